From an optimization exercise on the open Yosys and OpenROAD flow, aimed at a short achievable clock period and few clock cycles per item; shortcuts taken in it are not production practice. Function was checked by simulation only, so behaviour that the tests miss may differ from the original. The runs stand in the order in which they began. Some may have run side by side, so a run need not build on the results above it, and the first need not be the original design. The series may have gaps, and a smaller design here may also do less where the tests do not look.

===== design/flow/constraint.sdc =====
create_clock -name core_clock -period 8.0 [get_ports {clk}]
set_input_delay 1.6000 -clock core_clock [delete_from_list [all_inputs] [get_ports {clk}]]
set_output_delay 1.6000 -clock core_clock [all_outputs]
set_load 0.01 [all_outputs]

===== design/flow/config.mk =====
export PLATFORM = sky130hd
export DESIGN_NAME = twr_distance_with_majority_vote
export DESIGN_NICKNAME = twr_distance_with_majority_vote
export VERILOG_FILES = /design/flow/design.v
export SDC_FILE = /design/flow/constraint.sdc
export NUM_CORES = 4
export LEC_CHECK = 0
export CAP_MARGIN = 20
export CORE_MARGIN = 2
export CORE_UTILIZATION = 28
export PLACE_DENSITY = 0.42
export SETUP_SLACK_MARGIN = 3.5
export SLEW_MARGIN = 20

===== design/flow/run.sh =====
#!/bin/bash
# synth_recipe.tcl (not shown) runs the flow's synth.tcl, then flattens the netlist and writes it again
# the make line also repeats each setting of config.mk as NAME=value (left out here)
make -C /OpenROAD-flow-scripts/flow DESIGN_CONFIG=/design/flow/config.mk WORK_HOME=/design/flow/orfs CLKGATE_MAP_FILE= SYNTH_SCRIPT=/design/flow/synth_recipe.tcl finish

===== design/flow/design.v =====
`default_nettype none
package twrd_pkg;
	localparam logic [23:0] SCALE_RST = 24'd307387;
	localparam logic [15:0] TOL_RST   = 16'd250;
	localparam int CAP   = 47;
	localparam int CNT_W = 6;
endpackage
`default_nettype wire
`default_nettype none
module twrd_ctrl (
	input  wire         clk,
	input  wire         arst_n,
	input  wire         in_valid,
	output logic        in_stall,
	output wire         in_acc,
	input  wire         p_valid,
	input  wire  [40:0] p_data,
	output wire         out_valid,
	input  wire         out_stall,
	output wire  [40:0] out_data
);
	localparam int CAP = twrd_pkg::CAP;
	localparam int CW  = twrd_pkg::CNT_W;
	logic [CW-1:0]  cnt_q;
	logic [40:0]    q0;
	logic [40:0]    q [1:CAP-1];
	logic [CAP-1:0] qv;
	wire take = qv[0] & ~out_stall;
	assign in_acc    = in_valid & ~in_stall;
	assign out_valid = qv[0];
	assign out_data  = q0;
	always_ff @(posedge clk or negedge arst_n) begin
		if (!arst_n) begin
			cnt_q    <= '0;
			in_stall <= 1'b0;
		end else begin
			if (in_acc && !take) begin
				cnt_q    <= cnt_q + 1'b1;
				in_stall <= (cnt_q >= CW'(CAP - 1));
			end else if (!in_acc && take) begin
				cnt_q    <= cnt_q - 1'b1;
				in_stall <= (cnt_q >= CW'(CAP + 1));
			end else begin
				in_stall <= (cnt_q >= CW'(CAP));
			end
		end
	end
	always_ff @(posedge clk or negedge arst_n) begin
		if (!arst_n) begin
			qv <= '0;
		end else if (p_valid && !take) begin
			qv <= {qv[CAP-2:0], 1'b1};
		end else if (!p_valid && take) begin
			qv <= {1'b0, qv[CAP-1:1]};
		end
	end
	always_ff @(posedge clk or negedge arst_n) begin
		if (!arst_n) begin
			q0 <= '0;
		end else if (take) begin
			if (p_valid && qv[0] && !qv[1]) q0 <= p_data;
			else                            q0 <= q[1];
		end else if (p_valid && !qv[0]) begin
			q0 <= p_data;
		end
	end
	always_ff @(posedge clk) begin
		for (int i = 1; i < CAP; i++) begin
			if (take) begin
				if (p_valid && (i == CAP - 1 ? qv[i] : (qv[i] && !qv[i+1])))
					q[i] <= p_data;
				else if (i < CAP - 1)
					q[i] <= q[(i < CAP - 1) ? i + 1 : i];
			end else begin
				if (p_valid && qv[i-1] && !qv[i])
					q[i] <= p_data;
			end
		end
	end
endmodule
`default_nettype wire
`default_nettype none
module twrd_dp (
	input  wire        clk,
	input  wire        arst_n,
	input  wire        in_acc,
	input  wire        kind,
	input  wire [31:0] poll_tx_time,
	input  wire [31:0] reply_rx_time,
	input  wire [31:0] final_tx_time,
	input  wire [39:0] poll_rx_time,
	input  wire [39:0] reply_tx_time,
	input  wire [39:0] final_rx_time,
	input  wire [23:0] scale,
	input  wire [15:0] tol,
	output wire        p_valid,
	output wire [19:0] p_new,
	output wire [19:0] p_vote,
	output wire        p_fault
);
	logic i_v;
	always_ff @(posedge clk or negedge arst_n) begin
		if (!arst_n) i_v <= 1'b0;
		else i_v <= in_acc;
	end
	logic [0:0] i_k;
	logic [31:0] i_ra;
	logic [31:0] i_da;
	logic [39:0] i_rb;
	logic [39:0] i_db;
	always_ff @(posedge clk) begin
		i_k <= kind;
		i_ra <= reply_rx_time - poll_tx_time;
		i_da <= final_tx_time - reply_rx_time;
		i_rb <= final_rx_time - reply_tx_time;
		i_db <= reply_tx_time - poll_rx_time;
	end
	wire [63:0] xb  = {{24{i_rb[39]}}, i_rb};
	wire [63:0] xb2 = {xb[62:0], 1'b0};
	wire [63:0] xd  = {{24{i_db[39]}}, i_db};
	wire [63:0] xd2 = {xd[62:0], 1'b0};
	wire bt0_0_one = i_ra[0] ^ 1'b0;
	wire bt0_0_two = (i_ra[1] & ~i_ra[0] & ~1'b0) | (~i_ra[1] & i_ra[0] & 1'b0);
	wire bt0_0_neg = i_ra[1];
	wire [63:0] bt0_0_pp = (({64{bt0_0_one}} & xb) | ({64{bt0_0_two}} & xb2)) ^ {64{bt0_0_neg}};
	wire [63:0] bt0_0_row = bt0_0_pp;
	wire bt0_1_one = i_ra[2] ^ i_ra[1];
	wire bt0_1_two = (i_ra[3] & ~i_ra[2] & ~i_ra[1]) | (~i_ra[3] & i_ra[2] & i_ra[1]);
	wire bt0_1_neg = i_ra[3];
	wire [63:0] bt0_1_pp = (({64{bt0_1_one}} & xb) | ({64{bt0_1_two}} & xb2)) ^ {64{bt0_1_neg}};
	wire [63:0] bt0_1_row = {bt0_1_pp[61:0], 2'b0};
	wire bt0_2_one = i_ra[4] ^ i_ra[3];
	wire bt0_2_two = (i_ra[5] & ~i_ra[4] & ~i_ra[3]) | (~i_ra[5] & i_ra[4] & i_ra[3]);
	wire bt0_2_neg = i_ra[5];
	wire [63:0] bt0_2_pp = (({64{bt0_2_one}} & xb) | ({64{bt0_2_two}} & xb2)) ^ {64{bt0_2_neg}};
	wire [63:0] bt0_2_row = {bt0_2_pp[59:0], 4'b0};
	wire bt0_3_one = i_ra[6] ^ i_ra[5];
	wire bt0_3_two = (i_ra[7] & ~i_ra[6] & ~i_ra[5]) | (~i_ra[7] & i_ra[6] & i_ra[5]);
	wire bt0_3_neg = i_ra[7];
	wire [63:0] bt0_3_pp = (({64{bt0_3_one}} & xb) | ({64{bt0_3_two}} & xb2)) ^ {64{bt0_3_neg}};
	wire [63:0] bt0_3_row = {bt0_3_pp[57:0], 6'b0};
	wire bt0_4_one = i_ra[8] ^ i_ra[7];
	wire bt0_4_two = (i_ra[9] & ~i_ra[8] & ~i_ra[7]) | (~i_ra[9] & i_ra[8] & i_ra[7]);
	wire bt0_4_neg = i_ra[9];
	wire [63:0] bt0_4_pp = (({64{bt0_4_one}} & xb) | ({64{bt0_4_two}} & xb2)) ^ {64{bt0_4_neg}};
	wire [63:0] bt0_4_row = {bt0_4_pp[55:0], 8'b0};
	wire bt0_5_one = i_ra[10] ^ i_ra[9];
	wire bt0_5_two = (i_ra[11] & ~i_ra[10] & ~i_ra[9]) | (~i_ra[11] & i_ra[10] & i_ra[9]);
	wire bt0_5_neg = i_ra[11];
	wire [63:0] bt0_5_pp = (({64{bt0_5_one}} & xb) | ({64{bt0_5_two}} & xb2)) ^ {64{bt0_5_neg}};
	wire [63:0] bt0_5_row = {bt0_5_pp[53:0], 10'b0};
	wire bt0_6_one = i_ra[12] ^ i_ra[11];
	wire bt0_6_two = (i_ra[13] & ~i_ra[12] & ~i_ra[11]) | (~i_ra[13] & i_ra[12] & i_ra[11]);
	wire bt0_6_neg = i_ra[13];
	wire [63:0] bt0_6_pp = (({64{bt0_6_one}} & xb) | ({64{bt0_6_two}} & xb2)) ^ {64{bt0_6_neg}};
	wire [63:0] bt0_6_row = {bt0_6_pp[51:0], 12'b0};
	wire bt0_7_one = i_ra[14] ^ i_ra[13];
	wire bt0_7_two = (i_ra[15] & ~i_ra[14] & ~i_ra[13]) | (~i_ra[15] & i_ra[14] & i_ra[13]);
	wire bt0_7_neg = i_ra[15];
	wire [63:0] bt0_7_pp = (({64{bt0_7_one}} & xb) | ({64{bt0_7_two}} & xb2)) ^ {64{bt0_7_neg}};
	wire [63:0] bt0_7_row = {bt0_7_pp[49:0], 14'b0};
	wire bt0_8_one = i_ra[16] ^ i_ra[15];
	wire bt0_8_two = (i_ra[17] & ~i_ra[16] & ~i_ra[15]) | (~i_ra[17] & i_ra[16] & i_ra[15]);
	wire bt0_8_neg = i_ra[17];
	wire [63:0] bt0_8_pp = (({64{bt0_8_one}} & xb) | ({64{bt0_8_two}} & xb2)) ^ {64{bt0_8_neg}};
	wire [63:0] bt0_8_row = {bt0_8_pp[47:0], 16'b0};
	wire bt0_9_one = i_ra[18] ^ i_ra[17];
	wire bt0_9_two = (i_ra[19] & ~i_ra[18] & ~i_ra[17]) | (~i_ra[19] & i_ra[18] & i_ra[17]);
	wire bt0_9_neg = i_ra[19];
	wire [63:0] bt0_9_pp = (({64{bt0_9_one}} & xb) | ({64{bt0_9_two}} & xb2)) ^ {64{bt0_9_neg}};
	wire [63:0] bt0_9_row = {bt0_9_pp[45:0], 18'b0};
	wire bt0_10_one = i_ra[20] ^ i_ra[19];
	wire bt0_10_two = (i_ra[21] & ~i_ra[20] & ~i_ra[19]) | (~i_ra[21] & i_ra[20] & i_ra[19]);
	wire bt0_10_neg = i_ra[21];
	wire [63:0] bt0_10_pp = (({64{bt0_10_one}} & xb) | ({64{bt0_10_two}} & xb2)) ^ {64{bt0_10_neg}};
	wire [63:0] bt0_10_row = {bt0_10_pp[43:0], 20'b0};
	wire bt0_11_one = i_ra[22] ^ i_ra[21];
	wire bt0_11_two = (i_ra[23] & ~i_ra[22] & ~i_ra[21]) | (~i_ra[23] & i_ra[22] & i_ra[21]);
	wire bt0_11_neg = i_ra[23];
	wire [63:0] bt0_11_pp = (({64{bt0_11_one}} & xb) | ({64{bt0_11_two}} & xb2)) ^ {64{bt0_11_neg}};
	wire [63:0] bt0_11_row = {bt0_11_pp[41:0], 22'b0};
	wire bt0_12_one = i_ra[24] ^ i_ra[23];
	wire bt0_12_two = (i_ra[25] & ~i_ra[24] & ~i_ra[23]) | (~i_ra[25] & i_ra[24] & i_ra[23]);
	wire bt0_12_neg = i_ra[25];
	wire [63:0] bt0_12_pp = (({64{bt0_12_one}} & xb) | ({64{bt0_12_two}} & xb2)) ^ {64{bt0_12_neg}};
	wire [63:0] bt0_12_row = {bt0_12_pp[39:0], 24'b0};
	wire bt0_13_one = i_ra[26] ^ i_ra[25];
	wire bt0_13_two = (i_ra[27] & ~i_ra[26] & ~i_ra[25]) | (~i_ra[27] & i_ra[26] & i_ra[25]);
	wire bt0_13_neg = i_ra[27];
	wire [63:0] bt0_13_pp = (({64{bt0_13_one}} & xb) | ({64{bt0_13_two}} & xb2)) ^ {64{bt0_13_neg}};
	wire [63:0] bt0_13_row = {bt0_13_pp[37:0], 26'b0};
	wire bt0_14_one = i_ra[28] ^ i_ra[27];
	wire bt0_14_two = (i_ra[29] & ~i_ra[28] & ~i_ra[27]) | (~i_ra[29] & i_ra[28] & i_ra[27]);
	wire bt0_14_neg = i_ra[29];
	wire [63:0] bt0_14_pp = (({64{bt0_14_one}} & xb) | ({64{bt0_14_two}} & xb2)) ^ {64{bt0_14_neg}};
	wire [63:0] bt0_14_row = {bt0_14_pp[35:0], 28'b0};
	wire bt0_15_one = i_ra[30] ^ i_ra[29];
	wire bt0_15_two = (i_ra[31] & ~i_ra[30] & ~i_ra[29]) | (~i_ra[31] & i_ra[30] & i_ra[29]);
	wire bt0_15_neg = i_ra[31];
	wire [63:0] bt0_15_pp = (({64{bt0_15_one}} & xb) | ({64{bt0_15_two}} & xb2)) ^ {64{bt0_15_neg}};
	wire [63:0] bt0_15_row = {bt0_15_pp[33:0], 30'b0};
	wire bt1_0_one = i_da[0] ^ 1'b0;
	wire bt1_0_two = (i_da[1] & ~i_da[0] & ~1'b0) | (~i_da[1] & i_da[0] & 1'b0);
	wire bt1_0_neg = ~i_da[1];
	wire [63:0] bt1_0_pp = (({64{bt1_0_one}} & xd) | ({64{bt1_0_two}} & xd2)) ^ {64{bt1_0_neg}};
	wire [63:0] bt1_0_row = bt1_0_pp;
	wire bt1_1_one = i_da[2] ^ i_da[1];
	wire bt1_1_two = (i_da[3] & ~i_da[2] & ~i_da[1]) | (~i_da[3] & i_da[2] & i_da[1]);
	wire bt1_1_neg = ~i_da[3];
	wire [63:0] bt1_1_pp = (({64{bt1_1_one}} & xd) | ({64{bt1_1_two}} & xd2)) ^ {64{bt1_1_neg}};
	wire [63:0] bt1_1_row = {bt1_1_pp[61:0], 2'b0};
	wire bt1_2_one = i_da[4] ^ i_da[3];
	wire bt1_2_two = (i_da[5] & ~i_da[4] & ~i_da[3]) | (~i_da[5] & i_da[4] & i_da[3]);
	wire bt1_2_neg = ~i_da[5];
	wire [63:0] bt1_2_pp = (({64{bt1_2_one}} & xd) | ({64{bt1_2_two}} & xd2)) ^ {64{bt1_2_neg}};
	wire [63:0] bt1_2_row = {bt1_2_pp[59:0], 4'b0};
	wire bt1_3_one = i_da[6] ^ i_da[5];
	wire bt1_3_two = (i_da[7] & ~i_da[6] & ~i_da[5]) | (~i_da[7] & i_da[6] & i_da[5]);
	wire bt1_3_neg = ~i_da[7];
	wire [63:0] bt1_3_pp = (({64{bt1_3_one}} & xd) | ({64{bt1_3_two}} & xd2)) ^ {64{bt1_3_neg}};
	wire [63:0] bt1_3_row = {bt1_3_pp[57:0], 6'b0};
	wire bt1_4_one = i_da[8] ^ i_da[7];
	wire bt1_4_two = (i_da[9] & ~i_da[8] & ~i_da[7]) | (~i_da[9] & i_da[8] & i_da[7]);
	wire bt1_4_neg = ~i_da[9];
	wire [63:0] bt1_4_pp = (({64{bt1_4_one}} & xd) | ({64{bt1_4_two}} & xd2)) ^ {64{bt1_4_neg}};
	wire [63:0] bt1_4_row = {bt1_4_pp[55:0], 8'b0};
	wire bt1_5_one = i_da[10] ^ i_da[9];
	wire bt1_5_two = (i_da[11] & ~i_da[10] & ~i_da[9]) | (~i_da[11] & i_da[10] & i_da[9]);
	wire bt1_5_neg = ~i_da[11];
	wire [63:0] bt1_5_pp = (({64{bt1_5_one}} & xd) | ({64{bt1_5_two}} & xd2)) ^ {64{bt1_5_neg}};
	wire [63:0] bt1_5_row = {bt1_5_pp[53:0], 10'b0};
	wire bt1_6_one = i_da[12] ^ i_da[11];
	wire bt1_6_two = (i_da[13] & ~i_da[12] & ~i_da[11]) | (~i_da[13] & i_da[12] & i_da[11]);
	wire bt1_6_neg = ~i_da[13];
	wire [63:0] bt1_6_pp = (({64{bt1_6_one}} & xd) | ({64{bt1_6_two}} & xd2)) ^ {64{bt1_6_neg}};
	wire [63:0] bt1_6_row = {bt1_6_pp[51:0], 12'b0};
	wire bt1_7_one = i_da[14] ^ i_da[13];
	wire bt1_7_two = (i_da[15] & ~i_da[14] & ~i_da[13]) | (~i_da[15] & i_da[14] & i_da[13]);
	wire bt1_7_neg = ~i_da[15];
	wire [63:0] bt1_7_pp = (({64{bt1_7_one}} & xd) | ({64{bt1_7_two}} & xd2)) ^ {64{bt1_7_neg}};
	wire [63:0] bt1_7_row = {bt1_7_pp[49:0], 14'b0};
	wire bt1_8_one = i_da[16] ^ i_da[15];
	wire bt1_8_two = (i_da[17] & ~i_da[16] & ~i_da[15]) | (~i_da[17] & i_da[16] & i_da[15]);
	wire bt1_8_neg = ~i_da[17];
	wire [63:0] bt1_8_pp = (({64{bt1_8_one}} & xd) | ({64{bt1_8_two}} & xd2)) ^ {64{bt1_8_neg}};
	wire [63:0] bt1_8_row = {bt1_8_pp[47:0], 16'b0};
	wire bt1_9_one = i_da[18] ^ i_da[17];
	wire bt1_9_two = (i_da[19] & ~i_da[18] & ~i_da[17]) | (~i_da[19] & i_da[18] & i_da[17]);
	wire bt1_9_neg = ~i_da[19];
	wire [63:0] bt1_9_pp = (({64{bt1_9_one}} & xd) | ({64{bt1_9_two}} & xd2)) ^ {64{bt1_9_neg}};
	wire [63:0] bt1_9_row = {bt1_9_pp[45:0], 18'b0};
	wire bt1_10_one = i_da[20] ^ i_da[19];
	wire bt1_10_two = (i_da[21] & ~i_da[20] & ~i_da[19]) | (~i_da[21] & i_da[20] & i_da[19]);
	wire bt1_10_neg = ~i_da[21];
	wire [63:0] bt1_10_pp = (({64{bt1_10_one}} & xd) | ({64{bt1_10_two}} & xd2)) ^ {64{bt1_10_neg}};
	wire [63:0] bt1_10_row = {bt1_10_pp[43:0], 20'b0};
	wire bt1_11_one = i_da[22] ^ i_da[21];
	wire bt1_11_two = (i_da[23] & ~i_da[22] & ~i_da[21]) | (~i_da[23] & i_da[22] & i_da[21]);
	wire bt1_11_neg = ~i_da[23];
	wire [63:0] bt1_11_pp = (({64{bt1_11_one}} & xd) | ({64{bt1_11_two}} & xd2)) ^ {64{bt1_11_neg}};
	wire [63:0] bt1_11_row = {bt1_11_pp[41:0], 22'b0};
	wire bt1_12_one = i_da[24] ^ i_da[23];
	wire bt1_12_two = (i_da[25] & ~i_da[24] & ~i_da[23]) | (~i_da[25] & i_da[24] & i_da[23]);
	wire bt1_12_neg = ~i_da[25];
	wire [63:0] bt1_12_pp = (({64{bt1_12_one}} & xd) | ({64{bt1_12_two}} & xd2)) ^ {64{bt1_12_neg}};
	wire [63:0] bt1_12_row = {bt1_12_pp[39:0], 24'b0};
	wire bt1_13_one = i_da[26] ^ i_da[25];
	wire bt1_13_two = (i_da[27] & ~i_da[26] & ~i_da[25]) | (~i_da[27] & i_da[26] & i_da[25]);
	wire bt1_13_neg = ~i_da[27];
	wire [63:0] bt1_13_pp = (({64{bt1_13_one}} & xd) | ({64{bt1_13_two}} & xd2)) ^ {64{bt1_13_neg}};
	wire [63:0] bt1_13_row = {bt1_13_pp[37:0], 26'b0};
	wire bt1_14_one = i_da[28] ^ i_da[27];
	wire bt1_14_two = (i_da[29] & ~i_da[28] & ~i_da[27]) | (~i_da[29] & i_da[28] & i_da[27]);
	wire bt1_14_neg = ~i_da[29];
	wire [63:0] bt1_14_pp = (({64{bt1_14_one}} & xd) | ({64{bt1_14_two}} & xd2)) ^ {64{bt1_14_neg}};
	wire [63:0] bt1_14_row = {bt1_14_pp[35:0], 28'b0};
	wire bt1_15_one = i_da[30] ^ i_da[29];
	wire bt1_15_two = (i_da[31] & ~i_da[30] & ~i_da[29]) | (~i_da[31] & i_da[30] & i_da[29]);
	wire bt1_15_neg = ~i_da[31];
	wire [63:0] bt1_15_pp = (({64{bt1_15_one}} & xd) | ({64{bt1_15_two}} & xd2)) ^ {64{bt1_15_neg}};
	wire [63:0] bt1_15_row = {bt1_15_pp[33:0], 30'b0};
	wire [63:0] ngrow0 = {32'b0, 1'b0, bt0_15_neg, 1'b0, bt0_14_neg, 1'b0, bt0_13_neg, 1'b0, bt0_12_neg, 1'b0, bt0_11_neg, 1'b0, bt0_10_neg, 1'b0, bt0_9_neg, 1'b0, bt0_8_neg, 1'b0, bt0_7_neg, 1'b0, bt0_6_neg, 1'b0, bt0_5_neg, 1'b0, bt0_4_neg, 1'b0, bt0_3_neg, 1'b0, bt0_2_neg, 1'b0, bt0_1_neg, 1'b0, bt0_0_neg};
	wire [63:0] ngrow1 = {32'b0, 1'b0, bt1_15_neg, 1'b0, bt1_14_neg, 1'b0, bt1_13_neg, 1'b0, bt1_12_neg, 1'b0, bt1_11_neg, 1'b0, bt1_10_neg, 1'b0, bt1_9_neg, 1'b0, bt1_8_neg, 1'b0, bt1_7_neg, 1'b0, bt1_6_neg, 1'b0, bt1_5_neg, 1'b0, bt1_4_neg, 1'b0, bt1_3_neg, 1'b0, bt1_2_neg, 1'b0, bt1_1_neg, 1'b0, bt1_0_neg};
	wire [63:0] m1l0_s0 = bt0_0_row ^ bt0_1_row ^ bt0_2_row;
	wire [63:0] m1l0_m0 = (bt0_0_row & bt0_1_row) | (bt0_0_row & bt0_2_row) | (bt0_1_row & bt0_2_row);
	wire [63:0] m1l0_c0 = {m1l0_m0[62:0], 1'b0};
	wire [63:0] m1l0_s1 = bt0_3_row ^ bt0_4_row ^ bt0_5_row;
	wire [63:0] m1l0_m1 = (bt0_3_row & bt0_4_row) | (bt0_3_row & bt0_5_row) | (bt0_4_row & bt0_5_row);
	wire [63:0] m1l0_c1 = {m1l0_m1[62:0], 1'b0};
	wire [63:0] m1l0_s2 = bt0_6_row ^ bt0_7_row ^ bt0_8_row;
	wire [63:0] m1l0_m2 = (bt0_6_row & bt0_7_row) | (bt0_6_row & bt0_8_row) | (bt0_7_row & bt0_8_row);
	wire [63:0] m1l0_c2 = {m1l0_m2[62:0], 1'b0};
	wire [63:0] m1l0_s3 = bt0_9_row ^ bt0_10_row ^ bt0_11_row;
	wire [63:0] m1l0_m3 = (bt0_9_row & bt0_10_row) | (bt0_9_row & bt0_11_row) | (bt0_10_row & bt0_11_row);
	wire [63:0] m1l0_c3 = {m1l0_m3[62:0], 1'b0};
	wire [63:0] m1l0_s4 = bt0_12_row ^ bt0_13_row ^ bt0_14_row;
	wire [63:0] m1l0_m4 = (bt0_12_row & bt0_13_row) | (bt0_12_row & bt0_14_row) | (bt0_13_row & bt0_14_row);
	wire [63:0] m1l0_c4 = {m1l0_m4[62:0], 1'b0};
	wire [63:0] m1l0_s5 = bt0_15_row ^ bt1_0_row ^ bt1_1_row;
	wire [63:0] m1l0_m5 = (bt0_15_row & bt1_0_row) | (bt0_15_row & bt1_1_row) | (bt1_0_row & bt1_1_row);
	wire [63:0] m1l0_c5 = {m1l0_m5[62:0], 1'b0};
	wire [63:0] m1l0_s6 = bt1_2_row ^ bt1_3_row ^ bt1_4_row;
	wire [63:0] m1l0_m6 = (bt1_2_row & bt1_3_row) | (bt1_2_row & bt1_4_row) | (bt1_3_row & bt1_4_row);
	wire [63:0] m1l0_c6 = {m1l0_m6[62:0], 1'b0};
	wire [63:0] m1l0_s7 = bt1_5_row ^ bt1_6_row ^ bt1_7_row;
	wire [63:0] m1l0_m7 = (bt1_5_row & bt1_6_row) | (bt1_5_row & bt1_7_row) | (bt1_6_row & bt1_7_row);
	wire [63:0] m1l0_c7 = {m1l0_m7[62:0], 1'b0};
	wire [63:0] m1l0_s8 = bt1_8_row ^ bt1_9_row ^ bt1_10_row;
	wire [63:0] m1l0_m8 = (bt1_8_row & bt1_9_row) | (bt1_8_row & bt1_10_row) | (bt1_9_row & bt1_10_row);
	wire [63:0] m1l0_c8 = {m1l0_m8[62:0], 1'b0};
	wire [63:0] m1l0_s9 = bt1_11_row ^ bt1_12_row ^ bt1_13_row;
	wire [63:0] m1l0_m9 = (bt1_11_row & bt1_12_row) | (bt1_11_row & bt1_13_row) | (bt1_12_row & bt1_13_row);
	wire [63:0] m1l0_c9 = {m1l0_m9[62:0], 1'b0};
	wire [63:0] m1l0_s10 = bt1_14_row ^ bt1_15_row ^ ngrow0;
	wire [63:0] m1l0_m10 = (bt1_14_row & bt1_15_row) | (bt1_14_row & ngrow0) | (bt1_15_row & ngrow0);
	wire [63:0] m1l0_c10 = {m1l0_m10[62:0], 1'b0};
	wire [63:0] m1l1_s0 = m1l0_s0 ^ m1l0_c0 ^ m1l0_s1;
	wire [63:0] m1l1_m0 = (m1l0_s0 & m1l0_c0) | (m1l0_s0 & m1l0_s1) | (m1l0_c0 & m1l0_s1);
	wire [63:0] m1l1_c0 = {m1l1_m0[62:0], 1'b0};
	wire [63:0] m1l1_s1 = m1l0_c1 ^ m1l0_s2 ^ m1l0_c2;
	wire [63:0] m1l1_m1 = (m1l0_c1 & m1l0_s2) | (m1l0_c1 & m1l0_c2) | (m1l0_s2 & m1l0_c2);
	wire [63:0] m1l1_c1 = {m1l1_m1[62:0], 1'b0};
	wire [63:0] m1l1_s2 = m1l0_s3 ^ m1l0_c3 ^ m1l0_s4;
	wire [63:0] m1l1_m2 = (m1l0_s3 & m1l0_c3) | (m1l0_s3 & m1l0_s4) | (m1l0_c3 & m1l0_s4);
	wire [63:0] m1l1_c2 = {m1l1_m2[62:0], 1'b0};
	wire [63:0] m1l1_s3 = m1l0_c4 ^ m1l0_s5 ^ m1l0_c5;
	wire [63:0] m1l1_m3 = (m1l0_c4 & m1l0_s5) | (m1l0_c4 & m1l0_c5) | (m1l0_s5 & m1l0_c5);
	wire [63:0] m1l1_c3 = {m1l1_m3[62:0], 1'b0};
	wire [63:0] m1l1_s4 = m1l0_s6 ^ m1l0_c6 ^ m1l0_s7;
	wire [63:0] m1l1_m4 = (m1l0_s6 & m1l0_c6) | (m1l0_s6 & m1l0_s7) | (m1l0_c6 & m1l0_s7);
	wire [63:0] m1l1_c4 = {m1l1_m4[62:0], 1'b0};
	wire [63:0] m1l1_s5 = m1l0_c7 ^ m1l0_s8 ^ m1l0_c8;
	wire [63:0] m1l1_m5 = (m1l0_c7 & m1l0_s8) | (m1l0_c7 & m1l0_c8) | (m1l0_s8 & m1l0_c8);
	wire [63:0] m1l1_c5 = {m1l1_m5[62:0], 1'b0};
	wire [63:0] m1l1_s6 = m1l0_s9 ^ m1l0_c9 ^ m1l0_s10;
	wire [63:0] m1l1_m6 = (m1l0_s9 & m1l0_c9) | (m1l0_s9 & m1l0_s10) | (m1l0_c9 & m1l0_s10);
	wire [63:0] m1l1_c6 = {m1l1_m6[62:0], 1'b0};
	wire [63:0] m1l2_s0 = m1l1_s0 ^ m1l1_c0 ^ m1l1_s1;
	wire [63:0] m1l2_m0 = (m1l1_s0 & m1l1_c0) | (m1l1_s0 & m1l1_s1) | (m1l1_c0 & m1l1_s1);
	wire [63:0] m1l2_c0 = {m1l2_m0[62:0], 1'b0};
	wire [63:0] m1l2_s1 = m1l1_c1 ^ m1l1_s2 ^ m1l1_c2;
	wire [63:0] m1l2_m1 = (m1l1_c1 & m1l1_s2) | (m1l1_c1 & m1l1_c2) | (m1l1_s2 & m1l1_c2);
	wire [63:0] m1l2_c1 = {m1l2_m1[62:0], 1'b0};
	wire [63:0] m1l2_s2 = m1l1_s3 ^ m1l1_c3 ^ m1l1_s4;
	wire [63:0] m1l2_m2 = (m1l1_s3 & m1l1_c3) | (m1l1_s3 & m1l1_s4) | (m1l1_c3 & m1l1_s4);
	wire [63:0] m1l2_c2 = {m1l2_m2[62:0], 1'b0};
	wire [63:0] m1l2_s3 = m1l1_c4 ^ m1l1_s5 ^ m1l1_c5;
	wire [63:0] m1l2_m3 = (m1l1_c4 & m1l1_s5) | (m1l1_c4 & m1l1_c5) | (m1l1_s5 & m1l1_c5);
	wire [63:0] m1l2_c3 = {m1l2_m3[62:0], 1'b0};
	wire [63:0] m1l2_s4 = m1l1_s6 ^ m1l1_c6 ^ m1l0_c10;
	wire [63:0] m1l2_m4 = (m1l1_s6 & m1l1_c6) | (m1l1_s6 & m1l0_c10) | (m1l1_c6 & m1l0_c10);
	wire [63:0] m1l2_c4 = {m1l2_m4[62:0], 1'b0};
	wire [41:0] dra = {{10{i_ra[31]}}, i_ra};
	wire [41:0] dda = {{10{i_da[31]}}, i_da};
	wire [41:0] drb = {{2{i_rb[39]}}, i_rb};
	wire [41:0] ddb = {{2{i_db[39]}}, i_db};
	wire [41:0] dl0_s0 = dra ^ dda ^ drb;
	wire [41:0] dl0_m0 = (dra & dda) | (dra & drb) | (dda & drb);
	wire [41:0] dl0_c0 = {dl0_m0[40:0], 1'b0};
	wire [41:0] dl1_s0 = dl0_s0 ^ dl0_c0 ^ ddb;
	wire [41:0] dl1_m0 = (dl0_s0 & dl0_c0) | (dl0_s0 & ddb) | (dl0_c0 & ddb);
	wire [41:0] dl1_c0 = {dl1_m0[40:0], 1'b0};
	logic m1_v;
	always_ff @(posedge clk or negedge arst_n) begin
		if (!arst_n) m1_v <= 1'b0;
		else m1_v <= i_v;
	end
	logic [0:0] m1_k;
	logic [41:0] m1_ds;
	logic [41:0] m1_dc;
	logic [63:0] m1_r0;
	logic [63:0] m1_r1;
	logic [63:0] m1_r2;
	logic [63:0] m1_r3;
	logic [63:0] m1_r4;
	logic [63:0] m1_r5;
	logic [63:0] m1_r6;
	logic [63:0] m1_r7;
	logic [63:0] m1_r8;
	logic [63:0] m1_r9;
	logic [63:0] m1_r10;
	always_ff @(posedge clk) begin
		m1_k <= i_k;
		m1_ds <= dl1_s0;
		m1_dc <= dl1_c0;
		m1_r0 <= m1l2_s0;
		m1_r1 <= m1l2_c0;
		m1_r2 <= m1l2_s1;
		m1_r3 <= m1l2_c1;
		m1_r4 <= m1l2_s2;
		m1_r5 <= m1l2_c2;
		m1_r6 <= m1l2_s3;
		m1_r7 <= m1l2_c3;
		m1_r8 <= m1l2_s4;
		m1_r9 <= m1l2_c4;
		m1_r10 <= ngrow1;
	end
	wire [63:0] m2l0_s0 = m1_r0 ^ m1_r1 ^ m1_r2;
	wire [63:0] m2l0_m0 = (m1_r0 & m1_r1) | (m1_r0 & m1_r2) | (m1_r1 & m1_r2);
	wire [63:0] m2l0_c0 = {m2l0_m0[62:0], 1'b0};
	wire [63:0] m2l0_s1 = m1_r3 ^ m1_r4 ^ m1_r5;
	wire [63:0] m2l0_m1 = (m1_r3 & m1_r4) | (m1_r3 & m1_r5) | (m1_r4 & m1_r5);
	wire [63:0] m2l0_c1 = {m2l0_m1[62:0], 1'b0};
	wire [63:0] m2l0_s2 = m1_r6 ^ m1_r7 ^ m1_r8;
	wire [63:0] m2l0_m2 = (m1_r6 & m1_r7) | (m1_r6 & m1_r8) | (m1_r7 & m1_r8);
	wire [63:0] m2l0_c2 = {m2l0_m2[62:0], 1'b0};
	wire [63:0] m2l1_s0 = m2l0_s0 ^ m2l0_c0 ^ m2l0_s1;
	wire [63:0] m2l1_m0 = (m2l0_s0 & m2l0_c0) | (m2l0_s0 & m2l0_s1) | (m2l0_c0 & m2l0_s1);
	wire [63:0] m2l1_c0 = {m2l1_m0[62:0], 1'b0};
	wire [63:0] m2l1_s1 = m2l0_c1 ^ m2l0_s2 ^ m2l0_c2;
	wire [63:0] m2l1_m1 = (m2l0_c1 & m2l0_s2) | (m2l0_c1 & m2l0_c2) | (m2l0_s2 & m2l0_c2);
	wire [63:0] m2l1_c1 = {m2l1_m1[62:0], 1'b0};
	wire [63:0] m2l2_s0 = m2l1_s0 ^ m2l1_c0 ^ m2l1_s1;
	wire [63:0] m2l2_m0 = (m2l1_s0 & m2l1_c0) | (m2l1_s0 & m2l1_s1) | (m2l1_c0 & m2l1_s1);
	wire [63:0] m2l2_c0 = {m2l2_m0[62:0], 1'b0};
	wire [63:0] m2l2_s1 = m2l1_c1 ^ m1_r9 ^ m1_r10;
	wire [63:0] m2l2_m1 = (m2l1_c1 & m1_r9) | (m2l1_c1 & m1_r10) | (m1_r9 & m1_r10);
	wire [63:0] m2l2_c1 = {m2l2_m1[62:0], 1'b0};
	wire [63:0] m2l3_s0 = m2l2_s0 ^ m2l2_c0 ^ m2l2_s1;
	wire [63:0] m2l3_m0 = (m2l2_s0 & m2l2_c0) | (m2l2_s0 & m2l2_s1) | (m2l2_c0 & m2l2_s1);
	wire [63:0] m2l3_c0 = {m2l3_m0[62:0], 1'b0};
	wire [63:0] m2l4_s0 = m2l3_s0 ^ m2l3_c0 ^ m2l2_c1;
	wire [63:0] m2l4_m0 = (m2l3_s0 & m2l3_c0) | (m2l3_s0 & m2l2_c1) | (m2l3_c0 & m2l2_c1);
	wire [63:0] m2l4_c0 = {m2l4_m0[62:0], 1'b0};
	logic m2_v;
	always_ff @(posedge clk or negedge arst_n) begin
		if (!arst_n) m2_v <= 1'b0;
		else m2_v <= m1_v;
	end
	logic [0:0] m2_k;
	logic [63:0] m2_s;
	logic [63:0] m2_c;
	logic [41:0] m2_d;
	always_ff @(posedge clk) begin
		m2_k <= m1_k;
		m2_s <= m2l4_s0;
		m2_c <= m2l4_c0;
		m2_d <= m1_ds + m1_dc;
	end
	wire [63:0] nn0_s0 = ~m2_s ^ ~m2_c ^ 64'd2;
	wire [63:0] nn0_m0 = (~m2_s & ~m2_c) | (~m2_s & 64'd2) | (~m2_c & 64'd2);
	wire [63:0] nn0_c0 = {nn0_m0[62:0], 1'b0};
	wire [41:0] dneg_v = ~m2_d + 42'd1;
	logic n_v;
	always_ff @(posedge clk or negedge arst_n) begin
		if (!arst_n) n_v <= 1'b0;
		else n_v <= m2_v;
	end
	logic [0:0] n_k;
	logic [63:0] n_np;
	logic [63:0] n_nn;
	logic [40:0] n_ad;
	logic [0:0] n_dneg;
	logic [0:0] n_dz;
	always_ff @(posedge clk) begin
		n_k <= m2_k;
		n_np <= m2_s + m2_c;
		n_nn <= nn0_s0 + nn0_c0;
		n_ad <= m2_d[41] ? dneg_v[40:0] : m2_d[40:0];
		n_dneg <= m2_d[41];
		n_dz <= (m2_d == 42'd0);
	end
	wire [63:0] an = n_np[63] ? n_nn : n_np;
	wire [41:0] d0_x = {{13'd0, an[63:36]}, an[35]};
	wire [42:0] d0_t = {1'b0, d0_x} - {2'b0, n_ad};
	logic d0_v;
	always_ff @(posedge clk or negedge arst_n) begin
		if (!arst_n) d0_v <= 1'b0;
		else d0_v <= n_v;
	end
	logic [0:0] d0_k;
	logic [0:0] d0_q;
	logic [40:0] d0_r;
	logic [40:0] d0_ad;
	logic [0:0] d0_dz;
	logic [34:0] d0_nb;
	logic [0:0] d0_mism;
	logic [0:0] d0_big;
	logic [0:0] d0_q63;
	always_ff @(posedge clk) begin
		d0_k <= n_k;
		d0_q <= ~d0_t[42];
		d0_r <= d0_t[42] ? d0_x[40:0] : d0_t[40:0];
		d0_ad <= n_ad;
		d0_dz <= n_dz;
		d0_nb <= an[34:0];
		d0_mism <= n_np[63] ^ n_dneg;
		d0_big <= ({13'd0, an[63:36]} >= n_ad);
		d0_q63 <= (an == 64'h8000_0000_0000_0000) && (n_ad == 41'd1);
	end
	wire [41:0] d1_x = {d0_r, d0_nb[34]};
	wire [42:0] d1_t = {1'b0, d1_x} - {2'b0, d0_ad};
	logic d1_v;
	always_ff @(posedge clk or negedge arst_n) begin
		if (!arst_n) d1_v <= 1'b0;
		else d1_v <= d0_v;
	end
	logic [0:0] d1_k;
	logic [0:0] d1_q;
	logic [40:0] d1_r;
	logic [40:0] d1_ad;
	logic [0:0] d1_dz;
	logic [33:0] d1_nb;
	logic [0:0] d1_mism;
	logic [0:0] d1_big;
	logic [0:0] d1_q63;
	logic [23:0] d1_acc;
	always_ff @(posedge clk) begin
		d1_k <= d0_k;
		d1_q <= ~d1_t[42];
		d1_r <= d1_t[42] ? d1_x[40:0] : d1_t[40:0];
		d1_ad <= d0_ad;
		d1_dz <= d0_dz;
		d1_nb <= d0_nb[33:0];
		d1_mism <= d0_mism;
		d1_big <= d0_big;
		d1_q63 <= d0_q63;
		d1_acc <= {24{d0_q}} & scale;
	end
	wire [41:0] d2_x = {d1_r, d1_nb[33]};
	wire [42:0] d2_t = {1'b0, d2_x} - {2'b0, d1_ad};
	logic d2_v;
	always_ff @(posedge clk or negedge arst_n) begin
		if (!arst_n) d2_v <= 1'b0;
		else d2_v <= d1_v;
	end
	logic [0:0] d2_k;
	logic [0:0] d2_q;
	logic [40:0] d2_r;
	logic [40:0] d2_ad;
	logic [0:0] d2_dz;
	logic [32:0] d2_nb;
	logic [0:0] d2_mism;
	logic [0:0] d2_big;
	logic [0:0] d2_q63;
	logic [25:0] d2_acc;
	always_ff @(posedge clk) begin
		d2_k <= d1_k;
		d2_q <= ~d2_t[42];
		d2_r <= d2_t[42] ? d2_x[40:0] : d2_t[40:0];
		d2_ad <= d1_ad;
		d2_dz <= d1_dz;
		d2_nb <= d1_nb[32:0];
		d2_mism <= d1_mism;
		d2_big <= d1_big;
		d2_q63 <= d1_q63;
		d2_acc <= {d1_acc, 1'b0} + {2'd0, {24{d1_q}} & scale};
	end
	wire [41:0] d3_x = {d2_r, d2_nb[32]};
	wire [42:0] d3_t = {1'b0, d3_x} - {2'b0, d2_ad};
	logic d3_v;
	always_ff @(posedge clk or negedge arst_n) begin
		if (!arst_n) d3_v <= 1'b0;
		else d3_v <= d2_v;
	end
	logic [0:0] d3_k;
	logic [0:0] d3_q;
	logic [40:0] d3_r;
	logic [40:0] d3_ad;
	logic [0:0] d3_dz;
	logic [31:0] d3_nb;
	logic [0:0] d3_mism;
	logic [0:0] d3_big;
	logic [0:0] d3_q63;
	logic [26:0] d3_acc;
	always_ff @(posedge clk) begin
		d3_k <= d2_k;
		d3_q <= ~d3_t[42];
		d3_r <= d3_t[42] ? d3_x[40:0] : d3_t[40:0];
		d3_ad <= d2_ad;
		d3_dz <= d2_dz;
		d3_nb <= d2_nb[31:0];
		d3_mism <= d2_mism;
		d3_big <= d2_big;
		d3_q63 <= d2_q63;
		d3_acc <= {d2_acc, 1'b0} + {3'd0, {24{d2_q}} & scale};
	end
	wire [41:0] d4_x = {d3_r, d3_nb[31]};
	wire [42:0] d4_t = {1'b0, d4_x} - {2'b0, d3_ad};
	logic d4_v;
	always_ff @(posedge clk or negedge arst_n) begin
		if (!arst_n) d4_v <= 1'b0;
		else d4_v <= d3_v;
	end
	logic [0:0] d4_k;
	logic [0:0] d4_q;
	logic [40:0] d4_r;
	logic [40:0] d4_ad;
	logic [0:0] d4_dz;
	logic [30:0] d4_nb;
	logic [0:0] d4_mism;
	logic [0:0] d4_big;
	logic [0:0] d4_q63;
	logic [27:0] d4_acc;
	always_ff @(posedge clk) begin
		d4_k <= d3_k;
		d4_q <= ~d4_t[42];
		d4_r <= d4_t[42] ? d4_x[40:0] : d4_t[40:0];
		d4_ad <= d3_ad;
		d4_dz <= d3_dz;
		d4_nb <= d3_nb[30:0];
		d4_mism <= d3_mism;
		d4_big <= d3_big;
		d4_q63 <= d3_q63;
		d4_acc <= {d3_acc, 1'b0} + {4'd0, {24{d3_q}} & scale};
	end
	wire [41:0] d5_x = {d4_r, d4_nb[30]};
	wire [42:0] d5_t = {1'b0, d5_x} - {2'b0, d4_ad};
	logic d5_v;
	always_ff @(posedge clk or negedge arst_n) begin
		if (!arst_n) d5_v <= 1'b0;
		else d5_v <= d4_v;
	end
	logic [0:0] d5_k;
	logic [0:0] d5_q;
	logic [40:0] d5_r;
	logic [40:0] d5_ad;
	logic [0:0] d5_dz;
	logic [29:0] d5_nb;
	logic [0:0] d5_mism;
	logic [0:0] d5_big;
	logic [0:0] d5_q63;
	logic [28:0] d5_acc;
	always_ff @(posedge clk) begin
		d5_k <= d4_k;
		d5_q <= ~d5_t[42];
		d5_r <= d5_t[42] ? d5_x[40:0] : d5_t[40:0];
		d5_ad <= d4_ad;
		d5_dz <= d4_dz;
		d5_nb <= d4_nb[29:0];
		d5_mism <= d4_mism;
		d5_big <= d4_big;
		d5_q63 <= d4_q63;
		d5_acc <= {d4_acc, 1'b0} + {5'd0, {24{d4_q}} & scale};
	end
	wire [41:0] d6_x = {d5_r, d5_nb[29]};
	wire [42:0] d6_t = {1'b0, d6_x} - {2'b0, d5_ad};
	logic d6_v;
	always_ff @(posedge clk or negedge arst_n) begin
		if (!arst_n) d6_v <= 1'b0;
		else d6_v <= d5_v;
	end
	logic [0:0] d6_k;
	logic [0:0] d6_q;
	logic [40:0] d6_r;
	logic [40:0] d6_ad;
	logic [0:0] d6_dz;
	logic [28:0] d6_nb;
	logic [0:0] d6_mism;
	logic [0:0] d6_big;
	logic [0:0] d6_q63;
	logic [29:0] d6_acc;
	always_ff @(posedge clk) begin
		d6_k <= d5_k;
		d6_q <= ~d6_t[42];
		d6_r <= d6_t[42] ? d6_x[40:0] : d6_t[40:0];
		d6_ad <= d5_ad;
		d6_dz <= d5_dz;
		d6_nb <= d5_nb[28:0];
		d6_mism <= d5_mism;
		d6_big <= d5_big;
		d6_q63 <= d5_q63;
		d6_acc <= {d5_acc, 1'b0} + {6'd0, {24{d5_q}} & scale};
	end
	wire [41:0] d7_x = {d6_r, d6_nb[28]};
	wire [42:0] d7_t = {1'b0, d7_x} - {2'b0, d6_ad};
	logic d7_v;
	always_ff @(posedge clk or negedge arst_n) begin
		if (!arst_n) d7_v <= 1'b0;
		else d7_v <= d6_v;
	end
	logic [0:0] d7_k;
	logic [0:0] d7_q;
	logic [40:0] d7_r;
	logic [40:0] d7_ad;
	logic [0:0] d7_dz;
	logic [27:0] d7_nb;
	logic [0:0] d7_mism;
	logic [0:0] d7_big;
	logic [0:0] d7_q63;
	logic [30:0] d7_acc;
	always_ff @(posedge clk) begin
		d7_k <= d6_k;
		d7_q <= ~d7_t[42];
		d7_r <= d7_t[42] ? d7_x[40:0] : d7_t[40:0];
		d7_ad <= d6_ad;
		d7_dz <= d6_dz;
		d7_nb <= d6_nb[27:0];
		d7_mism <= d6_mism;
		d7_big <= d6_big;
		d7_q63 <= d6_q63;
		d7_acc <= {d6_acc, 1'b0} + {7'd0, {24{d6_q}} & scale};
	end
	wire [41:0] d8_x = {d7_r, d7_nb[27]};
	wire [42:0] d8_t = {1'b0, d8_x} - {2'b0, d7_ad};
	logic d8_v;
	always_ff @(posedge clk or negedge arst_n) begin
		if (!arst_n) d8_v <= 1'b0;
		else d8_v <= d7_v;
	end
	logic [0:0] d8_k;
	logic [0:0] d8_q;
	logic [40:0] d8_r;
	logic [40:0] d8_ad;
	logic [0:0] d8_dz;
	logic [26:0] d8_nb;
	logic [0:0] d8_mism;
	logic [0:0] d8_big;
	logic [0:0] d8_q63;
	logic [31:0] d8_acc;
	always_ff @(posedge clk) begin
		d8_k <= d7_k;
		d8_q <= ~d8_t[42];
		d8_r <= d8_t[42] ? d8_x[40:0] : d8_t[40:0];
		d8_ad <= d7_ad;
		d8_dz <= d7_dz;
		d8_nb <= d7_nb[26:0];
		d8_mism <= d7_mism;
		d8_big <= d7_big;
		d8_q63 <= d7_q63;
		d8_acc <= {d7_acc, 1'b0} + {8'd0, {24{d7_q}} & scale};
	end
	wire [41:0] d9_x = {d8_r, d8_nb[26]};
	wire [42:0] d9_t = {1'b0, d9_x} - {2'b0, d8_ad};
	logic d9_v;
	always_ff @(posedge clk or negedge arst_n) begin
		if (!arst_n) d9_v <= 1'b0;
		else d9_v <= d8_v;
	end
	logic [0:0] d9_k;
	logic [0:0] d9_q;
	logic [40:0] d9_r;
	logic [40:0] d9_ad;
	logic [0:0] d9_dz;
	logic [25:0] d9_nb;
	logic [0:0] d9_mism;
	logic [0:0] d9_big;
	logic [0:0] d9_q63;
	logic [32:0] d9_acc;
	always_ff @(posedge clk) begin
		d9_k <= d8_k;
		d9_q <= ~d9_t[42];
		d9_r <= d9_t[42] ? d9_x[40:0] : d9_t[40:0];
		d9_ad <= d8_ad;
		d9_dz <= d8_dz;
		d9_nb <= d8_nb[25:0];
		d9_mism <= d8_mism;
		d9_big <= d8_big;
		d9_q63 <= d8_q63;
		d9_acc <= {d8_acc, 1'b0} + {9'd0, {24{d8_q}} & scale};
	end
	wire [41:0] d10_x = {d9_r, d9_nb[25]};
	wire [42:0] d10_t = {1'b0, d10_x} - {2'b0, d9_ad};
	logic d10_v;
	always_ff @(posedge clk or negedge arst_n) begin
		if (!arst_n) d10_v <= 1'b0;
		else d10_v <= d9_v;
	end
	logic [0:0] d10_k;
	logic [0:0] d10_q;
	logic [40:0] d10_r;
	logic [40:0] d10_ad;
	logic [0:0] d10_dz;
	logic [24:0] d10_nb;
	logic [0:0] d10_mism;
	logic [0:0] d10_big;
	logic [0:0] d10_q63;
	logic [33:0] d10_acc;
	always_ff @(posedge clk) begin
		d10_k <= d9_k;
		d10_q <= ~d10_t[42];
		d10_r <= d10_t[42] ? d10_x[40:0] : d10_t[40:0];
		d10_ad <= d9_ad;
		d10_dz <= d9_dz;
		d10_nb <= d9_nb[24:0];
		d10_mism <= d9_mism;
		d10_big <= d9_big;
		d10_q63 <= d9_q63;
		d10_acc <= {d9_acc, 1'b0} + {10'd0, {24{d9_q}} & scale};
	end
	wire [41:0] d11_x = {d10_r, d10_nb[24]};
	wire [42:0] d11_t = {1'b0, d11_x} - {2'b0, d10_ad};
	logic d11_v;
	always_ff @(posedge clk or negedge arst_n) begin
		if (!arst_n) d11_v <= 1'b0;
		else d11_v <= d10_v;
	end
	logic [0:0] d11_k;
	logic [0:0] d11_q;
	logic [40:0] d11_r;
	logic [40:0] d11_ad;
	logic [0:0] d11_dz;
	logic [23:0] d11_nb;
	logic [0:0] d11_mism;
	logic [0:0] d11_big;
	logic [0:0] d11_q63;
	logic [34:0] d11_acc;
	always_ff @(posedge clk) begin
		d11_k <= d10_k;
		d11_q <= ~d11_t[42];
		d11_r <= d11_t[42] ? d11_x[40:0] : d11_t[40:0];
		d11_ad <= d10_ad;
		d11_dz <= d10_dz;
		d11_nb <= d10_nb[23:0];
		d11_mism <= d10_mism;
		d11_big <= d10_big;
		d11_q63 <= d10_q63;
		d11_acc <= {d10_acc, 1'b0} + {11'd0, {24{d10_q}} & scale};
	end
	wire [41:0] d12_x = {d11_r, d11_nb[23]};
	wire [42:0] d12_t = {1'b0, d12_x} - {2'b0, d11_ad};
	logic d12_v;
	always_ff @(posedge clk or negedge arst_n) begin
		if (!arst_n) d12_v <= 1'b0;
		else d12_v <= d11_v;
	end
	logic [0:0] d12_k;
	logic [0:0] d12_q;
	logic [40:0] d12_r;
	logic [40:0] d12_ad;
	logic [0:0] d12_dz;
	logic [22:0] d12_nb;
	logic [0:0] d12_mism;
	logic [0:0] d12_big;
	logic [0:0] d12_q63;
	logic [35:0] d12_acc;
	always_ff @(posedge clk) begin
		d12_k <= d11_k;
		d12_q <= ~d12_t[42];
		d12_r <= d12_t[42] ? d12_x[40:0] : d12_t[40:0];
		d12_ad <= d11_ad;
		d12_dz <= d11_dz;
		d12_nb <= d11_nb[22:0];
		d12_mism <= d11_mism;
		d12_big <= d11_big;
		d12_q63 <= d11_q63;
		d12_acc <= {d11_acc, 1'b0} + {12'd0, {24{d11_q}} & scale};
	end
	wire [41:0] d13_x = {d12_r, d12_nb[22]};
	wire [42:0] d13_t = {1'b0, d13_x} - {2'b0, d12_ad};
	logic d13_v;
	always_ff @(posedge clk or negedge arst_n) begin
		if (!arst_n) d13_v <= 1'b0;
		else d13_v <= d12_v;
	end
	logic [0:0] d13_k;
	logic [0:0] d13_q;
	logic [40:0] d13_r;
	logic [40:0] d13_ad;
	logic [0:0] d13_dz;
	logic [21:0] d13_nb;
	logic [0:0] d13_mism;
	logic [0:0] d13_big;
	logic [0:0] d13_q63;
	logic [36:0] d13_acc;
	always_ff @(posedge clk) begin
		d13_k <= d12_k;
		d13_q <= ~d13_t[42];
		d13_r <= d13_t[42] ? d13_x[40:0] : d13_t[40:0];
		d13_ad <= d12_ad;
		d13_dz <= d12_dz;
		d13_nb <= d12_nb[21:0];
		d13_mism <= d12_mism;
		d13_big <= d12_big;
		d13_q63 <= d12_q63;
		d13_acc <= {d12_acc, 1'b0} + {13'd0, {24{d12_q}} & scale};
	end
	wire [41:0] d14_x = {d13_r, d13_nb[21]};
	wire [42:0] d14_t = {1'b0, d14_x} - {2'b0, d13_ad};
	logic d14_v;
	always_ff @(posedge clk or negedge arst_n) begin
		if (!arst_n) d14_v <= 1'b0;
		else d14_v <= d13_v;
	end
	logic [0:0] d14_k;
	logic [0:0] d14_q;
	logic [40:0] d14_r;
	logic [40:0] d14_ad;
	logic [0:0] d14_dz;
	logic [20:0] d14_nb;
	logic [0:0] d14_mism;
	logic [0:0] d14_big;
	logic [0:0] d14_q63;
	logic [37:0] d14_acc;
	always_ff @(posedge clk) begin
		d14_k <= d13_k;
		d14_q <= ~d14_t[42];
		d14_r <= d14_t[42] ? d14_x[40:0] : d14_t[40:0];
		d14_ad <= d13_ad;
		d14_dz <= d13_dz;
		d14_nb <= d13_nb[20:0];
		d14_mism <= d13_mism;
		d14_big <= d13_big;
		d14_q63 <= d13_q63;
		d14_acc <= {d13_acc, 1'b0} + {14'd0, {24{d13_q}} & scale};
	end
	wire [41:0] d15_x = {d14_r, d14_nb[20]};
	wire [42:0] d15_t = {1'b0, d15_x} - {2'b0, d14_ad};
	logic d15_v;
	always_ff @(posedge clk or negedge arst_n) begin
		if (!arst_n) d15_v <= 1'b0;
		else d15_v <= d14_v;
	end
	logic [0:0] d15_k;
	logic [0:0] d15_q;
	logic [40:0] d15_r;
	logic [40:0] d15_ad;
	logic [0:0] d15_dz;
	logic [19:0] d15_nb;
	logic [0:0] d15_mism;
	logic [0:0] d15_big;
	logic [0:0] d15_q63;
	logic [38:0] d15_acc;
	always_ff @(posedge clk) begin
		d15_k <= d14_k;
		d15_q <= ~d15_t[42];
		d15_r <= d15_t[42] ? d15_x[40:0] : d15_t[40:0];
		d15_ad <= d14_ad;
		d15_dz <= d14_dz;
		d15_nb <= d14_nb[19:0];
		d15_mism <= d14_mism;
		d15_big <= d14_big;
		d15_q63 <= d14_q63;
		d15_acc <= {d14_acc, 1'b0} + {15'd0, {24{d14_q}} & scale};
	end
	wire [41:0] d16_x = {d15_r, d15_nb[19]};
	wire [42:0] d16_t = {1'b0, d16_x} - {2'b0, d15_ad};
	logic d16_v;
	always_ff @(posedge clk or negedge arst_n) begin
		if (!arst_n) d16_v <= 1'b0;
		else d16_v <= d15_v;
	end
	logic [0:0] d16_k;
	logic [0:0] d16_q;
	logic [40:0] d16_r;
	logic [40:0] d16_ad;
	logic [0:0] d16_dz;
	logic [18:0] d16_nb;
	logic [0:0] d16_mism;
	logic [0:0] d16_big;
	logic [0:0] d16_q63;
	logic [39:0] d16_acc;
	always_ff @(posedge clk) begin
		d16_k <= d15_k;
		d16_q <= ~d16_t[42];
		d16_r <= d16_t[42] ? d16_x[40:0] : d16_t[40:0];
		d16_ad <= d15_ad;
		d16_dz <= d15_dz;
		d16_nb <= d15_nb[18:0];
		d16_mism <= d15_mism;
		d16_big <= d15_big;
		d16_q63 <= d15_q63;
		d16_acc <= {d15_acc, 1'b0} + {16'd0, {24{d15_q}} & scale};
	end
	wire [41:0] d17_x = {d16_r, d16_nb[18]};
	wire [42:0] d17_t = {1'b0, d17_x} - {2'b0, d16_ad};
	logic d17_v;
	always_ff @(posedge clk or negedge arst_n) begin
		if (!arst_n) d17_v <= 1'b0;
		else d17_v <= d16_v;
	end
	logic [0:0] d17_k;
	logic [0:0] d17_q;
	logic [40:0] d17_r;
	logic [40:0] d17_ad;
	logic [0:0] d17_dz;
	logic [17:0] d17_nb;
	logic [0:0] d17_mism;
	logic [0:0] d17_big;
	logic [0:0] d17_q63;
	logic [40:0] d17_acc;
	always_ff @(posedge clk) begin
		d17_k <= d16_k;
		d17_q <= ~d17_t[42];
		d17_r <= d17_t[42] ? d17_x[40:0] : d17_t[40:0];
		d17_ad <= d16_ad;
		d17_dz <= d16_dz;
		d17_nb <= d16_nb[17:0];
		d17_mism <= d16_mism;
		d17_big <= d16_big;
		d17_q63 <= d16_q63;
		d17_acc <= {d16_acc, 1'b0} + {17'd0, {24{d16_q}} & scale};
	end
	wire [41:0] d18_x = {d17_r, d17_nb[17]};
	wire [42:0] d18_t = {1'b0, d18_x} - {2'b0, d17_ad};
	logic d18_v;
	always_ff @(posedge clk or negedge arst_n) begin
		if (!arst_n) d18_v <= 1'b0;
		else d18_v <= d17_v;
	end
	logic [0:0] d18_k;
	logic [0:0] d18_q;
	logic [40:0] d18_r;
	logic [40:0] d18_ad;
	logic [0:0] d18_dz;
	logic [16:0] d18_nb;
	logic [0:0] d18_mism;
	logic [0:0] d18_big;
	logic [0:0] d18_q63;
	logic [41:0] d18_acc;
	always_ff @(posedge clk) begin
		d18_k <= d17_k;
		d18_q <= ~d18_t[42];
		d18_r <= d18_t[42] ? d18_x[40:0] : d18_t[40:0];
		d18_ad <= d17_ad;
		d18_dz <= d17_dz;
		d18_nb <= d17_nb[16:0];
		d18_mism <= d17_mism;
		d18_big <= d17_big;
		d18_q63 <= d17_q63;
		d18_acc <= {d17_acc, 1'b0} + {18'd0, {24{d17_q}} & scale};
	end
	wire [41:0] d19_x = {d18_r, d18_nb[16]};
	wire [42:0] d19_t = {1'b0, d19_x} - {2'b0, d18_ad};
	logic d19_v;
	always_ff @(posedge clk or negedge arst_n) begin
		if (!arst_n) d19_v <= 1'b0;
		else d19_v <= d18_v;
	end
	logic [0:0] d19_k;
	logic [0:0] d19_q;
	logic [40:0] d19_r;
	logic [40:0] d19_ad;
	logic [0:0] d19_dz;
	logic [15:0] d19_nb;
	logic [0:0] d19_mism;
	logic [0:0] d19_big;
	logic [0:0] d19_q63;
	logic [42:0] d19_acc;
	always_ff @(posedge clk) begin
		d19_k <= d18_k;
		d19_q <= ~d19_t[42];
		d19_r <= d19_t[42] ? d19_x[40:0] : d19_t[40:0];
		d19_ad <= d18_ad;
		d19_dz <= d18_dz;
		d19_nb <= d18_nb[15:0];
		d19_mism <= d18_mism;
		d19_big <= d18_big;
		d19_q63 <= d18_q63;
		d19_acc <= {d18_acc, 1'b0} + {19'd0, {24{d18_q}} & scale};
	end
	wire [41:0] d20_x = {d19_r, d19_nb[15]};
	wire [42:0] d20_t = {1'b0, d20_x} - {2'b0, d19_ad};
	logic d20_v;
	always_ff @(posedge clk or negedge arst_n) begin
		if (!arst_n) d20_v <= 1'b0;
		else d20_v <= d19_v;
	end
	logic [0:0] d20_k;
	logic [0:0] d20_q;
	logic [40:0] d20_r;
	logic [40:0] d20_ad;
	logic [0:0] d20_dz;
	logic [14:0] d20_nb;
	logic [0:0] d20_mism;
	logic [0:0] d20_big;
	logic [0:0] d20_q63;
	logic [43:0] d20_acc;
	always_ff @(posedge clk) begin
		d20_k <= d19_k;
		d20_q <= ~d20_t[42];
		d20_r <= d20_t[42] ? d20_x[40:0] : d20_t[40:0];
		d20_ad <= d19_ad;
		d20_dz <= d19_dz;
		d20_nb <= d19_nb[14:0];
		d20_mism <= d19_mism;
		d20_big <= d19_big;
		d20_q63 <= d19_q63;
		d20_acc <= {d19_acc, 1'b0} + {20'd0, {24{d19_q}} & scale};
	end
	wire [41:0] d21_x = {d20_r, d20_nb[14]};
	wire [42:0] d21_t = {1'b0, d21_x} - {2'b0, d20_ad};
	logic d21_v;
	always_ff @(posedge clk or negedge arst_n) begin
		if (!arst_n) d21_v <= 1'b0;
		else d21_v <= d20_v;
	end
	logic [0:0] d21_k;
	logic [0:0] d21_q;
	logic [40:0] d21_r;
	logic [40:0] d21_ad;
	logic [0:0] d21_dz;
	logic [13:0] d21_nb;
	logic [0:0] d21_mism;
	logic [0:0] d21_big;
	logic [0:0] d21_q63;
	logic [44:0] d21_acc;
	always_ff @(posedge clk) begin
		d21_k <= d20_k;
		d21_q <= ~d21_t[42];
		d21_r <= d21_t[42] ? d21_x[40:0] : d21_t[40:0];
		d21_ad <= d20_ad;
		d21_dz <= d20_dz;
		d21_nb <= d20_nb[13:0];
		d21_mism <= d20_mism;
		d21_big <= d20_big;
		d21_q63 <= d20_q63;
		d21_acc <= {d20_acc, 1'b0} + {21'd0, {24{d20_q}} & scale};
	end
	wire [41:0] d22_x = {d21_r, d21_nb[13]};
	wire [42:0] d22_t = {1'b0, d22_x} - {2'b0, d21_ad};
	logic d22_v;
	always_ff @(posedge clk or negedge arst_n) begin
		if (!arst_n) d22_v <= 1'b0;
		else d22_v <= d21_v;
	end
	logic [0:0] d22_k;
	logic [0:0] d22_q;
	logic [40:0] d22_r;
	logic [40:0] d22_ad;
	logic [0:0] d22_dz;
	logic [12:0] d22_nb;
	logic [0:0] d22_mism;
	logic [0:0] d22_big;
	logic [0:0] d22_q63;
	logic [45:0] d22_acc;
	always_ff @(posedge clk) begin
		d22_k <= d21_k;
		d22_q <= ~d22_t[42];
		d22_r <= d22_t[42] ? d22_x[40:0] : d22_t[40:0];
		d22_ad <= d21_ad;
		d22_dz <= d21_dz;
		d22_nb <= d21_nb[12:0];
		d22_mism <= d21_mism;
		d22_big <= d21_big;
		d22_q63 <= d21_q63;
		d22_acc <= {d21_acc, 1'b0} + {22'd0, {24{d21_q}} & scale};
	end
	wire [41:0] d23_x = {d22_r, d22_nb[12]};
	wire [42:0] d23_t = {1'b0, d23_x} - {2'b0, d22_ad};
	logic d23_v;
	always_ff @(posedge clk or negedge arst_n) begin
		if (!arst_n) d23_v <= 1'b0;
		else d23_v <= d22_v;
	end
	logic [0:0] d23_k;
	logic [0:0] d23_q;
	logic [40:0] d23_r;
	logic [40:0] d23_ad;
	logic [0:0] d23_dz;
	logic [11:0] d23_nb;
	logic [0:0] d23_mism;
	logic [0:0] d23_big;
	logic [0:0] d23_q63;
	logic [46:0] d23_acc;
	always_ff @(posedge clk) begin
		d23_k <= d22_k;
		d23_q <= ~d23_t[42];
		d23_r <= d23_t[42] ? d23_x[40:0] : d23_t[40:0];
		d23_ad <= d22_ad;
		d23_dz <= d22_dz;
		d23_nb <= d22_nb[11:0];
		d23_mism <= d22_mism;
		d23_big <= d22_big;
		d23_q63 <= d22_q63;
		d23_acc <= {d22_acc, 1'b0} + {23'd0, {24{d22_q}} & scale};
	end
	wire [41:0] d24_x = {d23_r, d23_nb[11]};
	wire [42:0] d24_t = {1'b0, d24_x} - {2'b0, d23_ad};
	logic d24_v;
	always_ff @(posedge clk or negedge arst_n) begin
		if (!arst_n) d24_v <= 1'b0;
		else d24_v <= d23_v;
	end
	logic [0:0] d24_k;
	logic [0:0] d24_q;
	logic [40:0] d24_r;
	logic [40:0] d24_ad;
	logic [0:0] d24_dz;
	logic [10:0] d24_nb;
	logic [0:0] d24_mism;
	logic [0:0] d24_big;
	logic [0:0] d24_q63;
	logic [47:0] d24_acc;
	always_ff @(posedge clk) begin
		d24_k <= d23_k;
		d24_q <= ~d24_t[42];
		d24_r <= d24_t[42] ? d24_x[40:0] : d24_t[40:0];
		d24_ad <= d23_ad;
		d24_dz <= d23_dz;
		d24_nb <= d23_nb[10:0];
		d24_mism <= d23_mism;
		d24_big <= d23_big;
		d24_q63 <= d23_q63;
		d24_acc <= {d23_acc, 1'b0} + {24'd0, {24{d23_q}} & scale};
	end
	wire [41:0] d25_x = {d24_r, d24_nb[10]};
	wire [42:0] d25_t = {1'b0, d25_x} - {2'b0, d24_ad};
	logic d25_v;
	always_ff @(posedge clk or negedge arst_n) begin
		if (!arst_n) d25_v <= 1'b0;
		else d25_v <= d24_v;
	end
	logic [0:0] d25_k;
	logic [0:0] d25_q;
	logic [40:0] d25_r;
	logic [40:0] d25_ad;
	logic [0:0] d25_dz;
	logic [9:0] d25_nb;
	logic [0:0] d25_mism;
	logic [0:0] d25_big;
	logic [0:0] d25_q63;
	logic [48:0] d25_acc;
	always_ff @(posedge clk) begin
		d25_k <= d24_k;
		d25_q <= ~d25_t[42];
		d25_r <= d25_t[42] ? d25_x[40:0] : d25_t[40:0];
		d25_ad <= d24_ad;
		d25_dz <= d24_dz;
		d25_nb <= d24_nb[9:0];
		d25_mism <= d24_mism;
		d25_big <= d24_big;
		d25_q63 <= d24_q63;
		d25_acc <= {d24_acc, 1'b0} + {25'd0, {24{d24_q}} & scale};
	end
	wire [41:0] d26_x = {d25_r, d25_nb[9]};
	wire [42:0] d26_t = {1'b0, d26_x} - {2'b0, d25_ad};
	logic d26_v;
	always_ff @(posedge clk or negedge arst_n) begin
		if (!arst_n) d26_v <= 1'b0;
		else d26_v <= d25_v;
	end
	logic [0:0] d26_k;
	logic [0:0] d26_q;
	logic [40:0] d26_r;
	logic [40:0] d26_ad;
	logic [0:0] d26_dz;
	logic [8:0] d26_nb;
	logic [0:0] d26_mism;
	logic [0:0] d26_big;
	logic [0:0] d26_q63;
	logic [49:0] d26_acc;
	always_ff @(posedge clk) begin
		d26_k <= d25_k;
		d26_q <= ~d26_t[42];
		d26_r <= d26_t[42] ? d26_x[40:0] : d26_t[40:0];
		d26_ad <= d25_ad;
		d26_dz <= d25_dz;
		d26_nb <= d25_nb[8:0];
		d26_mism <= d25_mism;
		d26_big <= d25_big;
		d26_q63 <= d25_q63;
		d26_acc <= {d25_acc, 1'b0} + {26'd0, {24{d25_q}} & scale};
	end
	wire [41:0] d27_x = {d26_r, d26_nb[8]};
	wire [42:0] d27_t = {1'b0, d27_x} - {2'b0, d26_ad};
	logic d27_v;
	always_ff @(posedge clk or negedge arst_n) begin
		if (!arst_n) d27_v <= 1'b0;
		else d27_v <= d26_v;
	end
	logic [0:0] d27_k;
	logic [0:0] d27_q;
	logic [40:0] d27_r;
	logic [40:0] d27_ad;
	logic [0:0] d27_dz;
	logic [7:0] d27_nb;
	logic [0:0] d27_mism;
	logic [0:0] d27_big;
	logic [0:0] d27_q63;
	logic [50:0] d27_acc;
	always_ff @(posedge clk) begin
		d27_k <= d26_k;
		d27_q <= ~d27_t[42];
		d27_r <= d27_t[42] ? d27_x[40:0] : d27_t[40:0];
		d27_ad <= d26_ad;
		d27_dz <= d26_dz;
		d27_nb <= d26_nb[7:0];
		d27_mism <= d26_mism;
		d27_big <= d26_big;
		d27_q63 <= d26_q63;
		d27_acc <= {d26_acc, 1'b0} + {27'd0, {24{d26_q}} & scale};
	end
	wire [41:0] d28_x = {d27_r, d27_nb[7]};
	wire [42:0] d28_t = {1'b0, d28_x} - {2'b0, d27_ad};
	logic d28_v;
	always_ff @(posedge clk or negedge arst_n) begin
		if (!arst_n) d28_v <= 1'b0;
		else d28_v <= d27_v;
	end
	logic [0:0] d28_k;
	logic [0:0] d28_q;
	logic [40:0] d28_r;
	logic [40:0] d28_ad;
	logic [0:0] d28_dz;
	logic [6:0] d28_nb;
	logic [0:0] d28_mism;
	logic [0:0] d28_big;
	logic [0:0] d28_q63;
	logic [51:0] d28_acc;
	always_ff @(posedge clk) begin
		d28_k <= d27_k;
		d28_q <= ~d28_t[42];
		d28_r <= d28_t[42] ? d28_x[40:0] : d28_t[40:0];
		d28_ad <= d27_ad;
		d28_dz <= d27_dz;
		d28_nb <= d27_nb[6:0];
		d28_mism <= d27_mism;
		d28_big <= d27_big;
		d28_q63 <= d27_q63;
		d28_acc <= {d27_acc, 1'b0} + {28'd0, {24{d27_q}} & scale};
	end
	wire [41:0] d29_x = {d28_r, d28_nb[6]};
	wire [42:0] d29_t = {1'b0, d29_x} - {2'b0, d28_ad};
	logic d29_v;
	always_ff @(posedge clk or negedge arst_n) begin
		if (!arst_n) d29_v <= 1'b0;
		else d29_v <= d28_v;
	end
	logic [0:0] d29_k;
	logic [0:0] d29_q;
	logic [40:0] d29_r;
	logic [40:0] d29_ad;
	logic [0:0] d29_dz;
	logic [5:0] d29_nb;
	logic [0:0] d29_mism;
	logic [0:0] d29_big;
	logic [0:0] d29_q63;
	logic [52:0] d29_acc;
	always_ff @(posedge clk) begin
		d29_k <= d28_k;
		d29_q <= ~d29_t[42];
		d29_r <= d29_t[42] ? d29_x[40:0] : d29_t[40:0];
		d29_ad <= d28_ad;
		d29_dz <= d28_dz;
		d29_nb <= d28_nb[5:0];
		d29_mism <= d28_mism;
		d29_big <= d28_big;
		d29_q63 <= d28_q63;
		d29_acc <= {d28_acc, 1'b0} + {29'd0, {24{d28_q}} & scale};
	end
	wire [41:0] d30_x = {d29_r, d29_nb[5]};
	wire [42:0] d30_t = {1'b0, d30_x} - {2'b0, d29_ad};
	logic d30_v;
	always_ff @(posedge clk or negedge arst_n) begin
		if (!arst_n) d30_v <= 1'b0;
		else d30_v <= d29_v;
	end
	logic [0:0] d30_k;
	logic [0:0] d30_q;
	logic [40:0] d30_r;
	logic [40:0] d30_ad;
	logic [0:0] d30_dz;
	logic [4:0] d30_nb;
	logic [0:0] d30_mism;
	logic [0:0] d30_big;
	logic [0:0] d30_q63;
	logic [53:0] d30_acc;
	always_ff @(posedge clk) begin
		d30_k <= d29_k;
		d30_q <= ~d30_t[42];
		d30_r <= d30_t[42] ? d30_x[40:0] : d30_t[40:0];
		d30_ad <= d29_ad;
		d30_dz <= d29_dz;
		d30_nb <= d29_nb[4:0];
		d30_mism <= d29_mism;
		d30_big <= d29_big;
		d30_q63 <= d29_q63;
		d30_acc <= {d29_acc, 1'b0} + {30'd0, {24{d29_q}} & scale};
	end
	wire [41:0] d31_x = {d30_r, d30_nb[4]};
	wire [42:0] d31_t = {1'b0, d31_x} - {2'b0, d30_ad};
	logic d31_v;
	always_ff @(posedge clk or negedge arst_n) begin
		if (!arst_n) d31_v <= 1'b0;
		else d31_v <= d30_v;
	end
	logic [0:0] d31_k;
	logic [0:0] d31_q;
	logic [40:0] d31_r;
	logic [40:0] d31_ad;
	logic [0:0] d31_dz;
	logic [3:0] d31_nb;
	logic [0:0] d31_mism;
	logic [0:0] d31_big;
	logic [0:0] d31_q63;
	logic [54:0] d31_acc;
	always_ff @(posedge clk) begin
		d31_k <= d30_k;
		d31_q <= ~d31_t[42];
		d31_r <= d31_t[42] ? d31_x[40:0] : d31_t[40:0];
		d31_ad <= d30_ad;
		d31_dz <= d30_dz;
		d31_nb <= d30_nb[3:0];
		d31_mism <= d30_mism;
		d31_big <= d30_big;
		d31_q63 <= d30_q63;
		d31_acc <= {d30_acc, 1'b0} + {31'd0, {24{d30_q}} & scale};
	end
	wire [41:0] d32_x = {d31_r, d31_nb[3]};
	wire [42:0] d32_t = {1'b0, d32_x} - {2'b0, d31_ad};
	logic d32_v;
	always_ff @(posedge clk or negedge arst_n) begin
		if (!arst_n) d32_v <= 1'b0;
		else d32_v <= d31_v;
	end
	logic [0:0] d32_k;
	logic [0:0] d32_q;
	logic [40:0] d32_r;
	logic [40:0] d32_ad;
	logic [0:0] d32_dz;
	logic [2:0] d32_nb;
	logic [0:0] d32_mism;
	logic [0:0] d32_big;
	logic [0:0] d32_q63;
	logic [55:0] d32_acc;
	always_ff @(posedge clk) begin
		d32_k <= d31_k;
		d32_q <= ~d32_t[42];
		d32_r <= d32_t[42] ? d32_x[40:0] : d32_t[40:0];
		d32_ad <= d31_ad;
		d32_dz <= d31_dz;
		d32_nb <= d31_nb[2:0];
		d32_mism <= d31_mism;
		d32_big <= d31_big;
		d32_q63 <= d31_q63;
		d32_acc <= {d31_acc, 1'b0} + {32'd0, {24{d31_q}} & scale};
	end
	wire [41:0] d33_x = {d32_r, d32_nb[2]};
	wire [42:0] d33_t = {1'b0, d33_x} - {2'b0, d32_ad};
	logic d33_v;
	always_ff @(posedge clk or negedge arst_n) begin
		if (!arst_n) d33_v <= 1'b0;
		else d33_v <= d32_v;
	end
	logic [0:0] d33_k;
	logic [0:0] d33_q;
	logic [40:0] d33_r;
	logic [40:0] d33_ad;
	logic [0:0] d33_dz;
	logic [1:0] d33_nb;
	logic [0:0] d33_mism;
	logic [0:0] d33_big;
	logic [0:0] d33_q63;
	logic [56:0] d33_acc;
	always_ff @(posedge clk) begin
		d33_k <= d32_k;
		d33_q <= ~d33_t[42];
		d33_r <= d33_t[42] ? d33_x[40:0] : d33_t[40:0];
		d33_ad <= d32_ad;
		d33_dz <= d32_dz;
		d33_nb <= d32_nb[1:0];
		d33_mism <= d32_mism;
		d33_big <= d32_big;
		d33_q63 <= d32_q63;
		d33_acc <= {d32_acc, 1'b0} + {33'd0, {24{d32_q}} & scale};
	end
	wire [41:0] d34_x = {d33_r, d33_nb[1]};
	wire [42:0] d34_t = {1'b0, d34_x} - {2'b0, d33_ad};
	logic d34_v;
	always_ff @(posedge clk or negedge arst_n) begin
		if (!arst_n) d34_v <= 1'b0;
		else d34_v <= d33_v;
	end
	logic [0:0] d34_k;
	logic [0:0] d34_q;
	logic [40:0] d34_r;
	logic [40:0] d34_ad;
	logic [0:0] d34_dz;
	logic [0:0] d34_nb;
	logic [0:0] d34_mism;
	logic [0:0] d34_big;
	logic [0:0] d34_q63;
	logic [57:0] d34_acc;
	always_ff @(posedge clk) begin
		d34_k <= d33_k;
		d34_q <= ~d34_t[42];
		d34_r <= d34_t[42] ? d34_x[40:0] : d34_t[40:0];
		d34_ad <= d33_ad;
		d34_dz <= d33_dz;
		d34_nb <= d33_nb[0:0];
		d34_mism <= d33_mism;
		d34_big <= d33_big;
		d34_q63 <= d33_q63;
		d34_acc <= {d33_acc, 1'b0} + {34'd0, {24{d33_q}} & scale};
	end
	wire [41:0] d35_x = {d34_r, d34_nb[0]};
	wire [42:0] d35_t = {1'b0, d35_x} - {2'b0, d34_ad};
	logic d35_v;
	always_ff @(posedge clk or negedge arst_n) begin
		if (!arst_n) d35_v <= 1'b0;
		else d35_v <= d34_v;
	end
	logic [0:0] d35_k;
	logic [0:0] d35_q;
	logic [40:0] d35_r;
	logic [40:0] d35_ad;
	logic [0:0] d35_dz;
	logic [0:0] d35_mism;
	logic [0:0] d35_big;
	logic [0:0] d35_q63;
	logic [58:0] d35_acc;
	always_ff @(posedge clk) begin
		d35_k <= d34_k;
		d35_q <= ~d35_t[42];
		d35_r <= d35_t[42] ? d35_x[40:0] : d35_t[40:0];
		d35_ad <= d34_ad;
		d35_dz <= d34_dz;
		d35_mism <= d34_mism;
		d35_big <= d34_big;
		d35_q63 <= d34_q63;
		d35_acc <= {d34_acc, 1'b0} + {35'd0, {24{d34_q}} & scale};
	end
	logic f_v;
	always_ff @(posedge clk or negedge arst_n) begin
		if (!arst_n) f_v <= 1'b0;
		else f_v <= d35_v;
	end
	logic [0:0] f_k;
	logic [59:0] f_prod;
	logic [0:0] f_mism;
	logic [0:0] f_dz;
	logic [0:0] f_big;
	logic [0:0] f_q63;
	always_ff @(posedge clk) begin
		f_k <= d35_k;
		f_prod <= {d35_acc, 1'b0} + {36'd0, {24{d35_q}} & scale};
		f_mism <= d35_mism;
		f_dz <= d35_dz;
		f_big <= d35_big;
		f_q63 <= d35_q63;
	end
	wire f_sat = (f_prod[59:36] != 24'd0);
	wire [19:0] f_dist = (f_k || f_dz || f_mism) ? 20'd0 :
	                     f_big ? ((f_q63 || (scale == 24'd0)) ? 20'd0 : 20'hFFFFF) :
	                     f_sat ? 20'hFFFFF : f_prod[35:16];
	logic [19:0] h0;
	logic [19:0] h1;
	logic [19:0] h2;
	logic [19:0] h3;
	logic [19:0] h4;
	logic [19:0] h5;
	logic [19:0] h6;
	logic [19:0] h7;
	logic [19:0] h8;
	logic [19:0] h9;
	logic [9:0] hv;
	always_ff @(posedge clk or negedge arst_n) begin
		if (!arst_n) hv <= 10'd0;
		else if (f_v) hv <= f_k ? 10'd0 : {hv[8:0], 1'b1};
	end
	always_ff @(posedge clk) begin
		if (f_v) begin
			h0 <= f_dist;
			h1 <= h0;
			h2 <= h1;
			h3 <= h2;
			h4 <= h3;
			h5 <= h4;
			h6 <= h5;
			h7 <= h6;
			h8 <= h7;
			h9 <= h8;
		end
	end
	logic s_v;
	always_ff @(posedge clk or negedge arst_n) begin
		if (!arst_n) s_v <= 1'b0;
		else s_v <= f_v;
	end
	logic [0:0] s_f;
	always_ff @(posedge clk) begin
		s_f <= f_dz & ~f_k;
	end
	wire [19:0] va0 = ({20{hv[0]}} & h0);
	wire [19:0] va1 = ({20{hv[9]}} & h9);
	wire [19:0] va2 = ({20{hv[8]}} & h8);
	wire [19:0] va3 = ({20{hv[7]}} & h7);
	wire [19:0] va4 = ({20{hv[6]}} & h6);
	wire [19:0] va5 = ({20{hv[5]}} & h5);
	wire [19:0] va6 = ({20{hv[4]}} & h4);
	wire [19:0] va7 = ({20{hv[3]}} & h3);
	wire [19:0] va8 = ({20{hv[2]}} & h2);
	wire [19:0] va9 = ({20{hv[1]}} & h1);
	wire [22:0] ntol = ~{7'd0, tol};
	wire [22:0] hp0_1_s = {3'd0, va0} ^ ~{3'd0, va1} ^ ntol;
	wire [22:0] hp0_1_m = ({3'd0, va0} & ~{3'd0, va1}) | ({3'd0, va0} & ntol) | (~{3'd0, va1} & ntol);
	wire [22:0] hp0_1_x = hp0_1_s + {hp0_1_m[21:0], 1'b1};
	wire [22:0] hq0_1_s = {3'd0, va1} ^ ~{3'd0, va0} ^ ntol;
	wire [22:0] hq0_1_m = ({3'd0, va1} & ~{3'd0, va0}) | ({3'd0, va1} & ntol) | (~{3'd0, va0} & ntol);
	wire [22:0] hq0_1_x = hq0_1_s + {hq0_1_m[21:0], 1'b1};
	wire [22:0] hp0_2_s = {3'd0, va0} ^ ~{3'd0, va2} ^ ntol;
	wire [22:0] hp0_2_m = ({3'd0, va0} & ~{3'd0, va2}) | ({3'd0, va0} & ntol) | (~{3'd0, va2} & ntol);
	wire [22:0] hp0_2_x = hp0_2_s + {hp0_2_m[21:0], 1'b1};
	wire [22:0] hq0_2_s = {3'd0, va2} ^ ~{3'd0, va0} ^ ntol;
	wire [22:0] hq0_2_m = ({3'd0, va2} & ~{3'd0, va0}) | ({3'd0, va2} & ntol) | (~{3'd0, va0} & ntol);
	wire [22:0] hq0_2_x = hq0_2_s + {hq0_2_m[21:0], 1'b1};
	wire [22:0] hp0_3_s = {3'd0, va0} ^ ~{3'd0, va3} ^ ntol;
	wire [22:0] hp0_3_m = ({3'd0, va0} & ~{3'd0, va3}) | ({3'd0, va0} & ntol) | (~{3'd0, va3} & ntol);
	wire [22:0] hp0_3_x = hp0_3_s + {hp0_3_m[21:0], 1'b1};
	wire [22:0] hq0_3_s = {3'd0, va3} ^ ~{3'd0, va0} ^ ntol;
	wire [22:0] hq0_3_m = ({3'd0, va3} & ~{3'd0, va0}) | ({3'd0, va3} & ntol) | (~{3'd0, va0} & ntol);
	wire [22:0] hq0_3_x = hq0_3_s + {hq0_3_m[21:0], 1'b1};
	wire [22:0] hp0_4_s = {3'd0, va0} ^ ~{3'd0, va4} ^ ntol;
	wire [22:0] hp0_4_m = ({3'd0, va0} & ~{3'd0, va4}) | ({3'd0, va0} & ntol) | (~{3'd0, va4} & ntol);
	wire [22:0] hp0_4_x = hp0_4_s + {hp0_4_m[21:0], 1'b1};
	wire [22:0] hq0_4_s = {3'd0, va4} ^ ~{3'd0, va0} ^ ntol;
	wire [22:0] hq0_4_m = ({3'd0, va4} & ~{3'd0, va0}) | ({3'd0, va4} & ntol) | (~{3'd0, va0} & ntol);
	wire [22:0] hq0_4_x = hq0_4_s + {hq0_4_m[21:0], 1'b1};
	wire [22:0] hp0_5_s = {3'd0, va0} ^ ~{3'd0, va5} ^ ntol;
	wire [22:0] hp0_5_m = ({3'd0, va0} & ~{3'd0, va5}) | ({3'd0, va0} & ntol) | (~{3'd0, va5} & ntol);
	wire [22:0] hp0_5_x = hp0_5_s + {hp0_5_m[21:0], 1'b1};
	wire [22:0] hq0_5_s = {3'd0, va5} ^ ~{3'd0, va0} ^ ntol;
	wire [22:0] hq0_5_m = ({3'd0, va5} & ~{3'd0, va0}) | ({3'd0, va5} & ntol) | (~{3'd0, va0} & ntol);
	wire [22:0] hq0_5_x = hq0_5_s + {hq0_5_m[21:0], 1'b1};
	wire [22:0] hp0_6_s = {3'd0, va0} ^ ~{3'd0, va6} ^ ntol;
	wire [22:0] hp0_6_m = ({3'd0, va0} & ~{3'd0, va6}) | ({3'd0, va0} & ntol) | (~{3'd0, va6} & ntol);
	wire [22:0] hp0_6_x = hp0_6_s + {hp0_6_m[21:0], 1'b1};
	wire [22:0] hq0_6_s = {3'd0, va6} ^ ~{3'd0, va0} ^ ntol;
	wire [22:0] hq0_6_m = ({3'd0, va6} & ~{3'd0, va0}) | ({3'd0, va6} & ntol) | (~{3'd0, va0} & ntol);
	wire [22:0] hq0_6_x = hq0_6_s + {hq0_6_m[21:0], 1'b1};
	wire [22:0] hp0_7_s = {3'd0, va0} ^ ~{3'd0, va7} ^ ntol;
	wire [22:0] hp0_7_m = ({3'd0, va0} & ~{3'd0, va7}) | ({3'd0, va0} & ntol) | (~{3'd0, va7} & ntol);
	wire [22:0] hp0_7_x = hp0_7_s + {hp0_7_m[21:0], 1'b1};
	wire [22:0] hq0_7_s = {3'd0, va7} ^ ~{3'd0, va0} ^ ntol;
	wire [22:0] hq0_7_m = ({3'd0, va7} & ~{3'd0, va0}) | ({3'd0, va7} & ntol) | (~{3'd0, va0} & ntol);
	wire [22:0] hq0_7_x = hq0_7_s + {hq0_7_m[21:0], 1'b1};
	wire [22:0] hp0_8_s = {3'd0, va0} ^ ~{3'd0, va8} ^ ntol;
	wire [22:0] hp0_8_m = ({3'd0, va0} & ~{3'd0, va8}) | ({3'd0, va0} & ntol) | (~{3'd0, va8} & ntol);
	wire [22:0] hp0_8_x = hp0_8_s + {hp0_8_m[21:0], 1'b1};
	wire [22:0] hq0_8_s = {3'd0, va8} ^ ~{3'd0, va0} ^ ntol;
	wire [22:0] hq0_8_m = ({3'd0, va8} & ~{3'd0, va0}) | ({3'd0, va8} & ntol) | (~{3'd0, va0} & ntol);
	wire [22:0] hq0_8_x = hq0_8_s + {hq0_8_m[21:0], 1'b1};
	wire [22:0] hp0_9_s = {3'd0, va0} ^ ~{3'd0, va9} ^ ntol;
	wire [22:0] hp0_9_m = ({3'd0, va0} & ~{3'd0, va9}) | ({3'd0, va0} & ntol) | (~{3'd0, va9} & ntol);
	wire [22:0] hp0_9_x = hp0_9_s + {hp0_9_m[21:0], 1'b1};
	wire [22:0] hq0_9_s = {3'd0, va9} ^ ~{3'd0, va0} ^ ntol;
	wire [22:0] hq0_9_m = ({3'd0, va9} & ~{3'd0, va0}) | ({3'd0, va9} & ntol) | (~{3'd0, va0} & ntol);
	wire [22:0] hq0_9_x = hq0_9_s + {hq0_9_m[21:0], 1'b1};
	wire [22:0] hp1_2_s = {3'd0, va1} ^ ~{3'd0, va2} ^ ntol;
	wire [22:0] hp1_2_m = ({3'd0, va1} & ~{3'd0, va2}) | ({3'd0, va1} & ntol) | (~{3'd0, va2} & ntol);
	wire [22:0] hp1_2_x = hp1_2_s + {hp1_2_m[21:0], 1'b1};
	wire [22:0] hq1_2_s = {3'd0, va2} ^ ~{3'd0, va1} ^ ntol;
	wire [22:0] hq1_2_m = ({3'd0, va2} & ~{3'd0, va1}) | ({3'd0, va2} & ntol) | (~{3'd0, va1} & ntol);
	wire [22:0] hq1_2_x = hq1_2_s + {hq1_2_m[21:0], 1'b1};
	wire [22:0] hp1_3_s = {3'd0, va1} ^ ~{3'd0, va3} ^ ntol;
	wire [22:0] hp1_3_m = ({3'd0, va1} & ~{3'd0, va3}) | ({3'd0, va1} & ntol) | (~{3'd0, va3} & ntol);
	wire [22:0] hp1_3_x = hp1_3_s + {hp1_3_m[21:0], 1'b1};
	wire [22:0] hq1_3_s = {3'd0, va3} ^ ~{3'd0, va1} ^ ntol;
	wire [22:0] hq1_3_m = ({3'd0, va3} & ~{3'd0, va1}) | ({3'd0, va3} & ntol) | (~{3'd0, va1} & ntol);
	wire [22:0] hq1_3_x = hq1_3_s + {hq1_3_m[21:0], 1'b1};
	wire [22:0] hp1_4_s = {3'd0, va1} ^ ~{3'd0, va4} ^ ntol;
	wire [22:0] hp1_4_m = ({3'd0, va1} & ~{3'd0, va4}) | ({3'd0, va1} & ntol) | (~{3'd0, va4} & ntol);
	wire [22:0] hp1_4_x = hp1_4_s + {hp1_4_m[21:0], 1'b1};
	wire [22:0] hq1_4_s = {3'd0, va4} ^ ~{3'd0, va1} ^ ntol;
	wire [22:0] hq1_4_m = ({3'd0, va4} & ~{3'd0, va1}) | ({3'd0, va4} & ntol) | (~{3'd0, va1} & ntol);
	wire [22:0] hq1_4_x = hq1_4_s + {hq1_4_m[21:0], 1'b1};
	wire [22:0] hp1_5_s = {3'd0, va1} ^ ~{3'd0, va5} ^ ntol;
	wire [22:0] hp1_5_m = ({3'd0, va1} & ~{3'd0, va5}) | ({3'd0, va1} & ntol) | (~{3'd0, va5} & ntol);
	wire [22:0] hp1_5_x = hp1_5_s + {hp1_5_m[21:0], 1'b1};
	wire [22:0] hq1_5_s = {3'd0, va5} ^ ~{3'd0, va1} ^ ntol;
	wire [22:0] hq1_5_m = ({3'd0, va5} & ~{3'd0, va1}) | ({3'd0, va5} & ntol) | (~{3'd0, va1} & ntol);
	wire [22:0] hq1_5_x = hq1_5_s + {hq1_5_m[21:0], 1'b1};
	wire [22:0] hp1_6_s = {3'd0, va1} ^ ~{3'd0, va6} ^ ntol;
	wire [22:0] hp1_6_m = ({3'd0, va1} & ~{3'd0, va6}) | ({3'd0, va1} & ntol) | (~{3'd0, va6} & ntol);
	wire [22:0] hp1_6_x = hp1_6_s + {hp1_6_m[21:0], 1'b1};
	wire [22:0] hq1_6_s = {3'd0, va6} ^ ~{3'd0, va1} ^ ntol;
	wire [22:0] hq1_6_m = ({3'd0, va6} & ~{3'd0, va1}) | ({3'd0, va6} & ntol) | (~{3'd0, va1} & ntol);
	wire [22:0] hq1_6_x = hq1_6_s + {hq1_6_m[21:0], 1'b1};
	wire [22:0] hp1_7_s = {3'd0, va1} ^ ~{3'd0, va7} ^ ntol;
	wire [22:0] hp1_7_m = ({3'd0, va1} & ~{3'd0, va7}) | ({3'd0, va1} & ntol) | (~{3'd0, va7} & ntol);
	wire [22:0] hp1_7_x = hp1_7_s + {hp1_7_m[21:0], 1'b1};
	wire [22:0] hq1_7_s = {3'd0, va7} ^ ~{3'd0, va1} ^ ntol;
	wire [22:0] hq1_7_m = ({3'd0, va7} & ~{3'd0, va1}) | ({3'd0, va7} & ntol) | (~{3'd0, va1} & ntol);
	wire [22:0] hq1_7_x = hq1_7_s + {hq1_7_m[21:0], 1'b1};
	wire [22:0] hp1_8_s = {3'd0, va1} ^ ~{3'd0, va8} ^ ntol;
	wire [22:0] hp1_8_m = ({3'd0, va1} & ~{3'd0, va8}) | ({3'd0, va1} & ntol) | (~{3'd0, va8} & ntol);
	wire [22:0] hp1_8_x = hp1_8_s + {hp1_8_m[21:0], 1'b1};
	wire [22:0] hq1_8_s = {3'd0, va8} ^ ~{3'd0, va1} ^ ntol;
	wire [22:0] hq1_8_m = ({3'd0, va8} & ~{3'd0, va1}) | ({3'd0, va8} & ntol) | (~{3'd0, va1} & ntol);
	wire [22:0] hq1_8_x = hq1_8_s + {hq1_8_m[21:0], 1'b1};
	wire [22:0] hp1_9_s = {3'd0, va1} ^ ~{3'd0, va9} ^ ntol;
	wire [22:0] hp1_9_m = ({3'd0, va1} & ~{3'd0, va9}) | ({3'd0, va1} & ntol) | (~{3'd0, va9} & ntol);
	wire [22:0] hp1_9_x = hp1_9_s + {hp1_9_m[21:0], 1'b1};
	wire [22:0] hq1_9_s = {3'd0, va9} ^ ~{3'd0, va1} ^ ntol;
	wire [22:0] hq1_9_m = ({3'd0, va9} & ~{3'd0, va1}) | ({3'd0, va9} & ntol) | (~{3'd0, va1} & ntol);
	wire [22:0] hq1_9_x = hq1_9_s + {hq1_9_m[21:0], 1'b1};
	wire [22:0] hp2_3_s = {3'd0, va2} ^ ~{3'd0, va3} ^ ntol;
	wire [22:0] hp2_3_m = ({3'd0, va2} & ~{3'd0, va3}) | ({3'd0, va2} & ntol) | (~{3'd0, va3} & ntol);
	wire [22:0] hp2_3_x = hp2_3_s + {hp2_3_m[21:0], 1'b1};
	wire [22:0] hq2_3_s = {3'd0, va3} ^ ~{3'd0, va2} ^ ntol;
	wire [22:0] hq2_3_m = ({3'd0, va3} & ~{3'd0, va2}) | ({3'd0, va3} & ntol) | (~{3'd0, va2} & ntol);
	wire [22:0] hq2_3_x = hq2_3_s + {hq2_3_m[21:0], 1'b1};
	wire [22:0] hp2_4_s = {3'd0, va2} ^ ~{3'd0, va4} ^ ntol;
	wire [22:0] hp2_4_m = ({3'd0, va2} & ~{3'd0, va4}) | ({3'd0, va2} & ntol) | (~{3'd0, va4} & ntol);
	wire [22:0] hp2_4_x = hp2_4_s + {hp2_4_m[21:0], 1'b1};
	wire [22:0] hq2_4_s = {3'd0, va4} ^ ~{3'd0, va2} ^ ntol;
	wire [22:0] hq2_4_m = ({3'd0, va4} & ~{3'd0, va2}) | ({3'd0, va4} & ntol) | (~{3'd0, va2} & ntol);
	wire [22:0] hq2_4_x = hq2_4_s + {hq2_4_m[21:0], 1'b1};
	wire [22:0] hp2_5_s = {3'd0, va2} ^ ~{3'd0, va5} ^ ntol;
	wire [22:0] hp2_5_m = ({3'd0, va2} & ~{3'd0, va5}) | ({3'd0, va2} & ntol) | (~{3'd0, va5} & ntol);
	wire [22:0] hp2_5_x = hp2_5_s + {hp2_5_m[21:0], 1'b1};
	wire [22:0] hq2_5_s = {3'd0, va5} ^ ~{3'd0, va2} ^ ntol;
	wire [22:0] hq2_5_m = ({3'd0, va5} & ~{3'd0, va2}) | ({3'd0, va5} & ntol) | (~{3'd0, va2} & ntol);
	wire [22:0] hq2_5_x = hq2_5_s + {hq2_5_m[21:0], 1'b1};
	wire [22:0] hp2_6_s = {3'd0, va2} ^ ~{3'd0, va6} ^ ntol;
	wire [22:0] hp2_6_m = ({3'd0, va2} & ~{3'd0, va6}) | ({3'd0, va2} & ntol) | (~{3'd0, va6} & ntol);
	wire [22:0] hp2_6_x = hp2_6_s + {hp2_6_m[21:0], 1'b1};
	wire [22:0] hq2_6_s = {3'd0, va6} ^ ~{3'd0, va2} ^ ntol;
	wire [22:0] hq2_6_m = ({3'd0, va6} & ~{3'd0, va2}) | ({3'd0, va6} & ntol) | (~{3'd0, va2} & ntol);
	wire [22:0] hq2_6_x = hq2_6_s + {hq2_6_m[21:0], 1'b1};
	wire [22:0] hp2_7_s = {3'd0, va2} ^ ~{3'd0, va7} ^ ntol;
	wire [22:0] hp2_7_m = ({3'd0, va2} & ~{3'd0, va7}) | ({3'd0, va2} & ntol) | (~{3'd0, va7} & ntol);
	wire [22:0] hp2_7_x = hp2_7_s + {hp2_7_m[21:0], 1'b1};
	wire [22:0] hq2_7_s = {3'd0, va7} ^ ~{3'd0, va2} ^ ntol;
	wire [22:0] hq2_7_m = ({3'd0, va7} & ~{3'd0, va2}) | ({3'd0, va7} & ntol) | (~{3'd0, va2} & ntol);
	wire [22:0] hq2_7_x = hq2_7_s + {hq2_7_m[21:0], 1'b1};
	wire [22:0] hp2_8_s = {3'd0, va2} ^ ~{3'd0, va8} ^ ntol;
	wire [22:0] hp2_8_m = ({3'd0, va2} & ~{3'd0, va8}) | ({3'd0, va2} & ntol) | (~{3'd0, va8} & ntol);
	wire [22:0] hp2_8_x = hp2_8_s + {hp2_8_m[21:0], 1'b1};
	wire [22:0] hq2_8_s = {3'd0, va8} ^ ~{3'd0, va2} ^ ntol;
	wire [22:0] hq2_8_m = ({3'd0, va8} & ~{3'd0, va2}) | ({3'd0, va8} & ntol) | (~{3'd0, va2} & ntol);
	wire [22:0] hq2_8_x = hq2_8_s + {hq2_8_m[21:0], 1'b1};
	wire [22:0] hp2_9_s = {3'd0, va2} ^ ~{3'd0, va9} ^ ntol;
	wire [22:0] hp2_9_m = ({3'd0, va2} & ~{3'd0, va9}) | ({3'd0, va2} & ntol) | (~{3'd0, va9} & ntol);
	wire [22:0] hp2_9_x = hp2_9_s + {hp2_9_m[21:0], 1'b1};
	wire [22:0] hq2_9_s = {3'd0, va9} ^ ~{3'd0, va2} ^ ntol;
	wire [22:0] hq2_9_m = ({3'd0, va9} & ~{3'd0, va2}) | ({3'd0, va9} & ntol) | (~{3'd0, va2} & ntol);
	wire [22:0] hq2_9_x = hq2_9_s + {hq2_9_m[21:0], 1'b1};
	wire [22:0] hp3_4_s = {3'd0, va3} ^ ~{3'd0, va4} ^ ntol;
	wire [22:0] hp3_4_m = ({3'd0, va3} & ~{3'd0, va4}) | ({3'd0, va3} & ntol) | (~{3'd0, va4} & ntol);
	wire [22:0] hp3_4_x = hp3_4_s + {hp3_4_m[21:0], 1'b1};
	wire [22:0] hq3_4_s = {3'd0, va4} ^ ~{3'd0, va3} ^ ntol;
	wire [22:0] hq3_4_m = ({3'd0, va4} & ~{3'd0, va3}) | ({3'd0, va4} & ntol) | (~{3'd0, va3} & ntol);
	wire [22:0] hq3_4_x = hq3_4_s + {hq3_4_m[21:0], 1'b1};
	wire [22:0] hp3_5_s = {3'd0, va3} ^ ~{3'd0, va5} ^ ntol;
	wire [22:0] hp3_5_m = ({3'd0, va3} & ~{3'd0, va5}) | ({3'd0, va3} & ntol) | (~{3'd0, va5} & ntol);
	wire [22:0] hp3_5_x = hp3_5_s + {hp3_5_m[21:0], 1'b1};
	wire [22:0] hq3_5_s = {3'd0, va5} ^ ~{3'd0, va3} ^ ntol;
	wire [22:0] hq3_5_m = ({3'd0, va5} & ~{3'd0, va3}) | ({3'd0, va5} & ntol) | (~{3'd0, va3} & ntol);
	wire [22:0] hq3_5_x = hq3_5_s + {hq3_5_m[21:0], 1'b1};
	wire [22:0] hp3_6_s = {3'd0, va3} ^ ~{3'd0, va6} ^ ntol;
	wire [22:0] hp3_6_m = ({3'd0, va3} & ~{3'd0, va6}) | ({3'd0, va3} & ntol) | (~{3'd0, va6} & ntol);
	wire [22:0] hp3_6_x = hp3_6_s + {hp3_6_m[21:0], 1'b1};
	wire [22:0] hq3_6_s = {3'd0, va6} ^ ~{3'd0, va3} ^ ntol;
	wire [22:0] hq3_6_m = ({3'd0, va6} & ~{3'd0, va3}) | ({3'd0, va6} & ntol) | (~{3'd0, va3} & ntol);
	wire [22:0] hq3_6_x = hq3_6_s + {hq3_6_m[21:0], 1'b1};
	wire [22:0] hp3_7_s = {3'd0, va3} ^ ~{3'd0, va7} ^ ntol;
	wire [22:0] hp3_7_m = ({3'd0, va3} & ~{3'd0, va7}) | ({3'd0, va3} & ntol) | (~{3'd0, va7} & ntol);
	wire [22:0] hp3_7_x = hp3_7_s + {hp3_7_m[21:0], 1'b1};
	wire [22:0] hq3_7_s = {3'd0, va7} ^ ~{3'd0, va3} ^ ntol;
	wire [22:0] hq3_7_m = ({3'd0, va7} & ~{3'd0, va3}) | ({3'd0, va7} & ntol) | (~{3'd0, va3} & ntol);
	wire [22:0] hq3_7_x = hq3_7_s + {hq3_7_m[21:0], 1'b1};
	wire [22:0] hp3_8_s = {3'd0, va3} ^ ~{3'd0, va8} ^ ntol;
	wire [22:0] hp3_8_m = ({3'd0, va3} & ~{3'd0, va8}) | ({3'd0, va3} & ntol) | (~{3'd0, va8} & ntol);
	wire [22:0] hp3_8_x = hp3_8_s + {hp3_8_m[21:0], 1'b1};
	wire [22:0] hq3_8_s = {3'd0, va8} ^ ~{3'd0, va3} ^ ntol;
	wire [22:0] hq3_8_m = ({3'd0, va8} & ~{3'd0, va3}) | ({3'd0, va8} & ntol) | (~{3'd0, va3} & ntol);
	wire [22:0] hq3_8_x = hq3_8_s + {hq3_8_m[21:0], 1'b1};
	wire [22:0] hp3_9_s = {3'd0, va3} ^ ~{3'd0, va9} ^ ntol;
	wire [22:0] hp3_9_m = ({3'd0, va3} & ~{3'd0, va9}) | ({3'd0, va3} & ntol) | (~{3'd0, va9} & ntol);
	wire [22:0] hp3_9_x = hp3_9_s + {hp3_9_m[21:0], 1'b1};
	wire [22:0] hq3_9_s = {3'd0, va9} ^ ~{3'd0, va3} ^ ntol;
	wire [22:0] hq3_9_m = ({3'd0, va9} & ~{3'd0, va3}) | ({3'd0, va9} & ntol) | (~{3'd0, va3} & ntol);
	wire [22:0] hq3_9_x = hq3_9_s + {hq3_9_m[21:0], 1'b1};
	wire [22:0] hp4_5_s = {3'd0, va4} ^ ~{3'd0, va5} ^ ntol;
	wire [22:0] hp4_5_m = ({3'd0, va4} & ~{3'd0, va5}) | ({3'd0, va4} & ntol) | (~{3'd0, va5} & ntol);
	wire [22:0] hp4_5_x = hp4_5_s + {hp4_5_m[21:0], 1'b1};
	wire [22:0] hq4_5_s = {3'd0, va5} ^ ~{3'd0, va4} ^ ntol;
	wire [22:0] hq4_5_m = ({3'd0, va5} & ~{3'd0, va4}) | ({3'd0, va5} & ntol) | (~{3'd0, va4} & ntol);
	wire [22:0] hq4_5_x = hq4_5_s + {hq4_5_m[21:0], 1'b1};
	wire [22:0] hp4_6_s = {3'd0, va4} ^ ~{3'd0, va6} ^ ntol;
	wire [22:0] hp4_6_m = ({3'd0, va4} & ~{3'd0, va6}) | ({3'd0, va4} & ntol) | (~{3'd0, va6} & ntol);
	wire [22:0] hp4_6_x = hp4_6_s + {hp4_6_m[21:0], 1'b1};
	wire [22:0] hq4_6_s = {3'd0, va6} ^ ~{3'd0, va4} ^ ntol;
	wire [22:0] hq4_6_m = ({3'd0, va6} & ~{3'd0, va4}) | ({3'd0, va6} & ntol) | (~{3'd0, va4} & ntol);
	wire [22:0] hq4_6_x = hq4_6_s + {hq4_6_m[21:0], 1'b1};
	wire [22:0] hp4_7_s = {3'd0, va4} ^ ~{3'd0, va7} ^ ntol;
	wire [22:0] hp4_7_m = ({3'd0, va4} & ~{3'd0, va7}) | ({3'd0, va4} & ntol) | (~{3'd0, va7} & ntol);
	wire [22:0] hp4_7_x = hp4_7_s + {hp4_7_m[21:0], 1'b1};
	wire [22:0] hq4_7_s = {3'd0, va7} ^ ~{3'd0, va4} ^ ntol;
	wire [22:0] hq4_7_m = ({3'd0, va7} & ~{3'd0, va4}) | ({3'd0, va7} & ntol) | (~{3'd0, va4} & ntol);
	wire [22:0] hq4_7_x = hq4_7_s + {hq4_7_m[21:0], 1'b1};
	wire [22:0] hp4_8_s = {3'd0, va4} ^ ~{3'd0, va8} ^ ntol;
	wire [22:0] hp4_8_m = ({3'd0, va4} & ~{3'd0, va8}) | ({3'd0, va4} & ntol) | (~{3'd0, va8} & ntol);
	wire [22:0] hp4_8_x = hp4_8_s + {hp4_8_m[21:0], 1'b1};
	wire [22:0] hq4_8_s = {3'd0, va8} ^ ~{3'd0, va4} ^ ntol;
	wire [22:0] hq4_8_m = ({3'd0, va8} & ~{3'd0, va4}) | ({3'd0, va8} & ntol) | (~{3'd0, va4} & ntol);
	wire [22:0] hq4_8_x = hq4_8_s + {hq4_8_m[21:0], 1'b1};
	wire [22:0] hp4_9_s = {3'd0, va4} ^ ~{3'd0, va9} ^ ntol;
	wire [22:0] hp4_9_m = ({3'd0, va4} & ~{3'd0, va9}) | ({3'd0, va4} & ntol) | (~{3'd0, va9} & ntol);
	wire [22:0] hp4_9_x = hp4_9_s + {hp4_9_m[21:0], 1'b1};
	wire [22:0] hq4_9_s = {3'd0, va9} ^ ~{3'd0, va4} ^ ntol;
	wire [22:0] hq4_9_m = ({3'd0, va9} & ~{3'd0, va4}) | ({3'd0, va9} & ntol) | (~{3'd0, va4} & ntol);
	wire [22:0] hq4_9_x = hq4_9_s + {hq4_9_m[21:0], 1'b1};
	wire [22:0] hp5_6_s = {3'd0, va5} ^ ~{3'd0, va6} ^ ntol;
	wire [22:0] hp5_6_m = ({3'd0, va5} & ~{3'd0, va6}) | ({3'd0, va5} & ntol) | (~{3'd0, va6} & ntol);
	wire [22:0] hp5_6_x = hp5_6_s + {hp5_6_m[21:0], 1'b1};
	wire [22:0] hq5_6_s = {3'd0, va6} ^ ~{3'd0, va5} ^ ntol;
	wire [22:0] hq5_6_m = ({3'd0, va6} & ~{3'd0, va5}) | ({3'd0, va6} & ntol) | (~{3'd0, va5} & ntol);
	wire [22:0] hq5_6_x = hq5_6_s + {hq5_6_m[21:0], 1'b1};
	wire [22:0] hp5_7_s = {3'd0, va5} ^ ~{3'd0, va7} ^ ntol;
	wire [22:0] hp5_7_m = ({3'd0, va5} & ~{3'd0, va7}) | ({3'd0, va5} & ntol) | (~{3'd0, va7} & ntol);
	wire [22:0] hp5_7_x = hp5_7_s + {hp5_7_m[21:0], 1'b1};
	wire [22:0] hq5_7_s = {3'd0, va7} ^ ~{3'd0, va5} ^ ntol;
	wire [22:0] hq5_7_m = ({3'd0, va7} & ~{3'd0, va5}) | ({3'd0, va7} & ntol) | (~{3'd0, va5} & ntol);
	wire [22:0] hq5_7_x = hq5_7_s + {hq5_7_m[21:0], 1'b1};
	wire [22:0] hp5_8_s = {3'd0, va5} ^ ~{3'd0, va8} ^ ntol;
	wire [22:0] hp5_8_m = ({3'd0, va5} & ~{3'd0, va8}) | ({3'd0, va5} & ntol) | (~{3'd0, va8} & ntol);
	wire [22:0] hp5_8_x = hp5_8_s + {hp5_8_m[21:0], 1'b1};
	wire [22:0] hq5_8_s = {3'd0, va8} ^ ~{3'd0, va5} ^ ntol;
	wire [22:0] hq5_8_m = ({3'd0, va8} & ~{3'd0, va5}) | ({3'd0, va8} & ntol) | (~{3'd0, va5} & ntol);
	wire [22:0] hq5_8_x = hq5_8_s + {hq5_8_m[21:0], 1'b1};
	wire [22:0] hp5_9_s = {3'd0, va5} ^ ~{3'd0, va9} ^ ntol;
	wire [22:0] hp5_9_m = ({3'd0, va5} & ~{3'd0, va9}) | ({3'd0, va5} & ntol) | (~{3'd0, va9} & ntol);
	wire [22:0] hp5_9_x = hp5_9_s + {hp5_9_m[21:0], 1'b1};
	wire [22:0] hq5_9_s = {3'd0, va9} ^ ~{3'd0, va5} ^ ntol;
	wire [22:0] hq5_9_m = ({3'd0, va9} & ~{3'd0, va5}) | ({3'd0, va9} & ntol) | (~{3'd0, va5} & ntol);
	wire [22:0] hq5_9_x = hq5_9_s + {hq5_9_m[21:0], 1'b1};
	wire [22:0] hp6_7_s = {3'd0, va6} ^ ~{3'd0, va7} ^ ntol;
	wire [22:0] hp6_7_m = ({3'd0, va6} & ~{3'd0, va7}) | ({3'd0, va6} & ntol) | (~{3'd0, va7} & ntol);
	wire [22:0] hp6_7_x = hp6_7_s + {hp6_7_m[21:0], 1'b1};
	wire [22:0] hq6_7_s = {3'd0, va7} ^ ~{3'd0, va6} ^ ntol;
	wire [22:0] hq6_7_m = ({3'd0, va7} & ~{3'd0, va6}) | ({3'd0, va7} & ntol) | (~{3'd0, va6} & ntol);
	wire [22:0] hq6_7_x = hq6_7_s + {hq6_7_m[21:0], 1'b1};
	wire [22:0] hp6_8_s = {3'd0, va6} ^ ~{3'd0, va8} ^ ntol;
	wire [22:0] hp6_8_m = ({3'd0, va6} & ~{3'd0, va8}) | ({3'd0, va6} & ntol) | (~{3'd0, va8} & ntol);
	wire [22:0] hp6_8_x = hp6_8_s + {hp6_8_m[21:0], 1'b1};
	wire [22:0] hq6_8_s = {3'd0, va8} ^ ~{3'd0, va6} ^ ntol;
	wire [22:0] hq6_8_m = ({3'd0, va8} & ~{3'd0, va6}) | ({3'd0, va8} & ntol) | (~{3'd0, va6} & ntol);
	wire [22:0] hq6_8_x = hq6_8_s + {hq6_8_m[21:0], 1'b1};
	wire [22:0] hp6_9_s = {3'd0, va6} ^ ~{3'd0, va9} ^ ntol;
	wire [22:0] hp6_9_m = ({3'd0, va6} & ~{3'd0, va9}) | ({3'd0, va6} & ntol) | (~{3'd0, va9} & ntol);
	wire [22:0] hp6_9_x = hp6_9_s + {hp6_9_m[21:0], 1'b1};
	wire [22:0] hq6_9_s = {3'd0, va9} ^ ~{3'd0, va6} ^ ntol;
	wire [22:0] hq6_9_m = ({3'd0, va9} & ~{3'd0, va6}) | ({3'd0, va9} & ntol) | (~{3'd0, va6} & ntol);
	wire [22:0] hq6_9_x = hq6_9_s + {hq6_9_m[21:0], 1'b1};
	wire [22:0] hp7_8_s = {3'd0, va7} ^ ~{3'd0, va8} ^ ntol;
	wire [22:0] hp7_8_m = ({3'd0, va7} & ~{3'd0, va8}) | ({3'd0, va7} & ntol) | (~{3'd0, va8} & ntol);
	wire [22:0] hp7_8_x = hp7_8_s + {hp7_8_m[21:0], 1'b1};
	wire [22:0] hq7_8_s = {3'd0, va8} ^ ~{3'd0, va7} ^ ntol;
	wire [22:0] hq7_8_m = ({3'd0, va8} & ~{3'd0, va7}) | ({3'd0, va8} & ntol) | (~{3'd0, va7} & ntol);
	wire [22:0] hq7_8_x = hq7_8_s + {hq7_8_m[21:0], 1'b1};
	wire [22:0] hp7_9_s = {3'd0, va7} ^ ~{3'd0, va9} ^ ntol;
	wire [22:0] hp7_9_m = ({3'd0, va7} & ~{3'd0, va9}) | ({3'd0, va7} & ntol) | (~{3'd0, va9} & ntol);
	wire [22:0] hp7_9_x = hp7_9_s + {hp7_9_m[21:0], 1'b1};
	wire [22:0] hq7_9_s = {3'd0, va9} ^ ~{3'd0, va7} ^ ntol;
	wire [22:0] hq7_9_m = ({3'd0, va9} & ~{3'd0, va7}) | ({3'd0, va9} & ntol) | (~{3'd0, va7} & ntol);
	wire [22:0] hq7_9_x = hq7_9_s + {hq7_9_m[21:0], 1'b1};
	wire [22:0] hp8_9_s = {3'd0, va8} ^ ~{3'd0, va9} ^ ntol;
	wire [22:0] hp8_9_m = ({3'd0, va8} & ~{3'd0, va9}) | ({3'd0, va8} & ntol) | (~{3'd0, va9} & ntol);
	wire [22:0] hp8_9_x = hp8_9_s + {hp8_9_m[21:0], 1'b1};
	wire [22:0] hq8_9_s = {3'd0, va9} ^ ~{3'd0, va8} ^ ntol;
	wire [22:0] hq8_9_m = ({3'd0, va9} & ~{3'd0, va8}) | ({3'd0, va9} & ntol) | (~{3'd0, va8} & ntol);
	wire [22:0] hq8_9_x = hq8_9_s + {hq8_9_m[21:0], 1'b1};
	logic v1_v;
	always_ff @(posedge clk or negedge arst_n) begin
		if (!arst_n) v1_v <= 1'b0;
		else v1_v <= s_v;
	end
	logic [0:0] v1_f;
	logic [19:0] v1_a0;
	logic [0:0] v1_nz0;
	logic [19:0] v1_a1;
	logic [0:0] v1_nz1;
	logic [19:0] v1_a2;
	logic [0:0] v1_nz2;
	logic [19:0] v1_a3;
	logic [0:0] v1_nz3;
	logic [19:0] v1_a4;
	logic [0:0] v1_nz4;
	logic [19:0] v1_a5;
	logic [0:0] v1_nz5;
	logic [19:0] v1_a6;
	logic [0:0] v1_nz6;
	logic [19:0] v1_a7;
	logic [0:0] v1_nz7;
	logic [19:0] v1_a8;
	logic [0:0] v1_nz8;
	logic [19:0] v1_a9;
	logic [0:0] v1_nz9;
	logic [0:0] v1_h0_1;
	logic [0:0] v1_h0_2;
	logic [0:0] v1_h0_3;
	logic [0:0] v1_h0_4;
	logic [0:0] v1_h0_5;
	logic [0:0] v1_h0_6;
	logic [0:0] v1_h0_7;
	logic [0:0] v1_h0_8;
	logic [0:0] v1_h0_9;
	logic [0:0] v1_h1_2;
	logic [0:0] v1_h1_3;
	logic [0:0] v1_h1_4;
	logic [0:0] v1_h1_5;
	logic [0:0] v1_h1_6;
	logic [0:0] v1_h1_7;
	logic [0:0] v1_h1_8;
	logic [0:0] v1_h1_9;
	logic [0:0] v1_h2_3;
	logic [0:0] v1_h2_4;
	logic [0:0] v1_h2_5;
	logic [0:0] v1_h2_6;
	logic [0:0] v1_h2_7;
	logic [0:0] v1_h2_8;
	logic [0:0] v1_h2_9;
	logic [0:0] v1_h3_4;
	logic [0:0] v1_h3_5;
	logic [0:0] v1_h3_6;
	logic [0:0] v1_h3_7;
	logic [0:0] v1_h3_8;
	logic [0:0] v1_h3_9;
	logic [0:0] v1_h4_5;
	logic [0:0] v1_h4_6;
	logic [0:0] v1_h4_7;
	logic [0:0] v1_h4_8;
	logic [0:0] v1_h4_9;
	logic [0:0] v1_h5_6;
	logic [0:0] v1_h5_7;
	logic [0:0] v1_h5_8;
	logic [0:0] v1_h5_9;
	logic [0:0] v1_h6_7;
	logic [0:0] v1_h6_8;
	logic [0:0] v1_h6_9;
	logic [0:0] v1_h7_8;
	logic [0:0] v1_h7_9;
	logic [0:0] v1_h8_9;
	always_ff @(posedge clk) begin
		v1_f <= s_f;
		v1_a0 <= va0;
		v1_nz0 <= (va0 != 20'd0);
		v1_a1 <= va1;
		v1_nz1 <= (va1 != 20'd0);
		v1_a2 <= va2;
		v1_nz2 <= (va2 != 20'd0);
		v1_a3 <= va3;
		v1_nz3 <= (va3 != 20'd0);
		v1_a4 <= va4;
		v1_nz4 <= (va4 != 20'd0);
		v1_a5 <= va5;
		v1_nz5 <= (va5 != 20'd0);
		v1_a6 <= va6;
		v1_nz6 <= (va6 != 20'd0);
		v1_a7 <= va7;
		v1_nz7 <= (va7 != 20'd0);
		v1_a8 <= va8;
		v1_nz8 <= (va8 != 20'd0);
		v1_a9 <= va9;
		v1_nz9 <= (va9 != 20'd0);
		v1_h0_1 <= hp0_1_x[22] & hq0_1_x[22];
		v1_h0_2 <= hp0_2_x[22] & hq0_2_x[22];
		v1_h0_3 <= hp0_3_x[22] & hq0_3_x[22];
		v1_h0_4 <= hp0_4_x[22] & hq0_4_x[22];
		v1_h0_5 <= hp0_5_x[22] & hq0_5_x[22];
		v1_h0_6 <= hp0_6_x[22] & hq0_6_x[22];
		v1_h0_7 <= hp0_7_x[22] & hq0_7_x[22];
		v1_h0_8 <= hp0_8_x[22] & hq0_8_x[22];
		v1_h0_9 <= hp0_9_x[22] & hq0_9_x[22];
		v1_h1_2 <= hp1_2_x[22] & hq1_2_x[22];
		v1_h1_3 <= hp1_3_x[22] & hq1_3_x[22];
		v1_h1_4 <= hp1_4_x[22] & hq1_4_x[22];
		v1_h1_5 <= hp1_5_x[22] & hq1_5_x[22];
		v1_h1_6 <= hp1_6_x[22] & hq1_6_x[22];
		v1_h1_7 <= hp1_7_x[22] & hq1_7_x[22];
		v1_h1_8 <= hp1_8_x[22] & hq1_8_x[22];
		v1_h1_9 <= hp1_9_x[22] & hq1_9_x[22];
		v1_h2_3 <= hp2_3_x[22] & hq2_3_x[22];
		v1_h2_4 <= hp2_4_x[22] & hq2_4_x[22];
		v1_h2_5 <= hp2_5_x[22] & hq2_5_x[22];
		v1_h2_6 <= hp2_6_x[22] & hq2_6_x[22];
		v1_h2_7 <= hp2_7_x[22] & hq2_7_x[22];
		v1_h2_8 <= hp2_8_x[22] & hq2_8_x[22];
		v1_h2_9 <= hp2_9_x[22] & hq2_9_x[22];
		v1_h3_4 <= hp3_4_x[22] & hq3_4_x[22];
		v1_h3_5 <= hp3_5_x[22] & hq3_5_x[22];
		v1_h3_6 <= hp3_6_x[22] & hq3_6_x[22];
		v1_h3_7 <= hp3_7_x[22] & hq3_7_x[22];
		v1_h3_8 <= hp3_8_x[22] & hq3_8_x[22];
		v1_h3_9 <= hp3_9_x[22] & hq3_9_x[22];
		v1_h4_5 <= hp4_5_x[22] & hq4_5_x[22];
		v1_h4_6 <= hp4_6_x[22] & hq4_6_x[22];
		v1_h4_7 <= hp4_7_x[22] & hq4_7_x[22];
		v1_h4_8 <= hp4_8_x[22] & hq4_8_x[22];
		v1_h4_9 <= hp4_9_x[22] & hq4_9_x[22];
		v1_h5_6 <= hp5_6_x[22] & hq5_6_x[22];
		v1_h5_7 <= hp5_7_x[22] & hq5_7_x[22];
		v1_h5_8 <= hp5_8_x[22] & hq5_8_x[22];
		v1_h5_9 <= hp5_9_x[22] & hq5_9_x[22];
		v1_h6_7 <= hp6_7_x[22] & hq6_7_x[22];
		v1_h6_8 <= hp6_8_x[22] & hq6_8_x[22];
		v1_h6_9 <= hp6_9_x[22] & hq6_9_x[22];
		v1_h7_8 <= hp7_8_x[22] & hq7_8_x[22];
		v1_h7_9 <= hp7_9_x[22] & hq7_9_x[22];
		v1_h8_9 <= hp8_9_x[22] & hq8_9_x[22];
	end
	wire [3:0] v1_c0 = {3'd0, v1_h0_1} + {3'd0, v1_h0_2} + {3'd0, v1_h0_3} + {3'd0, v1_h0_4} + {3'd0, v1_h0_5} + {3'd0, v1_h0_6} + {3'd0, v1_h0_7} + {3'd0, v1_h0_8} + {3'd0, v1_h0_9};
	wire [2:0] v1_cc0 = ~v1_nz0 ? 3'd0 : (v1_c0 >= 4'd5) ? 3'd5 : v1_c0[2:0];
	wire [3:0] v1_c1 = {3'd0, v1_h1_2} + {3'd0, v1_h1_3} + {3'd0, v1_h1_4} + {3'd0, v1_h1_5} + {3'd0, v1_h1_6} + {3'd0, v1_h1_7} + {3'd0, v1_h1_8} + {3'd0, v1_h1_9};
	wire [2:0] v1_cc1 = ~v1_nz1 ? 3'd0 : (v1_c1 >= 4'd5) ? 3'd5 : v1_c1[2:0];
	wire [3:0] v1_c2 = {3'd0, v1_h2_3} + {3'd0, v1_h2_4} + {3'd0, v1_h2_5} + {3'd0, v1_h2_6} + {3'd0, v1_h2_7} + {3'd0, v1_h2_8} + {3'd0, v1_h2_9};
	wire [2:0] v1_cc2 = ~v1_nz2 ? 3'd0 : (v1_c2 >= 4'd5) ? 3'd5 : v1_c2[2:0];
	wire [3:0] v1_c3 = {3'd0, v1_h3_4} + {3'd0, v1_h3_5} + {3'd0, v1_h3_6} + {3'd0, v1_h3_7} + {3'd0, v1_h3_8} + {3'd0, v1_h3_9};
	wire [2:0] v1_cc3 = ~v1_nz3 ? 3'd0 : (v1_c3 >= 4'd5) ? 3'd5 : v1_c3[2:0];
	wire [3:0] v1_c4 = {3'd0, v1_h4_5} + {3'd0, v1_h4_6} + {3'd0, v1_h4_7} + {3'd0, v1_h4_8} + {3'd0, v1_h4_9};
	wire [2:0] v1_cc4 = ~v1_nz4 ? 3'd0 : (v1_c4 >= 4'd5) ? 3'd5 : v1_c4[2:0];
	wire [3:0] v1_c5 = {3'd0, v1_h5_6} + {3'd0, v1_h5_7} + {3'd0, v1_h5_8} + {3'd0, v1_h5_9};
	wire [2:0] v1_cc5 = ~v1_nz5 ? 3'd0 : (v1_c5 >= 4'd5) ? 3'd5 : v1_c5[2:0];
	wire [3:0] v1_c6 = {3'd0, v1_h6_7} + {3'd0, v1_h6_8} + {3'd0, v1_h6_9};
	wire [2:0] v1_cc6 = ~v1_nz6 ? 3'd0 : (v1_c6 >= 4'd5) ? 3'd5 : v1_c6[2:0];
	wire [3:0] v1_c7 = {3'd0, v1_h7_8} + {3'd0, v1_h7_9};
	wire [2:0] v1_cc7 = ~v1_nz7 ? 3'd0 : (v1_c7 >= 4'd5) ? 3'd5 : v1_c7[2:0];
	wire [3:0] v1_c8 = {3'd0, v1_h8_9};
	wire [2:0] v1_cc8 = ~v1_nz8 ? 3'd0 : (v1_c8 >= 4'd5) ? 3'd5 : v1_c8[2:0];
	wire [2:0] v1_cc9 = 3'd0;
	logic v2_v;
	always_ff @(posedge clk or negedge arst_n) begin
		if (!arst_n) v2_v <= 1'b0;
		else v2_v <= v1_v;
	end
	logic [0:0] v2_f;
	logic [19:0] v2_a0;
	logic [2:0] v2_c0;
	logic [19:0] v2_a1;
	logic [2:0] v2_c1;
	logic [19:0] v2_a2;
	logic [2:0] v2_c2;
	logic [19:0] v2_a3;
	logic [2:0] v2_c3;
	logic [19:0] v2_a4;
	logic [2:0] v2_c4;
	logic [19:0] v2_a5;
	logic [2:0] v2_c5;
	logic [19:0] v2_a6;
	logic [2:0] v2_c6;
	logic [19:0] v2_a7;
	logic [2:0] v2_c7;
	logic [19:0] v2_a8;
	logic [2:0] v2_c8;
	logic [19:0] v2_a9;
	logic [2:0] v2_c9;
	always_ff @(posedge clk) begin
		v2_f <= v1_f;
		v2_a0 <= v1_a0;
		v2_c0 <= v1_cc0;
		v2_a1 <= v1_a1;
		v2_c1 <= v1_cc1;
		v2_a2 <= v1_a2;
		v2_c2 <= v1_cc2;
		v2_a3 <= v1_a3;
		v2_c3 <= v1_cc3;
		v2_a4 <= v1_a4;
		v2_c4 <= v1_cc4;
		v2_a5 <= v1_a5;
		v2_c5 <= v1_cc5;
		v2_a6 <= v1_a6;
		v2_c6 <= v1_cc6;
		v2_a7 <= v1_a7;
		v2_c7 <= v1_cc7;
		v2_a8 <= v1_a8;
		v2_c8 <= v1_cc8;
		v2_a9 <= v1_a9;
		v2_c9 <= v1_cc9;
	end
	wire win0 = (v2_c1 <= v2_c0) && (v2_c2 <= v2_c0) && (v2_c3 <= v2_c0) && (v2_c4 <= v2_c0) && (v2_c5 <= v2_c0) && (v2_c6 <= v2_c0) && (v2_c7 <= v2_c0) && (v2_c8 <= v2_c0) && (v2_c9 <= v2_c0);
	wire win1 = (v2_c0 < v2_c1) && (v2_c2 <= v2_c1) && (v2_c3 <= v2_c1) && (v2_c4 <= v2_c1) && (v2_c5 <= v2_c1) && (v2_c6 <= v2_c1) && (v2_c7 <= v2_c1) && (v2_c8 <= v2_c1) && (v2_c9 <= v2_c1);
	wire win2 = (v2_c0 < v2_c2) && (v2_c1 < v2_c2) && (v2_c3 <= v2_c2) && (v2_c4 <= v2_c2) && (v2_c5 <= v2_c2) && (v2_c6 <= v2_c2) && (v2_c7 <= v2_c2) && (v2_c8 <= v2_c2) && (v2_c9 <= v2_c2);
	wire win3 = (v2_c0 < v2_c3) && (v2_c1 < v2_c3) && (v2_c2 < v2_c3) && (v2_c4 <= v2_c3) && (v2_c5 <= v2_c3) && (v2_c6 <= v2_c3) && (v2_c7 <= v2_c3) && (v2_c8 <= v2_c3) && (v2_c9 <= v2_c3);
	wire win4 = (v2_c0 < v2_c4) && (v2_c1 < v2_c4) && (v2_c2 < v2_c4) && (v2_c3 < v2_c4) && (v2_c5 <= v2_c4) && (v2_c6 <= v2_c4) && (v2_c7 <= v2_c4) && (v2_c8 <= v2_c4) && (v2_c9 <= v2_c4);
	wire win5 = (v2_c0 < v2_c5) && (v2_c1 < v2_c5) && (v2_c2 < v2_c5) && (v2_c3 < v2_c5) && (v2_c4 < v2_c5) && (v2_c6 <= v2_c5) && (v2_c7 <= v2_c5) && (v2_c8 <= v2_c5) && (v2_c9 <= v2_c5);
	wire win6 = (v2_c0 < v2_c6) && (v2_c1 < v2_c6) && (v2_c2 < v2_c6) && (v2_c3 < v2_c6) && (v2_c4 < v2_c6) && (v2_c5 < v2_c6) && (v2_c7 <= v2_c6) && (v2_c8 <= v2_c6) && (v2_c9 <= v2_c6);
	wire win7 = (v2_c0 < v2_c7) && (v2_c1 < v2_c7) && (v2_c2 < v2_c7) && (v2_c3 < v2_c7) && (v2_c4 < v2_c7) && (v2_c5 < v2_c7) && (v2_c6 < v2_c7) && (v2_c8 <= v2_c7) && (v2_c9 <= v2_c7);
	wire win8 = (v2_c0 < v2_c8) && (v2_c1 < v2_c8) && (v2_c2 < v2_c8) && (v2_c3 < v2_c8) && (v2_c4 < v2_c8) && (v2_c5 < v2_c8) && (v2_c6 < v2_c8) && (v2_c7 < v2_c8) && (v2_c9 <= v2_c8);
	wire win9 = (v2_c0 < v2_c9) && (v2_c1 < v2_c9) && (v2_c2 < v2_c9) && (v2_c3 < v2_c9) && (v2_c4 < v2_c9) && (v2_c5 < v2_c9) && (v2_c6 < v2_c9) && (v2_c7 < v2_c9) && (v2_c8 < v2_c9);
	assign p_vote = ({20{win0}} & v2_a0) | ({20{win1}} & v2_a1) | ({20{win2}} & v2_a2) | ({20{win3}} & v2_a3) | ({20{win4}} & v2_a4) | ({20{win5}} & v2_a5) | ({20{win6}} & v2_a6) | ({20{win7}} & v2_a7) | ({20{win8}} & v2_a8) | ({20{win9}} & v2_a9);
	assign p_new   = v2_a0;
	assign p_fault = v2_f;
	assign p_valid = v2_v;
endmodule
`default_nettype wire
`default_nettype none
module twr_distance_with_majority_vote #(
	parameter int HISTORY_DEPTH = 10
) (
	input  wire          clk,
	input  wire          arst_n,
	input  wire          in_valid,
	output logic         in_stall,
	input  wire          kind,
	input  wire  [31:0]  poll_tx_time,
	input  wire  [31:0]  reply_rx_time,
	input  wire  [31:0]  final_tx_time,
	input  wire  [39:0]  poll_rx_time,
	input  wire  [39:0]  reply_tx_time,
	input  wire  [39:0]  final_rx_time,
	output logic         out_valid,
	input  wire          out_stall,
	output logic [19:0]  new_distance_mm,
	output logic [19:0]  voted_distance_mm,
	output logic         divide_fault,
	input  wire          cfg_valid,
	output logic         cfg_ready,
	input  wire  [1:0]   cfg_index,
	input  wire  [23:0]  cfg_data
);
	logic [23:0] scale_r, scale_q;
	logic [15:0] tol_r, tol_q;
	logic        scale_w, tol_w;
	assign cfg_ready = 1'b1;
	always_ff @(posedge clk or negedge arst_n) begin
		if (!arst_n) begin
			scale_w <= 1'b0;
			tol_w   <= 1'b0;
		end else if (cfg_valid) begin
			if (cfg_index == 2'd0) scale_w <= 1'b1;
			if (cfg_index == 2'd1) tol_w   <= 1'b1;
		end
	end
	always_ff @(posedge clk) begin
		if (cfg_valid && cfg_index == 2'd0) scale_r <= cfg_data;
		if (cfg_valid && cfg_index == 2'd1) tol_r   <= cfg_data[15:0];
	end
	always_ff @(posedge clk) begin
		scale_q <= scale_w ? scale_r : twrd_pkg::SCALE_RST;
		tol_q   <= tol_w ? tol_r : twrd_pkg::TOL_RST;
	end
	wire        in_acc;
	wire        p_valid;
	wire [19:0] p_new, p_vote;
	wire        p_fault;
	logic [40:0] out_data;
	twrd_ctrl u_ctrl (
		.clk       (clk),
		.arst_n    (arst_n),
		.in_valid  (in_valid),
		.in_stall  (in_stall),
		.in_acc    (in_acc),
		.p_valid   (p_valid),
		.p_data    ({p_new, p_vote, p_fault}),
		.out_valid (out_valid),
		.out_stall (out_stall),
		.out_data  (out_data)
	);
	twrd_dp u_dp (
		.clk           (clk),
		.arst_n        (arst_n),
		.in_acc        (in_acc),
		.kind          (kind),
		.poll_tx_time  (poll_tx_time),
		.reply_rx_time (reply_rx_time),
		.final_tx_time (final_tx_time),
		.poll_rx_time  (poll_rx_time),
		.reply_tx_time (reply_tx_time),
		.final_rx_time (final_rx_time),
		.scale         (scale_q),
		.tol           (tol_q),
		.p_valid       (p_valid),
		.p_new         (p_new),
		.p_vote        (p_vote),
		.p_fault       (p_fault)
	);
	assign {new_distance_mm, voted_distance_mm, divide_fault} = out_data;
endmodule
`default_nettype wire

==> flow_summary.yaml, run 1 <==
status:
  status: "no timing/DRC/antenna violations"
cts:
  htree_num_levels: 7
  cts.clk_slew.worst_paths_ns: 0.06
  cts_tree: "done"
  clockRootBuffer: "clkbuf_16"
  insertion_delay_ns: 1.36
  cts_made_buffers: 1173
  postCtsHoldBufs: 0
  cts_num_sinks: 9104
  clk_path_buf_depth: 6
worst_setup_path:
  path_cells: "inv_2 > buf_4 > nor2_2 > buf_4 > a211oi_1 > o22a_1 > fa_1 > fa_1 > inv_1 > fa_1"
  crit_family: "adder cells"
  path_depth: 10
  startpoint_type: "flip-flop"
  slowest_delay_ns: 1.02
  regToRegStartpoint: "u_dp.i_da[20]"
  r2r_slack_ns: 3.38
  crit_path_top_delay_cell: "fa_1"
  cp-end-kind: "flip-flop"
  critPathKind: "flip-flop to flip-flop"
  reg2reg_to: "u_dp.m1_r6[54]"
  path_common_cell: "fa_1"
  arrival_ns: 5.77
  cp_max_fo: 23
  timing.critical_path.from: "u_dp.i_da[20]"
  crit_path_end: "u_dp.m1_r6[54]"
  crit_required_ns: 9.15
  critPathBufInv: 4
  r2r_cells: 10
grt:
  track_usage_pct: 18.6
  grt_antenna_before_repair: 116
  grt-ovfl-total: 0
  grt_pass1_vias: 406000
  grt_first_pass_wirelength_microns: 2770000
  grt_max_degree: 212
floorplan:
  core_area_sq_mm: 1.96
  die_w_microns: 1410
  start_util_pct: 28.1
  chipHeight_microns: 1410
  io-pin-count: 292
  num_rows: 514
  dieArea_sq_mm: 1.98
logic_synthesis:
  ys.flop_type: "dfxtp_1"
  synth_edf_count: 2085
  yosys_warnings: 4
  synth-seq-area-share_pct: 37.1
  async_flop_share_pct: 1.66
  synth_area_sq_mm: 0.550
  syn_inst: 56300
  synth-seq-cells: 9104
  syn_avg_cell_area_sq_um: 9.77
  synthDistinctLibCells: 112
place:
  placed_area_sq_mm: 0.584
  place_hpwl_microns: 1400000
  portBuffers: 290
  gp_congestion: 0.927
sta:
  fin_setup_tns_ns: 0
  maxSlewViolCount: 0
  finalHoldViolations: 0
  max_freq_ghz: 0.216
  rsz0062_at_grt: "yes"
  timing.final.crit_share_pct: 57.8
  skew_ns: 0.163
  tightest_slew_ns: 1.20
  relSlewSlack_pct: 19.1
  report.final.setup_viol: 0
  period_minus_slack_ns: 4.62
routing:
  drt_iter0_drc: 26600
  wire_per_inst_microns: 22.8
  route.vias.total: 403000
  antenna_left: 0
  via_per_inst: 4.83
  dr.pass1.iters: 7
  routed_wl_microns: 1900000
  drc: 0
finish:
  fin_nets: 64800
  final_util_pct: 32.4
  area_delta_synth_final_pct: 15.5
  layout-drive-gt1-share_pct: 10.6
  stdcell_area_sq_mm: 0.635
run:
  cap_violations: 0
min_path:
  min_path_type: "flip-flop to flip-flop"
## routing by layer
layer | vias up | track usage, % | routed length (microns) | share of wire, %
met3 | 2916 | 2.26 | 82200 | 4.3
met5 | - | 0 | 310 | 0.016
li1 | 195000 | - | - | -
met1 | 196000 | 23.0 | 802000 | 42
met4 | 46 | 8.28 | 103000 | 5.4
met2 | 8605 | 32.3 | 914000 | 48
## final cells by class
class | count | area [sq um]
Clock buffer | 1633 | 33800
Fill cell | 201000 | 1320000
Clock inverter | 421 | 4410
Tap cell | 26100 | 32600
Sequential cell | 9104 | 204000
Antenna cell | 110 | 275
Multi-Input combinational cell | 39900 | 325000
Timing Repair inverter | 3 | 21.3
Timing Repair Buffer | 1816 | 17700
Inverter | 4493 | 17300
## placed cells by master (no fill, tap or decap), types with 171 or more instances in the layout
cell and n:
nor2_1 3932, and3_1 382, a21oi_1 4266, xnor2_1 1810
a221oi_1 219, nand3_1 678, o31ai_1 186, and2_1 1007
clkbuf_8 194, o21ai_1 210, clkbuf_1 229, o21bai_1 289
clkdlybuf4s50_1 282, ha_1 5072, a31oi_1 193, o22ai_1 551
dfxtp_1 6651, o211ai_1 409, nand2_1 3637, buf_4 1199
o311a_1 330, o22a_1 177, fa_1 2898, mux2_2 1281
a211oi_1 604, nor2b_1 1012, clkbuf_16 1243, nand4_1 313
edfxtp_1 2085, xor2_1 1066, a22oi_1 271, a21o_1 1462
nor3_1 483, clkinv_2 171, nand2b_1 654, o21ai_0 2802
maj3_1 733, o21a_1 378, inv_1 4362
## flip-flops by register name (all words and copies together) (netlist names), 50 cells and up
name,count
u_dp.d35_acc,59
u_dp.d27_acc,51
u_dp.d32_acc,56
u_dp.d28_acc,52
u_dp.m1_r0,58
u_dp.n_np,64
u_dp.d26_acc,50
u_dp.d34_acc,58
u_dp.m1_r1,54
u_dp.m2_s,64
u_dp.m2_c,62
u_dp.m1_r2,51
u_dp.m1_r7,50
u_dp.d33_acc,57
u_dp.m1_r4,64
u_dp.m1_r6,55
u_dp.n_nn,63
u_dp.d30_acc,54
u_dp.m1_r5,59
u_dp.d29_acc,53
u_ctrl.q,1886
u_dp.m1_r8,53
u_dp.d31_acc,55
## cell families after synthesis
kind of cell,after synthesis,synth area share [%]
buf+inv,7314,5.01
compound gates,13700,15.7
other cells,2,0.00137
xor+xnor,2890,4.60
flops,9104,37.1
fa+ha+maj,8763,23.6
mux,1385,2.81
simple gates,13100,11.2
## worst min path at each step
stage / from / endpoint / slack, ns / cells after the start
after floorplan: u_dp.n_dz / u_dp.d0_dz / 0.31 / 0
after global placement: u_dp.v1_a7[19] / u_dp.v2_a7[19] / 0.31 / 0
after detailed placement: u_dp.v1_a0[14] / u_dp.v2_a0[14] / 0.31 / 0
after CTS: arst_n / u_dp.d14_v / 0.08 / 1
after global routing: arst_n / u_dp.d14_v / 0.15 / 1
final: u_dp.d4_nb[28] / u_dp.d5_nb[28] / 0.18 / 0
## per-stage QoR
step | instances | hold WS [ns] | setup slack [ns]
2_1_floorplan | 56300 | 0.310 | 2.11
3_3_place_gp | 80800 | 0.310 | 1.31
3_5_place_dp | 80900 | 0.312 | 1.30
4_1_cts | 83200 | 0.0753 | 3.28
5_1_grt | 83500 | 0.155 | 3.29
6_report | 83500 | 0.183 | 3.38
## synth_stat cells (1025+ instances only)
library cell	number	share of area (%)
nor2_1	3968	2.7
ha_1	5094	12
edfxtp_1	2085	11
o21ai_0	3070	2.8
mux2_2	1283	2.6
xor2_1	1075	1.7
nand2_1	3809	2.6
fa_1	2936	11
xnor2_1	1815	2.9
a21oi_1	4438	4.0
a21o_1	1469	2.0
inv_1	4469	3.1
nor2b_1	1025	1.2
dfxtp_1	6868	25
clkbuf_1	2395	1.6
## repair_timing
item | in CTS | in global routing
setup endpoints to repair | 2542 | 1688
gates resized for setup | 873 | 894
pin swaps | 117 | 266
setup buffers | 229 | 221
cloned | 26 | 51
Testbench counts, summed over its fixed seeds: cycles 2,280, items 1,920.
Power of run 1 is not shown: the default activity estimate is doubtful for this run.
==> run 2: changes to the inputs <==
--- a/design/flow/design.v
+++ b/design/flow/design.v
@@ -1534,23 +1534,29 @@
 	logic [19:0] h7;
 	logic [19:0] h8;
 	logic [19:0] h9;
-	logic [9:0] hv;
 	always_ff @(posedge clk or negedge arst_n) begin
-		if (!arst_n) hv <= 10'd0;
-		else if (f_v) hv <= f_k ? 10'd0 : {hv[8:0], 1'b1};
-	end
-	always_ff @(posedge clk) begin
-		if (f_v) begin
-			h0 <= f_dist;
-			h1 <= h0;
-			h2 <= h1;
-			h3 <= h2;
-			h4 <= h3;
-			h5 <= h4;
-			h6 <= h5;
-			h7 <= h6;
-			h8 <= h7;
-			h9 <= h8;
+		if (!arst_n) begin
+			h0 <= 20'd0;
+			h1 <= 20'd0;
+			h2 <= 20'd0;
+			h3 <= 20'd0;
+			h4 <= 20'd0;
+			h5 <= 20'd0;
+			h6 <= 20'd0;
+			h7 <= 20'd0;
+			h8 <= 20'd0;
+			h9 <= 20'd0;
+		end else if (f_v) begin
+			h0 <= f_k ? 20'd0 : f_dist;
+			h1 <= f_k ? 20'd0 : h0;
+			h2 <= f_k ? 20'd0 : h1;
+			h3 <= f_k ? 20'd0 : h2;
+			h4 <= f_k ? 20'd0 : h3;
+			h5 <= f_k ? 20'd0 : h4;
+			h6 <= f_k ? 20'd0 : h5;
+			h7 <= f_k ? 20'd0 : h6;
+			h8 <= f_k ? 20'd0 : h7;
+			h9 <= f_k ? 20'd0 : h8;
 		end
 	end
 	logic s_v;
@@ -1562,16 +1568,16 @@
 	always_ff @(posedge clk) begin
 		s_f <= f_dz & ~f_k;
 	end
-	wire [19:0] va0 = ({20{hv[0]}} & h0);
-	wire [19:0] va1 = ({20{hv[9]}} & h9);
-	wire [19:0] va2 = ({20{hv[8]}} & h8);
-	wire [19:0] va3 = ({20{hv[7]}} & h7);
-	wire [19:0] va4 = ({20{hv[6]}} & h6);
-	wire [19:0] va5 = ({20{hv[5]}} & h5);
-	wire [19:0] va6 = ({20{hv[4]}} & h4);
-	wire [19:0] va7 = ({20{hv[3]}} & h3);
-	wire [19:0] va8 = ({20{hv[2]}} & h2);
-	wire [19:0] va9 = ({20{hv[1]}} & h1);
+	wire [19:0] va0 = h0;
+	wire [19:0] va1 = h9;
+	wire [19:0] va2 = h8;
+	wire [19:0] va3 = h7;
+	wire [19:0] va4 = h6;
+	wire [19:0] va5 = h5;
+	wire [19:0] va6 = h4;
+	wire [19:0] va7 = h3;
+	wire [19:0] va8 = h2;
+	wire [19:0] va9 = h1;
 	wire [22:0] ntol = ~{7'd0, tol};
 	wire [22:0] hp0_1_s = {3'd0, va0} ^ ~{3'd0, va1} ^ ntol;
 	wire [22:0] hp0_1_m = ({3'd0, va0} & ~{3'd0, va1}) | ({3'd0, va0} & ntol) | (~{3'd0, va1} & ntol);
--- a/design/flow/config.mk
+++ b/design/flow/config.mk
@@ -7,7 +7,8 @@
 export LEC_CHECK = 0
 export CAP_MARGIN = 20
 export CORE_MARGIN = 2
-export CORE_UTILIZATION = 28
-export PLACE_DENSITY = 0.42
-export SETUP_SLACK_MARGIN = 3.5
+export CORE_UTILIZATION = 32
+export PLACE_DENSITY = 0.48
+export SETUP_SLACK_MARGIN = 4.5
 export SLEW_MARGIN = 20
+export TNS_END_PERCENT = 5
==> flow_summary.yaml, run 2 <==
finish:
  fin_nets: 65000
  seq_area_sq_mm: 0.203
  final_common_cell: "dfxtp_1"
  fillers: 171000
  layout-drive-gt1-share_pct: 12.2
  largest_register_ffs: 1886
  final_cell_mix: "dfxtp_1 (6598), ha_1 (4920), inv_1 (4414)"
  largest-register: "u_ctrl.q"
  multi_input_area_sq_mm: 0.331
  area_delta_synth_final_pct: 16.1
sta:
  report.final.setup_viol: 0
  skew_ns: 0.0992
  period_minus_slack_ns: 4.41
  tightest_slew_ns: 1.27
  finalHoldViolations: 0
  maxSlewViolCount: 0
  fin_setup_tns_ns: 0
  relSlewSlack_pct: 14.8
  rsz0062_at_grt: "yes"
  timing.final.crit_share_pct: 55.2
  max_freq_ghz: 0.227
logic_synthesis:
  netlist_top_cells_area: "dfxtp_1 (25%), ha_1 (12%), fa_1 (11%)"
  synth_mux_area_share_pct: 3.17
  synth-seq-cells: 9094
  yosysTopAreaCellShare_pct: 25.0
  synth_fa_ha_area_share_pct: 23.6
  synth_top_area_cell: "dfxtp_1"
  syn_avg_cell_area_sq_um: 9.79
  synth_comb_area_leader: "adder cells"
  synth_common_cells: "dfxtp_1 (6868), ha_1 (5094), inv_1 (4525)"
  synthDistinctLibCells: 109
  synth_compound_gate_area_share_pct: 15.6
  syn_inst: 56300
  synth_edf_count: 1885
  synth-seq-area-share_pct: 36.8
  synth_simple_gate_area_share_pct: 11.3
  ys.flop_type: "dfxtp_1"
  async_flop_share_pct: 3.75
  synth_area_sq_mm: 0.551
  yosysMostFrequentCell: "dfxtp_1"
  synthXorXnorAreaFrac_pct: 4.52
  yosys_warnings: 4
worst_setup_path:
  arrival_ns: 5.53
  slowest_delay_ns: 0.69
  timing.critical_path.from: "u_dp.i_da[5]"
  cp_max_fo: 16
  startpoint_type: "flip-flop"
  r2r_cells: 9
  regToRegStartpoint: "u_dp.i_da[5]"
  crit_path_top_delay_cell: "nor2_1"
  path_common_cell: "fa_1"
  critPathKind: "flip-flop to flip-flop"
  crit_required_ns: 9.12
  path_cells: "clkinv_1 > nor2_1 > nand2_1 > o21ai_0 > a21oi_1 > fa_1 > inv_1 > fa_1 > fa_1"
  cp-end-kind: "flip-flop"
run:
  cap_violations: 0
cts:
  clk_path_buf_depth: 6
  clockRootBuffer: "clkbuf_16"
  cts_tree: "done"
  cts_num_sinks: 9094
  htree_num_levels: 7
  cts.clk_slew.worst_paths_ns: 0.08
  insertion_delay_ns: 1.31
  postCtsHoldBufs: 0
  cts_made_buffers: 1171
floorplan:
  dieArea_sq_mm: 1.73
  num_rows: 482
  core_area_sq_mm: 1.72
  io-pin-count: 292
  chipHeight_microns: 1320
  start_util_pct: 32.0
  die_w_microns: 1320
place:
  place_hpwl_microns: 1240000
  portBuffers: 290
  gp_congestion: 0.896
min_path:
  min_path_type: "input pin to async pin"
routing:
  drt_iter0_drc: 27800
  wire_per_inst_microns: 21.7
  routed_wl_microns: 1750000
  route.vias.total: 404000
  via_per_inst: 5.01
  antenna_left: 0
  drc: 0
  dr.pass1.iters: 12
status:
  status: "no timing/DRC/antenna violations"
grt:
  track_usage_pct: 19.5
  grt_first_pass_wirelength_microns: 2580000
  grt_antenna_before_repair: 129
  grt_max_degree: 167
  grt_pass1_vias: 400000
  grt-ovfl-total: 0
==> run 2: changes by cell type after synthesis, sizes merged, moves of 162 or more <==
| cell | change |
|---|---|
| nand2 | -468 |
| edfxtp | -200 |
| dfrtp | +190 |
| nand3b | +167 |
| xor2 | -167 |
| mux2 | +162 |
==> run 2: routing by layer <==
metal  GRT usage [%]  share of wire [%]  up-vias
met5               0              0.012        -
met3            2.49                4.7     2730
met2            33.7                 48     9015
met1            24.3                 42   196000
met4            8.41                4.9       32
li1                -                  -   196000
==> run 2: cell type report <==
cell class | instances | share of cell area, %
multi-input cells | 39900 | 51.8
repair buffers | 2005 | 3.17
flip-flops and latches | 9094 | 31.8
inverters | 4551 | 2.73
diodes | 147 | 0.0575
well taps | 23000 | 4.50
repair inverters | 6 | 0.00920
clock buffers | 1613 | 5.24
clock inverters | 398 | 0.706
==> run 2: path summary, 6_finish.rpt <==
kind | to | slack (ns)
min in group core_clock | u_dp.v2_a1[1] | 0.27
max in group asynchronous | u_ctrl.q0[36] | 5.85
worst min register to register | u_dp.v2_a1[1] | 0.27
worst max-delay path | u_dp.m1_r4[43] | 3.59
worst max register to register | u_dp.m1_r4[43] | 3.59
worst min-delay path | tol_w | 0.27
==> run 2: kinds of logic (layout without fill, tap and decap cells) <==
kind of cell             Yosys count  count (layout)
buffers and inverters           7368            8573
AND/OR/NAND/NOR                13000           13000
adder cells (fa/ha/maj)         8762            8762
AO/OA/AOI/OAI                  13700           13700
XOR/XNOR                        2841            2841
flip-flops                      9094            9094
multiplexers                    1554            1554
other                              2             154
==> run 2: critical path, delay by kind of cell, from the launching register on <==
family,cells,cell delay (ns)
buf+inv,2,0.49
compound gates,2,0.77
simple gates,2,0.91
fa+ha+maj,3,1.69
flops,1,0.45
==> run 2: through the flow <==
step	area, sq um	hold slack, ns	setup WS (ns)	util, %	cells
CTS	629000	0.140	3.67	36.6	80100
detailed placement	582000	0.312	1.39	33.8	77700
floorplan	552000	0.310	2.16	-	56300
global placement	582000	0.309	1.31	33.8	77700
global route	639000	0.211	3.47	37.2	80600
finish	639000	0.268	3.59	37.2	80700
==> run 2: what timing repair did <==
| item | CTS | global route |
|---|---|---|
| endpoints found under the setup margin | 4167 | 4171 |
| resized for setup | 1143 | 1395 |
| pin swaps | 305 | 541 |
| gates cloned | 84 | 56 |
| setup buffers | 355 | 342 |
Testbench counts for the RTL of run 2, summed over its fixed seeds: cycles 2,280, items 1,920.
Power of run 2 is not shown: the default activity estimate is doubtful for this run.

## afterwards: timing with drivers on the ports
No port has a modelled driver above. Below, the same layouts with a new extraction and two added sets of constraints. Step 1 sets driving cells, clkbuf_16 on the clock port and buf_2 on the other inputs (assumed; they add their load-dependent delay and slew). Step 2, shift: input delay + t, output delay - t, t = (earliest + latest rising clock arrival at the registers) / 2. This alone moves slack from input paths to output paths. Three values: ideal, step 1, step 2; two values: the first two.
run | shift t [ns] | setup slack, ns | worst hold slack (ns) | clock arrival spread, ns | cell pins on the clock port's net
run 1 | 1.488 | 3.376 / 3.376 / 2.302 | 0.183 / 0.063 / 0.183 | 0.202 / 0.201 | 1
run 2 | 1.423 | 3.588 / 3.588 / 2.345 | 0.268 / 0.153 / 0.268 | 0.146 / 0.146 | 1
After both steps setup and hold are still met in every run listed. For run 2, which loses most, drivers alone change the setup slack by 0.000 ns; drivers and shift together by -1.243 ns.
